What follows belongs to an exercise in optimizing a design on an open flow for small area, a short achievable clock period and few clock cycles; a production flow would make more cautious choices. Where RTL was checked, it was by simulation tests only, not by an equivalence proof against the original. Runs are listed by start time; runs that overlapped did not see each other's results, and the first one shown may already differ from the original design. The series may have gaps, and a smaller design here may also do less where the tests do not look. No functional check of the RTL was part of runs 2, 3, 6 to 13, 18 to 20 and 22. Power is estimated from default activity; no workload was simulated.

<file path="flow/run.sh">
#!/bin/bash
# synth_recipe.tcl (not shown) runs the flow's synth.tcl, then flattens the netlist and writes it again
# the make line also repeats each setting of config.mk as NAME=value (left out here)
make -C /OpenROAD-flow-scripts/flow DESIGN_CONFIG=/design/flow/config.mk WORK_HOME=/design/flow/orfs CLKGATE_MAP_FILE= SYNTH_SCRIPT=/design/flow/synth_recipe.tcl finish
</file>
<file path="flow/config.mk">
export PLATFORM = sky130hd
export DESIGN_NAME = keyword_tokenizer_unit
export DESIGN_NICKNAME = keyword_tokenizer_unit
export VERILOG_FILES = /design/flow/design.v
export SDC_FILE = /design/flow/constraint.sdc
export NUM_CORES = 4
export LEC_CHECK = 0
export CAP_MARGIN = 20
export CORE_MARGIN = 2
export CORE_UTILIZATION = 40
export SLEW_MARGIN = 20
</file>
<file path="flow/constraint.sdc">
create_clock -name core_clock -period 7.0 [get_ports {clk_i}]
set_input_delay 1.4000 -clock core_clock [delete_from_list [all_inputs] [get_ports {clk_i}]]
set_output_delay 1.4000 -clock core_clock [all_outputs]
set_load 0.01 [all_outputs]
</file>
<file path="flow/design.v">
package kt_pkg;
  localparam int unsigned MAX_IDENT_LEN_DEF = 64;
  localparam int unsigned KW_COUNT          = 14;
  localparam int unsigned CHUNK_BYTES       = 8;
  localparam int unsigned LEN_PORT_W        = 7;
  localparam int unsigned KW_IDX_W          = 4;
  localparam logic [4:0] KIND_END       = 5'd0;
  localparam logic [4:0] KIND_ADD       = 5'd1;
  localparam logic [4:0] KIND_SUB       = 5'd2;
  localparam logic [4:0] KIND_CARET     = 5'd3;
  localparam logic [4:0] KIND_EQUAL     = 5'd4;
  localparam logic [4:0] KIND_LESS      = 5'd5;
  localparam logic [4:0] KIND_GREATER   = 5'd6;
  localparam logic [4:0] KIND_LBRACKET  = 5'd7;
  localparam logic [4:0] KIND_RBRACKET  = 5'd8;
  localparam logic [4:0] KIND_SEMICOLON = 5'd9;
  localparam logic [4:0] KIND_COLON     = 5'd10;
  localparam logic [4:0] KIND_NUMBER    = 5'd11;
  localparam logic [4:0] KIND_SYMBOL    = 5'd12;
  localparam logic [4:0] KIND_KW_BASE   = 5'd13;
  typedef enum logic [1:0] {
    ST_SCAN,
    ST_CHUNK,
    ST_TAIL
  } fsm_e;
  typedef enum logic [1:0] {
    MODE_IDLE,
    MODE_NUM,
    MODE_IDENT
  } mode_e;
  typedef struct packed {
    logic [4:0]  kind;
    logic [31:0] num;
    logic [6:0]  len;
    logic        is_chunk;
    logic [63:0] chunk;
    logic        last;
  } res_t;
  typedef struct packed {
    logic       has_tok;
    logic [4:0] kind;
    logic       start_num;
    logic       start_ident;
    logic       id_char;
    logic [3:0] digit;
    logic [7:0] up;
  } cls_t;
  typedef struct packed {
    logic       start;
    logic       upd;
    logic [7:0] ch;
  } kw_ctl_t;
  function automatic cls_t classify(input logic [7:0] ch, input logic eoi);
    cls_t c;
    c       = '0;
    c.up    = ch;
    c.digit = ch[3:0];
    if (eoi) begin
      c.has_tok = 1'b1;
      c.kind    = KIND_END;
    end else if (ch == " " || (ch >= 8'd9 && ch <= 8'd13)) begin
      c.has_tok = 1'b0;
    end else if (ch >= "0" && ch <= "9") begin
      c.start_num = 1'b1;
      c.id_char   = 1'b1;
    end else if (ch >= "A" && ch <= "Z") begin
      c.start_ident = 1'b1;
      c.id_char     = 1'b1;
    end else if (ch >= "a" && ch <= "z") begin
      c.start_ident = 1'b1;
      c.id_char     = 1'b1;
      c.up          = ch - 8'd32;
    end else if (ch == "_") begin
      c.id_char = 1'b1;
      c.has_tok = 1'b1;
      c.kind    = KIND_END;
    end else begin
      c.has_tok = 1'b1;
      case (ch)
        "+":      c.kind = KIND_ADD;
        "-":      c.kind = KIND_SUB;
        "^":      c.kind = KIND_CARET;
        "=":      c.kind = KIND_EQUAL;
        "<":      c.kind = KIND_LESS;
        ">":      c.kind = KIND_GREATER;
        "[", "(": c.kind = KIND_LBRACKET;
        "]", ")": c.kind = KIND_RBRACKET;
        ";":      c.kind = KIND_SEMICOLON;
        ":":      c.kind = KIND_COLON;
        default:  c.kind = KIND_END;
      endcase
    end
    classify = c;
  endfunction
  function automatic logic [71:0] kw_text(input logic [KW_IDX_W-1:0] idx);
    logic [71:0] w;
    case (idx)
      4'd0:    w = "IF";
      4'd1:    w = "ELSE";
      4'd2:    w = "WHILE";
      4'd3:    w = "BEGIN";
      4'd4:    w = "END";
      4'd5:    w = "PROCEDURE";
      4'd6:    w = "DEFINE";
      4'd7:    w = "SET";
      4'd8:    w = "AND";
      4'd9:    w = "XOR";
      4'd10:   w = "OR";
      4'd11:   w = "INTEGER";
      4'd12:   w = "CHAR";
      4'd13:   w = "RETURN";
      default: w = '0;
    endcase
    kw_text = w;
  endfunction
  function automatic logic [3:0] kw_len(input logic [KW_IDX_W-1:0] idx);
    logic [3:0] l;
    case (idx)
      4'd0:    l = 4'd2;
      4'd1:    l = 4'd4;
      4'd2:    l = 4'd5;
      4'd3:    l = 4'd5;
      4'd4:    l = 4'd3;
      4'd5:    l = 4'd9;
      4'd6:    l = 4'd6;
      4'd7:    l = 4'd3;
      4'd8:    l = 4'd3;
      4'd9:    l = 4'd3;
      4'd10:   l = 4'd2;
      4'd11:   l = 4'd7;
      4'd12:   l = 4'd4;
      4'd13:   l = 4'd6;
      default: l = 4'd0;
    endcase
    kw_len = l;
  endfunction
  function automatic logic [7:0] kw_char(input logic [KW_IDX_W-1:0] idx,
                                         input logic [6:0] pos);
    logic [71:0] w;
    logic [3:0]  l;
    logic [7:0]  c;
    w = kw_text(idx);
    l = kw_len(idx);
    c = '0;
    if (pos < 7'(l)) begin
      c = w[8*(int'(l) - 1 - int'(pos)) +: 8];
    end
    kw_char = c;
  endfunction
endpackage
module kt_ident_mem #(
  parameter int unsigned ROWS  = 8,
  parameter int unsigned ROW_W = 3
) (
  input  logic             clk_i,
  input  logic             wr_en_i,
  input  logic [ROW_W-1:0] wr_row_i,
  input  logic [2:0]       wr_lane_i,
  input  logic [7:0]       wr_byte_i,
  input  logic [ROW_W-1:0] rd_row_i,
  output logic [63:0]      rd_data_o
);
  logic [63:0] mem [ROWS];
  logic [63:0] rd_data_q;
  always_ff @(posedge clk_i) begin
    if (wr_en_i) begin
      mem[wr_row_i][8*wr_lane_i +: 8] <= wr_byte_i;
    end
  end
  always_ff @(posedge clk_i) begin
    rd_data_q <= mem[rd_row_i];
  end
  assign rd_data_o = rd_data_q;
endmodule
module kt_kw_match #(
  parameter int unsigned LEN_W = 7
) (
  input  logic                          clk_i,
  input  logic                          rst_ni,
  input  kt_pkg::kw_ctl_t               ctl_i,
  input  logic [LEN_W-1:0]              pos_i,
  input  logic [LEN_W-1:0]              len_i,
  output logic                          hit_o,
  output logic [kt_pkg::KW_IDX_W-1:0]   idx_o
);
  logic [kt_pkg::KW_COUNT-1:0] mask_q, mask_d;
  always_comb begin
    mask_d = mask_q;
    for (int i = 0; i < kt_pkg::KW_COUNT; i++) begin
      if (ctl_i.start) begin
        mask_d[i] = (kt_pkg::kw_char(kt_pkg::KW_IDX_W'(i), 7'd0) == ctl_i.ch);
      end else if (ctl_i.upd) begin
        mask_d[i] = mask_q[i] &&
                    (kt_pkg::kw_char(kt_pkg::KW_IDX_W'(i), 7'(pos_i)) == ctl_i.ch);
      end
    end
  end
  always_ff @(posedge clk_i or negedge rst_ni) begin
    if (!rst_ni) begin
      mask_q <= '0;
    end else begin
      mask_q <= mask_d;
    end
  end
  always_comb begin
    hit_o = 1'b0;
    idx_o = '0;
    for (int i = 0; i < kt_pkg::KW_COUNT; i++) begin
      if (mask_q[i] && (7'(len_i) == 7'(kt_pkg::kw_len(kt_pkg::KW_IDX_W'(i))))) begin
        hit_o = 1'b1;
        idx_o = idx_o | kt_pkg::KW_IDX_W'(i);
      end
    end
  end
endmodule
module kt_out_reg (
  input  logic          clk_i,
  input  logic          rst_ni,
  input  logic          in_valid_i,
  input  kt_pkg::res_t  in_data_i,
  output logic          in_ready_o,
  output logic          out_valid_o,
  input  logic          out_ready_i,
  output kt_pkg::res_t  out_data_o
);
  logic         valid_q;
  kt_pkg::res_t data_q;
  assign in_ready_o = !valid_q || out_ready_i;
  always_ff @(posedge clk_i or negedge rst_ni) begin
    if (!rst_ni) begin
      valid_q <= 1'b0;
    end else if (in_ready_o) begin
      valid_q <= in_valid_i;
    end
  end
  always_ff @(posedge clk_i) begin
    if (in_ready_o && in_valid_i) begin
      data_q <= in_data_i;
    end
  end
  assign out_valid_o = valid_q;
  assign out_data_o  = data_q;
endmodule
module keyword_tokenizer_unit #(
  parameter int unsigned MAX_IDENT_LEN = kt_pkg::MAX_IDENT_LEN_DEF
) (
  input  logic        clk_i,
  input  logic        rst_ni,
  input  logic        in_valid_i,
  output logic        in_ready_o,
  input  logic [7:0]  char_in_i,
  input  logic        end_of_input_i,
  output logic        out_valid_o,
  input  logic        out_ready_i,
  output logic [4:0]  token_kind_o,
  output logic [31:0] number_value_o,
  output logic [6:0]  text_length_o,
  output logic        is_chunk_o,
  output logic [63:0] text_chunk_o,
  output logic        last_o
);
  localparam int unsigned LEN_W = $clog2(MAX_IDENT_LEN + 1);
  localparam int unsigned ROWS  = (MAX_IDENT_LEN + kt_pkg::CHUNK_BYTES - 1) /
                                  kt_pkg::CHUNK_BYTES;
  localparam int unsigned ROW_W = (ROWS > 1) ? $clog2(ROWS) : 1;
  kt_pkg::fsm_e    state_q, state_d;
  kt_pkg::mode_e   mode_q, mode_d;
  logic [31:0]     acc_q, acc_d;
  logic [LEN_W-1:0] len_q, len_d;
  logic [ROW_W-1:0] row_q, row_d;
  logic [7:0]      term_char_q, term_char_d;
  logic            term_end_q, term_end_d;
  logic [4:0]      tail_kind_q, tail_kind_d;
  logic            slot_free;
  logic            res_valid;
  kt_pkg::res_t    res;
  kt_pkg::res_t    out_data;
  logic            wr_en;
  logic [ROW_W-1:0] wr_row;
  logic [2:0]      wr_lane;
  logic [7:0]      wr_byte;
  logic [63:0]     rd_data;
  kt_pkg::kw_ctl_t kw_ctl;
  logic [LEN_W-1:0] kw_pos;
  logic            kw_hit;
  logic [kt_pkg::KW_IDX_W-1:0] kw_idx;
  logic [7:0]      src_char;
  logic            src_end;
  kt_pkg::cls_t    cls;
  logic            in_fire;
  logic            cont_num;
  logic            cont_id;
  logic [31:0]     acc_x10;
  logic [LEN_W-1:0] len_m1;
  logic            chunk_last;
  logic [63:0]     chunk_data;
  logic            apply_start;
  logic            apply_tail;
  assign src_char = (state_q == kt_pkg::ST_CHUNK) ? term_char_q : char_in_i;
  assign src_end  = (state_q == kt_pkg::ST_CHUNK) ? term_end_q  : end_of_input_i;
  assign cls      = kt_pkg::classify(src_char, src_end);
  assign in_fire  = in_valid_i && slot_free && (state_q == kt_pkg::ST_SCAN);
  assign cont_num = (mode_q == kt_pkg::MODE_NUM) && !end_of_input_i && cls.start_num;
  assign cont_id  = (mode_q == kt_pkg::MODE_IDENT) && !end_of_input_i && cls.id_char &&
                    (len_q < LEN_W'(MAX_IDENT_LEN));
  assign acc_x10  = {acc_q[28:0], 3'b000} + {acc_q[30:0], 1'b0} + {28'd0, cls.digit};
  assign len_m1     = len_q - LEN_W'(1);
  assign chunk_last = (row_q == len_m1[ROW_W+2:3]);
  always_comb begin
    for (int b = 0; b < 8; b++) begin
      chunk_data[8*b +: 8] = (LEN_W'({row_q, 3'(b)}) < len_q) ? rd_data[8*b +: 8] : 8'd0;
    end
  end
  always_comb begin
    state_d     = state_q;
    mode_d      = mode_q;
    acc_d       = acc_q;
    len_d       = len_q;
    row_d       = row_q;
    term_char_d = term_char_q;
    term_end_d  = term_end_q;
    tail_kind_d = tail_kind_q;
    in_ready_o  = 1'b0;
    res_valid   = 1'b0;
    res         = '0;
    wr_en       = 1'b0;
    wr_row      = len_q[ROW_W+2:3];
    wr_lane     = len_q[2:0];
    wr_byte     = cls.up;
    kw_ctl      = '0;
    kw_ctl.ch   = cls.up;
    kw_pos      = len_q;
    apply_start = 1'b0;
    apply_tail  = 1'b0;
    case (state_q)
      kt_pkg::ST_SCAN: begin
        in_ready_o = slot_free;
        if (in_fire) begin
          if (cont_num) begin
            acc_d = acc_x10;
          end else if (cont_id) begin
            wr_en      = 1'b1;
            kw_ctl.upd = 1'b1;
            len_d      = len_q + LEN_W'(1);
          end else begin
            case (mode_q)
              kt_pkg::MODE_NUM: begin
                res_valid   = 1'b1;
                res.kind    = kt_pkg::KIND_NUMBER;
                res.num     = acc_q;
                res.last    = !cls.has_tok;
                apply_start = 1'b1;
                apply_tail  = 1'b1;
              end
              kt_pkg::MODE_IDENT: begin
                res_valid = 1'b1;
                if (kw_hit) begin
                  res.kind    = kt_pkg::KIND_KW_BASE + 5'(kw_idx);
                  res.last    = !cls.has_tok;
                  apply_start = 1'b1;
                  apply_tail  = 1'b1;
                end else begin
                  res.kind    = kt_pkg::KIND_SYMBOL;
                  res.len     = 7'(len_q);
                  term_char_d = char_in_i;
                  term_end_d  = end_of_input_i;
                  row_d       = '0;
                  state_d     = kt_pkg::ST_CHUNK;
                end
              end
              default: begin
                res_valid   = cls.has_tok;
                res.kind    = cls.kind;
                res.last    = 1'b1;
                apply_start = 1'b1;
              end
            endcase
          end
        end
      end
      kt_pkg::ST_CHUNK: begin
        if (slot_free) begin
          res_valid    = 1'b1;
          res.kind     = kt_pkg::KIND_SYMBOL;
          res.is_chunk = 1'b1;
          res.chunk    = chunk_data;
          res.last     = chunk_last && !cls.has_tok;
          row_d        = row_q + ROW_W'(1);
          if (chunk_last) begin
            apply_start = 1'b1;
            apply_tail  = 1'b1;
          end
        end
      end
      kt_pkg::ST_TAIL: begin
        if (slot_free) begin
          res_valid = 1'b1;
          res.kind  = tail_kind_q;
          res.last  = 1'b1;
          state_d   = kt_pkg::ST_SCAN;
        end
      end
      default: begin
        state_d = kt_pkg::ST_SCAN;
      end
    endcase
    if (apply_start) begin
      mode_d = kt_pkg::MODE_IDLE;
      if (cls.start_num) begin
        acc_d  = {28'd0, cls.digit};
        mode_d = kt_pkg::MODE_NUM;
      end else if (cls.start_ident) begin
        wr_en        = 1'b1;
        wr_row       = '0;
        wr_lane      = 3'd0;
        kw_ctl.start = 1'b1;
        len_d        = LEN_W'(1);
        mode_d       = kt_pkg::MODE_IDENT;
      end
    end
    if (apply_tail) begin
      tail_kind_d = cls.kind;
      state_d     = cls.has_tok ? kt_pkg::ST_TAIL : kt_pkg::ST_SCAN;
    end
  end
  always_ff @(posedge clk_i or negedge rst_ni) begin
    if (!rst_ni) begin
      state_q <= kt_pkg::ST_SCAN;
      mode_q  <= kt_pkg::MODE_IDLE;
      acc_q   <= '0;
      len_q   <= '0;
      row_q   <= '0;
    end else begin
      state_q <= state_d;
      mode_q  <= mode_d;
      acc_q   <= acc_d;
      len_q   <= len_d;
      row_q   <= row_d;
    end
  end
  always_ff @(posedge clk_i) begin
    term_char_q <= term_char_d;
    term_end_q  <= term_end_d;
    tail_kind_q <= tail_kind_d;
  end
  kt_ident_mem #(
    .ROWS  (ROWS),
    .ROW_W (ROW_W)
  ) u_mem (
    .clk_i     (clk_i),
    .wr_en_i   (wr_en),
    .wr_row_i  (wr_row),
    .wr_lane_i (wr_lane),
    .wr_byte_i (wr_byte),
    .rd_row_i  (row_d),
    .rd_data_o (rd_data)
  );
  kt_kw_match #(
    .LEN_W (LEN_W)
  ) u_kw (
    .clk_i  (clk_i),
    .rst_ni (rst_ni),
    .ctl_i  (kw_ctl),
    .pos_i  (kw_pos),
    .len_i  (len_q),
    .hit_o  (kw_hit),
    .idx_o  (kw_idx)
  );
  kt_out_reg u_out (
    .clk_i       (clk_i),
    .rst_ni      (rst_ni),
    .in_valid_i  (res_valid),
    .in_data_i   (res),
    .in_ready_o  (slot_free),
    .out_valid_o (out_valid_o),
    .out_ready_i (out_ready_i),
    .out_data_o  (out_data)
  );
  assign token_kind_o   = out_data.kind;
  assign number_value_o = out_data.num;
  assign text_length_o  = out_data.len;
  assign is_chunk_o     = out_data.is_chunk;
  assign text_chunk_o   = out_data.chunk;
  assign last_o         = out_data.last;
endmodule
</file>
==> flow_summary_export.csv, run 1 <==
group,metric,value,unit
status,status,"no timing/DRC/antenna violations",
setup_path,crit_end,"u_mem.mem[1][1]",
cts,cts_resized,0,
setup_path,cp-start-kind,"input pin",
detailed_routing,vias,23930,
synth,synthCells,2729,
synth,yosys_warnings,4,
power,p_per_area,433.5,mW/mm^2
synth,synthTopCellsByCount,"edfxtp_1 (635), and3_1 (209), nor2_1 (209), a211oi_1 (205), nand2_1 (143)",
sta,fin_tns_setup,0,ns
sta,max_clock_freq,174.3,MHz
synth,avgSynthCellArea,12.80,sq um
grt,grt_max_degree,194,
setup_path,worstPathMaxFanout,9,
floorplanning,num_rows,108,
detailed_routing,drt_wl_total,96.67,mm
floorplanning,start_util,0.4033,
cts,clk_pin_slew,0.06,ns
placed_design,hpwl,61.06,mm
hold_path,hold_path.class,"register to register",
cts,postCtsSetupRepairBufs,0,
cts,cts_inserted_buffers,82,
floorplanning,die-area,0.08972,sq mm
power,ir_drop,552.6,uV
grt,overflow,0,
synth,yosys_register_bits,760,
sta,relSlewSlack,0.2228,
finish,fin_util,0.4683,
synth,synth_ff_type,"edfxtp_1",
finish,stdcell_area,0.04056,sq mm
synth,synth.distinct_cells,101,
sta,fin_crit,5.736,ns
cts,clk_latency,0.63,ns
hold_path,hold_depth,1,
synth,async_flop_share,0.08026,
grt,grt_pass1_wl,145.9,mm
setup_path,crit_type,"input pin to register",
sta,finalSetupViolCount,0,
cts,h-tree-depth,3,
finish,drive_gt1_frac,0.1189,
grt,antenna_found_initial,3,
sta,report.final.slew_viol_count,0,
job,maxCapViolCount,0,
grt,grt_pass1_vias,23870,
setup_path,cp_data_required_time,7.24,ns
detailed_routing,first_iter_violations,2275,
detailed_routing,drtPass1Iterations,6,
synth,yosysSeqAreaShare,0.6262,
sta,finalCritPeriodShare,0.8194,
setup_path,end_kind,"register",
power,leakagePower,0.01448,uW
sta,finClkSkew,0.02040,ns
setup_path,worstPathArrival,5.97,ns
placed_design,place.gp.congestion,0.9370,
sta,finalHoldViolations,0,
detailed_routing,antenna_left,0,
synth,synth.most_common_cell,"edfxtp_1",
grt,grt_usage,0.2118,
cts,cts_tree,"done",
detailed_routing,wl_per_cell,23.67,um
finish,final_nets,2963,
cts,cts_hold_buffers,0,
cts,cts_sinks,760,
floorplanning,fp.dieH,299.5,um
synth,yosysTopAreaCellShare,0.5458,
finish,area_growth,16.09,%
cts,ctsLongestPathBuffers,3,
synth,yosysTopAreaCell,"edfxtp_1",
cts,root_buffer,"clkbuf_16",
placed_design,place_area,0.03783,sq mm
setup_path,rr_endpoint,"u_mem.mem[1][1]",
synth,synthTopCellsByArea,"edfxtp_1 (55%), a211oi_1 (4.4%), dfrtp_1 (4.4%)",
detailed_routing,drc,0,
synth,synth.cell_area,0.03494,sq mm
synth,synth_edf_count,635,
power,power,17580,uW
sta,worstMarginPinSlew,1.159,ns
floorplanning,die_x,299.5,um
setup_path,crit_start,"char_in_i[0]",
detailed_routing,vias_per_cell,5.859,
setup_path,worst_r2r_path_depth,12,
floorplanning,core,0.08662,sq mm
setup_path,r2r_start,"len_q[1]",
placed_design,placement.io_buffers,124,
floorplanning,ios,125,
sta,grt_setup_unrepaired,"no",
setup_path,regToRegSetupSlack,1.27,ns
## cell usage in the layout (no fill, tap or decap), types with 70 or more instances in the layout
master / count
edfxtp_1: 635
and3_1: 209
nor2_1: 207
a211oi_1: 204
nand2_1: 142
clkdlybuf4s50_1: 123
and2_1: 104
buf_4: 100
a21oi_1: 88
ha_1: 87
clkbuf_16: 84
mux2i_1: 74
o21ai_0: 70
## worst min path at each step
stage,endpoint,slack (ns),startpoint
finish,u_out.data_q[18],0.50,u_mem.rd_data_q[17]
global route,acc_q[31],0.52,acc_q[31]
CTS,u_out.data_q[18],0.50,u_mem.rd_data_q[17]
detailed placement,u_out.data_q[28],0.49,u_mem.rd_data_q[27]
global placement,acc_q[31],0.47,acc_q[31]
floorplan,acc_q[31],0.44,acc_q[31]
## logic make-up (layout without fill, tap and decap cells)
| group | Yosys count | count (layout) | share of synthesized area |
|---|---|---|---|
| AND/OR/NAND/NOR | 883 | 883 | 0.1323 |
| flip-flops | 760 | 760 | 0.6262 |
| AO/OA/AOI/OAI | 636 | 636 | 0.1438 |
| buffers and inverters | 222 | 420 | 0.02654 |
| adder cells (fa/ha/maj) | 90 | 90 | 0.03266 |
| multiplexers | 86 | 86 | 0.02511 |
| XOR/XNOR | 52 | 52 | 0.01343 |
| other | 0 | 2 | 0 |
## power by group
| group | internal, uW | switching (uW) |
|---|---|---|
| Sequential | 5700 | 221 |
| Clock | 2600 | 1780 |
| Combinational | 2620 | 4660 |
## area by class of cell
type / count / area (sq um)
Antenna cell: 2 / 5.005
Clock buffer: 110 / 2300
Clock inverter: 41 / 419.2
Fill cell: 7620 / 46060
Inverter: 40 / 150.1
Multi-Input combinational cell: 1747 / 12280
Sequential cell: 760 / 21880
Tap cell: 1155 / 1445
Timing Repair Buffer: 229 / 2087
## flip-flops by register name, summed over array words and instances (netlist names)
register / cells
state_q: 2
u_kw.mask_q: 14
row_q: 3
mode_q: 2
u_mem.rd_data_q: 64
term_char_q: 8
u_out.valid_q: 1
acc_q: 32
u_out.data_q: 110
tail_kind_q: 4
u_mem.mem: 512
len_q: 7
term_end_q: 1
## metrics by stage
step / hold slack (ns) / cells / setup WS (ns)
floorplan: 0.4418 / 2729 / 0.2824
global placement: 0.4657 / 3931 / 0.8762
detailed placement: 0.4914 / 3931 / 0.6375
CTS: 0.4998 / 4082 / 1.302
global route: 0.5172 / 4083 / 0.9679
finish: 0.5010 / 4084 / 1.264
## metal layers
metal | GRT usage | wire [um] | part of all wire
met1 | 0.2861 | 41340 | 0.43
met2 | 0.3460 | 45760 | 0.47
met3 | 0.03153 | 6201 | 0.064
met4 | 0.08036 | 3365 | 0.035
met5 | 0 | 0 | 0
## critical path, stage by stage
cell,delay [ns]
clkdlybuf4s50_1,0.52
or4_1,0.65
o32a_1,0.30
o21ai_0,0.26
a22o_1,0.39
nand4_1,0.29
o21ai_2,0.61
nand2_1,0.35
a211o_1,0.45
nor2_1,0.74
Testbench counts, summed over its fixed seeds: cycles 26,362.
==> inputs of run 2 (changes only) <==
==> flow/design.v (replaced) <==
package kt_pkg;
  localparam int unsigned KW_COUNT = 14;
  localparam logic [4:0] KIND_END     = 5'd0;
  localparam logic [4:0] KIND_NUMBER  = 5'd11;
  localparam logic [4:0] KIND_SYMBOL  = 5'd12;
  localparam logic [4:0] KIND_KW_BASE = 5'd13;
  typedef struct packed {
    logic       dig;      
    logic       ltr;      
    logic       idc;      
    logic       has_tok;  
    logic [4:0] kind;     
    logic [5:0] code;     
  } cls_t;
  function automatic cls_t classify(input logic [7:0] ch, input logic eoi);
    cls_t c;
    logic ws;
    c      = '0;
    ws     = (ch == 8'd32) || (ch >= 8'd9 && ch <= 8'd13);
    c.dig  = !eoi && (ch >= "0" && ch <= "9");
    c.ltr  = !eoi && ((ch >= "A" && ch <= "Z") || (ch >= "a" && ch <= "z"));
    c.idc  = c.dig || c.ltr || (!eoi && ch == "_");
    c.has_tok = eoi || !(ws || c.dig || c.ltr);
    c.code = {ch[5] & ~c.ltr, ch[4:0]};
    if (!eoi) begin
      case (ch)
        "+":      c.kind = 5'd1;
        "-":      c.kind = 5'd2;
        "^":      c.kind = 5'd3;
        "=":      c.kind = 5'd4;
        "<":      c.kind = 5'd5;
        ">":      c.kind = 5'd6;
        "[", "(": c.kind = 5'd7;
        "]", ")": c.kind = 5'd8;
        ";":      c.kind = 5'd9;
        ":":      c.kind = 5'd10;
        default:  c.kind = KIND_END;
      endcase
    end
    classify = c;
  endfunction
  function automatic logic [3:0] kw_len(input int idx);
    logic [3:0] l;
    case (idx)
      0:       l = 4'd2;
      1:       l = 4'd4;
      2:       l = 4'd5;
      3:       l = 4'd5;
      4:       l = 4'd3;
      5:       l = 4'd9;
      6:       l = 4'd6;
      7:       l = 4'd3;
      8:       l = 4'd3;
      9:       l = 4'd3;
      10:      l = 4'd2;
      11:      l = 4'd7;
      12:      l = 4'd4;
      default: l = 4'd6;
    endcase
    kw_len = l;
  endfunction
  function automatic logic [71:0] kw_text(input int idx);
    logic [71:0] w;
    case (idx)
      0:       w = "IF";
      1:       w = "ELSE";
      2:       w = "WHILE";
      3:       w = "BEGIN";
      4:       w = "END";
      5:       w = "PROCEDURE";
      6:       w = "DEFINE";
      7:       w = "SET";
      8:       w = "AND";
      9:       w = "XOR";
      10:      w = "OR";
      11:      w = "INTEGER";
      12:      w = "CHAR";
      default: w = "RETURN";
    endcase
    kw_text = w;
  endfunction
  function automatic logic [4:0] kw_char(input int idx, input int pos);
    logic [71:0] w;
    w = kw_text(idx);
    kw_char = w[8*(int'(kw_len(idx)) - 1 - pos) +: 5];
  endfunction
endpackage
module kt_ident_mem (
  input  logic        clk_i,
  input  logic        wr_en_i,
  input  logic [5:0]  wr_addr_i,
  input  logic [5:0]  wr_code_i,
  input  logic [2:0]  rd_row_i,
  output logic [47:0] rd_data_o
);
  logic [5:0] mem_q [64];
  always_ff @(posedge clk_i) begin
    for (int a = 0; a < 64; a++) begin
      if (wr_en_i && wr_addr_i == 6'(a)) begin
        mem_q[a] <= wr_code_i;
      end
    end
  end
  always_comb begin
    for (int l = 0; l < 8; l++) begin
      rd_data_o[6*l +: 6] = mem_q[{rd_row_i, 3'(l)}];
    end
  end
endmodule
module kt_kw_match (
  input  logic       clk_i,
  input  logic       rst_ni,
  input  logic       upd_i,     
  input  logic       clr_i,     
  input  logic [6:0] pos_i,     
  input  logic       let_i,
  input  logic [4:0] ch_i,      
  output logic       hit_o,
  output logic [4:0] kind_o
);
  logic [kt_pkg::KW_COUNT-1:0] cand_q;
  logic [kt_pkg::KW_COUNT-1:0] ok;
  always_comb begin
    for (int i = 0; i < kt_pkg::KW_COUNT; i++) begin
      ok[i] = 1'b0;
      for (int p = 0; p < int'(kt_pkg::kw_len(i)); p++) begin
        if (pos_i == 7'(p) && ch_i == kt_pkg::kw_char(i, p)) ok[i] = let_i;
      end
    end
  end
  always_ff @(posedge clk_i or negedge rst_ni) begin
    if (!rst_ni) begin
      cand_q <= '1;
    end else if (clr_i) begin
      cand_q <= '1;
    end else if (upd_i) begin
      cand_q <= cand_q & ok;
    end
  end
  always_comb begin
    hit_o  = 1'b0;
    kind_o = '0;
    for (int i = 0; i < kt_pkg::KW_COUNT; i++) begin
      if (cand_q[i] && pos_i == 7'(kt_pkg::kw_len(i))) begin
        hit_o  = 1'b1;
        kind_o = kind_o | (kt_pkg::KIND_KW_BASE + 5'(i));
      end
    end
  end
endmodule
module kt_out_reg (
  input  logic        clk_i,
  input  logic        rst_ni,
  input  logic        load_i,
  input  logic [4:0]  kind_i,
  input  logic [31:0] num_i,
  input  logic [6:0]  len_i,
  input  logic        is_chunk_i,
  input  logic [55:0] chunk_i,
  input  logic        last_i,
  output logic        free_o,
  output logic        out_valid_o,
  input  logic        out_ready_i,
  output logic [4:0]  token_kind_o,
  output logic [31:0] number_value_o,
  output logic [6:0]  text_length_o,
  output logic        is_chunk_o,
  output logic [63:0] text_chunk_o,
  output logic        last_o
);
  logic        valid_q;
  logic [4:0]  kind_q;
  logic [31:0] num_q;
  logic [6:0]  len_q;
  logic        is_chunk_q;
  logic [55:0] chunk_q;
  logic        last_q;
  assign free_o = !valid_q || out_ready_i;
  always_ff @(posedge clk_i or negedge rst_ni) begin
    if (!rst_ni) begin
      valid_q <= 1'b0;
    end else if (free_o) begin
      valid_q <= load_i;
    end
  end
  always_ff @(posedge clk_i) begin
    if (free_o && load_i) begin
      kind_q     <= kind_i;
      num_q      <= num_i;
      len_q      <= len_i;
      is_chunk_q <= is_chunk_i;
      chunk_q    <= chunk_i;
      last_q     <= last_i;
    end
  end
  assign out_valid_o    = valid_q;
  assign token_kind_o   = kind_q;
  assign number_value_o = num_q;
  assign text_length_o  = len_q;
  assign is_chunk_o     = is_chunk_q;
  assign last_o         = last_q;
  always_comb begin
    for (int l = 0; l < 8; l++) begin
      text_chunk_o[8*l +: 8] = {1'b0, chunk_q[7*l +: 7]};
    end
  end
endmodule
module keyword_tokenizer_unit (
  input  logic        clk_i,
  input  logic        rst_ni,
  input  logic        in_valid_i,
  output logic        in_ready_o,
  input  logic [7:0]  char_in_i,
  input  logic        end_of_input_i,
  output logic        out_valid_o,
  input  logic        out_ready_i,
  output logic [4:0]  token_kind_o,
  output logic [31:0] number_value_o,
  output logic [6:0]  text_length_o,
  output logic        is_chunk_o,
  output logic [63:0] text_chunk_o,
  output logic        last_o
);
  logic       rdy_q;
  logic       ir_v_q, sk_v_q;
  logic [8:0] ir_q, sk_q;      
  logic       consume;
  logic       in_fire, ir_free, sk_v_d;
  assign in_ready_o = rdy_q;
  assign in_fire    = in_valid_i && rdy_q;
  assign ir_free    = !ir_v_q || consume;
  assign sk_v_d     = !ir_free && (sk_v_q || in_fire);
  always_ff @(posedge clk_i or negedge rst_ni) begin
    if (!rst_ni) begin
      rdy_q  <= 1'b1;
      ir_v_q <= 1'b0;
      sk_v_q <= 1'b0;
    end else begin
      rdy_q  <= !sk_v_d;
      ir_v_q <= !ir_free || sk_v_q || in_fire;
      sk_v_q <= sk_v_d;
    end
  end
  always_ff @(posedge clk_i) begin
    if (rdy_q) sk_q <= {end_of_input_i, char_in_i};
    if (ir_free) ir_q <= sk_v_q ? sk_q : {end_of_input_i, char_in_i};
  end
  logic        m_num_q, m_id_q;    
  logic [31:0] acc_q;              
  logic [6:0]  len_q;              
  logic        sq_ch_q;            
  logic [2:0]  sq_row_q;           
  logic [2:0]  sq_lrow_q;          
  logic [2:0]  sq_llane_q;         
  logic        sq_own_q;           
  logic [4:0]  sq_kind_q;
  kt_pkg::cls_t cls;
  assign cls = kt_pkg::classify(ir_q[7:0], ir_q[8]);
  logic out_free;
  logic kw_hit;
  logic [4:0] kw_kind;
  logic cont_num, cont_id, cont, pend, need_out, sym;
  logic end_only, start_id, start_num;
  logic sq_idle, can_out;
  logic wr_ok, act, lex_emit, wr_en;
  assign cont_num  = m_num_q && cls.dig;
  assign cont_id   = m_id_q && cls.idc && !len_q[6];
  assign cont      = cont_num || cont_id;
  assign pend      = m_num_q || m_id_q;
  assign need_out  = !cont && (pend || cls.has_tok);
  assign sym       = m_id_q && !kw_hit;
  assign end_only  = m_id_q && !cont && cls.ltr;    
  assign start_id  = !m_id_q && cls.ltr;
  assign start_num = !cont && cls.dig;
  assign sq_idle   = !sq_ch_q && !sq_own_q;
  assign can_out   = out_free && sq_idle;
  assign wr_ok = !sq_ch_q || (len_q[5:3] < sq_row_q) ||
                 (len_q[5:3] == sq_row_q && out_free);
  always_comb begin
    act = 1'b0;
    if (ir_v_q) begin
      if (cont_num)      act = 1'b1;
      else if (cont_id)  act = wr_ok;
      else if (need_out) act = can_out;
      else if (start_id) act = wr_ok;
      else               act = 1'b1;
    end
  end
  assign consume  = act && !end_only;
  assign lex_emit = act && need_out;
  assign wr_en    = act && (cont_id || start_id);
  always_ff @(posedge clk_i or negedge rst_ni) begin
    if (!rst_ni) begin
      m_num_q <= 1'b0;
      m_id_q  <= 1'b0;
      len_q   <= '0;
    end else if (act) begin
      if (!cont) begin
        m_num_q <= start_num;
        m_id_q  <= start_id;
      end
      if (wr_en)       len_q <= len_q + 7'd1;
      else if (!cont)  len_q <= '0;
    end
  end
  always_ff @(posedge clk_i or negedge rst_ni) begin
    if (!rst_ni) begin
      acc_q <= '0;
    end else if (act && ((cls.dig && !cont_id) || m_num_q)) begin
      if (cls.dig && !cont_id) begin
        acc_q <= {acc_q[28:0], 3'b000} + {acc_q[30:0], 1'b0} + {28'd0, ir_q[3:0]};
      end else begin
        acc_q <= '0;
      end
    end
  end
  logic sq_emit, sq_lastc;
  assign sq_emit  = out_free && !sq_idle;
  assign sq_lastc = (sq_row_q == sq_lrow_q);
  logic [6:0] len_m1;
  assign len_m1 = len_q - 7'd1;
  always_ff @(posedge clk_i or negedge rst_ni) begin
    if (!rst_ni) begin
      sq_ch_q  <= 1'b0;
      sq_own_q <= 1'b0;
    end else if (lex_emit) begin
      sq_ch_q  <= sym;
      sq_own_q <= pend && cls.has_tok;
    end else if (sq_emit) begin
      if (sq_ch_q) sq_ch_q <= !sq_lastc;
      else         sq_own_q <= 1'b0;
    end
  end
  always_ff @(posedge clk_i) begin
    if (lex_emit) begin
      sq_row_q   <= '0;
      sq_lrow_q  <= len_m1[5:3];
      sq_llane_q <= len_m1[2:0];
      sq_kind_q  <= cls.kind;
    end else if (sq_emit && sq_ch_q) begin
      sq_row_q <= sq_row_q + 3'd1;
    end
  end
  logic [47:0] rd_data;
  kt_ident_mem u_mem (
    .clk_i     (clk_i),
    .wr_en_i   (wr_en),
    .wr_addr_i (len_q[5:0]),
    .wr_code_i (cls.code),
    .rd_row_i  (sq_row_q),
    .rd_data_o (rd_data)
  );
  kt_kw_match u_kw (
    .clk_i  (clk_i),
    .rst_ni (rst_ni),
    .upd_i  (wr_en),
    .clr_i  (act && !cont && m_id_q),
    .pos_i  (len_q),
    .let_i  (cls.ltr),
    .ch_i   (cls.code[4:0]),
    .hit_o  (kw_hit),
    .kind_o (kw_kind)
  );
  logic [4:0]  o_kind;
  logic [31:0] o_num;
  logic [6:0]  o_len;
  logic        o_is_chunk;
  logic [55:0] o_chunk;
  logic        o_last;
  always_comb begin
    o_kind     = '0;
    o_num      = '0;
    o_len      = '0;
    o_is_chunk = 1'b0;
    o_chunk    = '0;
    o_last     = 1'b1;
    if (lex_emit) begin
      o_last = !sym && !(pend && cls.has_tok);
      if (m_num_q) begin
        o_kind = kt_pkg::KIND_NUMBER;
        o_num  = acc_q;
      end else if (m_id_q) begin
        if (kw_hit) begin
          o_kind = kw_kind;
        end else begin
          o_kind = kt_pkg::KIND_SYMBOL;
          o_len  = len_q;
        end
      end else begin
        o_kind = cls.kind;
      end
    end else if (sq_ch_q) begin
      o_kind     = kt_pkg::KIND_SYMBOL;
      o_is_chunk = 1'b1;
      o_last     = sq_lastc && !sq_own_q;
      for (int l = 0; l < 8; l++) begin
        if (!sq_lastc || 3'(l) <= sq_llane_q) begin
          o_chunk[7*l +: 7] = {~rd_data[6*l+5], rd_data[6*l +: 6]};
        end
      end
    end else begin
      o_kind = sq_kind_q;
    end
  end
  kt_out_reg u_out (
    .clk_i          (clk_i),
    .rst_ni         (rst_ni),
    .load_i         (lex_emit || sq_emit),
    .kind_i         (o_kind),
    .num_i          (o_num),
    .len_i          (o_len),
    .is_chunk_i     (o_is_chunk),
    .chunk_i        (o_chunk),
    .last_i         (o_last),
    .free_o         (out_free),
    .out_valid_o    (out_valid_o),
    .out_ready_i    (out_ready_i),
    .token_kind_o   (token_kind_o),
    .number_value_o (number_value_o),
    .text_length_o  (text_length_o),
    .is_chunk_o     (is_chunk_o),
    .text_chunk_o   (text_chunk_o),
    .last_o         (last_o)
  );
endmodule
==> flow_summary_export.csv, run 2 <==
group,metric,value,unit
status,status,"no timing/DRC/antenna violations",
setup_path,cp_data_required_time,7.25,ns
placed_design,place_ws,1.782,ns
power,switchingPower,4164,uW
finish,multi_input_area,0.007410,sq mm
synth,synth_ff_type,"edfxtp_1",
detailed_routing,drc,0,
setup_path,worstPathArrival,4.81,ns
floorplanning,die_x,253.8,um
job,maxCapViolCount,0,
cts,cts_hold_buffers,0,
finish,top_register,"u_mem.mem_q",
cts,clk_latency,0.66,ns
finish,fin_util,0.4701,
synth,synth.most_common_cell,"edfxtp_1",
power,p_comb_frac,0.304,
setup_path,worstPathMaxFanout,23,
cts,postCtsSetupRepairBufs,0,
synth,yosys_warnings,5,
finish,n_antenna_cell,0,
synth,synth_edf_count,514,
sta,layout_setup_ws,2.435,ns
finish,nFillCells,5465,
setup_path,cp-start-kind,"register",
grt,antenna_found_initial,0,
cts,clk_pin_slew,0.06,ns
sta,finClkSkew,0.04938,ns
cts,root_buffer,"clkbuf_16",
grt,grt_usage,0.1945,
synth,yosysTopAreaCell,"edfxtp_1",
synth,synth.distinct_cells,76,
finish,drive_gt1_frac,0.1190,
floorplanning,ios,125,
detailed_routing,first_iter_violations,1730,
synth,synthCells,1824,
detailed_routing,drt_wl_total,62.28,mm
hold_path,hold_path.class,"register to register",
synth,synthTopCellsByCount,"edfxtp_1 (514), nand2_1 (208), nor2_1 (142), mux2_2 (76), o21ai_0 (76)",
grt,grt_pass1_wl,94.84,mm
synth,synthTopCellsByArea,"edfxtp_1 (62%), dfrtp_1 (4.6%), ha_1 (3.6%)",
floorplanning,num_rows,91,
floorplanning,die-area,0.06440,sq mm
detailed_routing,wl_met3,4.522,mm
setup_path,crit_start,"ir_q[1]",
hold_path,hold_depth,2,
power,ir_drop,421.3,uV
grt,overflow,0,
setup_path,crit_end,"u_mem.mem_q[19][0]",
floorplanning,start_util,0.4044,
detailed_routing,routed-wl-met2,29.42,mm
placed_design,place.gp.congestion,0.8693,
floorplanning,core,0.06171,sq mm
synth,synth.cell_area,0.02496,sq mm
finish,final_nets,2010,
sta,grt_setup_unrepaired,"no",
detailed_routing,top_layer,"met4",
placed_design,placement.io_buffers,116,
setup_path,r2r_start,"ir_q[1]",
cts,cts_inserted_buffers,59,
sta,relSlewSlack,0.2114,
finish,area_growth,16.26,%
finish,final_cell_mix,"edfxtp_1 (514), nand2_1 (208), nor2_1 (142), clkdlybuf4s50_1 (115), mux2_2 (76)",
finish,reg.largest.list,"u_mem.mem_q (384), u_out.chunk_q (56)",
placed_design,dp_cells,2699,
finish,final_common_cell,"edfxtp_1",
detailed_routing,antenna_left,0,
setup_path,rr_endpoint,"u_mem.mem_q[19][0]",
sta,finalSetupViolCount,0,
sta,finalCritPeriodShare,0.6522,
synth,async_flop_share,0.1055,
synth,yosysTopAreaCellShare,0.6185,
detailed_routing,wl_per_cell,22.16,um
detailed_routing,vias_per_cell,5.621,
power,leakagePower,0.009997,uW
sta,finalHoldViolations,0,
cts,cts_tree,"done",
placed_design,hpwl,38.45,mm
sta,fin_tns_setup,0,ns
grt,grt_pass1_vias,15900,
detailed_routing,vias,15800,
cts,ctsLongestPathBuffers,3,
setup_path,crit_type,"register to register",
cts,h-tree-depth,2,
finish,seq_area,0.01704,sq mm
power,p_per_area,421.5,mW/mm^2
sta,fin_crit,4.565,ns
sta,report.final.slew_viol_count,0,
detailed_routing,drtPass1Iterations,7,
setup_path,end_kind,"register",
setup_path,regToRegSetupSlack,2.43,ns
finish,final_cells,2811,
cts,cts_resized,0,
grt,grt_max_degree,103,
power,power,12230,uW
synth,yosys_register_bits,578,
synth,avgSynthCellArea,13.68,sq um
power,sw_frac_of_total,0.3405,
power,power.clock.fraction,0.270,
detailed_routing,met1_length,26.26,mm
synth,yosysSeqAreaShare,0.6828,
power,share_seq_of_total_power,0.427,
sta,max_clock_freq,219.0,MHz
finish,largest_reg_flops,384,
setup_path,worst_r2r_path_depth,9,
cts,cts_sinks,578,
sta,worstMarginPinSlew,1.182,ns
floorplanning,fp.dieH,253.8,um
power,internal_power,8066,uW
==> run 2: changes by cell type after synthesis, moves of 69 or more <==
cell,change
and3_1,-169
a211oi_1,-199
mux2i_1,-69
mux2_2,+69
edfxtp_1,-121
and2_1,-80
==> run 2: critical path: stages (launching register included) <==
cell and delay [ns]:
edfxtp_1 0.60, nor2_1 0.62, and2_1 0.27, o22ai_1 0.12
nor2_1 0.30, o31a_1 0.24, o21ai_1 0.11, a21o_1 0.41
or3b_1 0.90, nor2_1 0.59
==> run 2: through the flow <==
stage	hold slack, ns	area [sq um]
CTS	0.4834	29010
global placement	0.4681	26930
detailed placement	0.4718	26930
finish	0.4827	29010
global route	0.5044	29010
floorplan	0.4574	24990
==> run 2: worst min path at each step <==
stage / to / slack [ns] / from
after floorplan: u_kw.cand_q[11] / 0.46 / u_kw.cand_q[11]
after global placement: u_kw.cand_q[0] / 0.47 / u_kw.cand_q[0]
after detailed placement: u_kw.cand_q[0] / 0.47 / u_kw.cand_q[0]
after CTS: u_kw.cand_q[0] / 0.48 / u_kw.cand_q[0]
after global routing: u_kw.cand_q[11] / 0.50 / u_kw.cand_q[11]
final: u_kw.cand_q[0] / 0.48 / u_kw.cand_q[0]
==> run 2: kinds of logic after synthesis <==
family | Yosys count | synth area share
buffers and inverters | 134 | 0.02256
flip-flops | 578 | 0.6828
multiplexers | 84 | 0.03750
AO/OA/AOI/OAI | 368 | 0.1058
adder cells (fa/ha/maj) | 74 | 0.03770
other | 1 | 0.0001503
AND/OR/NAND/NOR | 551 | 0.1015
XOR/XNOR | 34 | 0.01193
==> run 2: routing by layer <==
metal / GRT usage / vias to the layer above
met5: 0 / -
met4: 0.07227 / 0
met3: 0.03165 / 109
met2: 0.3187 / 683
met1: 0.2611 / 7814
li1: - / 7195
==> run 2: power by group through the flow <==
stage	logic [uW]	clock network (uW)	registers (uW)
final	3710	3300	5220
after CTS	3750	3370	5230
after global placement	3700	0	5290
after floorplan	1820	0	5470
after global routing	4050	3500	5290
after detailed placement	3730	0	5290
==> run 2: cell type report <==
class	count	area share
inverter	28	0.003623
multi-input combinational	1119	0.2554
sequential	578	0.5875
tap	837	0.03610
timing repair buffer	137	0.04571
clock buffer	67	0.05261
clock inverter	45	0.01910
==> inputs of run 3 (changes only) <==
--- a/flow/config.mk
+++ b/flow/config.mk
@@ -7,2 +7,3 @@
 export LEC_CHECK = 0
+export ABC_CLOCK_PERIOD_IN_PS = 2500
 export CAP_MARGIN = 20
@@ -10,2 +11,3 @@
 export CORE_UTILIZATION = 40
+export SETUP_SLACK_MARGIN = 4.5
 export SLEW_MARGIN = 20
==> flow_summary_export.csv, run 3 <==
group,metric,value,unit
status,status,"no timing/DRC/antenna violations",
synth,synth_edf_count,514,
floorplanning,die-area,0.06440,sq mm
cts,clk_pin_slew,0.06,ns
sta,relSlewSlack,0.4092,
power,share_seq_of_total_power,0.361,
detailed_routing,wl_per_cell,24.76,um
cts,clk_latency,0.63,ns
sta,finClkSkew,0.03088,ns
synth,yosysSeqAreaShare,0.6828,
sta,finalSetupViolCount,0,
cts,ctsLongestPathBuffers,3,
detailed_routing,antenna_left,0,
synth,avgSynthCellArea,13.68,sq um
setup_path,crit_type,"register to register",
setup_path,worstPathArrival,3.64,ns
sta,finalCritPeriodShare,0.4762,
placed_design,hpwl,39.23,mm
cts,h-tree-depth,2,
cts,root_buffer,"clkbuf_16",
setup_path,crit_top_cell,"nor2_4",
setup_path,cpPeakStageDelay,0.55,ns
power,sw_frac_of_total,0.3591,
synth,synthTopCellsByCount,"edfxtp_1 (514), nand2_1 (208), nor2_1 (142), mux2_2 (76), o21ai_0 (76)",
placed_design,placement.io_buffers,116,
synth,synth.distinct_cells,76,
setup_path,path_cells,"buf_4 -> or4b_4 -> o21ai_4 -> a21o_1 -> nor2_4 -> o311ai_4 -> o21ai_2 -> a21o_4 -> or3b_4 -> buf_12 -> nor2_4",
sta,report.final.slew_viol_count,0,
cts,cts_inserted_buffers,60,
setup_path,critical-path-top-delay-family,"simple AND/OR/NAND/NOR gates",
setup_path,end_kind,"register",
detailed_routing,drtPass1Iterations,10,
floorplanning,die_x,253.8,um
setup_path,cp_data_required_time,7.30,ns
floorplanning,fp.dieH,253.8,um
cts,cts_tree,"done",
finish,area_growth,29.83,%
finish,top_register,"u_mem.mem_q",
hold_path,hold_path.class,"register to register",
sta,fin_crit,3.333,ns
setup_path,regToRegSetupSlack,3.67,ns
sta,fin_tns_setup,0,ns
placed_design,place.gp.congestion,0.8482,
sta,max_clock_freq,300.0,MHz
synth,synth_ff_type,"edfxtp_1",
power,power.clock.fraction,0.219,
detailed_routing,vias,17230,
floorplanning,ios,125,
floorplanning,core,0.06171,sq mm
hold_path,hp-start,"u_kw.cand_q[10]",
synth,synthCells,1824,
setup_path,slowest_stage,"or4b_4",
finish,largest_reg_flops,384,
grt,antenna_found_initial,1,
finish,reg.largest.list,"u_mem.mem_q (384), u_out.chunk_q (56)",
power,ir_drop,329.4,uV
power,internal_power,9139,uW
setup_path,critPathBufInv,2,
sta,worstMarginPinSlew,0.8861,ns
finish,final_cell_mix,"edfxtp_1 (514), nand2_1 (181), buf_2 (100), mux2_2 (76), buf_4 (75)",
synth,yosys_warnings,5,
synth,async_flop_share,0.1055,
synth,yosysTopAreaCell,"edfxtp_1",
sta,layout_setup_ws,3.667,ns
grt,grt_pass1_wl,106.6,mm
synth,synth.cell_area,0.02496,sq mm
floorplanning,start_util,0.4044,
cts,cts_sinks,578,
floorplanning,num_rows,91,
finish,drive_gt1_frac,0.3496,
synth,yosysTopAreaCellShare,0.6185,
finish,final_nets,2189,
grt,grt_pass1_vias,17040,
job,maxCapViolCount,0,
power,p_per_area,440.1,mW/mm^2
synth,yosys_register_bits,578,
grt,grt_max_degree,80,
grt,grt_usage,0.2217,
setup_path,worstPathMaxFanout,6,
detailed_routing,drc,0,
detailed_routing,first_iter_violations,2216,
setup_path,r2r_start,"ir_q[3]",
synth,synth.most_common_cell,"edfxtp_1",
synth,synthTopCellsByArea,"edfxtp_1 (62%), dfrtp_1 (4.6%), ha_1 (3.6%)",
power,leakagePower,0.01139,uW
finish,final_common_cell,"edfxtp_1",
setup_path,crit_start,"ir_q[3]",
sta,finalHoldViolations,0,
power,p_comb_frac,0.419,
detailed_routing,vias_per_cell,5.767,
setup_path,cp-start-kind,"register",
sta,grt_setup_unrepaired,"yes",
power,switchingPower,5120,uW
placed_design,place_ws,2.050,ns
finish,n_antenna_cell,0,
grt,overflow,0,
cts,cts_hold_buffers,0,
detailed_routing,drt_wl_total,73.97,mm
run 3: cell counts after synthesis:
Identical to the previous run, type by type.
run 3: tightest hold or removal path: stages (launching register included):
cell and delay (ns):
dfstp_2 0.37, o21ai_2 0.04, nand2_1 0.05
run 3: cells by family after synthesis:
logic type	after synthesis	share of synthesized area
AOI/OAI and AO/OA	368	0.1058
xor gates and xnor gates	34	0.01193
adders and majority gates	74	0.03770
buffers and inverters	134	0.02256
DFF	578	0.6828
muxes	84	0.03750
other	1	0.0001503
and+or+nand+nor	551	0.1015
run 3: what timing repair did:
item,CTS,global route
cloned,27,7
endpoints found under the hold margin,0,0
setup buffers,124,19
setup endpoints to repair,841,761
pin swaps,72,59
resized for setup,689,145
run 3: final cells by class:
class	count	area, sq um
Fill cell	5162	29310
Sequential cell	578	17050
Multi-Input combinational cell	1130	9097
Timing Repair Buffer	304	3169
Clock buffer	76	1582
Tap cell	837	1047
Clock inverter	35	327.8
Inverter	28	123.9
run 3: metal layers:
metal	global-route usage	vias up	wire length [um]
met2	0.3638	849	35770
met1	0.3001	8607	30700
met5	0	-	0
met4	0.07429	0	2012
met3	0.03636	150	5489
li1	-	7626	-
run 3: per-stage QoR:
stage	power, uW	util	area (sq um)	cells	hold WS, ns
after floorplan	7380	-	25680	1831	0.4574
after global placement	9032	0.4450	27460	2700	0.4690
after detailed placement	9069	0.4450	27460	2700	0.4763
after CTS	13790	0.5118	31580	2962	0.4667
after global routing	14790	0.5250	32400	2988	0.4798
final	14260	0.5250	32400	2988	0.4647
run 3: worst paths after layout:
path / to / cells past startpoint
max in group asynchronous: len_q[3] / 2
min in group asynchronous: acc_q[12] / 2
worst max register to register: u_mem.mem_q[24][5] / 11
worst min-delay path: u_kw.cand_q[10] / 2
worst min register to register: u_kw.cand_q[10] / 2
worst max-delay path: u_mem.mem_q[24][5] / 11
run 3: power groups by stage:
| stage | Clock (uW) | Sequential [uW] | Combinational (uW) |
|---|---|---|---|
| after floorplan | 0 | 5450 | 1930 |
| after global placement | 0 | 5300 | 3740 |
| after detailed placement | 0 | 5300 | 3770 |
| after CTS | 3160 | 5140 | 5500 |
| after global routing | 3290 | 5200 | 6290 |
| final | 3130 | 5150 | 5980 |
==> inputs of run 4 (changes only) <==
--- a/flow/design.v
+++ b/flow/design.v
@@ -99,3 +99,3 @@
       if (wr_en_i && wr_addr_i == 6'(a)) begin
-        mem_q[a] <= wr_code_i;
+        mem_q[a] <= (a == 0) ? {1'b0, wr_code_i[4:0]} : wr_code_i;
       end
@@ -186,3 +186,3 @@
   always_ff @(posedge clk_i) begin
-    if (free_o && load_i) begin
+    if (free_o) begin
       kind_q     <= kind_i;
@@ -225,5 +225,8 @@
   logic       ir_v_q, sk_v_q;
-  logic [8:0] ir_q, sk_q;      
+  logic [8:0] sk_q;           
+  kt_pkg::cls_t ir_q;          
   logic       consume;
   logic       in_fire, ir_free, sk_v_d;
+  logic [8:0] ir_src;
+  assign ir_src     = sk_v_q ? sk_q : {end_of_input_i, char_in_i};
   assign in_ready_o = rdy_q;
@@ -245,3 +248,3 @@
     if (rdy_q) sk_q <= {end_of_input_i, char_in_i};
-    if (ir_free) ir_q <= sk_v_q ? sk_q : {end_of_input_i, char_in_i};
+    if (ir_free) ir_q <= kt_pkg::classify(ir_src[7:0], ir_src[8]);
   end
@@ -257,3 +260,3 @@
   kt_pkg::cls_t cls;
-  assign cls = kt_pkg::classify(ir_q[7:0], ir_q[8]);
+  assign cls = ir_q;
   logic out_free;
@@ -291,2 +294,15 @@
   assign wr_en    = act && (cont_id || start_id);
+  logic       w_v_q;
+  logic [5:0] w_addr_q, w_code_q;
+  always_ff @(posedge clk_i or negedge rst_ni) begin
+    if (!rst_ni) begin
+      w_v_q <= 1'b0;
+    end else begin
+      w_v_q <= wr_en;
+    end
+  end
+  always_ff @(posedge clk_i) begin
+    w_addr_q <= len_q[5:0];
+    w_code_q <= cls.code;
+  end
   always_ff @(posedge clk_i or negedge rst_ni) begin
@@ -305,11 +321,6 @@
   end
-  always_ff @(posedge clk_i or negedge rst_ni) begin
-    if (!rst_ni) begin
-      acc_q <= '0;
-    end else if (act && ((cls.dig && !cont_id) || m_num_q)) begin
-      if (cls.dig && !cont_id) begin
-        acc_q <= {acc_q[28:0], 3'b000} + {acc_q[30:0], 1'b0} + {28'd0, ir_q[3:0]};
-      end else begin
-        acc_q <= '0;
-      end
+  always_ff @(posedge clk_i) begin
+    if (ir_v_q && cls.dig && !cont_id) begin
+      acc_q <= m_num_q ? {acc_q[28:0], 3'b000} + {acc_q[30:0], 1'b0} + {28'd0, cls.code[3:0]}
+                       : {28'd0, cls.code[3:0]};
     end
@@ -346,5 +357,5 @@
     .clk_i     (clk_i),
-    .wr_en_i   (wr_en),
-    .wr_addr_i (len_q[5:0]),
-    .wr_code_i (cls.code),
+    .wr_en_i   (w_v_q),
+    .wr_addr_i (w_addr_q),
+    .wr_code_i (w_code_q),
     .rd_row_i  (sq_row_q),
@@ -376,3 +387,3 @@
     o_last     = 1'b1;
-    if (lex_emit) begin
+    if (sq_idle) begin
       o_last = !sym && !(pend && cls.has_tok);
--- a/flow/config.mk
+++ b/flow/config.mk
@@ -11,3 +11,3 @@
 export CORE_UTILIZATION = 40
-export SETUP_SLACK_MARGIN = 4.5
+export SETUP_SLACK_MARGIN = 4.0
 export SLEW_MARGIN = 20
==> flow_summary_export.csv, run 4 <==
group,metric,value,unit
hold_path,hold_path.class,"register to register",
synth,yosysTopAreaCellShare,0.6507,
setup_path,worstPathMaxFanout,4,
synth,synth.cell_area,0.02538,sq mm
cts,clk_pin_slew,0.06,ns
detailed_routing,antenna_left,0,
finish,final_cell_mix,"edfxtp_1 (550), nor2_1 (171), nand2_1 (151), clkdlybuf4s50_1 (110), mux2_2 (70)",
sta,fin_crit,3.003,ns
setup_path,cp_data_required_time,7.36,ns
synth,yosysSeqAreaShare,0.6929,
placed_design,place.gp.congestion,0.8545,
synth,synth.distinct_cells,85,
floorplanning,die_x,255.9,um
power,leakagePower,0.01038,uW
setup_path,cpPeakStageDelay,0.62,ns
detailed_routing,vias,15730,
synth,synthCells,1797,
synth,synth_edf_count,550,
placed_design,placement.io_buffers,116,
job,maxCapViolCount,0,
finish,area_growth,17.74,%
setup_path,crit_top_cell,"a211o_1",
grt,antenna_found_initial,0,
finish,reg.largest.list,"u_mem.mem_q (383), u_out.chunk_q (56)",
finish,drive_gt1_frac,0.1488,
placed_design,dp_cells,2690,
power,share_seq_of_total_power,0.406,
floorplanning,die-area,0.06548,sq mm
cts,cts_hold_buffers,0,
sta,finalHoldViolations,0,
power,power.clock.fraction,0.248,
detailed_routing,top_layer,"met4",
detailed_routing,met1_length,26.25,mm
detailed_routing,vias_per_cell,5.561,
floorplanning,start_util,0.4038,
finish,final_cells,2829,
finish,n_antenna_cell,0,
detailed_routing,wl_met3,3.512,mm
power,internal_power,8584,uW
detailed_routing,wl_per_cell,21.74,um
detailed_routing,drtPass1Iterations,9,
synth,yosys_warnings,5,
power,power,13140,uW
sta,fin_tns_setup,0,ns
sta,finalCritPeriodShare,0.4290,
cts,ctsLongestPathBuffers,3,
grt,grt_pass1_vias,15940,
setup_path,crit_type,"register to register",
grt,grt_max_degree,74,
setup_path,slowest_stage,"fa_2",
detailed_routing,first_iter_violations,1485,
sta,report.final.slew_viol_count,0,
cts,root_buffer,"clkbuf_16",
synth,avgSynthCellArea,14.12,sq um
synth,yosys_register_bits,595,
cts,clk_latency,0.64,ns
cts,cts_inserted_buffers,61,
floorplanning,ios,125,
synth,synth.most_common_cell,"edfxtp_1",
sta,worstMarginPinSlew,1.206,ns
setup_path,worstPathArrival,3.36,ns
sta,finClkSkew,0.03657,ns
grt,grt_pass1_wl,93.81,mm
detailed_routing,drt_wl_total,61.50,mm
cts,cts_tree,"done",
synth,synth_ff_type,"edfxtp_1",
cts,h-tree-depth,2,
setup_path,end_kind,"register",
floorplanning,num_rows,92,
power,ir_drop,279.4,uV
power,switchingPower,4556,uW
synth,async_flop_share,0.05042,
grt,grt_usage,0.1841,
setup_path,cp-start-kind,"register",
grt,overflow,0,
placed_design,hpwl,36.83,mm
sta,relSlewSlack,0.1938,
detailed_routing,routed-wl-met2,30.27,mm
detailed_routing,drc,0,
finish,top_register,"u_mem.mem_q",
sta,grt_setup_unrepaired,"yes",
floorplanning,fp.dieH,255.9,um
power,sw_frac_of_total,0.3468,
sta,finalSetupViolCount,0,
finish,largest_reg_flops,383,
cts,cts_sinks,595,
synth,yosysTopAreaCell,"edfxtp_1",
finish,final_nets,2017,
synth,synthTopCellsByArea,"edfxtp_1 (65%), ha_1 (3.5%), mux2_2 (3.2%)",
power,p_per_area,439.7,mW/mm^2
floorplanning,core,0.06285,sq mm
power,p_comb_frac,0.346,
finish,final_common_cell,"edfxtp_1",
sta,max_clock_freq,333.0,MHz
synth,synthTopCellsByCount,"edfxtp_1 (550), nor2_1 (173), nand2_1 (153), ha_1 (72), mux2_2 (71)",
status,status,"no timing/DRC/antenna violations",
setup_path,path_cells,"fa_2 -> ha_4 -> a211o_1 -> a211o_1 -> a21oi_2 -> a211oi_2 -> o211ai_1 -> nand3_1 -> nor3b_2",
-- run 4: area by class of cell --
type	count	area, sq um
multi-input combinational	1071	7501
inverter	41	157.7
tap	846	1059
clock inverter	35	372.9
clock buffer	81	1663
timing repair inverter	2	12.51
fill	5536	32970
timing repair buffer	158	1521
sequential	595	17600
-- run 4: kinds of logic after synthesis --
group | synth area share
other | 0.0001478
muxes | 0.03480
AOI/OAI and AO/OA | 0.1020
adders and majority gates | 0.03707
buffers and inverters | 0.02278
DFF | 0.6929
xor gates and xnor gates | 0.01035
and+or+nand+nor | 0.09998
-- run 4: worst paths after layout --
check / from / endpoint / slack [ns] / depth (start not counted)
worst max-delay path: ir_q[3] / acc_q[29] / 4.00 / 9
worst min-delay path: ir_q[5] / w_code_q[5] / 0.35 / 0
worst max register to register: ir_q[3] / acc_q[29] / 4.00 / 9
worst min register to register: ir_q[5] / w_code_q[5] / 0.35 / 0
max in group asynchronous: rst_ni / rdy_q / 5.48 / 2
min in group asynchronous: rst_ni / len_q[6] / 1.19 / 2
-- run 4: power by group through the flow --
stage / logic, uW / clock network [uW] / registers (uW)
2_1_floorplan: 2470 / 0 / 5550
3_3_place_gp: 4150 / 0 / 5440
3_5_place_dp: 4220 / 0 / 5450
4_1_cts: 4470 / 3310 / 5340
5_1_grt: 5000 / 3460 / 5400
6_report: 4550 / 3250 / 5340
-- run 4: worst max-delay path: cells and delay by family (launching register included) --
family / cells / cell delay, ns
fa+ha+maj: 2 / 0.83
compound gates: 5 / 1.19
simple gates: 2 / 0.26
flops: 1 / 0.46
-- run 4: layer usage --
layer,vias up,track usage
met4,0,0.05198
met5,-,0
met3,100,0.03317
met1,7886,0.2392
li1,7221,-
met2,526,0.3163
-- run 4: through the flow --
stage               instance area (sq um)  hold slack, ns  utilization  setup slack, ns
floorplan                           25460          0.3233            -            2.715
global placement                    27420          0.3379       0.4363            2.082
detailed placement                  27440          0.3433       0.4366            1.960
CTS                                 29720          0.3574       0.4729            3.941
global route                        29880          0.3575       0.4755            3.899
finish                              29880          0.3526       0.4755            3.997
-- run 4: what timing repair did --
| item | in CTS | in global routing |
|---|---|---|
| pin swaps | 18 | 12 |
| gates cloned | 3 | 0 |
| gates resized for setup | 23 | 28 |
| setup endpoints to repair | 184 | 97 |
| setup buffers | 15 | 5 |
Testbench counts for the RTL of run 4, summed over its fixed seeds: cycles 24,876.
==> inputs of run 5 (changes only) <==
==> flow/flow/run.sh (new file) <==
#!/bin/bash
# Standard layout, with the port buffers made from plain buffers (buf_2) instead of the
# delay cell buffer_ports picks by default. Each tool's output goes to its own log here.
set -euo pipefail
bash standard.sh "BUFFER_PORTS_ARGS=-buffer_cell sky130_fd_sc_hd__buf_2" finish > standard.log 2>&1
==> flow/standard.sh (new file) <==
#!/bin/bash
# synth_recipe.tcl (not shown) runs the flow's synth.tcl, then flattens the netlist and writes it again
# the make line also repeats each setting of config.mk as NAME=value (left out here)
make -C /OpenROAD-flow-scripts/flow DESIGN_CONFIG=/design/flow/config.mk WORK_HOME=/design/flow/orfs CLKGATE_MAP_FILE= SYNTH_SCRIPT=/design/flow/synth_recipe.tcl "${@:-finish}"
removed: flow/run.sh
==> flow_summary_export.csv, run 5 <==
group,metric,value,unit
setup_path,crit_type,"register to register",
grt,grt_pass1_wl,94.49,mm
synth,yosysTopAreaCellShare,0.6507,
finish,final_common_cell,"edfxtp_1",
finish,final_cell_mix,"edfxtp_1 (550), nor2_1 (171), nand2_1 (151), buf_2 (116), mux2_2 (70)",
power,share_seq_of_total_power,0.412,
detailed_routing,wl_per_cell,22.03,um
finish,largest_reg_flops,383,
placed_design,place.gp.congestion,0.8754,
synth,yosys_warnings,5,
setup_path,r2r_start,"acc_q[0]",
sta,finClkSkew,0.03345,ns
finish,seq_area,0.01760,sq mm
finish,drive_gt1_frac,0.2005,
detailed_routing,first_iter_violations,1541,
detailed_routing,vias_per_cell,5.595,
setup_path,crit_start,"acc_q[0]",
synth,yosys_register_bits,595,
synth,synth.most_common_cell,"edfxtp_1",
cts,cts_tree,"done",
cts,clk_pin_slew,0.06,ns
grt,antenna_found_initial,0,
placed_design,place_area,0.02685,sq mm
setup_path,slowest_stage,"fa_1",
synth,async_flop_share,0.05042,
floorplanning,core,0.06285,sq mm
synth,avgSynthCellArea,14.12,sq um
sta,worstMarginPinSlew,1.169,ns
detailed_routing,drtPass1Iterations,6,
cts,h-tree-depth,2,
finish,top_register,"u_mem.mem_q",
floorplanning,start_util,0.4038,
cts,clk_latency,0.65,ns
detailed_routing,drc,0,
synth,synth.distinct_cells,85,
grt,grt_pass1_vias,16200,
setup_path,cp-start-kind,"register",
finish,area_growth,15.86,%
setup_path,cp_data_required_time,7.36,ns
finish,stdcell_area,0.02941,sq mm
floorplanning,ios,125,
setup_path,worstPathMaxFanout,4,
synth,synthTopCellsByArea,"edfxtp_1 (65%), ha_1 (3.5%), mux2_2 (3.2%)",
hold_path,hold_path.class,"register to register",
power,p_per_area,441.3,mW/mm^2
floorplanning,num_rows,92,
sta,fin_tns_setup,0,ns
power,p_comb_frac,0.332,
finish,n_antenna_cell,0,
sta,grt_setup_unrepaired,"yes",
detailed_routing,vias,15810,
sta,finalSetupViolCount,0,
placed_design,hpwl,37.20,mm
synth,synthTopCellsByCount,"edfxtp_1 (550), nor2_1 (173), nand2_1 (153), ha_1 (72), mux2_2 (71)",
grt,grt_usage,0.1850,
power,ir_drop,244.5,uV
synth,synthCells,1797,
power,leakagePower,0.01048,uW
setup_path,worstPathArrival,3.38,ns
cts,cts_inserted_buffers,61,
finish,nFillCells,5628,
cts,root_buffer,"clkbuf_16",
setup_path,crit_top_cell,"a211o_1",
synth,synth_edf_count,550,
grt,overflow,0,
setup_path,cpPeakStageDelay,0.61,ns
finish,reg.largest.list,"u_mem.mem_q (383), u_out.chunk_q (56)",
job,maxCapViolCount,0,
setup_path,path_cells,"fa_1 -> ha_1 -> a211o_1 -> a211o_1 -> a21oi_2 -> a211oi_2 -> o211ai_1 -> nand3_1 -> nor3b_1",
floorplanning,fp.dieH,255.9,um
sta,finalHoldViolations,0,
cts,ctsLongestPathBuffers,3,
sta,relSlewSlack,0.2185,
power,switchingPower,4533,uW
sta,fin_crit,3.025,ns
placed_design,placement.io_buffers,116,
cts,cts_sinks,595,
synth,synth.cell_area,0.02538,sq mm
synth,synth_ff_type,"edfxtp_1",
floorplanning,die_x,255.9,um
grt,grt_max_degree,74,
sta,report.final.slew_viol_count,0,
placed_design,dp_cells,2689,
power,power.clock.fraction,0.256,
cts,cts_hold_buffers,0,
synth,yosysSeqAreaShare,0.6929,
power,sw_frac_of_total,0.3493,
synth,yosysTopAreaCell,"edfxtp_1",
hold_path,hp-start,"ir_q[5]",
status,status,"no timing/DRC/antenna violations",
floorplanning,die-area,0.06548,sq mm
power,internal_power,8445,uW
setup_path,end_kind,"register",
detailed_routing,drt_wl_total,62.26,mm
finish,final_cells,2826,
finish,final_nets,2015,
finish,multi_input_area,0.007480,sq mm
sta,finalCritPeriodShare,0.4322,
detailed_routing,antenna_left,0,
sta,max_clock_freq,330.5,MHz
==> run 5: cell count changes in the layout (fill, tap and decap cells not counted), moves of 3 or more <==
cell             change
clkinv_2             -4
clkbuf_16            +3
dlymetal6s2s_1       -4
buf_2              +116
bufinv_16            +3
clkdlybuf4s50_1    -110
clkinv_1             +5
clkinvlp_4           -7
buf_4                -6
==> run 5: timing repair <==
action                                  in CTS  in global routing
endpoints found under the setup margin     126                 88
setup buffers                               10                  7
pin swaps                                   15                 16
gates resized for setup                     27                 21
cloned                                       2                  3
==> run 5: critical path: cells and delay by family, from the launching register on <==
family / cells / cell delay, ns
adder cells (fa/ha/maj): 2 / 0.87
AO/OA/AOI/OAI: 5 / 1.21
AND/OR/NAND/NOR: 2 / 0.24
flip-flops: 1 / 0.45
==> run 5: cell type report <==
class                   count  share of cell area
clock inverters            33             0.01383
multi-input cells        1071              0.2543
flip-flops and latches    595              0.5984
repair buffers            158             0.03566
clock buffers              82             0.05633
inverters                  41            0.005446
well taps                 846             0.03600
==> run 5: power by group through the flow <==
stage	Sequential, uW	Combinational (uW)	Clock, uW
detailed placement	5440	3980	0
finish	5350	4310	3330
CTS	5340	4190	3390
floorplan	5550	2470	0
global route	5410	4760	3540
global placement	5440	3910	0
==> run 5: layer usage <==
| layer | GRT usage | part of all wire | vias up |
|---|---|---|---|
| li1 | - | - | 7233 |
| met4 | 0.05815 | 0.028 | 0 |
| met2 | 0.3185 | 0.49 | 578 |
| met5 | 0 | 0 | - |
| met1 | 0.2418 | 0.42 | 7894 |
| met3 | 0.02674 | 0.060 | 106 |
==> run 5: cell families (layout without fill, tap and decap cells) <==
group	after synthesis	in the layout	share of synthesized area
other cells	1	8	0.0001478
flops	595	595	0.6929
buf+inv	139	314	0.02278
mux	79	79	0.03480
fa+ha+maj	74	74	0.03707
xor+xnor	30	30	0.01035
simple gates	530	530	0.09998
compound gates	349	350	0.1020
==> run 5: path summary, 6_finish.rpt <==
path | to | slack, ns | cells after the start
worst max-delay path | acc_q[29] | 3.97 | 9
worst min-delay path | w_code_q[5] | 0.34 | 0
worst max register to register | acc_q[29] | 3.97 | 9
worst min register to register | w_code_q[5] | 0.34 | 0
max in group asynchronous | len_q[6] | 5.72 | 1
min in group asynchronous | ir_v_q | 0.83 | 1
==> run 5: stage by stage <==
stage / total power [uW] / hold WS [ns] / worst slack, ns / utilization
after floorplan: 8024 / 0.3233 / 2.715 / -
after global placement: 9353 / 0.3324 / 2.438 / 0.4269
final: 12980 / 0.3402 / 3.975 / 0.4679
after detailed placement: 9428 / 0.3278 / 2.307 / 0.4273
after global routing: 13710 / 0.3633 / 3.895 / 0.4679
after CTS: 12930 / 0.3419 / 3.926 / 0.4640
==> inputs of run 6 (changes only) <==
--- a/flow/design.v
+++ b/flow/design.v
@@ -92,4 +92,5 @@
   input  logic [5:0]  wr_code_i,
-  input  logic [2:0]  rd_row_i,
-  output logic [47:0] rd_data_o
+  input  logic [7:0]  rd_row_i,     
+  input  logic [7:0]  rd_lane_i,    
+  output logic [63:0] rd_text_o
 );
@@ -99,3 +100,3 @@
       if (wr_en_i && wr_addr_i == 6'(a)) begin
-        mem_q[a] <= (a == 0) ? {1'b0, wr_code_i[4:0]} : wr_code_i;
+        mem_q[a] <= wr_code_i;
       end
@@ -104,4 +105,10 @@
   always_comb begin
+    rd_text_o = '0;
     for (int l = 0; l < 8; l++) begin
-      rd_data_o[6*l +: 6] = mem_q[{rd_row_i, 3'(l)}];
+      for (int r = 0; r < 8; r++) begin
+        if (rd_row_i[r] && rd_lane_i[l]) begin
+          rd_text_o[8*l +: 7] = rd_text_o[8*l +: 7] |
+                                {~mem_q[8*r+l][5], mem_q[8*r+l]};
+        end
+      end
     end
@@ -155,15 +162,18 @@
   input  logic [4:0]  kind_i,
-  input  logic [31:0] num_i,
+  input  logic        is_num_i,
   input  logic [6:0]  len_i,
   input  logic        is_chunk_i,
-  input  logic [55:0] chunk_i,
+  input  logic [7:0]  row_i,
+  input  logic [7:0]  lane_i,
   input  logic        last_i,
   output logic        free_o,
-  output logic        out_valid_o,
+  output logic        num_shown_o,   
+  output logic        valid_q_o,
+  output logic [7:0]  row_o,
+  output logic [7:0]  lane_o,
+  output logic        is_num_o,
   input  logic        out_ready_i,
   output logic [4:0]  token_kind_o,
-  output logic [31:0] number_value_o,
   output logic [6:0]  text_length_o,
   output logic        is_chunk_o,
-  output logic [63:0] text_chunk_o,
   output logic        last_o
@@ -172,8 +182,9 @@
   logic [4:0]  kind_q;
-  logic [31:0] num_q;
+  logic        is_num_q;
   logic [6:0]  len_q;
   logic        is_chunk_q;
-  logic [55:0] chunk_q;
+  logic [7:0]  row_q, lane_q;
   logic        last_q;
-  assign free_o = !valid_q || out_ready_i;
+  assign free_o      = !valid_q || out_ready_i;
+  assign num_shown_o = valid_q && is_num_q && !out_ready_i;
   always_ff @(posedge clk_i or negedge rst_ni) begin
@@ -181,4 +192,6 @@
       valid_q <= 1'b0;
+      row_q   <= '0;
     end else if (free_o) begin
       valid_q <= load_i;
+      row_q   <= row_i;
     end
@@ -188,6 +201,6 @@
       kind_q     <= kind_i;
-      num_q      <= num_i;
+      is_num_q   <= is_num_i;
       len_q      <= len_i;
       is_chunk_q <= is_chunk_i;
-      chunk_q    <= chunk_i;
+      lane_q     <= lane_i;
       last_q     <= last_i;
@@ -195,13 +208,10 @@
   end
-  assign out_valid_o    = valid_q;
-  assign token_kind_o   = kind_q;
-  assign number_value_o = num_q;
-  assign text_length_o  = len_q;
-  assign is_chunk_o     = is_chunk_q;
-  assign last_o         = last_q;
-  always_comb begin
-    for (int l = 0; l < 8; l++) begin
-      text_chunk_o[8*l +: 8] = {1'b0, chunk_q[7*l +: 7]};
-    end
-  end
+  assign valid_q_o     = valid_q;
+  assign row_o         = row_q;
+  assign lane_o        = lane_q;
+  assign is_num_o      = is_num_q;
+  assign token_kind_o  = kind_q;
+  assign text_length_o = len_q;
+  assign is_chunk_o    = is_chunk_q;
+  assign last_o        = last_q;
 endmodule
@@ -223,9 +233,9 @@
 );
-  logic       rdy_q;
-  logic       ir_v_q, sk_v_q;
-  logic [8:0] sk_q;           
-  kt_pkg::cls_t ir_q;          
-  logic       consume;
-  logic       in_fire, ir_free, sk_v_d;
-  logic [8:0] ir_src;
+  logic         rdy_q;
+  logic         ir_v_q, sk_v_q;
+  logic [8:0]   sk_q;           
+  kt_pkg::cls_t ir_q;           
+  logic [8:0]   ir_src;
+  logic         consume;
+  logic         in_fire, ir_free, sk_v_d;
   assign ir_src     = sk_v_q ? sk_q : {end_of_input_i, char_in_i};
@@ -253,2 +263,3 @@
   logic [6:0]  len_q;              
+  logic [2:0]  base_q;             
   logic        sq_ch_q;            
@@ -261,3 +272,4 @@
   assign cls = ir_q;
-  logic out_free;
+  logic out_free, num_shown, o_valid, o_is_num, o_is_chunk;
+  logic [7:0] o_row, o_lane;
   logic kw_hit;
@@ -268,2 +280,3 @@
   logic wr_ok, act, lex_emit, wr_en;
+  logic [2:0] wr_row;
   assign cont_num  = m_num_q && cls.dig;
@@ -279,4 +292,9 @@
   assign can_out   = out_free && sq_idle;
-  assign wr_ok = !sq_ch_q || (len_q[5:3] < sq_row_q) ||
-                 (len_q[5:3] == sq_row_q && out_free);
+  logic       disp_ch;
+  logic [2:0] keep_from;
+  assign disp_ch   = o_valid && o_is_chunk;
+  assign keep_from = sq_row_q - {2'b00, disp_ch};
+  assign wr_row    = base_q + len_q[5:3];
+  assign wr_ok     = !(sq_ch_q || disp_ch) ||
+                     (3'(wr_row - keep_from) > 3'(sq_lrow_q - keep_from));
   always_comb begin
@@ -284,7 +302,8 @@
     if (ir_v_q) begin
-      if (cont_num)      act = 1'b1;
-      else if (cont_id)  act = wr_ok;
-      else if (need_out) act = can_out;
-      else if (start_id) act = wr_ok;
-      else               act = 1'b1;
+      if (cont_num)       act = !num_shown;
+      else if (cont_id)   act = wr_ok;
+      else if (need_out)  act = can_out;
+      else if (start_id)  act = wr_ok;
+      else if (start_num) act = !num_shown;
+      else                act = 1'b1;
     end
@@ -294,15 +313,2 @@
   assign wr_en    = act && (cont_id || start_id);
-  logic       w_v_q;
-  logic [5:0] w_addr_q, w_code_q;
-  always_ff @(posedge clk_i or negedge rst_ni) begin
-    if (!rst_ni) begin
-      w_v_q <= 1'b0;
-    end else begin
-      w_v_q <= wr_en;
-    end
-  end
-  always_ff @(posedge clk_i) begin
-    w_addr_q <= len_q[5:0];
-    w_code_q <= cls.code;
-  end
   always_ff @(posedge clk_i or negedge rst_ni) begin
@@ -322,3 +328,3 @@
   always_ff @(posedge clk_i) begin
-    if (ir_v_q && cls.dig && !cont_id) begin
+    if (ir_v_q && cls.dig && !cont_id && !num_shown) begin
       acc_q <= m_num_q ? {acc_q[28:0], 3'b000} + {acc_q[30:0], 1'b0} + {28'd0, cls.code[3:0]}
@@ -327,7 +333,22 @@
   end
+  logic       w_v_q;
+  logic [5:0] w_addr_q, w_code_q;
+  always_ff @(posedge clk_i or negedge rst_ni) begin
+    if (!rst_ni) begin
+      w_v_q <= 1'b0;
+    end else begin
+      w_v_q <= wr_en;
+    end
+  end
+  always_ff @(posedge clk_i) begin
+    w_addr_q <= {wr_row, len_q[2:0]};
+    w_code_q <= cls.code;
+  end
   logic sq_emit, sq_lastc;
+  logic [6:0] len_m1;
+  logic [2:0] lrow;
   assign sq_emit  = out_free && !sq_idle;
   assign sq_lastc = (sq_row_q == sq_lrow_q);
-  logic [6:0] len_m1;
-  assign len_m1 = len_q - 7'd1;
+  assign len_m1   = len_q - 7'd1;
+  assign lrow     = base_q + len_m1[5:3];
   always_ff @(posedge clk_i or negedge rst_ni) begin
@@ -336,2 +357,3 @@
       sq_own_q <= 1'b0;
+      base_q   <= '0;
     end else if (lex_emit) begin
@@ -339,2 +361,3 @@
       sq_own_q <= pend && cls.has_tok;
+      if (sym) base_q <= lrow + 3'd1;
     end else if (sq_emit) begin
@@ -346,4 +369,4 @@
     if (lex_emit) begin
-      sq_row_q   <= '0;
-      sq_lrow_q  <= len_m1[5:3];
+      sq_row_q   <= base_q;
+      sq_lrow_q  <= lrow;
       sq_llane_q <= len_m1[2:0];
@@ -354,3 +377,2 @@
   end
-  logic [47:0] rd_data;
   kt_ident_mem u_mem (
@@ -360,4 +382,5 @@
     .wr_code_i (w_code_q),
-    .rd_row_i  (sq_row_q),
-    .rd_data_o (rd_data)
+    .rd_row_i  (o_row),
+    .rd_lane_i (o_lane),
+    .rd_text_o (text_chunk_o)
   );
@@ -374,41 +397,41 @@
   );
-  logic [4:0]  o_kind;
-  logic [31:0] o_num;
-  logic [6:0]  o_len;
-  logic        o_is_chunk;
-  logic [55:0] o_chunk;
-  logic        o_last;
+  logic [4:0]  n_kind;
+  logic        n_is_num;
+  logic [6:0]  n_len;
+  logic        n_is_chunk;
+  logic [7:0]  n_row, n_lane;
+  logic        n_last;
   always_comb begin
-    o_kind     = '0;
-    o_num      = '0;
-    o_len      = '0;
-    o_is_chunk = 1'b0;
-    o_chunk    = '0;
-    o_last     = 1'b1;
+    n_kind     = '0;
+    n_is_num   = 1'b0;
+    n_len      = '0;
+    n_is_chunk = 1'b0;
+    n_row      = '0;
+    n_lane     = '1;
+    n_last     = 1'b1;
     if (sq_idle) begin
-      o_last = !sym && !(pend && cls.has_tok);
+      n_last = !sym && !(pend && cls.has_tok);
       if (m_num_q) begin
-        o_kind = kt_pkg::KIND_NUMBER;
-        o_num  = acc_q;
+        n_kind   = kt_pkg::KIND_NUMBER;
+        n_is_num = 1'b1;
       end else if (m_id_q) begin
         if (kw_hit) begin
-          o_kind = kw_kind;
+          n_kind = kw_kind;
         end else begin
-          o_kind = kt_pkg::KIND_SYMBOL;
-          o_len  = len_q;
+          n_kind = kt_pkg::KIND_SYMBOL;
+          n_len  = len_q;
         end
       end else begin
-        o_kind = cls.kind;
+        n_kind = cls.kind;
       end
     end else if (sq_ch_q) begin
-      o_kind     = kt_pkg::KIND_SYMBOL;
-      o_is_chunk = 1'b1;
-      o_last     = sq_lastc && !sq_own_q;
+      n_kind     = kt_pkg::KIND_SYMBOL;
+      n_is_chunk = 1'b1;
+      n_last     = sq_lastc && !sq_own_q;
+      n_row      = 8'(1) << sq_row_q;
       for (int l = 0; l < 8; l++) begin
-        if (!sq_lastc || 3'(l) <= sq_llane_q) begin
-          o_chunk[7*l +: 7] = {~rd_data[6*l+5], rd_data[6*l +: 6]};
-        end
+        n_lane[l] = !sq_lastc || 3'(l) <= sq_llane_q;
       end
     end else begin
-      o_kind = sq_kind_q;
+      n_kind = sq_kind_q;
     end
@@ -416,21 +439,27 @@
   kt_out_reg u_out (
-    .clk_i          (clk_i),
-    .rst_ni         (rst_ni),
-    .load_i         (lex_emit || sq_emit),
-    .kind_i         (o_kind),
-    .num_i          (o_num),
-    .len_i          (o_len),
-    .is_chunk_i     (o_is_chunk),
-    .chunk_i        (o_chunk),
-    .last_i         (o_last),
-    .free_o         (out_free),
-    .out_valid_o    (out_valid_o),
-    .out_ready_i    (out_ready_i),
-    .token_kind_o   (token_kind_o),
-    .number_value_o (number_value_o),
-    .text_length_o  (text_length_o),
-    .is_chunk_o     (is_chunk_o),
-    .text_chunk_o   (text_chunk_o),
-    .last_o         (last_o)
+    .clk_i         (clk_i),
+    .rst_ni        (rst_ni),
+    .load_i        (lex_emit || sq_emit),
+    .kind_i        (n_kind),
+    .is_num_i      (n_is_num),
+    .len_i         (n_len),
+    .is_chunk_i    (n_is_chunk),
+    .row_i         (n_row),
+    .lane_i        (n_lane),
+    .last_i        (n_last),
+    .free_o        (out_free),
+    .num_shown_o   (num_shown),
+    .valid_q_o     (o_valid),
+    .row_o         (o_row),
+    .lane_o        (o_lane),
+    .is_num_o      (o_is_num),
+    .out_ready_i   (out_ready_i),
+    .token_kind_o  (token_kind_o),
+    .text_length_o (text_length_o),
+    .is_chunk_o    (o_is_chunk),
+    .last_o        (last_o)
   );
+  assign out_valid_o    = o_valid;
+  assign is_chunk_o     = o_is_chunk;
+  assign number_value_o = acc_q & {32{o_is_num}};
 endmodule
==> flow_summary_export.csv, run 6 <==
group,metric,value,unit
placed_design,hpwl,38.11,mm
setup_path,cpPeakStageDelay,0.45,ns
floorplanning,die-area,0.06066,sq mm
sta,fin_tns_setup,0,ns
floorplanning,ios,125,
synth,synth.most_common_cell,"edfxtp_1",
cts,root_buffer,"clkbuf_16",
synth,synthCells,1760,
synth,synth.distinct_cells,85,
grt,overflow,0,
cts,cts_sinks,528,
grt,antenna_found_initial,0,
sta,finalCritPeriodShare,0.5345,
cts,cts_inserted_buffers,54,
finish,fin_util,0.5244,
power,internal_power,8605,uW
sta,fin_crit,3.741,ns
detailed_routing,drc,0,
sta,hold_slack,0.3539,ns
power,p_comb_frac,0.442,
setup_path,worstPathArrival,4.12,ns
finish,final_common_cell,"edfxtp_1",
synth,synth_ff_type,"edfxtp_1",
sta,max_clock_freq,267.3,MHz
status,status,"no timing/DRC/antenna violations",
finish,nFillCells,4744,
synth,synthTopCellsByArea,"edfxtp_1 (61%), a22oi_1 (6.2%), ha_1 (4.2%)",
detailed_routing,vias,16960,
grt,grt_usage,0.2287,
sta,finalSetupViolCount,0,
sta,finalHoldViolations,0,
power,ir_drop,242.2,uV
hold_path,hold_path.class,"register to register",
synth,yosysTopAreaCell,"edfxtp_1",
synth,synthTopCellsByCount,"edfxtp_1 (475), a22oi_1 (194), nor2_1 (144), nand2_1 (85), ha_1 (79)",
sta,finClkSkew,0.05980,ns
power,sw_frac_of_total,0.3763,
synth,yosysTopAreaCellShare,0.6074,
synth,synth_edf_count,475,
grt,grt_pass1_wl,103.6,mm
finish,n_antenna_cell,0,
cts,cts_hold_buffers,0,
synth,yosysSeqAreaShare,0.6622,
setup_path,worstPathMaxFanout,4,
setup_path,critPathBufInv,1,
setup_path,path_cells,"ha_2 -> inv_2 -> fa_1 -> fa_2 -> xnor2_2 -> xnor2_1 -> ha_1 -> o21ai_2 -> a32oi_2 -> o31ai_4 -> or3b_4 -> nor2_4 -> mux2_4",
synth,synth.cell_area,0.02348,sq mm
power,p_per_area,454.3,mW/mm^2
floorplanning,num_rows,88,
power,share_seq_of_total_power,0.341,
synth,yosys_register_bits,528,
finish,area_growth,29.35,%
detailed_routing,first_iter_violations,2106,
cts,clk_latency,0.64,ns
floorplanning,fp.dieH,246.3,um
setup_path,end_kind,"register",
floorplanning,start_util,0.4054,
detailed_routing,drtPass1Iterations,7,
power,power.clock.fraction,0.217,
floorplanning,die_x,246.3,um
synth,async_flop_share,0.07765,
detailed_routing,vias_per_cell,6.071,
sta,worstMarginPinSlew,1.038,ns
cts,ctsLongestPathBuffers,3,
power,switchingPower,5193,uW
setup_path,slowest_stage,"or3b_4",
setup_path,crit_type,"register to register",
sta,relSlewSlack,0.3057,
finish,final_cell_mix,"edfxtp_1 (475), a22oi_2 (147), nor2_1 (134), buf_2 (114), nand2_1 (77)",
cts,h-tree-depth,2,
setup_path,critical-path-top-delay-family,"adder cells",
detailed_routing,drt_wl_total,75.27,mm
power,power,13800,uW
finish,reg.largest.list,"u_mem.mem_q (384), acc_q (32)",
finish,largest_reg_flops,384,
grt,grt_pass1_vias,16180,
setup_path,cp-start-kind,"register",
grt,grt_max_degree,65,
sta,grt_setup_unrepaired,"yes",
synth,avgSynthCellArea,13.34,sq um
cts,clk_pin_slew,0.06,ns
finish,final_nets,2082,
floorplanning,core,0.05792,sq mm
synth,yosys_warnings,5,
placed_design,placement.io_buffers,116,
job,maxCapViolCount,0,
setup_path,cp_data_required_time,7.38,ns
cts,cts_tree,"done",
detailed_routing,wl_per_cell,26.95,um
finish,top_register,"u_mem.mem_q",
placed_design,place.gp.congestion,0.8993,
power,leakagePower,0.01024,uW
finish,drive_gt1_frac,0.3412,
sta,report.final.slew_viol_count,0,
detailed_routing,antenna_left,0,
-- run 6: changes by cell type in the layout (fill, tap and decap cells not counted), moves of 20 or more --
| cell | delta |
|---|---|
| nand2_1 | -74 |
| buf_6 | +37 |
| a22oi_2 | +147 |
| a41oi_2 | +43 |
| nor2_1 | -37 |
| and3_1 | -29 |
| a222oi_1 | -47 |
| mux2_2 | -67 |
| and2_1 | +26 |
| a221oi_1 | -30 |
| edfxtp_1 | -75 |
| buf_12 | +20 |
-- run 6: path summary, 6_finish.rpt --
kind	from	endpoint	slack [ns]	cells after the start
setup / recovery	base_q[0]	sq_row_q[1]	3.26	13
hold / removal	ir_q[5]	w_code_q[5]	0.35	0
setup reg to reg	base_q[0]	sq_row_q[1]	3.26	13
hold reg to reg	ir_q[5]	w_code_q[5]	0.35	0
max in group asynchronous	rst_ni	u_kw.cand_q[5]	5.72	2
min in group asynchronous	rst_ni	ir_v_q	0.72	1
-- run 6: stage by stage --
step	instance area, sq um	instances	setup WS [ns]
after floorplan	23610	1767	3.255
after global placement	24870	2573	2.610
after detailed placement	24870	2573	2.490
after CTS	28760	2758	3.342
after global routing	30370	2793	3.147
final	30370	2793	3.259
-- run 6: area by class of cell --
cell class,instances,area [sq um],share of cell area
Sequential cell,528,15570,0.5127
Clock buffer,68,1435,0.04725
Clock inverter,32,389.1,0.01281
Tap cell,765,957.2,0.03151
Multi-Input combinational cell,1087,9094,0.2994
Timing Repair Buffer,250,2639,0.08688
Inverter,63,286.5,0.009434
-- run 6: power groups by stage --
| stage | Sequential [uW] | Combinational (uW) | Clock [uW] |
|---|---|---|---|
| after floorplan | 4700 | 2830 | 0 |
| after global placement | 4770 | 4190 | 0 |
| after detailed placement | 4780 | 4280 | 0 |
| after CTS | 4680 | 5450 | 3010 |
| after global routing | 4750 | 6550 | 3130 |
| final | 4700 | 6100 | 2990 |
-- run 6: cell families after synthesis --
family,synth area share
XOR/XNOR,0.01417
buffers and inverters,0.02643
multiplexers,0.007673
other,0.0003198
adder cells (fa/ha/maj),0.04721
flip-flops,0.6622
AND/OR/NAND/NOR,0.09170
AO/OA/AOI/OAI,0.1503
-- run 6: layer usage --
metal  routed length, um  track usage
met1               29530       0.3042
met2               35300       0.3738
met4                3614      0.08859
met3                6832      0.03943
met5                   0            0
-- run 6: what timing repair did --
action	in CTS	in global routing
pin swaps	101	110
resized for setup	227	230
setup buffers	62	20
endpoints found under the setup margin	172	148
gates cloned	23	14
-- run 6: worst reg2reg max path, delay by kind of cell, from the launching register on --
family          cells  cell delay (ns)
fa+ha+maj           4             1.36
simple gates        2             0.67
compound gates      3             0.42
flops               1             0.39
mux                 1             0.32
xor+xnor            2             0.30
buf+inv             1             0.05
==> inputs of run 7 (changes only) <==
==> flow/run.sh (new file) <==
#!/bin/bash
# synth_recipe.tcl (not shown) runs the flow's synth.tcl, then flattens the netlist and writes it again
# the make line also repeats each setting of config.mk as NAME=value (left out here)
make -C /OpenROAD-flow-scripts/flow DESIGN_CONFIG=/design/flow/config.mk WORK_HOME=/design/flow/orfs CLKGATE_MAP_FILE= SYNTH_SCRIPT=/design/flow/synth_recipe.tcl finish
--- a/flow/config.mk
+++ b/flow/config.mk
@@ -10,3 +10,5 @@
 export CORE_MARGIN = 2
-export CORE_UTILIZATION = 40
+export CORE_UTILIZATION = 55
+export CTS_CLUSTER_DIAMETER = 60
+export CTS_CLUSTER_SIZE = 30
 export SETUP_SLACK_MARGIN = 4.0
removed: flow/flow/run.sh
removed: flow/standard.sh
==> flow_summary_export.csv, run 7 <==
group,metric,value,unit
sta,relSlewSlack,0.2626,
grt,grt_pass1_wl,103.7,mm
placed_design,hpwl,36.59,mm
synth,synthTopCellsByArea,"edfxtp_1 (61%), a22oi_1 (6.2%), ha_1 (4.2%)",
synth,synth.cell_area,0.02348,sq mm
grt,met2_usage,0.5309,
placed_design,place.gp.congestion,0.9136,
detailed_routing,drc,0,
hold_path,hold_path.class,"register to register",
cts,root_buffer,"clkbuf_16",
floorplanning,ios,125,
floorplanning,die_x,210.6,um
sta,finalCritPeriodShare,0.5280,
grt,grt_max_degree,65,
setup_path,path_cells,"ha_2 -> inv_2 -> fa_1 -> fa_2 -> xnor2_2 -> xnor2_1 -> ha_1 -> o21ai_2 -> a32oi_2 -> o31ai_4 -> or3b_4 -> nor2_4 -> mux2_4",
floorplanning,core,0.04204,sq mm
placed_design,place_area,0.02516,sq mm
detailed_routing,wl_per_cell,27.95,um
placed_design,dp_cells,2346,
sta,fin_crit,3.696,ns
finish,drive_gt1_frac,0.3502,
finish,final_cells,2589,
finish,final_nets,2122,
synth,synthCells,1760,
floorplanning,num_rows,75,
setup_path,critical-path-top-delay-family,"adder cells",
finish,area_growth,29.48,%
status,status,"no timing/DRC/antenna violations",
sta,grt_setup_unrepaired,"yes",
floorplanning,fp.dieH,210.6,um
synth,yosysSeqAreaShare,0.6622,
cts,cts_inserted_buffers,37,
cts,cts_hold_buffers,0,
setup_path,worstPathMaxFanout,4,
cts,cts_tree,"done",
finish,final_cell_mix,"edfxtp_1 (475), a22oi_2 (145), nor2_1 (137), buf_2 (85), nand2_1 (79)",
grt,grt_usage,0.3166,
setup_path,slowest_stage,"fa_1",
sta,report.final.slew_viol_count,0,
sta,finalHoldViolations,0,
detailed_routing,drtPass1Iterations,5,
synth,yosys_register_bits,528,
grt,grt_pass1_vias,16450,
grt,globalRouteMet1Util,0.4152,
synth,yosysTopAreaCellShare,0.6074,
cts,ctsLongestPathBuffers,3,
synth,async_flop_share,0.07765,
power,ir_drop,294.3,uV
finish,stdcell_area,0.03040,sq mm
setup_path,cp_data_required_time,7.31,ns
sta,max_clock_freq,270.5,MHz
synth,synth.most_common_cell,"edfxtp_1",
grt,gr-usage-met3,0.05427,
power,leakagePower,0.01034,uW
synth,synth_edf_count,475,
cts,clk_latency,0.60,ns
setup_path,cp-start-kind,"register",
detailed_routing,vias,17020,
setup_path,worstPathArrival,4.01,ns
grt,antenna_found_initial,0,
grt,overflow,0,
detailed_routing,drt_wl_total,72.36,mm
sta,fin_tns_setup,0,ns
floorplanning,die-area,0.04436,sq mm
job,maxCapViolCount,0,
synth,avgSynthCellArea,13.34,sq um
synth,synth.distinct_cells,85,
sta,worstMarginPinSlew,1.103,ns
sta,hold_slack,0.4040,ns
synth,yosys_warnings,5,
detailed_routing,antenna_left,0,
setup_path,end_kind,"register",
synth,yosysTopAreaCell,"edfxtp_1",
finish,top_register,"u_mem.mem_q",
power,p_per_area,441.8,mW/mm^2
synth,synth_ff_type,"edfxtp_1",
setup_path,cpPeakStageDelay,0.44,ns
sta,finClkSkew,0.05332,ns
cts,clk_pin_slew,0.08,ns
cts,h-tree-depth,2,
floorplanning,start_util,0.5585,
detailed_routing,first_iter_violations,2049,
finish,final_common_cell,"edfxtp_1",
finish,n_antenna_cell,0,
sta,finalSetupViolCount,0,
finish,reg.largest.list,"u_mem.mem_q (384), acc_q (32)",
placed_design,placement.io_buffers,116,
setup_path,crit_type,"register to register",
setup_path,critPathBufInv,1,
synth,synthTopCellsByCount,"edfxtp_1 (475), a22oi_1 (194), nor2_1 (144), nand2_1 (85), ha_1 (79)",
detailed_routing,vias_per_cell,6.574,
finish,largest_reg_flops,384,
grt,busiest_layer,"met2",
cts,cts_sinks,528,
-- run 7: cell type report --
cell class              count  area (sq um)
flip-flops and latches    528         15580
fillers                  2734         11640
multi-input cells        1089          9231
repair buffers            304          3324
clock buffers              37         925.9
well taps                 539         674.4
clock inverters            28         361.6
inverters                  63         300.3
repair inverters            1         6.256
-- run 7: routing by layer --
layer  vias up  routed length, um
met4         0               3213
met1      8470              27850
met2       935              35110
li1       7423                  -
met5         -                  0
met3       192               6193
-- run 7: timing repair --
| action | in CTS | in global routing |
|---|---|---|
| setup buffers | 99 | 46 |
| gates resized for setup | 731 | 132 |
| gates cloned | 30 | 3 |
| setup endpoints to repair | 180 | 152 |
| pin swaps | 161 | 114 |
-- run 7: final timing paths --
check	start	to	slack, ns	cells past startpoint
setup / recovery	base_q[0]	sq_row_q[1]	3.30	13
hold / removal	ir_q[5]	w_code_q[5]	0.40	0
setup reg to reg	base_q[0]	sq_row_q[1]	3.30	13
hold reg to reg	ir_q[5]	w_code_q[5]	0.40	0
max in group asynchronous	rst_ni	len_q[2]	5.71	1
min in group asynchronous	rst_ni	u_out.row_q[6]	0.82	1
-- run 7: cells by family after synthesis --
group / count (synthesis) / share of synthesized area
adder cells (fa/ha/maj): 85 / 0.04721
multiplexers: 17 / 0.007673
flip-flops: 528 / 0.6622
XOR/XNOR: 38 / 0.01417
buffers and inverters: 154 / 0.02643
other: 2 / 0.0003198
AO/OA/AOI/OAI: 500 / 0.1503
AND/OR/NAND/NOR: 436 / 0.09170
-- run 7: report_power, final --
group	switching, uW	internal [uW]	leakage, uW	total, uW
Clock	1260	1100	0.000627	2360
Sequential	425	4280	0.00491	4700
Combinational	3580	2800	0.00480	6370
-- run 7: through the flow --
stage | worst slack, ns | power (uW) | util
4_1_cts | 3.356 | 12850 | 0.6983
2_1_floorplan | 3.255 | 7525 | -
3_3_place_gp | 2.611 | 9236 | 0.5984
3_5_place_dp | 2.437 | 9312 | 0.5984
6_report | 3.304 | 13430 | 0.7232
5_1_grt | 3.230 | 13990 | 0.7232
==> inputs of run 8 (changes only) <==
--- a/flow/design.v
+++ b/flow/design.v
@@ -109,6 +109,6 @@
         if (rd_row_i[r] && rd_lane_i[l]) begin
-          rd_text_o[8*l +: 7] = rd_text_o[8*l +: 7] |
-                                {~mem_q[8*r+l][5], mem_q[8*r+l]};
+          rd_text_o[8*l +: 6] = rd_text_o[8*l +: 6] | mem_q[8*r+l];
         end
       end
+      rd_text_o[8*l+6] = rd_lane_i[l] && !rd_text_o[8*l+5];
     end
@@ -264,2 +264,3 @@
   logic [2:0]  base_q;             
+  logic [5:0]  wp_q;               
   logic        sq_ch_q;            
@@ -292,9 +293,8 @@
   assign can_out   = out_free && sq_idle;
-  logic       disp_ch;
-  logic [2:0] keep_from;
-  assign disp_ch   = o_valid && o_is_chunk;
-  assign keep_from = sq_row_q - {2'b00, disp_ch};
-  assign wr_row    = base_q + len_q[5:3];
-  assign wr_ok     = !(sq_ch_q || disp_ch) ||
-                     (3'(wr_row - keep_from) > 3'(sq_lrow_q - keep_from));
+  logic [7:0] blk_q;
+  assign wr_row = wp_q[5:3];
+  assign wr_ok  = !blk_q[wr_row];
+  assign lex_emit = ir_v_q && need_out && can_out;
+  assign wr_en    = ir_v_q && ((cont_id && wr_ok) ||
+                               (start_id && (need_out ? can_out : wr_ok)));
   always_comb begin
@@ -310,5 +310,3 @@
   end
-  assign consume  = act && !end_only;
-  assign lex_emit = act && need_out;
-  assign wr_en    = act && (cont_id || start_id);
+  assign consume = act && !end_only;
   always_ff @(posedge clk_i or negedge rst_ni) begin
@@ -333,2 +331,13 @@
   end
+  always_ff @(posedge clk_i or negedge rst_ni) begin
+    if (!rst_ni) begin
+      wp_q   <= '0;
+      base_q <= '0;
+    end else if (wr_en) begin
+      wp_q <= wp_q + 6'd1;
+    end else if (act && !cont && m_id_q) begin
+      wp_q   <= {sym ? lrow + 3'd1 : base_q, 3'b000};
+      if (sym) base_q <= lrow + 3'd1;
+    end
+  end
   logic       w_v_q;
@@ -343,3 +352,3 @@
   always_ff @(posedge clk_i) begin
-    w_addr_q <= {wr_row, len_q[2:0]};
+    w_addr_q <= wp_q;
     w_code_q <= cls.code;
@@ -349,2 +358,4 @@
   logic [2:0] lrow;
+  logic [5:0] wp_m1;
+  assign wp_m1 = wp_q - 6'd1;
   assign sq_emit  = out_free && !sq_idle;
@@ -352,3 +363,3 @@
   assign len_m1   = len_q - 7'd1;
-  assign lrow     = base_q + len_m1[5:3];
+  assign lrow     = wp_m1[5:3];
   always_ff @(posedge clk_i or negedge rst_ni) begin
@@ -357,3 +368,2 @@
       sq_own_q <= 1'b0;
-      base_q   <= '0;
     end else if (lex_emit) begin
@@ -361,3 +371,2 @@
       sq_own_q <= pend && cls.has_tok;
-      if (sym) base_q <= lrow + 3'd1;
     end else if (sq_emit) begin
@@ -377,2 +386,13 @@
   end
+  always_ff @(posedge clk_i or negedge rst_ni) begin
+    if (!rst_ni) begin
+      blk_q <= '0;
+    end else if (lex_emit && sym) begin
+      for (int r = 0; r < 8; r++) begin
+        blk_q[r] <= 3'(3'(r) - base_q) <= len_m1[5:3];
+      end
+    end else if (o_valid && o_is_chunk && out_ready_i) begin
+      blk_q <= blk_q & ~o_row;
+    end
+  end
   kt_ident_mem u_mem (
@@ -409,3 +429,3 @@
     n_row      = '0;
-    n_lane     = '1;
+    n_lane     = '0;
     n_last     = 1'b1;
@@ -431,2 +451,3 @@
       n_row      = 8'(1) << sq_row_q;
+      n_lane     = '1;
       for (int l = 0; l < 8; l++) begin
==> flow/flow/run.sh (new file) <==
#!/bin/bash
# Standard layout, with the port buffers made from plain buffers (buf_2) instead of the
# delay cell buffer_ports picks by default. Each tool's output goes to its own log here.
set -euo pipefail
bash standard.sh "BUFFER_PORTS_ARGS=-buffer_cell sky130_fd_sc_hd__buf_2" finish > standard.log 2>&1
==> flow/standard.sh (new file) <==
#!/bin/bash
# synth_recipe.tcl (not shown) runs the flow's synth.tcl, then flattens the netlist and writes it again
# the make line also repeats each setting of config.mk as NAME=value (left out here)
make -C /OpenROAD-flow-scripts/flow DESIGN_CONFIG=/design/flow/config.mk WORK_HOME=/design/flow/orfs CLKGATE_MAP_FILE= SYNTH_SCRIPT=/design/flow/synth_recipe.tcl "${@:-finish}"
--- a/flow/config.mk
+++ b/flow/config.mk
@@ -10,5 +10,3 @@
 export CORE_MARGIN = 2
-export CORE_UTILIZATION = 55
-export CTS_CLUSTER_DIAMETER = 60
-export CTS_CLUSTER_SIZE = 30
+export CORE_UTILIZATION = 40
 export SETUP_SLACK_MARGIN = 4.0
removed: flow/run.sh
==> flow_summary_export.csv, run 8 <==
group,metric,value,unit
setup_path,worst_r2r_path_depth,10,
cts,cts_inserted_buffers,56,
floorplanning,core,0.06013,sq mm
setup_path,crit_type,"register to primary output",
setup_path,regToRegSetupSlack,3.84,ns
setup_path,rr_endpoint,"acc_q[20]",
detailed_routing,drtPass1Iterations,5,
setup_path,cp-start-kind,"register",
finish,largest_reg_flops,384,
synth,synthCells,1826,
synth,synthTopCellsByArea,"edfxtp_1 (59%), a22oi_1 (6.0%), ha_1 (4.6%)",
finish,final_cell_mix,"edfxtp_1 (475), nor2_1 (130), nand2_1 (109), buf_2 (106), a22oi_1 (103)",
finish,area_growth,22.74,%
power,p_per_area,476.0,mW/mm^2
cts,cts_sinks,542,
detailed_routing,met1_length,28.11,mm
setup_path,end_kind,"primary output",
synth,synth.cell_area,0.02421,sq mm
sta,relSlewSlack,0.2945,
detailed_routing,vias_per_cell,5.815,
detailed_routing,antenna_left,0,
status,status,"no timing/DRC/antenna violations",
sta,max_clock_freq,283.8,MHz
synth,yosysTopAreaCellShare,0.5891,
setup_path,worstPathArrival,2.12,ns
finish,top_register,"u_mem.mem_q",
synth,yosys_register_bits,542,
synth,yosysTopAreaCell,"edfxtp_1",
sta,finClkSkew,0.05836,ns
synth,yosys_warnings,5,
synth,synth_edf_count,475,
hold_path,hp-start,"ir_q[5]",
finish,drive_gt1_frac,0.2680,
cts,h-tree-depth,2,
placed_design,place.gp.congestion,0.8522,
sta,fin_crit,3.524,ns
sta,grt_setup_unrepaired,"yes",
finish,nFillCells,5156,
floorplanning,die-area,0.06252,sq mm
detailed_routing,top_layer,"met4",
placed_design,placement.io_buffers,116,
grt,grt_max_degree,65,
power,leakagePower,0.01019,uW
synth,synth.distinct_cells,84,
finish,final_nets,2102,
cts,ctsLongestPathBuffers,3,
cts,clk_pin_slew,0.06,ns
cts,clk_latency,0.64,ns
setup_path,worstPathMaxFanout,15,
sta,worstMarginPinSlew,1.055,ns
grt,grt_usage,0.2039,
sta,finalCritPeriodShare,0.5034,
finish,n_antenna_cell,0,
floorplanning,num_rows,90,
cts,cts_hold_buffers,0,
placed_design,hpwl,38.68,mm
sta,finalHoldViolations,0,
detailed_routing,wl_per_cell,23.59,um
finish,multi_input_area,0.008884,sq mm
floorplanning,die_x,250.0,um
floorplanning,fp.dieH,250.0,um
synth,avgSynthCellArea,13.26,sq um
finish,final_common_cell,"edfxtp_1",
sta,layout_setup_ws,3.476,ns
synth,synth_ff_type,"edfxtp_1",
detailed_routing,drt_wl_total,66.69,mm
synth,yosysSeqAreaShare,0.6567,
power,power,14140,uW
grt,antenna_found_initial,0,
grt,grt_pass1_wl,98.36,mm
sta,fin_tns_setup,0,ns
job,maxCapViolCount,0,
detailed_routing,first_iter_violations,1205,
cts,cts_tree,"done",
finish,seq_area,0.01594,sq mm
power,ir_drop,325.0,uV
detailed_routing,wl_met3,4.539,mm
cts,root_buffer,"clkbuf_16",
detailed_routing,drc,0,
setup_path,cp_data_required_time,5.60,ns
finish,reg.largest.list,"u_mem.mem_q (384), acc_q (32)",
synth,synth.most_common_cell,"edfxtp_1",
placed_design,place_ws,2.719,ns
floorplanning,start_util,0.4026,
hold_path,hold_path.class,"register to register",
grt,grt_pass1_vias,16250,
grt,overflow,0,
sta,report.final.slew_viol_count,0,
hold_path,hold_depth,0,
detailed_routing,routed-wl-met2,32.46,mm
setup_path,r2r_start,"acc_q[1]",
sta,finalSetupViolCount,0,
synth,synthTopCellsByCount,"edfxtp_1 (475), a22oi_1 (193), nor2_1 (134), nand2_1 (109), ha_1 (89)",
hold_path,worstHoldEndpoint,"w_code_q[5]",
synth,async_flop_share,0.1015,
floorplanning,ios,125,
detailed_routing,vias,16440,
## run 8: changes by cell type after synthesis, sizes merged, moves of 10 or more
cell	change
clkbuf	+17
nand2	+25
dfrtp	+14
o22ai	-35
nor2	-11
ha	+10
nand3	+12
## run 8: worst max path at each step
stage	startpoint	end	slack [ns]	depth (start not counted)
after floorplan	out_ready_i	rdy_q	3.90	7
after global placement	out_ready_i	wp_q[4]	2.84	9
after detailed placement	out_ready_i	wp_q[4]	2.72	9
after CTS	u_out.row_q[1]	text_chunk_o[22]	3.52	5
after global routing	u_out.row_q[0]	text_chunk_o[33]	3.42	4
final	u_out.row_q[0]	text_chunk_o[33]	3.48	4
## run 8: logic make-up after synthesis
kind of cell               synth area share
AOI/OAI and AO/OA                    0.1489
xor gates and xnor gates            0.01158
adders and majority gates           0.04765
buffers and inverters               0.02553
DFF                                  0.6567
muxes                               0.01101
other                             0.0001549
and+or+nand+nor                     0.09850
## run 8: routing by layer
layer / global-route usage / vias up
met5: 0 / -
met4: 0.06142 / 0
met3: 0.03150 / 105
met2: 0.3382 / 629
met1: 0.2769 / 8239
li1: - / 7465
## run 8: where the power goes
| group | internal (uW) | total (uW) | switching [uW] | leakage (uW) |
|---|---|---|---|---|
| combinational | 2500 | 5960 | 3460 | 0.00419 |
| sequential | 4500 | 5250 | 742 | 0.00511 |
| clock | 1680 | 2940 | 1260 | 0.000885 |
## run 8: area by class of cell
cell class | instances | share of cell area
Sequential cell | 542 | 0.5364
Multi-Input combinational cell | 1138 | 0.2989
Timing Repair Buffer | 211 | 0.06391
Clock buffer | 84 | 0.05444
Tap cell | 782 | 0.03292
Clock inverter | 21 | 0.006821
Inverter | 49 | 0.006610
## run 8: worst max-delay path: stages (launching register included)
cell       delay, ns
dfrtp_4         0.56
bufbuf_16       0.33
a22oi_1         0.26
a41oi_2         0.17
buf_2           0.17
## run 8: metrics by stage
| step | std cells | hold WS (ns) | utilization | area, sq um |
|---|---|---|---|---|
| 2_1_floorplan | 1833 | 0.3233 | - | 24290 |
| 3_3_place_gp | 2643 | 0.4128 | 0.4251 | 25560 |
| 3_5_place_dp | 2643 | 0.4206 | 0.4251 | 25560 |
| 4_1_cts | 2800 | 0.4366 | 0.4785 | 28780 |
| 5_1_grt | 2827 | 0.4447 | 0.4942 | 29720 |
| 6_report | 2827 | 0.4434 | 0.4942 | 29720 |
## run 8: what timing repair did
action                                  4_1_cts  5_1_grt
endpoints found under the hold margin         0        0
endpoints found under the setup margin      168      117
setup buffers                                47       18
cloned                                        5        9
resized for setup                           156      112
pin swaps                                    38       34
==> inputs of run 9 (changes only) <==
--- a/flow/design.v
+++ b/flow/design.v
@@ -94,3 +94,3 @@
   input  logic [7:0]  rd_lane_i,    
-  output logic [63:0] rd_text_o
+  output logic [55:0] rd_text_o
 );
@@ -109,6 +109,6 @@
         if (rd_row_i[r] && rd_lane_i[l]) begin
-          rd_text_o[8*l +: 6] = rd_text_o[8*l +: 6] | mem_q[8*r+l];
+          rd_text_o[7*l +: 6] = rd_text_o[7*l +: 6] | mem_q[8*r+l];
         end
       end
-      rd_text_o[8*l+6] = rd_lane_i[l] && !rd_text_o[8*l+5];
+      rd_text_o[7*l+6] = rd_lane_i[l] && !rd_text_o[7*l+5];
     end
@@ -165,4 +165,3 @@
   input  logic        is_chunk_i,
-  input  logic [7:0]  row_i,
-  input  logic [7:0]  lane_i,
+  input  logic [55:0] chunk_i,
   input  logic        last_i,
@@ -171,4 +170,2 @@
   output logic        valid_q_o,
-  output logic [7:0]  row_o,
-  output logic [7:0]  lane_o,
   output logic        is_num_o,
@@ -178,2 +175,3 @@
   output logic        is_chunk_o,
+  output logic [63:0] text_chunk_o,
   output logic        last_o
@@ -185,3 +183,3 @@
   logic        is_chunk_q;
-  logic [7:0]  row_q, lane_q;
+  logic [55:0] chunk_q;
   logic        last_q;
@@ -192,6 +190,4 @@
       valid_q <= 1'b0;
-      row_q   <= '0;
     end else if (free_o) begin
       valid_q <= load_i;
-      row_q   <= row_i;
     end
@@ -204,3 +200,3 @@
       is_chunk_q <= is_chunk_i;
-      lane_q     <= lane_i;
+      chunk_q    <= chunk_i;
       last_q     <= last_i;
@@ -209,4 +205,2 @@
   assign valid_q_o     = valid_q;
-  assign row_o         = row_q;
-  assign lane_o        = lane_q;
   assign is_num_o      = is_num_q;
@@ -216,2 +210,7 @@
   assign last_o        = last_q;
+  always_comb begin
+    for (int l = 0; l < 8; l++) begin
+      text_chunk_o[8*l +: 8] = {1'b0, chunk_q[7*l +: 7]};
+    end
+  end
 endmodule
@@ -274,3 +273,4 @@
   logic out_free, num_shown, o_valid, o_is_num, o_is_chunk;
-  logic [7:0] o_row, o_lane;
+  logic [7:0]  n_row, n_lane;
+  logic [55:0] n_chunk;
   logic kw_hit;
@@ -393,4 +393,4 @@
       end
-    end else if (o_valid && o_is_chunk && out_ready_i) begin
-      blk_q <= blk_q & ~o_row;
+    end else if (sq_emit && sq_ch_q) begin
+      blk_q <= blk_q & ~n_row;
     end
@@ -402,5 +402,5 @@
     .wr_code_i (w_code_q),
-    .rd_row_i  (o_row),
-    .rd_lane_i (o_lane),
-    .rd_text_o (text_chunk_o)
+    .rd_row_i  (n_row),
+    .rd_lane_i (n_lane),
+    .rd_text_o (n_chunk)
   );
@@ -421,3 +421,2 @@
   logic        n_is_chunk;
-  logic [7:0]  n_row, n_lane;
   logic        n_last;
@@ -467,4 +466,3 @@
     .is_chunk_i    (n_is_chunk),
-    .row_i         (n_row),
-    .lane_i        (n_lane),
+    .chunk_i       (n_chunk),
     .last_i        (n_last),
@@ -473,4 +471,2 @@
     .valid_q_o     (o_valid),
-    .row_o         (o_row),
-    .lane_o        (o_lane),
     .is_num_o      (o_is_num),
@@ -480,2 +476,3 @@
     .is_chunk_o    (o_is_chunk),
+    .text_chunk_o  (text_chunk_o),
     .last_o        (last_o)
==> flow_summary_export.csv, run 9 <==
group,metric,value,unit
sta,finalCritPeriodShare,0.4596,
detailed_routing,first_iter_violations,2001,
synth,yosys_register_bits,582,
sta,finalHoldViolations,0,
sta,finClkSkew,0.02975,ns
synth,synth.cell_area,0.02507,sq mm
power,ir_drop,211.4,uV
sta,relSlewSlack,0.2864,
floorplanning,die-area,0.06468,sq mm
synth,synth.distinct_cells,87,
sta,layout_setup_ws,3.783,ns
detailed_routing,vias_per_cell,5.658,
finish,final_common_cell,"edfxtp_1",
job,maxCapViolCount,0,
floorplanning,ios,125,
cts,cts_inserted_buffers,59,
cts,cts_hold_buffers,0,
setup_path,cp-start-kind,"register",
finish,stdcell_area,0.02900,sq mm
status,status,"no timing/DRC/antenna violations",
setup_path,crit_type,"register to register",
floorplanning,start_util,0.4054,
setup_path,cp_data_required_time,7.36,ns
grt,grt_max_degree,65,
power,leakagePower,0.01020,uW
sta,finalSetupViolCount,0,
floorplanning,fp.dieH,254.3,um
detailed_routing,wl_per_cell,22.27,um
detailed_routing,drc,0,
detailed_routing,drt_wl_total,63.01,mm
power,switchingPower,4857,uW
sta,max_clock_freq,310.9,MHz
cts,root_buffer,"clkbuf_16",
power,internal_power,8460,uW
finish,largest_reg_flops,384,
cts,h-tree-depth,2,
finish,final_nets,2044,
finish,drive_gt1_frac,0.1803,
power,p_comb_frac,0.361,
cts,cts_sinks,582,
setup_path,end_kind,"register",
sta,hold_slack,0.3554,ns
synth,avgSynthCellArea,13.94,sq um
synth,yosys_warnings,5,
detailed_routing,antenna_left,0,
hold_path,hold_path.class,"register to register",
power,share_seq_of_total_power,0.406,
synth,synthCells,1798,
setup_path,worstPathMaxFanout,3,
synth,synth.most_common_cell,"edfxtp_1",
synth,yosysSeqAreaShare,0.6838,
setup_path,worstPathArrival,3.58,ns
synth,synthTopCellsByArea,"edfxtp_1 (63%), ha_1 (4.4%), a222oi_1 (3.8%)",
sta,fin_crit,3.217,ns
grt,antenna_found_initial,1,
placed_design,placement.io_buffers,116,
detailed_routing,vias,16010,
finish,reg.largest.list,"u_mem.mem_q (384), u_out.chunk_q (56), acc_q (32)",
sta,fin_tns_setup,0,ns
power,power.clock.fraction,0.233,
grt,grt_pass1_vias,15790,
finish,area_growth,15.70,%
synth,yosysTopAreaCellShare,0.6266,
floorplanning,die_x,254.3,um
sta,worstMarginPinSlew,1.067,ns
sta,grt_setup_unrepaired,"yes",
placed_design,place_ws,3.291,ns
detailed_routing,drtPass1Iterations,6,
power,sw_frac_of_total,0.3647,
synth,yosysTopAreaCell,"edfxtp_1",
placed_design,place_area,0.02652,sq mm
setup_path,crit_start,"ir_q[2]",
placed_design,hpwl,38.75,mm
floorplanning,num_rows,91,
grt,overflow,0,
hold_path,hp-start,"ir_q[5]",
cts,ctsLongestPathBuffers,3,
grt,grt_usage,0.1903,
synth,synthTopCellsByCount,"edfxtp_1 (523), nor2_1 (160), nand2_1 (113), a222oi_1 (96), ha_1 (89)",
finish,top_register,"u_mem.mem_q",
grt,grt_pass1_wl,93.97,mm
synth,synth_ff_type,"edfxtp_1",
floorplanning,core,0.06183,sq mm
synth,synth_edf_count,523,
placed_design,place.gp.congestion,0.8752,
finish,final_cell_mix,"edfxtp_1 (523), nor2_1 (156), buf_2 (115), nand2_1 (109), a222oi_1 (96)",
cts,cts_tree,"done",
sta,report.final.slew_viol_count,0,
power,p_per_area,459.2,mW/mm^2
cts,clk_pin_slew,0.06,ns
cts,clk_latency,0.64,ns
synth,async_flop_share,0.08076,
setup_path,r2r_start,"ir_q[2]",
run 9: changes by cell type after synthesis, sizes merged, moves of 18 or more:
cell and delta:
a41oi -45, nor2 +28, a21oi +18, nand3 -25, a22oi -143, a222oi +96, edfxtp +48, a31oi +45
run 9: worst max-delay path, cell delays in order (launching register included):
cell and delay, ns:
edfxtp_1 0.47, ha_1 0.31, ha_1 0.27, fa_2 0.38, a211oi_2 0.27, o21ai_1 0.13
a21oi_2 0.22, o21ai_2 0.08, a221o_1 0.35, a41oi_2 0.21, a31oi_1 0.14, mux2i_1 0.13
run 9: kinds of logic after synthesis:
kind of cell | synth area share
AOI/OAI and AO/OA | 0.1290
xor gates and xnor gates | 0.01328
adders and majority gates | 0.04602
buffers and inverters | 0.02556
DFF | 0.6838
muxes | 0.01013
other | 0.0001496
and+or+nand+nor | 0.09200
run 9: power groups by stage:
stage | logic [uW] | clock network (uW) | registers, uW
final | 4810 | 3100 | 5400
after global routing | 5280 | 3290 | 5470
after CTS | 4610 | 3150 | 5410
after detailed placement | 4350 | 0 | 5530
after global placement | 4290 | 0 | 5520
after floorplan | 2910 | 0 | 5470
run 9: stage by stage:
step / cells / total power [uW] / utilization
floorplan: 1805 / 8382 / -
global placement: 2681 / 9809 / 0.4290
detailed placement: 2681 / 9882 / 0.4290
CTS: 2813 / 13170 / 0.4641
global route: 2828 / 14040 / 0.4690
finish: 2829 / 13320 / 0.4691
run 9: path summary, 6_finish.rpt:
| check | end | slack [ns] | cells after the start |
|---|---|---|---|
| setup reg to reg | acc_q[30] | 3.78 | 11 |
| min in group asynchronous | blk_q[4] | 0.90 | 2 |
| max in group asynchronous | m_num_q | 5.61 | 2 |
| hold reg to reg | w_code_q[5] | 0.36 | 0 |
| hold / removal | w_code_q[5] | 0.36 | 0 |
| setup / recovery | acc_q[30] | 3.78 | 11 |
run 9: per-layer routing:
metal	vias to the layer above	GRT usage	wire [um]
met2	572	0.3146	30240
met1	7989	0.2607	27230
met5	-	0	0
met4	0	0.04824	1325
li1	7356	-	-
met3	89	0.03348	4215
run 9: final cells by class:
class | count | area [sq um]
clock buffer | 75 | 1588
inverter | 49 | 191.4
antenna | 1 | 2.502
timing repair buffer | 169 | 1072
sequential | 582 | 17160
multi-input combinational | 1078 | 7605
tap | 837 | 1047
fill | 5434 | 32820
timing repair inverter | 1 | 5.005
clock inverter | 37 | 335.3
run 9: what timing repair did:
item,4_1_cts,5_1_grt
setup endpoints to repair,95,86
hold endpoints to repair,0,0
cloned,2,2
setup buffers,18,13
gates resized for setup,18,25
pin swaps,20,22
==> inputs of run 10 (changes only) <==
--- a/flow/design.v
+++ b/flow/design.v
@@ -12,2 +12,3 @@
     logic [4:0] kind;     
+    logic [2:0] dsplit;   
     logic [5:0] code;     
@@ -24,2 +25,3 @@
     c.code = {ch[5] & ~c.ltr, ch[4:0]};
+    c.dsplit = {ch[2] | ch[3], ch[3], ch[1] | ch[3]};
     if (!eoi) begin
@@ -325,6 +327,7 @@
   end
+  logic [30:0] acc_x5;
+  assign acc_x5 = acc_q[30:0] + {acc_q[28:0], cls.dsplit[2:1]} + {30'd0, cls.dsplit[0]};
   always_ff @(posedge clk_i) begin
     if (ir_v_q && cls.dig && !cont_id && !num_shown) begin
-      acc_q <= m_num_q ? {acc_q[28:0], 3'b000} + {acc_q[30:0], 1'b0} + {28'd0, cls.code[3:0]}
-                       : {28'd0, cls.code[3:0]};
+      acc_q <= m_num_q ? {acc_x5, cls.code[0]} : {28'd0, cls.code[3:0]};
     end
==> flow_summary_export.csv, run 10 <==
group,metric,value,unit
setup_path,critical_path_depth,12,
synth,yosys_warnings,5,
status,status,"no timing/DRC/antenna violations",
grt,grt_pass1_wl,95.60,mm
power,p_per_area,432.3,mW/mm^2
finish,final_nets,2024,
floorplanning,fp.dieH,252.9,um
floorplanning,die_x,252.9,um
detailed_routing,wl_per_cell,22.63,um
floorplanning,die-area,0.06396,sq mm
cts,ctsLongestPathBuffers,3,
finish,n_antenna_cell,0,
synth,yosys_register_bits,584,
power,ir_drop,234.8,uV
finish,final_common_cell,"edfxtp_1",
sta,fin_crit,3.101,ns
synth,yosysTopAreaCell,"edfxtp_1",
floorplanning,ios,125,
synth,synth.most_common_cell,"edfxtp_1",
placed_design,placement.io_buffers,116,
detailed_routing,vias_per_cell,5.784,
synth,synth_edf_count,525,
sta,fin_tns_setup,0,ns
setup_path,end_kind,"register",
setup_path,critical-path-top-delay-family,"compound AO/OA/AOI/OAI gates",
synth,yosysSeqAreaShare,0.6941,
setup_path,cp_data_required_time,7.48,ns
sta,report.final.slew_viol_count,0,
job,maxCapViolCount,0,
grt,overflow,0,
setup_path,worst_r2r_path_depth,12,
setup_path,cp-start-kind,"register",
setup_path,crit_start,"ir_q[7]",
synth,avgSynthCellArea,13.89,sq um
synth,synth.cell_area,0.02478,sq mm
hold_path,hold_depth,0,
cts,cts_tree,"done",
synth,synth.distinct_cells,79,
hold_path,hold_path.class,"register to register",
detailed_routing,drc,0,
sta,finalHoldViolations,0,
sta,max_clock_freq,322.4,MHz
finish,drive_gt1_frac,0.2100,
setup_path,cpPeakStageDelay,0.43,ns
synth,synthCells,1784,
cts,cts_hold_buffers,0,
detailed_routing,drtPass1Iterations,6,
power,power,12680,uW
power,leakagePower,0.01020,uW
sta,worstMarginPinSlew,1.104,ns
synth,synth_xor_area_frac,0.01414,
detailed_routing,drt_wl_total,63.15,mm
setup_path,critPathBufInv,2,
setup_path,crit_type,"register to register",
finish,largest_reg_flops,384,
finish,final_cell_mix,"edfxtp_1 (525), nor2_1 (151), nand2_1 (94), a22oi_1 (93), buf_2 (83)",
sta,finClkSkew,0.01553,ns
synth,synthAdderAreaFrac,0.03191,
cts,h-tree-depth,2,
setup_path,slowest_stage,"edfxtp_1",
setup_path,worstPathMaxFanout,3,
power,sw_frac_of_total,0.3452,
grt,grt_pass1_vias,16070,
floorplanning,core,0.06148,sq mm
finish,top_register,"u_mem.mem_q",
synth,synthTopCellsByArea,"edfxtp_1 (64%), dfrtp_1 (3.2%), ha_1 (3.0%)",
sta,hold_slack,0.3937,ns
power,p_comb_frac,0.322,
detailed_routing,first_iter_violations,1694,
synth,synth-simple-area-share,0.09275,
grt,antenna_found_initial,2,
power,share_seq_of_total_power,0.426,
synth,synthTopCellsByCount,"edfxtp_1 (525), nor2_1 (162), nand2_1 (95), a22oi_1 (93), clkbuf_1 (77)",
synth,synth_comb_area_leader,"compound AO/OA/AOI/OAI gates",
setup_path,r2r_start,"ir_q[7]",
setup_path,regToRegSetupSlack,3.90,ns
floorplanning,num_rows,91,
setup_path,rr_endpoint,"acc_q[31]",
cts,cts_sinks,584,
power,switchingPower,4376,uW
sta,grt_setup_unrepaired,"yes",
sta,finalCritPeriodShare,0.4431,
sta,finalSetupViolCount,0,
finish,area_growth,18.33,%
setup_path,worstPathArrival,3.58,ns
synth,yosysTopAreaCellShare,0.6362,
setup_path,crit_end,"acc_q[31]",
placed_design,dp_cells,2624,
sta,relSlewSlack,0.2616,
power,internal_power,8300,uW
synth,synth_ff_type,"edfxtp_1",
finish,final_cells,2790,
detailed_routing,antenna_left,0,
cts,clk_pin_slew,0.06,ns
setup_path,path_cells,"inv_4 -> fa_2 -> inv_2 -> fa_2 -> a211oi_2 -> o211a_1 -> o2bb2ai_2 -> a311o_1 -> or3_4 -> o31a_1 -> or3_1 -> a21oi_2",
finish,reg.largest.list,"u_mem.mem_q (384), u_out.chunk_q (56), acc_q (32)",
synth,muxShareOfSynthArea,0.01055,
setup_path,crit_top_cell,"fa_2",
detailed_routing,vias,16140,
floorplanning,start_util,0.4030,
power,power.clock.fraction,0.252,
cts,root_buffer,"clkbuf_16",
grt,grt_max_degree,65,
synth,async_flop_share,0.08048,
grt,grt_usage,0.1952,
cts,cts_inserted_buffers,60,
placed_design,hpwl,38.68,mm
placed_design,place.gp.congestion,0.8843,
cts,clk_latency,0.63,ns
synth,synth_compound_area_frac,0.1329,
[run 10: changes by cell type after synthesis, sizes merged, moves of 6 or more]
cell    previous run  this run
nor4b              8         0
nand2            114        95
buf               24        17
mux2i             10        16
a222oi            96        63
nand3             33        44
and2              49        38
o21ai             72        58
a41oi              3        13
a22oi             50        93
a31oi             54        30
ha                89        60
nor3              33        41
[run 10: how the worst min path moves through the flow]
stage / from / endpoint / slack, ns
after floorplan: ir_q[5] / w_code_q[5] / 0.32
after global placement: ir_q[5] / w_code_q[5] / 0.37
after detailed placement: ir_q[5] / w_code_q[5] / 0.39
after CTS: ir_q[5] / w_code_q[5] / 0.40
after global routing: ir_q[5] / w_code_q[5] / 0.40
final: ir_q[5] / w_code_q[5] / 0.39
[run 10: final cells by class]
type	count	area, sq um
fillers	5304	32160
flip-flops and latches	584	17220
multi-input cells	1062	7531
clock buffers	80	1628
repair buffers	188	1406
well taps	790	988.4
clock inverters	33	342.8
inverters	52	203.9
repair inverters	1	5.005
[run 10: cells by family after synthesis]
| kind of cell | count (synthesis) |
|---|---|
| flops | 584 |
| buf+inv | 146 |
| mux | 23 |
| fa+ha+maj | 62 |
| simple gates | 478 |
| other cells | 1 |
| compound gates | 450 |
| xor+xnor | 40 |
[run 10: power groups by stage]
stage	clock network (uW)	registers [uW]	logic, uW
CTS	3250	5390	3870
finish	3200	5400	4080
floorplan	0	5420	2340
detailed placement	0	5510	3580
global route	3390	5460	4490
global placement	0	5500	3500
[run 10: through the flow]
stage | util | cell area, sq um | setup WS (ns)
floorplan | - | 24950 | 2.987
global placement | 0.4286 | 26350 | 2.386
detailed placement | 0.4288 | 26360 | 2.224
CTS | 0.4692 | 28850 | 3.868
global route | 0.4769 | 29320 | 3.757
finish | 0.4769 | 29320 | 3.899
[run 10: per-layer routing]
| layer | vias to the layer above | part of all wire | global-route usage |
|---|---|---|---|
| met5 | - | 0 | 0 |
| met1 | 8051 | 0.43 | 0.2627 |
| li1 | 7340 | - | - |
| met2 | 647 | 0.48 | 0.3250 |
| met3 | 100 | 0.069 | 0.03505 |
| met4 | 0 | 0.022 | 0.05478 |
[run 10: timing repair]
action / in CTS / in global routing
resized for setup: 37 / 82
setup buffers: 37 / 12
cloned: 3 / 1
setup endpoints to repair: 136 / 65
pin swaps: 14 / 6
==> inputs of run 11 (changes only) <==
--- a/flow/design.v
+++ b/flow/design.v
@@ -296,4 +296,5 @@
   logic [7:0] blk_q;
+  logic [7:0] wrow_q;              
   assign wr_row = wp_q[5:3];
-  assign wr_ok  = !blk_q[wr_row];
+  assign wr_ok  = !(|(blk_q & wrow_q));
   assign lex_emit = ir_v_q && need_out && can_out;
@@ -327,4 +328,23 @@
   end
-  logic [30:0] acc_x5;
-  assign acc_x5 = acc_q[30:0] + {acc_q[28:0], cls.dsplit[2:1]} + {30'd0, cls.dsplit[0]};
+  logic [30:0] acc_x5, ax_a, ax_b;
+  logic [31:0] ax_g [6];
+  logic [31:0] ax_p [6];
+  always_comb begin
+    ax_a     = acc_q[30:0];
+    ax_b     = {acc_q[28:0], cls.dsplit[2:1]};
+    ax_g[0]  = {ax_a & ax_b, cls.dsplit[0]};
+    ax_p[0]  = {ax_a ^ ax_b, 1'b0};
+    for (int l = 0; l < 5; l++) begin
+      for (int i = 0; i < 32; i++) begin
+        if (i >= (1 << l)) begin
+          ax_g[l+1][i] = ax_g[l][i] | (ax_p[l][i] & ax_g[l][i - (1 << l)]);
+          ax_p[l+1][i] = ax_p[l][i] & ax_p[l][i - (1 << l)];
+        end else begin
+          ax_g[l+1][i] = ax_g[l][i];
+          ax_p[l+1][i] = ax_p[l][i];
+        end
+      end
+    end
+    acc_x5 = ax_p[0][31:1] ^ ax_g[5][30:0];
+  end
   always_ff @(posedge clk_i) begin
@@ -337,2 +357,3 @@
       wp_q   <= '0;
+      wrow_q <= 8'd1;
       base_q <= '0;
@@ -340,4 +361,6 @@
       wp_q <= wp_q + 6'd1;
+      if (wp_q[2:0] == 3'd7) wrow_q <= {wrow_q[6:0], wrow_q[7]};
     end else if (act && !cont && m_id_q) begin
       wp_q   <= {sym ? lrow + 3'd1 : base_q, 3'b000};
+      wrow_q <= 8'(1) << (sym ? lrow + 3'd1 : base_q);
       if (sym) base_q <= lrow + 3'd1;
==> flow_summary_export.csv, run 11 <==
group,metric,value,unit
status,status,"no timing/DRC/antenna violations",
synth,async_flop_share,0.09291,
floorplanning,ios,125,
floorplanning,start_util,0.4024,
synth,synthTopCellsByCount,"edfxtp_1 (525), nor2_1 (157), nand2_1 (127), a222oi_1 (97), clkbuf_1 (73)",
finish,n_antenna_cell,0,
floorplanning,core,0.06262,sq mm
grt,grt_max_degree,65,
grt,antenna_found_initial,0,
detailed_routing,drc,0,
cts,cts_tree,"done",
finish,nFillCells,5599,
detailed_routing,first_iter_violations,1770,
finish,largest_reg_flops,384,
synth,synth.distinct_cells,79,
setup_path,slowest_stage,"edfxtp_1",
setup_path,critical-path-top-delay-family,"flip-flops",
power,ir_drop,297.7,uV
placed_design,place.gp.congestion,0.8698,
synth,avgSynthCellArea,13.73,sq um
setup_path,path_cells,"buf_12 -> and2_1 -> buf_2",
power,internal_power,8205,uW
sta,grt_setup_unrepaired,"yes",
floorplanning,fp.dieH,255.0,um
placed_design,placement.io_buffers,116,
synth,synth.most_common_cell,"edfxtp_1",
finish,seq_area,0.01741,sq mm
cts,cts_inserted_buffers,59,
synth,yosys_warnings,7,
finish,top_register,"u_mem.mem_q",
setup_path,worstPathMaxFanout,16,
synth,yosys_register_bits,592,
synth,synthAdderAreaFrac,0.03158,
cts,root_buffer,"clkbuf_16",
cts,clk_latency,0.66,ns
finish,area_growth,14.60,%
grt,overflow,0,
sta,finalCritPeriodShare,0.4291,
synth,synth.cell_area,0.02520,sq mm
finish,final_nets,2031,
detailed_routing,vias,16270,
power,sw_frac_of_total,0.3597,
grt,grt_pass1_vias,15810,
power,power.clock.fraction,0.245,
detailed_routing,wl_per_cell,21.91,um
synth,synthCells,1835,
detailed_routing,drt_wl_total,62.39,mm
finish,fin_util,0.4611,
setup_path,end_kind,"primary output",
synth,synth-simple-area-share,0.09425,
placed_design,hpwl,38.88,mm
job,maxCapViolCount,0,
sta,relSlewSlack,0.3031,
finish,final_cell_mix,"edfxtp_1 (525), nor2_1 (154), nand2_1 (124), buf_2 (116), a222oi_1 (97)",
synth,yosysTopAreaCellShare,0.6257,
finish,drive_gt1_frac,0.1624,
detailed_routing,drtPass1Iterations,7,
grt,grt_usage,0.1891,
synth,synth_edf_count,525,
cts,h-tree-depth,2,
synth,synth_xor_area_frac,0.01390,
synth,yosysTopAreaCell,"edfxtp_1",
sta,fin_tns_setup,0,ns
sta,finalHoldViolations,0,
detailed_routing,antenna_left,0,
detailed_routing,vias_per_cell,5.714,
synth,synthTopCellsByArea,"edfxtp_1 (63%), dfrtp_1 (3.9%), a222oi_1 (3.9%)",
synth,synth_ff_type,"edfxtp_1",
finish,multi_input_area,0.007390,sq mm
finish,stdcell_area,0.02888,sq mm
setup_path,critPathBufInv,2,
power,p_comb_frac,0.331,
floorplanning,num_rows,92,
synth,muxShareOfSynthArea,0.009683,
setup_path,cp-start-kind,"register",
setup_path,cp_data_required_time,5.60,ns
setup_path,crit_type,"register to primary output",
cts,cts_sinks,592,
grt,grt_pass1_wl,94.31,mm
setup_path,worstPathArrival,1.60,ns
cts,ctsLongestPathBuffers,3,
sta,finClkSkew,0.06153,ns
setup_path,cpPeakStageDelay,0.46,ns
sta,worstMarginPinSlew,1.042,ns
cts,clk_pin_slew,0.06,ns
synth,synth_compound_area_frac,0.1354,
cts,cts_hold_buffers,0,
finish,reg.largest.list,"u_mem.mem_q (384), u_out.chunk_q (56), acc_q (32)",
synth,synth_comb_area_leader,"compound AO/OA/AOI/OAI gates",
floorplanning,die_x,255.0,um
power,leakagePower,0.01012,uW
sta,finalSetupViolCount,0,
power,switchingPower,4609,uW
sta,report.final.slew_viol_count,0,
hold_path,hold_path.class,"register to register",
sta,max_clock_freq,333.0,MHz
synth,yosysSeqAreaShare,0.6906,
power,p_per_area,443.8,mW/mm^2
placed_design,place_area,0.02667,sq mm
finish,final_common_cell,"edfxtp_1",
floorplanning,die-area,0.06501,sq mm
sta,fin_crit,3.003,ns
power,share_seq_of_total_power,0.424,
==> run 11: per-layer routing <==
metal | track usage | vias up | routed length (um)
met5 | 0 | - | 0
met4 | 0.04996 | 0 | 1387
met3 | 0.03010 | 93 | 4215
met2 | 0.3101 | 610 | 29690
met1 | 0.2627 | 8097 | 27090
li1 | - | 7467 | -
==> run 11: cells by family after synthesis <==
kind of cell | after synthesis
DFF | 592
other | 1
and+or+nand+nor | 503
AOI/OAI and AO/OA | 465
buffers and inverters | 148
xor gates and xnor gates | 40
muxes | 23
adders and majority gates | 63
==> run 11: stage by stage <==
| step | hold slack (ns) | setup slack [ns] | cells | power [uW] |
|---|---|---|---|---|
| floorplan | 0.3233 | 3.790 | 1842 | 8172 |
| global placement | 0.3298 | 3.167 | 2723 | 9485 |
| detailed placement | 0.3463 | 3.074 | 2723 | 9577 |
| CTS | 0.3615 | 3.965 | 2836 | 12790 |
| global route | 0.3693 | 3.912 | 2847 | 13520 |
| finish | 0.3544 | 3.997 | 2847 | 12810 |
==> run 11: path summary, 6_finish.rpt <==
kind / slack (ns) / depth (start not counted) / to / start
setup / recovery: 4.00 / 3 / number_value_o[31] / u_out.is_num_q
hold / removal: 0.35 / 0 / w_code_q[5] / ir_q[5]
setup reg to reg: 4.11 / 6 / u_out.chunk_q[55] / sq_ch_q
hold reg to reg: 0.35 / 0 / w_code_q[5] / ir_q[5]
max in group asynchronous: 5.62 / 2 / blk_q[4] / rst_ni
min in group asynchronous: 0.87 / 2 / sk_v_q / rst_ni
==> run 11: worst register-to-register path, stage by stage, from the launching register on <==
cell     delay (ns)
dfrtp_1        0.68
buf_4          0.38
and3_4         0.47
buf_4          0.46
a22oi_1        0.18
a31oi_1        0.36
nor3_1         0.09
==> run 11: what timing repair did <==
item	CTS	global route
setup endpoints to repair	66	84
setup buffers	5	11
endpoints found under the hold margin	0	0
cloned	1	0
pin swaps	0	4
gates resized for setup	11	23
==> run 11: final cells by class <==
| class | instances | area share |
|---|---|---|
| timing repair inverter | 1 | 0.0001733 |
| clock inverter | 34 | 0.01369 |
| clock buffer | 73 | 0.05295 |
| multi-input combinational | 1102 | 0.2559 |
| inverter | 46 | 0.006240 |
| timing repair buffer | 153 | 0.03137 |
| sequential | 592 | 0.6030 |
| tap | 846 | 0.03666 |
==> run 11: power by group through the flow <==
stage,clock [uW],combinational (uW),sequential (uW)
after floorplan,0,2700,5480
after detailed placement,0,4040,5530
after global routing,3340,4680,5500
after CTS,3200,4160,5430
final,3140,4240,5430
after global placement,0,3960,5520
==> inputs of run 12 (changes only) <==
--- a/flow/design.v
+++ b/flow/design.v
@@ -122,3 +122,2 @@
   input  logic       upd_i,     
-  input  logic       clr_i,     
   input  logic [6:0] pos_i,     
@@ -139,9 +138,5 @@
   end
-  always_ff @(posedge clk_i or negedge rst_ni) begin
-    if (!rst_ni) begin
-      cand_q <= '1;
-    end else if (clr_i) begin
-      cand_q <= '1;
-    end else if (upd_i) begin
-      cand_q <= cand_q & ok;
+  always_ff @(posedge clk_i) begin
+    if (upd_i) begin
+      cand_q <= (cand_q | {kt_pkg::KW_COUNT{pos_i == 7'd0}}) & ok;
     end
@@ -170,3 +165,2 @@
   output logic        free_o,
-  output logic        num_shown_o,   
   output logic        valid_q_o,
@@ -188,3 +182,2 @@
   assign free_o      = !valid_q || out_ready_i;
-  assign num_shown_o = valid_q && is_num_q && !out_ready_i;
   always_ff @(posedge clk_i or negedge rst_ni) begin
@@ -274,3 +267,3 @@
   assign cls = ir_q;
-  logic out_free, num_shown, o_valid, o_is_num, o_is_chunk;
+  logic out_free, o_valid, o_is_num, o_is_chunk;
   logic [7:0]  n_row, n_lane;
@@ -281,3 +274,3 @@
   logic end_only, start_id, start_num;
-  logic sq_idle, can_out;
+  logic sq_idle;
   logic wr_ok, act, lex_emit, wr_en;
@@ -294,3 +287,2 @@
   assign sq_idle   = !sq_ch_q && !sq_own_q;
-  assign can_out   = out_free && sq_idle;
   logic [7:0] blk_q;
@@ -299,17 +291,32 @@
   assign wr_ok  = !(|(blk_q & wrow_q));
-  assign lex_emit = ir_v_q && need_out && can_out;
-  assign wr_en    = ir_v_q && ((cont_id && wr_ok) ||
-                               (start_id && (need_out ? can_out : wr_ok)));
-  always_comb begin
-    act = 1'b0;
-    if (ir_v_q) begin
-      if (cont_num)       act = !num_shown;
-      else if (cont_id)   act = wr_ok;
-      else if (need_out)  act = can_out;
-      else if (start_id)  act = wr_ok;
-      else if (start_num) act = !num_shown;
-      else                act = 1'b1;
+  logic [1:0] act_r, lex_emit_r, wr_en_r, sq_emit_r, acc_we_r;
+  for (genvar r = 0; r < 2; r++) begin : g_rdy
+    logic free_r, can_out_r, num_shown_r;
+    assign free_r      = !o_valid || (r == 1);
+    assign can_out_r   = free_r && sq_idle;
+    assign num_shown_r = o_valid && o_is_num && (r == 0);
+    assign lex_emit_r[r] = ir_v_q && need_out && can_out_r;
+    assign wr_en_r[r]    = ir_v_q && ((cont_id && wr_ok) ||
+                                      (start_id && (need_out ? can_out_r : wr_ok)));
+    assign sq_emit_r[r]  = free_r && !sq_idle;
+    assign acc_we_r[r]   = ir_v_q && cls.dig && !cont_id && !num_shown_r;
+    always_comb begin
+      act_r[r] = 1'b0;
+      if (ir_v_q) begin
+        if (cont_num)       act_r[r] = !num_shown_r;
+        else if (cont_id)   act_r[r] = wr_ok;
+        else if (need_out)  act_r[r] = can_out_r;
+        else if (start_id)  act_r[r] = wr_ok;
+        else if (start_num) act_r[r] = !num_shown_r;
+        else                act_r[r] = 1'b1;
+      end
     end
   end
-  assign consume = act && !end_only;
+  logic acc_we, sq_emit;
+  assign act      = act_r[out_ready_i];
+  assign lex_emit = lex_emit_r[out_ready_i];
+  assign wr_en    = wr_en_r[out_ready_i];
+  assign sq_emit  = sq_emit_r[out_ready_i];
+  assign acc_we   = acc_we_r[out_ready_i];
+  assign consume  = act && !end_only;
   always_ff @(posedge clk_i or negedge rst_ni) begin
@@ -350,3 +357,3 @@
   always_ff @(posedge clk_i) begin
-    if (ir_v_q && cls.dig && !cont_id && !num_shown) begin
+    if (acc_we) begin
       acc_q <= m_num_q ? {acc_x5, cls.code[0]} : {28'd0, cls.code[3:0]};
@@ -381,3 +388,3 @@
   end
-  logic sq_emit, sq_lastc;
+  logic sq_lastc;
   logic [6:0] len_m1;
@@ -386,3 +393,2 @@
   assign wp_m1 = wp_q - 6'd1;
-  assign sq_emit  = out_free && !sq_idle;
   assign sq_lastc = (sq_row_q == sq_lrow_q);
@@ -436,3 +442,2 @@
     .upd_i  (wr_en),
-    .clr_i  (act && !cont && m_id_q),
     .pos_i  (len_q),
@@ -495,3 +500,2 @@
     .free_o        (out_free),
-    .num_shown_o   (num_shown),
     .valid_q_o     (o_valid),
--- a/flow/config.mk
+++ b/flow/config.mk
@@ -11,2 +11,5 @@
 export CORE_UTILIZATION = 40
+export CTS_BUF_LIST = sky130_fd_sc_hd__clkbuf_16
+export CTS_CLUSTER_DIAMETER = 60
+export CTS_CLUSTER_SIZE = 24
 export SETUP_SLACK_MARGIN = 4.0
==> flow_summary_export.csv, run 12 <==
group,metric,value,unit
power,sw_frac_of_total,0.3836,
cts,clk_latency,0.60,ns
detailed_routing,drtPass1Iterations,8,
placed_design,place.gp.congestion,0.8508,
power,share_seq_of_total_power,0.431,
finish,seq_area,0.01747,sq mm
detailed_routing,vias_per_cell,5.862,
job,maxCapViolCount,0,
detailed_routing,wl_per_cell,22.24,um
sta,fin_tns_setup,0,ns
synth,synthTopCellsByCount,"edfxtp_1 (539), nor2_1 (164), nand2_1 (103), a222oi_1 (97), a21oi_1 (75)",
synth,yosysSeqAreaShare,0.6879,
detailed_routing,vias,16590,
floorplanning,num_rows,92,
setup_path,worstPathMaxFanout,17,
synth,synth.distinct_cells,91,
sta,relSlewSlack,0.2613,
setup_path,cp_data_required_time,5.60,ns
placed_design,placement.io_buffers,116,
synth,yosys_warnings,7,
grt,grt_max_degree,65,
detailed_routing,first_iter_violations,1859,
placed_design,dp_cells,2736,
finish,drive_gt1_frac,0.1532,
sta,finClkSkew,0.03676,ns
detailed_routing,drc,0,
floorplanning,core,0.06285,sq mm
sta,finalSetupViolCount,0,
synth,yosys_register_bits,592,
power,switchingPower,4809,uW
finish,reg.largest.list,"u_mem.mem_q (384), u_out.chunk_q (56), acc_q (32)",
setup_path,slowest_stage,"edfxtp_1",
finish,final_common_cell,"edfxtp_1",
setup_path,critPathBufInv,2,
finish,multi_input_area,0.007456,sq mm
setup_path,crit_type,"register to primary output",
setup_path,path_cells,"buf_8 -> and2_1 -> buf_2",
finish,area_growth,12.60,%
power,leakagePower,0.009782,uW
cts,clk_pin_slew,0.08,ns
synth,synth_edf_count,539,
synth,synth.cell_area,0.02537,sq mm
synth,synthTopCellsByArea,"edfxtp_1 (64%), dfrtp_1 (3.8%), a222oi_1 (3.8%)",
grt,grt_usage,0.1866,
finish,final_cell_mix,"edfxtp_1 (539), nor2_1 (163), buf_2 (116), nand2_1 (99), a222oi_1 (97)",
sta,grt_setup_unrepaired,"yes",
cts,cts_tree,"done",
floorplanning,start_util,0.4037,
cts,root_buffer,"clkbuf_16",
power,internal_power,7728,uW
setup_path,cpPeakStageDelay,0.46,ns
floorplanning,fp.dieH,255.9,um
floorplanning,die-area,0.06547,sq mm
synth,yosysTopAreaCell,"edfxtp_1",
cts,cts_sinks,592,
detailed_routing,drt_wl_total,62.93,mm
cts,ctsLongestPathBuffers,3,
hold_path,hold_path.class,"register to register",
floorplanning,ios,125,
setup_path,cp-start-kind,"register",
finish,final_nets,2029,
sta,report.final.slew_viol_count,0,
sta,fin_crit,2.948,ns
synth,yosysTopAreaCellShare,0.6379,
setup_path,critical-path-top-delay-family,"flip-flops",
setup_path,end_kind,"primary output",
finish,largest_reg_flops,384,
finish,nFillCells,5613,
sta,max_clock_freq,339.2,MHz
synth,synth_ff_type,"edfxtp_1",
grt,overflow,0,
synth,synth.most_common_cell,"edfxtp_1",
synth,synthCells,1846,
finish,n_antenna_cell,0,
sta,worstMarginPinSlew,1.105,ns
placed_design,hpwl,39.13,mm
sta,finalCritPeriodShare,0.4212,
floorplanning,die_x,255.9,um
synth,avgSynthCellArea,13.75,sq um
cts,cts_inserted_buffers,42,
grt,grt_pass1_wl,96.12,mm
sta,finalHoldViolations,0,
setup_path,worstPathArrival,1.55,ns
detailed_routing,antenna_left,0,
status,status,"no timing/DRC/antenna violations",
cts,h-tree-depth,2,
power,p_comb_frac,0.357,
power,p_per_area,438.8,mW/mm^2
grt,grt_pass1_vias,16070,
synth,async_flop_share,0.06926,
finish,final_cells,2830,
power,ir_drop,240.7,uV
finish,fin_util,0.4546,
finish,top_register,"u_mem.mem_q",
grt,antenna_found_initial,0,
power,power.clock.fraction,0.211,
==> run 12: cell types whose count changed after synthesis, sizes merged, moves of 7 or more <==
cell	previous run	this run
a21oi	67	75
a22oi	66	51
inv	45	58
nand2	128	104
dfstp	16	2
a21o	23	12
o31a	9	2
nor2	157	165
and3	13	21
o221ai	1	9
edfxtp	525	539
==> run 12: through the flow <==
step | setup slack [ns] | hold WS [ns] | area, sq um | power, uW
6_report | 4.052 | 0.4482 | 28570 | 12540
5_1_grt | 3.978 | 0.4746 | 28570 | 13230
4_1_cts | 3.912 | 0.4562 | 28350 | 12470
3_5_place_dp | 2.920 | 0.4275 | 26780 | 9759
3_3_place_gp | 2.956 | 0.4165 | 26780 | 9653
2_1_floorplan | 3.631 | 0.3233 | 25430 | 8295
==> run 12: repair_timing <==
item | CTS | global route
setup buffers | 6 | 11
gates cloned | 1 | 1
resized for setup | 10 | 32
hold buffers | 0 | 0
endpoints found under the setup margin | 72 | 75
pin swaps | 3 | 10
==> run 12: cell type report <==
type	instances	share of cell area
multi-input combinational	1103	0.2610
clock inverter	32	0.01375
clock buffer	43	0.03766
timing repair inverter	1	0.0002628
sequential	592	0.6114
timing repair buffer	152	0.03048
tap	846	0.03705
inverter	61	0.008408
==> run 12: logic make-up after synthesis <==
kind of cell    after synthesis  synth area share
mux                          15          0.006213
xor+xnor                     35           0.01208
compound gates              468            0.1362
buf+inv                     159           0.02668
simple gates                513           0.09941
other cells                   1         0.0001478
flops                       592            0.6879
fa+ha+maj                    63           0.03136
==> run 12: worst paths after layout <==
kind,start,slack (ns),depth (start not counted),endpoint
max,u_out.is_num_q,4.05,3,number_value_o[0]
min,ir_q[5],0.45,0,w_code_q[5]
max reg2reg,sq_ch_q,4.06,6,u_out.chunk_q[41]
min reg2reg,ir_q[5],0.45,0,w_code_q[5]
max in group asynchronous,rst_ni,5.37,1,len_q[3]
min in group asynchronous,rst_ni,0.96,1,sk_v_q
==> run 12: power groups by stage <==
stage	clock (uW)	combinational, uW	sequential, uW
2_1_floorplan	0	2780	5510
3_3_place_gp	0	4160	5490
3_5_place_dp	0	4260	5500
4_1_cts	2700	4370	5400
5_1_grt	2820	4940	5480
6_report	2650	4480	5410
==> run 12: metal layers <==
layer / GRT usage / wire, um
met1: 0.2593 / 27410
met2: 0.3080 / 29850
met3: 0.02882 / 4383
met4: 0.04613 / 1289
met5: 0 / 0
==> inputs of run 13 (changes only) <==
--- a/flow/design.v
+++ b/flow/design.v
@@ -165,2 +165,3 @@
   output logic        free_o,
+  output logic        num_shown_o,   
   output logic        valid_q_o,
@@ -182,2 +183,3 @@
   assign free_o      = !valid_q || out_ready_i;
+  assign num_shown_o = valid_q && is_num_q && !out_ready_i;
   always_ff @(posedge clk_i or negedge rst_ni) begin
@@ -267,3 +269,3 @@
   assign cls = ir_q;
-  logic out_free, o_valid, o_is_num, o_is_chunk;
+  logic out_free, num_shown, o_valid, o_is_num, o_is_chunk;
   logic [7:0]  n_row, n_lane;
@@ -274,3 +276,3 @@
   logic end_only, start_id, start_num;
-  logic sq_idle;
+  logic sq_idle, can_out;
   logic wr_ok, act, lex_emit, wr_en;
@@ -287,2 +289,3 @@
   assign sq_idle   = !sq_ch_q && !sq_own_q;
+  assign can_out   = out_free && sq_idle;
   logic [7:0] blk_q;
@@ -291,32 +294,17 @@
   assign wr_ok  = !(|(blk_q & wrow_q));
-  logic [1:0] act_r, lex_emit_r, wr_en_r, sq_emit_r, acc_we_r;
-  for (genvar r = 0; r < 2; r++) begin : g_rdy
-    logic free_r, can_out_r, num_shown_r;
-    assign free_r      = !o_valid || (r == 1);
-    assign can_out_r   = free_r && sq_idle;
-    assign num_shown_r = o_valid && o_is_num && (r == 0);
-    assign lex_emit_r[r] = ir_v_q && need_out && can_out_r;
-    assign wr_en_r[r]    = ir_v_q && ((cont_id && wr_ok) ||
-                                      (start_id && (need_out ? can_out_r : wr_ok)));
-    assign sq_emit_r[r]  = free_r && !sq_idle;
-    assign acc_we_r[r]   = ir_v_q && cls.dig && !cont_id && !num_shown_r;
-    always_comb begin
-      act_r[r] = 1'b0;
-      if (ir_v_q) begin
-        if (cont_num)       act_r[r] = !num_shown_r;
-        else if (cont_id)   act_r[r] = wr_ok;
-        else if (need_out)  act_r[r] = can_out_r;
-        else if (start_id)  act_r[r] = wr_ok;
-        else if (start_num) act_r[r] = !num_shown_r;
-        else                act_r[r] = 1'b1;
-      end
+  assign lex_emit = ir_v_q && need_out && can_out;
+  assign wr_en    = ir_v_q && ((cont_id && wr_ok) ||
+                               (start_id && (need_out ? can_out : wr_ok)));
+  always_comb begin
+    act = 1'b0;
+    if (ir_v_q) begin
+      if (cont_num)       act = !num_shown;
+      else if (cont_id)   act = wr_ok;
+      else if (need_out)  act = can_out;
+      else if (start_id)  act = wr_ok;
+      else if (start_num) act = !num_shown;
+      else                act = 1'b1;
     end
   end
-  logic acc_we, sq_emit;
-  assign act      = act_r[out_ready_i];
-  assign lex_emit = lex_emit_r[out_ready_i];
-  assign wr_en    = wr_en_r[out_ready_i];
-  assign sq_emit  = sq_emit_r[out_ready_i];
-  assign acc_we   = acc_we_r[out_ready_i];
-  assign consume  = act && !end_only;
+  assign consume = act && !end_only;
   always_ff @(posedge clk_i or negedge rst_ni) begin
@@ -357,3 +345,3 @@
   always_ff @(posedge clk_i) begin
-    if (acc_we) begin
+    if (ir_v_q && cls.dig && !cont_id && !num_shown) begin
       acc_q <= m_num_q ? {acc_x5, cls.code[0]} : {28'd0, cls.code[3:0]};
@@ -388,3 +376,3 @@
   end
-  logic sq_lastc;
+  logic sq_emit, sq_lastc;
   logic [6:0] len_m1;
@@ -393,2 +381,3 @@
   assign wp_m1 = wp_q - 6'd1;
+  assign sq_emit  = out_free && !sq_idle;
   assign sq_lastc = (sq_row_q == sq_lrow_q);
@@ -500,2 +489,3 @@
     .free_o        (out_free),
+    .num_shown_o   (num_shown),
     .valid_q_o     (o_valid),
--- a/flow/config.mk
+++ b/flow/config.mk
@@ -12,4 +12,4 @@
 export CTS_BUF_LIST = sky130_fd_sc_hd__clkbuf_16
-export CTS_CLUSTER_DIAMETER = 60
-export CTS_CLUSTER_SIZE = 24
+export CTS_CLUSTER_DIAMETER = 80
+export CTS_CLUSTER_SIZE = 30
 export SETUP_SLACK_MARGIN = 4.0
==> flow_summary_export.csv, run 13 <==
group,metric,value,unit
power,power,11370,uW
finish,n_antenna_cell,0,
floorplanning,die-area,0.06491,sq mm
finish,drive_gt1_frac,0.1557,
synth,synth.most_common_cell,"edfxtp_1",
cts,cts_tree,"done",
detailed_routing,wl_per_cell,22.33,um
setup_path,critical_path_depth,6,
hold_path,hold_depth,0,
sta,max_clock_freq,334.9,MHz
grt,grt_max_degree,65,
finish,seq_area,0.01747,sq mm
finish,area_growth,11.53,%
setup_path,cp-start-kind,"register",
placed_design,hpwl,39.34,mm
setup_path,cpPeakStageDelay,0.54,ns
synth,yosysTopAreaCell,"edfxtp_1",
grt,antenna_found_initial,0,
grt,grt_pass1_wl,92.57,mm
finish,final_common_cell,"edfxtp_1",
cts,ctsLongestPathBuffers,3,
setup_path,critPathBufInv,1,
cts,clk_latency,0.63,ns
placed_design,place.gp.congestion,0.8718,
setup_path,worst_r2r_path_depth,6,
setup_path,path_cells,"ha_1 -> and3_2 -> buf_4 -> a222oi_1 -> a31oi_1 -> nor3_1",
floorplanning,num_rows,91,
sta,relSlewSlack,0.2626,
status,status,"no timing/DRC/antenna violations",
sta,finClkSkew,0.03443,ns
synth,synth.cell_area,0.02516,sq mm
job,maxCapViolCount,0,
setup_path,worstPathArrival,3.35,ns
finish,final_cell_mix,"edfxtp_1 (539), nor2_1 (147), nand2_1 (127), buf_2 (116), a222oi_1 (96)",
synth,synth_compound_area_frac,0.1312,
power,p_per_area,405.3,mW/mm^2
synth,synth_ff_type,"edfxtp_1",
power,ir_drop,272.5,uV
finish,final_nets,1985,
floorplanning,ios,125,
setup_path,end_kind,"register",
sta,worstMarginPinSlew,1.103,ns
synth,synthTopCellsByArea,"edfxtp_1 (64%), dfrtp_1 (3.9%), a222oi_1 (3.8%)",
finish,largest_reg_flops,384,
synth,synthCells,1805,
cts,root_buffer,"clkbuf_16",
finish,multi_input_area,0.007400,sq mm
finish,top_register,"u_mem.mem_q",
setup_path,worstPathMaxFanout,34,
placed_design,placement.io_buffers,116,
hold_path,hold_path.class,"register to register",
setup_path,r2r_start,"sq_row_q[0]",
setup_path,crit_start,"sq_row_q[0]",
synth,yosys_warnings,7,
sta,fin_tns_setup,0,ns
floorplanning,die_x,254.8,um
sta,grt_setup_unrepaired,"yes",
synth,synthAdderAreaFrac,0.03163,
floorplanning,fp.dieH,254.8,um
sta,fin_crit,2.986,ns
sta,finalHoldViolations,0,
sta,finalSetupViolCount,0,
sta,report.final.slew_viol_count,0,
cts,h-tree-depth,1,
cts,cts_inserted_buffers,30,
detailed_routing,drc,0,
finish,reg.largest.list,"u_mem.mem_q (384), u_out.chunk_q (56), acc_q (32)",
floorplanning,start_util,0.4061,
detailed_routing,vias,15830,
grt,grt_usage,0.1863,
synth,synth_comb_area_leader,"compound AO/OA/AOI/OAI gates",
synth,yosys_register_bits,592,
setup_path,critical-path-top-delay-family,"compound AO/OA/AOI/OAI gates",
setup_path,cp_data_required_time,7.36,ns
grt,grt_pass1_vias,15180,
synth,async_flop_share,0.06926,
setup_path,slowest_stage,"a222oi_1",
sta,finalCritPeriodShare,0.4266,
synth,synth_xor_area_frac,0.01497,
sta,layout_setup_ws,4.014,ns
power,leakagePower,0.009579,uW
synth,muxShareOfSynthArea,0.006515,
synth,synth_edf_count,539,
placed_design,place_ws,2.532,ns
synth,yosysSeqAreaShare,0.6938,
detailed_routing,drt_wl_total,61.73,mm
detailed_routing,drtPass1Iterations,9,
grt,overflow,0,
hold_path,hp-start,"ir_q[5]",
synth,yosysTopAreaCellShare,0.6434,
cts,cts_hold_buffers,0,
detailed_routing,vias_per_cell,5.729,
finish,nFillCells,5533,
synth,synth-simple-area-share,0.09853,
setup_path,crit_type,"register to register",
cts,clk_pin_slew,0.12,ns
detailed_routing,antenna_left,0,
detailed_routing,first_iter_violations,2031,
cts,cts_sinks,592,
synth,synth.distinct_cells,89,
floorplanning,core,0.06194,sq mm
synth,synthTopCellsByCount,"edfxtp_1 (539), nor2_1 (148), nand2_1 (132), a222oi_1 (96), clkbuf_1 (66)",
synth,avgSynthCellArea,13.94,sq um
-- run 13: changes by cell type after synthesis, sizes merged, moves of 7 or more --
cell,before,now
a22oi,51,58
nor4,10,2
nand2,104,133
inv,58,43
nor2,165,150
nor2b,15,27
a21oi,75,61
-- run 13: power by group --
part / internal [uW] / leakage (uW) / total (uW) / switching, uW
combinational: 1350 / 0.00344 / 3940 / 2590
clock: 874 / 0.000507 / 2100 / 1220
sequential: 4870 / 0.00563 / 5340 / 462
total: 7100 / 0.00958 / 11400 / 4270
-- run 13: what timing repair did --
item,in CTS,in global routing
endpoints found under the setup margin,109,54
pin swaps,3,21
cloned,1,0
setup buffers,6,14
resized for setup,9,31
-- run 13: stage by stage --
stage | hold WS, ns | std cells | utilization | instance area (sq um)
4_1_cts | 0.3695 | 2749 | 0.4486 | 27790
3_5_place_dp | 0.3268 | 2692 | 0.4301 | 26640
3_3_place_gp | 0.3313 | 2692 | 0.4301 | 26640
6_report | 0.3719 | 2764 | 0.4530 | 28060
5_1_grt | 0.3945 | 2764 | 0.4530 | 28060
2_1_floorplan | 0.3233 | 1812 | - | 25290
-- run 13: worst paths after layout --
| check | slack, ns | endpoint |
|---|---|---|
| hold reg to reg | 0.37 | w_code_q[5] |
| setup reg to reg | 4.01 | u_out.chunk_q[34] |
| hold / removal | 0.37 | w_code_q[5] |
| setup / recovery | 4.01 | u_out.chunk_q[34] |
| min in group asynchronous | 0.68 | m_id_q |
| max in group asynchronous | 5.76 | wrow_q[0] |
-- run 13: per-layer routing --
metal,part of all wire,GRT usage
met1,0.44,0.2672
met2,0.47,0.3029
met3,0.066,0.02286
met4,0.020,0.04428
met5,0,0
-- run 13: kinds of logic after synthesis --
logic type                 after synthesis
DFF                                    592
and+or+nand+nor                        515
AOI/OAI and AO/OA                      440
buffers and inverters                  136
adders and majority gates               63
xor gates and xnor gates                43
muxes                                   15
other                                    1
-- run 13: final cells by class --
cell class / instances / area share
Sequential cell: 592 / 0.6225
Multi-Input combinational cell: 1084 / 0.2637
Tap cell: 837 / 0.03732
Timing Repair Buffer: 157 / 0.03340
Clock buffer: 31 / 0.02765
Clock inverter: 19 / 0.009186
Inverter: 43 / 0.006065
Timing Repair inverter: 1 / 0.0001784
-- run 13: worst reg2reg max path, stage by stage, from the launching register on --
cell and delay, ns:
edfxtp_1 0.50, ha_1 0.25, and3_2 0.30, buf_4 0.35, a222oi_1 0.55, a31oi_1 0.31
nor3_1 0.46
==> inputs of run 14 (changes only) <==
--- a/flow/design.v
+++ b/flow/design.v
@@ -165,3 +165,2 @@
   output logic        free_o,
-  output logic        num_shown_o,   
   output logic        valid_q_o,
@@ -183,3 +182,2 @@
   assign free_o      = !valid_q || out_ready_i;
-  assign num_shown_o = valid_q && is_num_q && !out_ready_i;
   always_ff @(posedge clk_i or negedge rst_ni) begin
@@ -267,5 +265,7 @@
   logic [4:0]  sq_kind_q;
+  logic        sl_v_q;             
+  logic [4:0]  sl_kind_q;
   kt_pkg::cls_t cls;
   assign cls = ir_q;
-  logic out_free, num_shown, o_valid, o_is_num, o_is_chunk;
+  logic out_free, o_valid, o_is_num, o_is_chunk;
   logic [7:0]  n_row, n_lane;
@@ -276,3 +276,3 @@
   logic end_only, start_id, start_num;
-  logic sq_idle, can_out;
+  logic sq_idle;
   logic wr_ok, act, lex_emit, wr_en;
@@ -288,4 +288,3 @@
   assign start_num = !cont && cls.dig;
-  assign sq_idle   = !sq_ch_q && !sq_own_q;
-  assign can_out   = out_free && sq_idle;
+  assign sq_idle   = !sq_ch_q && !sq_own_q && !sl_v_q;
   logic [7:0] blk_q;
@@ -294,17 +293,37 @@
   assign wr_ok  = !(|(blk_q & wrow_q));
-  assign lex_emit = ir_v_q && need_out && can_out;
-  assign wr_en    = ir_v_q && ((cont_id && wr_ok) ||
-                               (start_id && (need_out ? can_out : wr_ok)));
-  always_comb begin
-    act = 1'b0;
-    if (ir_v_q) begin
-      if (cont_num)       act = !num_shown;
-      else if (cont_id)   act = wr_ok;
-      else if (need_out)  act = can_out;
-      else if (start_id)  act = wr_ok;
-      else if (start_num) act = !num_shown;
-      else                act = 1'b1;
+  logic [1:0] act_r, lex_emit_r, wr_en_r, sq_emit_r, acc_we_r, enq_r;
+  logic       lone;
+  assign lone = !cont && !pend && cls.has_tok;
+  for (genvar r = 0; r < 2; r++) begin : g_rdy
+    logic free_r, can_out_r, num_shown_r;
+    assign free_r      = !o_valid || (r == 1);
+    assign can_out_r   = free_r && sq_idle;
+    assign num_shown_r = o_valid && o_is_num && (r == 0);
+    assign lex_emit_r[r] = ir_v_q && need_out && can_out_r;
+    assign wr_en_r[r]    = ir_v_q && ((cont_id && wr_ok) ||
+                                      (start_id && (need_out ? can_out_r : wr_ok)));
+    assign sq_emit_r[r]  = free_r && !sq_idle;
+    assign enq_r[r]      = ir_v_q && lone && !can_out_r && !sl_v_q;
+    assign acc_we_r[r]   = ir_v_q && cls.dig && !cont_id && !num_shown_r;
+    always_comb begin
+      act_r[r] = 1'b0;
+      if (ir_v_q) begin
+        if (cont_num)       act_r[r] = !num_shown_r;
+        else if (cont_id)   act_r[r] = wr_ok;
+        else if (lone)      act_r[r] = can_out_r || !sl_v_q;
+        else if (need_out)  act_r[r] = can_out_r;
+        else if (start_id)  act_r[r] = wr_ok;
+        else if (start_num) act_r[r] = !num_shown_r;
+        else                act_r[r] = 1'b1;
+      end
     end
   end
-  assign consume = act && !end_only;
+  logic acc_we, sq_emit, enq;
+  assign act      = act_r[out_ready_i];
+  assign lex_emit = lex_emit_r[out_ready_i];
+  assign wr_en    = wr_en_r[out_ready_i];
+  assign sq_emit  = sq_emit_r[out_ready_i];
+  assign acc_we   = acc_we_r[out_ready_i];
+  assign enq      = enq_r[out_ready_i];
+  assign consume  = act && !end_only;
   always_ff @(posedge clk_i or negedge rst_ni) begin
@@ -345,3 +364,3 @@
   always_ff @(posedge clk_i) begin
-    if (ir_v_q && cls.dig && !cont_id && !num_shown) begin
+    if (acc_we) begin
       acc_q <= m_num_q ? {acc_x5, cls.code[0]} : {28'd0, cls.code[3:0]};
@@ -376,3 +395,3 @@
   end
-  logic sq_emit, sq_lastc;
+  logic sq_lastc;
   logic [6:0] len_m1;
@@ -381,3 +400,2 @@
   assign wp_m1 = wp_q - 6'd1;
-  assign sq_emit  = out_free && !sq_idle;
   assign sq_lastc = (sq_row_q == sq_lrow_q);
@@ -393,4 +411,13 @@
     end else if (sq_emit) begin
-      if (sq_ch_q) sq_ch_q <= !sq_lastc;
-      else         sq_own_q <= 1'b0;
+      if (sq_ch_q)       sq_ch_q <= !sq_lastc;
+      else if (sq_own_q) sq_own_q <= 1'b0;
+    end
+  end
+  always_ff @(posedge clk_i or negedge rst_ni) begin
+    if (!rst_ni) begin
+      sl_v_q <= 1'b0;
+    end else if (enq) begin
+      sl_v_q <= 1'b1;
+    end else if (sq_emit && !sq_ch_q && !sq_own_q) begin
+      sl_v_q <= 1'b0;
     end
@@ -398,2 +425,5 @@
   always_ff @(posedge clk_i) begin
+    if (enq) sl_kind_q <= cls.kind;
+  end
+  always_ff @(posedge clk_i) begin
     if (lex_emit) begin
@@ -474,4 +504,6 @@
       end
-    end else begin
+    end else if (sq_own_q) begin
       n_kind = sq_kind_q;
+    end else begin
+      n_kind = sl_kind_q;
     end
@@ -489,3 +521,2 @@
     .free_o        (out_free),
-    .num_shown_o   (num_shown),
     .valid_q_o     (o_valid),
--- a/flow/config.mk
+++ b/flow/config.mk
@@ -12,4 +12,4 @@
 export CTS_BUF_LIST = sky130_fd_sc_hd__clkbuf_16
-export CTS_CLUSTER_DIAMETER = 80
-export CTS_CLUSTER_SIZE = 30
+export CTS_CLUSTER_DIAMETER = 60
+export CTS_CLUSTER_SIZE = 24
 export SETUP_SLACK_MARGIN = 4.0
==> flow_summary_export.csv, run 14 <==
group,metric,value,unit
synth,yosys_warnings,7,
sta,finClkSkew,0.03951,ns
cts,clk_latency,0.61,ns
synth,synthCells,1821,
finish,final_nets,2030,
sta,finalSetupViolCount,0,
synth,synth_ff_type,"edfxtp_1",
synth,yosysTopAreaCell,"edfxtp_1",
synth,synthTopCellsByCount,"edfxtp_1 (543), nor2_1 (148), nand2_1 (109), a222oi_1 (97), clkbuf_1 (70)",
detailed_routing,vias,16310,
finish,area_growth,14.36,%
floorplanning,num_rows,92,
floorplanning,core,0.06297,sq mm
setup_path,r2r_start,"acc_q[11]",
sta,finalCritPeriodShare,0.4342,
cts,cts_tree,"done",
finish,drive_gt1_frac,0.1761,
synth,yosys_register_bits,597,
sta,fin_tns_setup,0,ns
sta,report.final.slew_viol_count,0,
floorplanning,fp.dieH,256.2,um
cts,ctsLongestPathBuffers,3,
finish,top_register,"u_mem.mem_q",
setup_path,cp_data_required_time,7.36,ns
cts,cts_inserted_buffers,42,
synth,yosysSeqAreaShare,0.6919,
setup_path,cp-start-kind,"register",
synth,avgSynthCellArea,13.97,sq um
cts,clk_pin_slew,0.08,ns
placed_design,place.gp.congestion,0.9007,
power,leakagePower,0.01003,uW
floorplanning,die_x,256.2,um
setup_path,worstPathArrival,3.40,ns
finish,n_antenna_cell,0,
finish,fin_util,0.4620,
setup_path,worstPathMaxFanout,3,
sta,worstMarginPinSlew,1.091,ns
status,status,"no timing/DRC/antenna violations",
grt,grt_pass1_vias,15830,
synth,synth.most_common_cell,"edfxtp_1",
sta,fin_crit,3.040,ns
job,maxCapViolCount,0,
placed_design,placement.io_buffers,116,
power,p_per_area,390.7,mW/mm^2
finish,largest_reg_flops,384,
setup_path,rr_endpoint,"acc_q[27]",
hold_path,worstHoldEndpoint,"w_code_q[5]",
synth,async_flop_share,0.07035,
finish,reg.largest.list,"u_mem.mem_q (384), u_out.chunk_q (56), acc_q (32)",
setup_path,worst_r2r_path_depth,10,
detailed_routing,drt_wl_total,62.02,mm
finish,final_cell_mix,"edfxtp_1 (543), nor2_1 (145), buf_2 (115), nand2_1 (106), a222oi_1 (97)",
sta,grt_setup_unrepaired,"yes",
detailed_routing,vias_per_cell,5.757,
hold_path,hold_depth,0,
synth,synth.distinct_cells,87,
cts,cts_sinks,597,
grt,antenna_found_initial,0,
setup_path,crit_type,"register to register",
detailed_routing,first_iter_violations,1639,
sta,finalHoldViolations,0,
floorplanning,ios,125,
setup_path,regToRegSetupSlack,3.96,ns
grt,grt_pass1_wl,94.50,mm
grt,grt_max_degree,79,
floorplanning,die-area,0.06562,sq mm
cts,h-tree-depth,2,
finish,final_common_cell,"edfxtp_1",
synth,synthTopCellsByArea,"edfxtp_1 (64%), dfrtp_1 (3.9%), a222oi_1 (3.8%)",
power,ir_drop,222.5,uV
detailed_routing,antenna_left,0,
hold_path,hold_path.class,"register to register",
detailed_routing,drc,0,
synth,yosysTopAreaCellShare,0.6411,
floorplanning,start_util,0.4040,
grt,overflow,0,
placed_design,hpwl,38.43,mm
sta,relSlewSlack,0.2706,
synth,synth.cell_area,0.02544,sq mm
detailed_routing,wl_per_cell,21.89,um
setup_path,end_kind,"register",
hold_path,hp-start,"ir_q[5]",
sta,max_clock_freq,329.0,MHz
cts,root_buffer,"clkbuf_16",
synth,synth_edf_count,543,
grt,grt_usage,0.1839,
detailed_routing,drtPass1Iterations,8,
[run 14: cell types whose count changed after synthesis, sizes merged, moves of 7 or more]
cell   previous run  this run
a21oi            61        52
xor2             23        16
a32oi             0         8
a21o             13        21
o21ai            62        71
nand2           133       109
nor3             39        24
[run 14: cell type report]
| cell class | count | area, sq um |
|---|---|---|
| flip-flops and latches | 597 | 17620 |
| fillers | 5566 | 33880 |
| well taps | 846 | 1059 |
| repair inverters | 1 | 7.507 |
| multi-input cells | 1091 | 7647 |
| clock buffers | 42 | 1051 |
| inverters | 43 | 176.4 |
| repair buffers | 178 | 1101 |
| clock inverters | 35 | 422.9 |
[run 14: cells by family after synthesis]
| logic type | after synthesis | synth area share |
|---|---|---|
| XOR/XNOR | 37 | 0.01274 |
| other | 1 | 0.0001474 |
| AND/OR/NAND/NOR | 499 | 0.09735 |
| adder cells (fa/ha/maj) | 63 | 0.03129 |
| buffers and inverters | 140 | 0.02273 |
| multiplexers | 21 | 0.008805 |
| flip-flops | 597 | 0.6919 |
| AO/OA/AOI/OAI | 463 | 0.1350 |
[run 14: metal layers]
| metal | global-route usage | vias to the layer above | part of all wire |
|---|---|---|---|
| li1 | - | 7485 | - |
| met4 | 0.05393 | 0 | 0.024 |
| met5 | 0 | - | 0 |
| met1 | 0.2531 | 8189 | 0.43 |
| met2 | 0.3026 | 548 | 0.48 |
| met3 | 0.02788 | 87 | 0.060 |
[run 14: worst max-delay path: stages, from the launching register on]
cell,delay (ns)
edfxtp_1,0.45
buf_6,0.15
ha_4,0.26
and4_4,0.24
nand2_2,0.05
or4_4,0.57
a31o_4,0.25
a211o_1,0.29
nor4b_4,0.15
or2_1,0.22
and3_1,0.16
[run 14: worst max-delay path by stage]
stage / from / end / slack (ns) / depth (start not counted)
floorplan: out_ready_i / acc_q[0] / 3.73 / 2
global placement: out_ready_i / wrow_q[7] / 2.88 / 9
detailed placement: out_ready_i / wrow_q[7] / 2.81 / 9
CTS: acc_q[8] / acc_q[27] / 3.93 / 9
global route: acc_q[0] / acc_q[27] / 3.91 / 9
finish: acc_q[11] / acc_q[27] / 3.96 / 10
[run 14: report_power, final]
group / internal (uW) / switching (uW) / leakage (uW)
sequential: 4850 / 574 / 0.00567
combinational: 1230 / 2100 / 0.00363
clock: 1240 / 1380 / 0.000726
[run 14: stage by stage]
stage          instance area [sq um]  power [uW]  setup slack [ns]  cells  hold slack [ns]
2_1_floorplan                  25490        7330             3.728   1828           0.3233
3_3_place_gp                   26860        8450             2.884   2710           0.4151
3_5_place_dp                   26860        8522             2.807   2710           0.3994
4_1_cts                        28650       11250             3.930   2802           0.3985
5_1_grt                        29090       11940             3.912   2833           0.4070
6_report                       29090       11370             3.960   2833           0.4048
[run 14: what timing repair did]
item / 4_1_cts / 5_1_grt
gates resized for setup: 36 / 38
endpoints found under the setup margin: 114 / 58
pin swaps: 7 / 19
hold buffers: 0 / 0
gates cloned: 1 / 0
setup buffers: 14 / 31
Testbench counts for the RTL of run 14, summed over its fixed seeds: cycles 24,445.
==> inputs of run 15 (changes only) <==
--- a/flow/config.mk
+++ b/flow/config.mk
@@ -14,3 +14,3 @@
 export CTS_CLUSTER_SIZE = 24
-export SETUP_SLACK_MARGIN = 4.0
+export SETUP_SLACK_MARGIN = 4.3
 export SLEW_MARGIN = 20
==> flow_summary_export.csv, run 15 <==
group,metric,value,unit
synth,synthCells,1821,
setup_path,worstPathArrival,3.47,ns
sta,max_clock_freq,333.7,MHz
finish,final_common_cell,"edfxtp_1",
setup_path,regToRegSetupSlack,4.00,ns
synth,synthTopCellsByArea,"edfxtp_1 (64%), dfrtp_1 (3.9%), a222oi_1 (3.8%)",
hold_path,hold_path.class,"register to register",
sta,finalSetupViolCount,0,
grt,grt_usage,0.1935,
grt,grt_pass1_vias,16700,
synth,yosysTopAreaCell,"edfxtp_1",
setup_path,end_kind,"register",
sta,grt_setup_unrepaired,"yes",
detailed_routing,vias_per_cell,5.790,
job,maxCapViolCount,0,
detailed_routing,vias,16570,
setup_path,path_cells,"ha_4 -> and4_4 -> nand2_2 -> or4_4 -> a31o_4 -> a211o_1 -> buf_4 -> and2_4 -> o21ai_0 -> and3_1",
sta,finalHoldViolations,0,
detailed_routing,wl_per_cell,22.55,um
finish,top_register,"u_mem.mem_q",
power,ir_drop,290.2,uV
power,p_per_area,392.5,mW/mm^2
setup_path,slowest_stage,"or4_4",
synth,async_flop_share,0.07035,
setup_path,cp-start-kind,"register",
floorplanning,fp.dieH,256.2,um
cts,h-tree-depth,2,
floorplanning,core,0.06297,sq mm
cts,cts_sinks,597,
finish,drive_gt1_frac,0.2253,
sta,finalCritPeriodShare,0.4281,
power,power,11780,uW
detailed_routing,drc,0,
sta,hold_slack,0.4213,ns
synth,yosysTopAreaCellShare,0.6411,
synth,synth.distinct_cells,87,
sta,worstMarginPinSlew,1.073,ns
floorplanning,ios,125,
placed_design,place_ws,3.607,ns
power,sw_frac_of_total,0.3568,
setup_path,critical-path-top-delay-family,"simple AND/OR/NAND/NOR gates",
synth,yosys_warnings,7,
placed_design,hpwl,39.15,mm
finish,final_nets,2061,
synth,synth_ff_type,"edfxtp_1",
grt,overflow,0,
cts,cts_tree,"done",
setup_path,cp_data_required_time,7.47,ns
grt,antenna_found_initial,2,
power,switchingPower,4204,uW
status,status,"no timing/DRC/antenna violations",
sta,relSlewSlack,0.2827,
power,internal_power,7578,uW
synth,yosysSeqAreaShare,0.6919,
synth,yosys_register_bits,597,
finish,reg.largest.list,"u_mem.mem_q (384), u_out.chunk_q (56), acc_q (32)",
power,power.clock.fraction,0.225,
detailed_routing,drt_wl_total,64.53,mm
cts,clk_latency,0.60,ns
power,leakagePower,0.01036,uW
synth,synth.cell_area,0.02544,sq mm
finish,fin_util,0.4767,
detailed_routing,drtPass1Iterations,7,
floorplanning,start_util,0.4040,
floorplanning,die-area,0.06562,sq mm
setup_path,worstPathMaxFanout,3,
detailed_routing,antenna_left,0,
cts,clk_pin_slew,0.08,ns
setup_path,critPathBufInv,1,
setup_path,cpPeakStageDelay,0.55,ns
power,share_seq_of_total_power,0.452,
sta,finClkSkew,0.04345,ns
setup_path,crit_type,"register to register",
sta,layout_setup_ws,4.003,ns
cts,ctsLongestPathBuffers,3,
cts,root_buffer,"clkbuf_16",
synth,synth.most_common_cell,"edfxtp_1",
sta,report.final.slew_viol_count,0,
floorplanning,die_x,256.2,um
floorplanning,num_rows,92,
finish,final_cell_mix,"edfxtp_1 (543), nor2_1 (142), nand2_1 (105), buf_2 (98), a222oi_1 (97)",
synth,synth_edf_count,543,
placed_design,placement.io_buffers,116,
sta,fin_crit,2.997,ns
finish,area_growth,18.01,%
finish,largest_reg_flops,384,
grt,grt_pass1_wl,99.07,mm
grt,grt_max_degree,79,
detailed_routing,first_iter_violations,1825,
power,p_comb_frac,0.323,
cts,cts_inserted_buffers,42,
synth,synthTopCellsByCount,"edfxtp_1 (543), nor2_1 (148), nand2_1 (109), a222oi_1 (97), clkbuf_1 (70)",
sta,fin_tns_setup,0,ns
placed_design,place.gp.congestion,0.8842,
synth,avgSynthCellArea,13.97,sq um
==> run 15: cell types whose count changed in the layout (fill, tap and decap cells not counted), moves of 5 or more <==
cell	delta
buf_6	+33
and2_1	-19
and2_4	+18
buf_2	-17
buf_4	+11
a21oi_1	-5
and3_4	+5
==> run 15: layout make-up <==
type / count / area [sq um]
Sequential cell: 597 / 17620
Antenna cell: 1 / 2.502
Clock inverter: 30 / 391.6
Fill cell: 5463 / 32950
Clock buffer: 44 / 1101
Inverter: 43 / 186.4
Multi-Input combinational cell: 1091 / 8068
Timing Repair Buffer: 210 / 1585
Tap cell: 846 / 1059
==> run 15: timing repair <==
item / 4_1_cts / 5_1_grt
setup endpoints to repair: 156 / 82
pin swaps: 28 / 33
cloned: 2 / 0
resized for setup: 104 / 73
hold buffers: 0 / 0
setup buffers: 56 / 15
==> run 15: metal layers <==
metal	global-route usage	wire, um
met1	0.2624	27610
met2	0.3238	31280
met3	0.02353	3789
met4	0.06481	1854
met5	0	0
==> run 15: path summary, 6_finish.rpt <==
path                            cells past startpoint          end  startpoint
worst max-delay path                               10    acc_q[27]   acc_q[10]
worst min-delay path                                0  w_code_q[5]     ir_q[5]
worst max register to register                     10    acc_q[27]   acc_q[10]
worst min register to register                      0  w_code_q[5]     ir_q[5]
max in group asynchronous                           2     len_q[5]      rst_ni
min in group asynchronous                           2      m_num_q      rst_ni
==> run 15: through the flow <==
| step | std cells | area (sq um) |
|---|---|---|
| after floorplan | 1828 | 25750 |
| after global placement | 2714 | 27120 |
| after detailed placement | 2714 | 27120 |
| after CTS | 2846 | 29580 |
| after global routing | 2862 | 30020 |
| final | 2862 | 30020 |
==> run 15: cells by family (layout without fill, tap and decap cells) <==
kind of cell             after synthesis  count (layout)  synth area share
AO/OA/AOI/OAI                        463             463            0.1350
XOR/XNOR                              37              37           0.01274
adder cells (fa/ha/maj)               63              63           0.03129
buffers and inverters                140             327           0.02273
flip-flops                           597             597            0.6919
multiplexers                          21              21          0.008805
other                                  1               9         0.0001474
AND/OR/NAND/NOR                      499             499           0.09735
==> run 15: worst reg2reg max path, delay by kind of cell (launching register included) <==
family                   cells  cell delay, ns
AO/OA/AOI/OAI                3            0.74
adder cells (fa/ha/maj)      1            0.33
AND/OR/NAND/NOR              5            1.15
buffers and inverters        1            0.15
flip-flops                   1            0.51
==> run 15: power groups by stage <==
stage | Combinational, uW | Sequential (uW) | Clock [uW]
after floorplan | 2060 | 5380 | 0
after global placement | 3160 | 5420 | 0
after detailed placement | 3230 | 5440 | 0
after CTS | 3630 | 5310 | 2710
after global routing | 4150 | 5380 | 2830
final | 3810 | 5320 | 2650
==> inputs of run 16 (changes only) <==
--- a/flow/design.v
+++ b/flow/design.v
@@ -258,3 +258,3 @@
   logic [2:0]  base_q;             
-  logic [5:0]  wp_q;               
+  logic [2:0]  wrp_q;              
   logic        sq_ch_q;            
@@ -291,3 +291,3 @@
   logic [7:0] wrow_q;              
-  assign wr_row = wp_q[5:3];
+  assign wr_row = wrp_q;
   assign wr_ok  = !(|(blk_q & wrow_q));
@@ -370,3 +370,3 @@
     if (!rst_ni) begin
-      wp_q   <= '0;
+      wrp_q  <= '0;
       wrow_q <= 8'd1;
@@ -374,6 +374,8 @@
     end else if (wr_en) begin
-      wp_q <= wp_q + 6'd1;
-      if (wp_q[2:0] == 3'd7) wrow_q <= {wrow_q[6:0], wrow_q[7]};
+      if (len_q[2:0] == 3'd7) begin
+        wrp_q  <= wrp_q + 3'd1;
+        wrow_q <= {wrow_q[6:0], wrow_q[7]};
+      end
     end else if (act && !cont && m_id_q) begin
-      wp_q   <= {sym ? lrow + 3'd1 : base_q, 3'b000};
+      wrp_q  <= sym ? lrow + 3'd1 : base_q;
       wrow_q <= 8'(1) << (sym ? lrow + 3'd1 : base_q);
@@ -392,3 +394,3 @@
   always_ff @(posedge clk_i) begin
-    w_addr_q <= wp_q;
+    w_addr_q <= {wrp_q, len_q[2:0]};
     w_code_q <= cls.code;
@@ -398,7 +400,5 @@
   logic [2:0] lrow;
-  logic [5:0] wp_m1;
-  assign wp_m1 = wp_q - 6'd1;
   assign sq_lastc = (sq_row_q == sq_lrow_q);
   assign len_m1   = len_q - 7'd1;
-  assign lrow     = wp_m1[5:3];
+  assign lrow     = wrp_q - {2'b00, len_q[2:0] == 3'd0};
   always_ff @(posedge clk_i or negedge rst_ni) begin
--- a/flow/config.mk
+++ b/flow/config.mk
@@ -14,3 +14,3 @@
 export CTS_CLUSTER_SIZE = 24
-export SETUP_SLACK_MARGIN = 4.3
+export SETUP_SLACK_MARGIN = 4.0
 export SLEW_MARGIN = 20
==> flow_summary_export.csv, run 16 <==
group,metric,value,unit
status,status,"no timing/DRC/antenna violations",
cts,cts_hold_buffers,0,
synth,yosys_warnings,7,
finish,n_antenna_cell,0,
sta,max_clock_freq,338.3,MHz
setup_path,worstPathMaxFanout,18,
grt,grt_usage,0.1910,
floorplanning,core,0.06297,sq mm
synth,yosysTopAreaCellShare,0.6421,
detailed_routing,antenna_left,0,
grt,overflow,0,
floorplanning,start_util,0.4033,
detailed_routing,drc,0,
detailed_routing,first_iter_violations,1852,
setup_path,cp-start-kind,"register",
sta,grt_setup_unrepaired,"yes",
synth,synthCells,1814,
placed_design,hpwl,40.19,mm
hold_path,hold_path.class,"register to register",
synth,yosys_register_bits,594,
cts,clk_pin_slew,0.09,ns
floorplanning,die_x,256.0,um
cts,cts_sinks,594,
finish,stdcell_area,0.02865,sq mm
cts,ctsLongestPathBuffers,3,
synth,synthTopCellsByCount,"edfxtp_1 (543), nor2_1 (143), nand2_1 (98), a222oi_1 (90), o21ai_0 (70)",
placed_design,place.gp.congestion,0.8452,
floorplanning,num_rows,92,
setup_path,worstPathArrival,1.56,ns
power,ir_drop,278.8,uV
synth,synthTopCellsByArea,"edfxtp_1 (64%), dfrtp_1 (3.6%), a222oi_1 (3.5%)",
finish,largest_reg_flops,384,
placed_design,place_area,0.02684,sq mm
grt,grt_max_degree,72,
sta,finalCritPeriodShare,0.4223,
job,maxCapViolCount,0,
placed_design,placement.io_buffers,116,
sta,finClkSkew,0.04092,ns
sta,finalHoldViolations,0,
sta,relSlewSlack,0.3156,
synth,synth.distinct_cells,91,
synth,synth.cell_area,0.02540,sq mm
floorplanning,fp.dieH,256.0,um
synth,yosysSeqAreaShare,0.6901,
power,power,12440,uW
detailed_routing,wl_per_cell,22.94,um
sta,finalSetupViolCount,0,
cts,h-tree-depth,2,
finish,final_nets,2005,
grt,antenna_found_initial,1,
cts,cts_tree,"done",
finish,drive_gt1_frac,0.1582,
grt,grt_pass1_vias,16000,
power,leakagePower,0.009771,uW
synth,async_flop_share,0.06566,
synth,synth_ff_type,"edfxtp_1",
finish,final_cell_mix,"edfxtp_1 (543), nor2_1 (140), buf_2 (115), nand2_1 (98), a222oi_1 (90)",
cts,clk_latency,0.61,ns
sta,worstMarginPinSlew,1.022,ns
finish,reg.largest.list,"u_mem.mem_q (384), u_out.chunk_q (56), acc_q (32)",
synth,synth.most_common_cell,"edfxtp_1",
sta,fin_crit,2.956,ns
cts,root_buffer,"clkbuf_16",
detailed_routing,vias_per_cell,5.842,
floorplanning,ios,125,
sta,report.final.slew_viol_count,0,
grt,grt_pass1_wl,97.17,mm
finish,top_register,"u_mem.mem_q",
setup_path,end_kind,"primary output",
sta,fin_tns_setup,0,ns
finish,final_common_cell,"edfxtp_1",
detailed_routing,vias,16390,
synth,yosysTopAreaCell,"edfxtp_1",
setup_path,crit_type,"register to primary output",
synth,avgSynthCellArea,14.00,sq um
floorplanning,die-area,0.06552,sq mm
detailed_routing,drtPass1Iterations,9,
finish,area_growth,12.80,%
cts,cts_inserted_buffers,42,
synth,synth_edf_count,543,
detailed_routing,drt_wl_total,64.36,mm
setup_path,cp_data_required_time,5.60,ns
power,p_per_area,434.4,mW/mm^2
## run 16: cell count changes in the layout (fill, tap and decap cells not counted), sizes merged, moves of 6 or more
cell | before | now
buf | 210 | 151
a21oi | 52 | 64
nand3 | 54 | 66
inv | 57 | 67
nand2 | 109 | 100
nand2b | 7 | 16
a222oi | 97 | 90
clkinv | 14 | 7
nand4 | 9 | 16
a221oi | 6 | 0
nor3 | 24 | 30
o22ai | 3 | 9
## run 16: worst max-delay path, cell delays in order, from the launching register on
cell	delay [ns]
edfxtp_1	0.45
buf_12	0.18
and2_1	0.19
buf_2	0.14
## run 16: cell type report
type	count	area [sq um]
Clock buffer	45	1126
Clock inverter	30	362.8
Fill cell	5597	34320
Inverter	49	196.4
Multi-Input combinational cell	1089	7441
Sequential cell	594	17540
Tap cell	846	1059
Timing Repair Buffer	152	923.4
## run 16: through the flow
stage / setup slack, ns / util / instances / hold slack [ns]
global placement: 2.949 / 0.4262 / 2713 / 0.3688
global route: 3.925 / 0.4550 / 2805 / 0.4053
finish: 4.044 / 0.4550 / 2805 / 0.4054
floorplan: 4.025 / - / 1821 / 0.3233
CTS: 4.004 / 0.4521 / 2796 / 0.4063
detailed placement: 2.904 / 0.4262 / 2713 / 0.3877
## run 16: what timing repair did
action / CTS / global route
endpoints found under the hold margin: 0 / 0
pin swaps: 3 / 3
endpoints found under the setup margin: 112 / 50
gates resized for setup: 11 / 27
setup buffers: 8 / 8
cloned: 0 / 1
## run 16: logic make-up (layout without fill, tap and decap cells)
family          Yosys count  count (layout)  synth area share
other cells               1               8         0.0001477
fa+ha+maj                64              64           0.03183
mux                      21              21          0.008917
xor+xnor                 34              34           0.01173
buf+inv                 138             276           0.02390
flops                   594             594            0.6901
simple gates            509             509            0.1021
compound gates          453             453            0.1314
## run 16: worst paths after layout
kind,from,to,slack (ns),depth (start not counted)
max in group asynchronous,rst_ni,m_num_q,5.78,1
min in group asynchronous,rst_ni,u_out.valid_q,0.78,1
min reg2reg,ir_q[5],w_code_q[5],0.41,0
min,ir_q[5],w_code_q[5],0.41,0
max,u_out.is_num_q,number_value_o[0],4.04,3
max reg2reg,acc_q[1],acc_q[28],4.05,9
## run 16: routing by layer
layer | vias up | GRT usage | part of all wire
li1 | 7394 | - | -
met5 | - | 0 | 0
met3 | 93 | 0.03100 | 0.068
met4 | 0 | 0.05604 | 0.026
met1 | 8289 | 0.2648 | 0.43
met2 | 611 | 0.3107 | 0.48
## run 16: where the power goes
part / internal (uW) / switching [uW] / leakage [uW] / total, uW
combinational: 1540 / 2810 / 0.00344 / 4360
clock: 1260 / 1390 / 0.000728 / 2660
sequential: 4950 / 475 / 0.00560 / 5430
total: 7760 / 4680 / 0.00977 / 12400
Testbench counts for the RTL of run 16, summed over its fixed seeds: cycles 24,445.
==> inputs of run 17 (changes only) <==
--- a/flow/config.mk
+++ b/flow/config.mk
@@ -14,3 +14,3 @@
 export CTS_CLUSTER_SIZE = 24
-export SETUP_SLACK_MARGIN = 4.0
+export SETUP_SLACK_MARGIN = 3.7
 export SLEW_MARGIN = 20
==> flow_summary_export.csv, run 17 <==
group,metric,value,unit
synth,synth_ff_type,"edfxtp_1",
grt,grt_usage,0.1901,
setup_path,crit_start,"len_q[0]",
power,power.clock.fraction,0.217,
placed_design,place.gp.congestion,0.8743,
placed_design,hpwl,39.98,mm
sta,fin_crit,3.093,ns
synth,yosysTopAreaCellShare,0.6421,
setup_path,end_kind,"register",
finish,drive_gt1_frac,0.1438,
power,leakagePower,0.009696,uW
floorplanning,core,0.06297,sq mm
synth,synthCells,1814,
sta,hold_slack,0.3714,ns
cts,cts_inserted_buffers,43,
setup_path,worst_r2r_path_depth,13,
hold_path,hold_path.class,"register to register",
finish,largest_reg_flops,384,
setup_path,crit_type,"register to register",
power,share_seq_of_total_power,0.443,
finish,final_nets,1994,
synth,synth_edf_count,543,
status,status,"no timing/DRC/antenna violations",
setup_path,worstPathMaxFanout,8,
synth,synthTopCellsByArea,"edfxtp_1 (64%), dfrtp_1 (3.6%), a222oi_1 (3.5%)",
synth,yosysTopAreaCell,"edfxtp_1",
detailed_routing,drc,0,
cts,root_buffer,"clkbuf_16",
finish,final_common_cell,"edfxtp_1",
grt,antenna_found_initial,0,
cts,cts_tree,"done",
grt,grt_pass1_wl,97.06,mm
power,ir_drop,256.1,uV
sta,grt_setup_unrepaired,"no",
finish,nFillCells,5603,
setup_path,cp_data_required_time,7.52,ns
floorplanning,die-area,0.06552,sq mm
finish,n_antenna_cell,0,
setup_path,r2r_start,"len_q[0]",
synth,synth.most_common_cell,"edfxtp_1",
sta,finalHoldViolations,0,
finish,area_growth,11.99,%
hold_path,hp-start,"ir_q[5]",
sta,finalSetupViolCount,0,
setup_path,regToRegSetupSlack,3.91,ns
finish,reg.largest.list,"u_mem.mem_q (384), u_out.chunk_q (56), acc_q (32)",
finish,final_cell_mix,"edfxtp_1 (543), nor2_1 (142), buf_2 (116), nand2_1 (98), a222oi_1 (90)",
grt,grt_max_degree,84,
setup_path,cp-start-kind,"register",
finish,seq_area,0.01754,sq mm
floorplanning,num_rows,92,
setup_path,rr_endpoint,"wrow_q[4]",
floorplanning,ios,125,
detailed_routing,first_iter_violations,2107,
detailed_routing,drt_wl_total,63.68,mm
cts,h-tree-depth,2,
detailed_routing,wl_per_cell,22.80,um
finish,multi_input_area,0.007365,sq mm
cts,ctsLongestPathBuffers,3,
floorplanning,die_x,256.0,um
cts,clk_latency,0.61,ns
synth,synth.distinct_cells,91,
power,switchingPower,4630,uW
placed_design,dp_cells,2710,
synth,synthTopCellsByCount,"edfxtp_1 (543), nor2_1 (143), nand2_1 (98), a222oi_1 (90), o21ai_0 (70)",
sta,fin_tns_setup,0,ns
synth,yosys_register_bits,594,
finish,final_cells,2793,
sta,max_clock_freq,323.3,MHz
power,p_per_area,434.6,mW/mm^2
setup_path,worstPathArrival,3.61,ns
synth,yosysSeqAreaShare,0.6901,
sta,finClkSkew,0.04692,ns
detailed_routing,vias,16260,
finish,top_register,"u_mem.mem_q",
hold_path,hold_depth,0,
sta,finalCritPeriodShare,0.4418,
sta,relSlewSlack,0.1969,
synth,avgSynthCellArea,14.00,sq um
sta,worstMarginPinSlew,1.201,ns
hold_path,worstHoldEndpoint,"w_code_q[5]",
job,maxCapViolCount,0,
detailed_routing,vias_per_cell,5.822,
cts,clk_pin_slew,0.08,ns
floorplanning,fp.dieH,256.0,um
detailed_routing,drtPass1Iterations,6,
detailed_routing,antenna_left,0,
power,p_comb_frac,0.340,
grt,grt_pass1_vias,15890,
floorplanning,start_util,0.4033,
synth,synth.cell_area,0.02540,sq mm
cts,cts_sinks,594,
power,power,12360,uW
synth,async_flop_share,0.06566,
placed_design,placement.io_buffers,116,
power,sw_frac_of_total,0.3746,
sta,report.final.slew_viol_count,0,
finish,fin_util,0.4517,
synth,yosys_warnings,7,
power,internal_power,7729,uW
grt,overflow,0,
run 17: cell count changes in the layout (fill, tap and decap cells not counted), moves of 3 or more:
cell,previous run,this run
dfrtp_2,5,1
inv_2,3,0
clkbuf_16,46,43
buf_4,31,21
dfrtp_1,32,36
clkinv_8,1,7
run 17: worst max-delay path by stage:
stage                  end  slack, ns  cells after the start
5_1_grt           blk_q[7]       3.72                      8
2_1_floorplan  sq_row_q[0]       3.70                      5
6_report         wrow_q[4]       3.91                     13
4_1_cts          acc_q[26]       3.70                     10
3_3_place_gp      blk_q[3]       2.28                      8
3_5_place_dp      blk_q[3]       2.49                      8
run 17: cell type report:
type / instances / share of cell area
Sequential cell: 594 / 0.6166
Multi-Input combinational cell: 1089 / 0.2589
Clock buffer: 43 / 0.03783
Tap cell: 846 / 0.03722
Timing Repair Buffer: 140 / 0.02776
Clock inverter: 32 / 0.01474
Inverter: 49 / 0.006951
run 17: per-stage QoR:
step,cell area (sq um),worst slack (ns)
after floorplan,25430,3.698
after global placement,26790,2.284
after detailed placement,26800,2.492
after CTS,28400,3.705
after global routing,28440,3.716
final,28440,3.907
run 17: repair_timing:
| action | 4_1_cts | 5_1_grt |
|---|---|---|
| resized for setup | 6 | 9 |
| pin swaps | 1 | 0 |
| hold buffers | 0 | 0 |
| gates cloned | 0 | 0 |
| endpoints found under the setup margin | 80 | 31 |
| setup buffers | 6 | 2 |
run 17: worst max-delay path, stage by stage, from the launching register on:
cell,delay (ns)
dfrtp_1,0.56
inv_1,0.23
ha_1,0.27
nor2b_1,0.15
ha_1,0.21
ha_1,0.27
inv_1,0.05
ha_1,0.18
xor2_1,0.32
nand2b_1,0.09
mux2i_1,0.24
nor3b_1,0.22
a21oi_1,0.08
a21oi_2,0.15
run 17: routing by layer:
layer / wire length (um) / global-route usage
met1: 28150 / 0.2672
met4: 1406 / 0.05052
met3: 4192 / 0.03179
met2: 29930 / 0.3068
met5: 0 / 0
run 17: logic make-up (layout without fill, tap and decap cells):
family          Yosys count  in the layout  share of synthesized area
compound gates          453            453                     0.1314
xor+xnor                 34             34                    0.01173
fa+ha+maj                64             64                    0.03183
buf+inv                 138            264                    0.02390
flops                   594            594                     0.6901
mux                      21             21                   0.008917
other cells               1              8                  0.0001477
simple gates            509            509                     0.1021
run 17: power by group through the flow:
stage | sequential, uW | combinational [uW] | clock, uW
after floorplan | 5520 | 2700 | 0
after global placement | 5560 | 4010 | 0
after detailed placement | 5570 | 4100 | 0
after CTS | 5480 | 4190 | 2730
after global routing | 5550 | 4630 | 2870
final | 5480 | 4200 | 2690
==> inputs of run 18 (changes only) <==
--- a/flow/design.v
+++ b/flow/design.v
@@ -384,15 +384,4 @@
   end
-  logic       w_v_q;
-  logic [5:0] w_addr_q, w_code_q;
-  always_ff @(posedge clk_i or negedge rst_ni) begin
-    if (!rst_ni) begin
-      w_v_q <= 1'b0;
-    end else begin
-      w_v_q <= wr_en;
-    end
-  end
-  always_ff @(posedge clk_i) begin
-    w_addr_q <= {wrp_q, len_q[2:0]};
-    w_code_q <= cls.code;
-  end
+  logic mem_we;
+  assign mem_we = ir_v_q && (cont_id || start_id) && wr_ok;
   logic sq_lastc;
@@ -450,5 +439,5 @@
     .clk_i     (clk_i),
-    .wr_en_i   (w_v_q),
-    .wr_addr_i (w_addr_q),
-    .wr_code_i (w_code_q),
+    .wr_en_i   (mem_we),
+    .wr_addr_i ({wrp_q, len_q[2:0]}),
+    .wr_code_i (cls.code),
     .rd_row_i  (n_row),
--- a/flow/config.mk
+++ b/flow/config.mk
@@ -14,3 +14,3 @@
 export CTS_CLUSTER_SIZE = 24
-export SETUP_SLACK_MARGIN = 3.7
+export SETUP_SLACK_MARGIN = 4.0
 export SLEW_MARGIN = 20
==> flow_summary_export.csv, run 18 <==
group,metric,value,unit
grt,grt_pass1_vias,16400,
power,p_per_area,383.9,mW/mm^2
status,status,"no timing/DRC/antenna violations",
cts,cts_sinks,581,
grt,antenna_found_initial,1,
setup_path,crit_start,"out_ready_i",
floorplanning,start_util,0.4046,
finish,stdcell_area,0.02896,sq mm
finish,largest_reg_flops,384,
setup_path,worstPathMaxFanout,16,
sta,finalSetupViolCount,0,
detailed_routing,first_iter_violations,1852,
placed_design,hpwl,40.25,mm
detailed_routing,wl_per_cell,22.98,um
synth,synth.cell_area,0.02547,sq mm
finish,final_common_cell,"edfxtp_1",
finish,final_nets,2049,
sta,grt_setup_unrepaired,"yes",
synth,yosysSeqAreaShare,0.6775,
synth,yosysTopAreaCell,"edfxtp_1",
synth,async_flop_share,0.06540,
finish,reg.largest.list,"u_mem.mem_q (384), u_out.chunk_q (56), acc_q (32)",
floorplanning,die-area,0.06572,sq mm
setup_path,crit_type,"input pin to register",
hold_path,hp-start,"wrow_q[0]",
synth,synth.most_common_cell,"edfxtp_1",
cts,clk_pin_slew,0.07,ns
synth,synthTopCellsByCount,"edfxtp_1 (543), nor2_1 (136), nand2_1 (110), a222oi_1 (95), clkbuf_1 (86)",
setup_path,regToRegSetupSlack,4.08,ns
setup_path,worst_r2r_path_depth,6,
job,maxCapViolCount,0,
sta,finalCritPeriodShare,0.4231,
detailed_routing,antenna_left,0,
synth,synth_ff_type,"edfxtp_1",
grt,gr-usage-met3,0.03084,
grt,grt_max_degree,81,
setup_path,cp_data_required_time,7.47,ns
sta,report.final.slew_viol_count,0,
synth,yosys_register_bits,581,
floorplanning,ios,125,
finish,top_register,"u_mem.mem_q",
setup_path,cp-start-kind,"input pin",
sta,max_clock_freq,337.6,MHz
cts,cts_tree,"done",
power,power,11120,uW
power,leakagePower,0.009964,uW
finish,drive_gt1_frac,0.1746,
detailed_routing,drc,0,
sta,worstMarginPinSlew,1.179,ns
floorplanning,num_rows,92,
synth,yosys_warnings,7,
synth,synth_edf_count,543,
setup_path,r2r_start,"m_id_q",
detailed_routing,vias_per_cell,5.861,
grt,grt_pass1_wl,99.65,mm
sta,finalHoldViolations,0,
floorplanning,die_x,256.4,um
placed_design,place_area,0.02690,sq mm
detailed_routing,drtPass1Iterations,6,
sta,relSlewSlack,0.2141,
grt,busiest_layer,"met2",
cts,clk_latency,0.62,ns
hold_path,hold_path.class,"register to register",
cts,ctsLongestPathBuffers,3,
finish,final_cell_mix,"edfxtp_1 (543), buf_2 (116), nor2_1 (113), nand2_1 (108), a222oi_1 (95)",
grt,globalRouteMet1Util,0.2659,
synth,yosysTopAreaCellShare,0.6401,
finish,area_growth,13.69,%
floorplanning,fp.dieH,256.4,um
placed_design,placement.io_buffers,116,
detailed_routing,vias,16710,
placed_design,place.gp.congestion,0.8830,
grt,met2_usage,0.3216,
hold_path,hold_depth,2,
setup_path,worstPathArrival,3.44,ns
synth,synthCells,1859,
detailed_routing,drt_wl_total,65.51,mm
sta,fin_tns_setup,0,ns
setup_path,rr_endpoint,"u_mem.mem_q[33][0]",
cts,h-tree-depth,2,
floorplanning,core,0.06297,sq mm
setup_path,end_kind,"register",
grt,grt_usage,0.1954,
sta,fin_crit,2.962,ns
synth,synth.distinct_cells,87,
cts,root_buffer,"clkbuf_16",
finish,n_antenna_cell,0,
power,ir_drop,270.2,uV
sta,hold_slack,0.4975,ns
hold_path,worstHoldEndpoint,"wrow_q[0]",
sta,finClkSkew,0.04126,ns
synth,avgSynthCellArea,13.70,sq um
cts,cts_inserted_buffers,44,
grt,overflow,0,
synth,synthTopCellsByArea,"edfxtp_1 (64%), a222oi_1 (3.7%), dfrtp_1 (3.5%)",
==> run 18: what timing repair did <==
item                       CTS  global route
gates resized for setup     24            41
setup endpoints to repair  310           277
pin swaps                    5             2
hold buffers                 0             0
cloned                       2             0
setup buffers               21            11
==> run 18: worst max-delay path: stages <==
cell,delay [ns]
buf_2,0.12
nor2b_4,0.13
clkinvlp_4,0.13
buf_6,0.20
a2111o_1,0.42
and3_4,0.18
nand4_1,0.26
o21ai_2,0.13
and3_1,0.18
a311o_1,0.27
==> run 18: cell families after synthesis <==
logic type | count (synthesis) | share of synthesized area
muxes | 22 | 0.008890
AOI/OAI and AO/OA | 468 | 0.1396
other | 1 | 0.0001472
xor gates and xnor gates | 30 | 0.01061
adders and majority gates | 64 | 0.03173
buffers and inverters | 164 | 0.02647
and+or+nand+nor | 529 | 0.1050
DFF | 581 | 0.6775
==> run 18: area by class of cell <==
class	instances	area, sq um
Tap cell	846	1059
Multi-Input combinational cell	1121	7821
Timing Repair Buffer	171	1052
Clock buffer	44	1101
Sequential cell	581	17270
Inverter	51	205.2
Clock inverter	35	442.9
Timing Repair inverter	2	10.01
Fill cell	5582	34010
==> run 18: how the worst max path moves through the flow <==
stage                      to  slack, ns
floorplan             m_num_q       2.81
global placement     wrp_q[1]       2.18
detailed placement  wrow_q[3]       2.05
CTS                 wrow_q[3]       3.99
global route         ir_q[10]       3.87
finish              wrow_q[7]       4.04
==> run 18: report_power, final <==
group / switching [uW] / internal, uW / leakage (uW)
sequential: 344 / 4650 / 0.00553
clock: 1370 / 1310 / 0.000737
combinational: 2280 / 1150 / 0.00369
total: 4000 / 7120 / 0.00996
==> run 18: layer usage <==
metal | part of all wire | routed length, um | vias to the layer above
met3 | 0.070 | 4576 | 98
met5 | 0 | 0 | -
met2 | 0.48 | 31340 | 669
met4 | 0.028 | 1806 | 0
li1 | - | - | 7612
met1 | 0.42 | 27780 | 8331
==> run 18: through the flow <==
stage / utilization / setup slack [ns] / std cells
2_1_floorplan: - / 2.813 / 1866
4_1_cts: 0.4562 / 3.993 / 2839
3_5_place_dp: 0.4273 / 2.053 / 2737
6_report: 0.4599 / 4.038 / 2851
5_1_grt: 0.4599 / 3.874 / 2851
3_3_place_gp: 0.4273 / 2.183 / 2737
==> inputs of run 19 (changes only) <==
--- a/flow/config.mk
+++ b/flow/config.mk
@@ -14,3 +14,3 @@
 export CTS_CLUSTER_SIZE = 24
-export SETUP_SLACK_MARGIN = 4.0
+export SETUP_SLACK_MARGIN = 4.2
 export SLEW_MARGIN = 20
==> flow_summary_export.csv, run 19 <==
group,metric,value,unit
sta,finalCritPeriodShare,0.4274,
sta,report.final.slew_viol_count,0,
synth,synth_comb_area_leader,"compound AO/OA/AOI/OAI gates",
synth,synthAdderAreaFrac,0.03173,
placed_design,hpwl,40.19,mm
power,p_comb_frac,0.331,
grt,grt_max_degree,80,
cts,cts_hold_buffers,0,
sta,fin_crit,2.992,ns
cts,h-tree-depth,2,
synth,synth_edf_count,543,
synth,synth_ff_type,"edfxtp_1",
power,power,11770,uW
power,share_seq_of_total_power,0.423,
synth,synth.most_common_cell,"edfxtp_1",
power,switchingPower,4275,uW
synth,synthTopCellsByArea,"edfxtp_1 (64%), a222oi_1 (3.7%), dfrtp_1 (3.5%)",
cts,root_buffer,"clkbuf_16",
sta,relSlewSlack,0.1612,
sta,finalHoldViolations,0,
setup_path,regToRegSetupSlack,4.26,ns
finish,reg.largest.list,"u_mem.mem_q (384), u_out.chunk_q (56), acc_q (32)",
power,p_per_area,390.5,mW/mm^2
sta,fin_tns_setup,0,ns
grt,overflow,0,
synth,synthCells,1859,
hold_path,hold_path.class,"register to register",
cts,clk_pin_slew,0.08,ns
detailed_routing,antenna_left,0,
synth,synth_compound_area_frac,0.1396,
finish,drive_gt1_frac,0.2318,
synth,muxShareOfSynthArea,0.008890,
cts,cts_sinks,581,
synth,yosysSeqAreaShare,0.6775,
sta,finalSetupViolCount,0,
sta,max_clock_freq,334.2,MHz
setup_path,cp-start-kind,"register",
synth,yosys_register_bits,581,
detailed_routing,wl_per_cell,22.90,um
floorplanning,fp.dieH,256.4,um
detailed_routing,vias_per_cell,5.854,
grt,antenna_found_initial,1,
synth,avgSynthCellArea,13.70,sq um
floorplanning,core,0.06297,sq mm
detailed_routing,drt_wl_total,66.51,mm
synth,synthTopCellsByCount,"edfxtp_1 (543), nor2_1 (136), nand2_1 (110), a222oi_1 (95), clkbuf_1 (86)",
setup_path,crit_type,"register to primary output",
placed_design,placement.io_buffers,116,
grt,grt_pass1_wl,100.3,mm
finish,top_register,"u_mem.mem_q",
detailed_routing,drc,0,
synth,yosysTopAreaCell,"edfxtp_1",
floorplanning,ios,125,
detailed_routing,drtPass1Iterations,7,
job,maxCapViolCount,0,
synth,synth.distinct_cells,87,
floorplanning,start_util,0.4046,
synth,yosys_warnings,7,
power,sw_frac_of_total,0.3634,
power,leakagePower,0.01042,uW
finish,final_cell_mix,"edfxtp_1 (543), buf_2 (115), nand2_1 (107), a222oi_1 (95), nor2_1 (92)",
synth,synth-simple-area-share,0.1050,
cts,ctsLongestPathBuffers,3,
power,power.clock.fraction,0.246,
sta,finClkSkew,0.02845,ns
sta,worstMarginPinSlew,1.255,ns
placed_design,place.gp.congestion,0.8611,
status,status,"no timing/DRC/antenna violations",
power,ir_drop,301.7,uV
floorplanning,die-area,0.06572,sq mm
setup_path,worstPathMaxFanout,17,
synth,synth_xor_area_frac,0.01061,
synth,synth.cell_area,0.02547,sq mm
detailed_routing,first_iter_violations,1981,
power,internal_power,7490,uW
finish,final_nets,2100,
cts,cts_tree,"done",
grt,grt_pass1_vias,16560,
setup_path,end_kind,"primary output",
grt,grt_usage,0.1963,
floorplanning,num_rows,92,
synth,yosysTopAreaCellShare,0.6401,
finish,n_antenna_cell,0,
finish,final_common_cell,"edfxtp_1",
finish,largest_reg_flops,384,
cts,clk_latency,0.64,ns
setup_path,worstPathArrival,1.59,ns
detailed_routing,vias,17000,
setup_path,cp_data_required_time,5.60,ns
sta,grt_setup_unrepaired,"yes",
cts,cts_inserted_buffers,46,
synth,async_flop_share,0.06540,
finish,area_growth,18.27,%
floorplanning,die_x,256.4,um
run 19: layout make-up:
type,count,area [sq um]
repair inverters,2,12.51
inverters,51,216.5
clock inverters,37,553.0
well taps,846,1059
repair buffers,218,1595
flip-flops and latches,581,17270
multi-input cells,1123,8265
clock buffers,46,1151
fillers,5470,32840
run 19: cells by family after synthesis:
kind of cell | after synthesis
adders and majority gates | 64
buffers and inverters | 164
DFF | 581
and+or+nand+nor | 529
AOI/OAI and AO/OA | 468
xor gates and xnor gates | 30
other | 1
muxes | 22
run 19: repair_timing:
item,4_1_cts,5_1_grt
hold endpoints to repair,0,0
pin swaps,8,22
cloned,4,4
setup endpoints to repair,578,495
resized for setup,82,90
setup buffers,26,50
run 19: layer usage:
layer / GRT usage / part of all wire
met1: 0.2730 / 0.43
met2: 0.3278 / 0.48
met5: 0 / 0.00020
met3: 0.02422 / 0.067
met4: 0.04906 / 0.023
run 19: critical path: stages (launching register included):
cell	delay, ns
edfxtp_1	0.45
buf_12	0.19
and2_1	0.18
buf_2	0.14
run 19: final timing paths:
path	from	end	cells after the start
worst max register to register	ir_q[7]	acc_q[24]	10
worst max-delay path	u_out.is_num_q	number_value_o[0]	3
worst min register to register	wrow_q[0]	wrow_q[0]	2
min in group asynchronous	rst_ni	len_q[3]	1
worst min-delay path	wrow_q[0]	wrow_q[0]	2
max in group asynchronous	rst_ni	m_id_q	1
run 19: per-stage QoR:
step	hold slack [ns]	cells	area, sq um	utilization	worst slack [ns]
2_1_floorplan	0.4454	1866	25660	-	2.813
3_3_place_gp	0.4895	2736	26940	0.4278	2.209
3_5_place_dp	0.5047	2736	26940	0.4278	2.120
4_1_cts	0.5153	2849	29240	0.4644	4.000
5_1_grt	0.5322	2904	30130	0.4785	3.970
6_report	0.5151	2904	30130	0.4785	4.008
run 19: power by group through the flow:
stage	Clock [uW]	Sequential, uW	Combinational [uW]
3_3_place_gp	0	5070	3110
2_1_floorplan	0	5120	2000
4_1_cts	2940	4980	3510
3_5_place_dp	0	5070	3160
5_1_grt	3070	5020	4250
6_report	2890	4980	3900
==> inputs of run 20 (changes only) <==
--- a/flow/design.v
+++ b/flow/design.v
@@ -211,2 +211,12 @@
 endmodule
+module kt_pick #(
+  parameter int unsigned W = 1
+) (
+  input  logic         sel_i,
+  input  logic [W-1:0] a0_i,
+  input  logic [W-1:0] a1_i,
+  output logic [W-1:0] y_o
+);
+  assign y_o = sel_i ? a1_i : a0_i;
+endmodule
 module keyword_tokenizer_unit (
@@ -321,8 +331,8 @@
   logic acc_we, sq_emit, enq;
-  assign act      = act_r[out_ready_i];
-  assign lex_emit = lex_emit_r[out_ready_i];
-  assign wr_en    = wr_en_r[out_ready_i];
-  assign sq_emit  = sq_emit_r[out_ready_i];
-  assign acc_we   = acc_we_r[out_ready_i];
-  assign enq      = enq_r[out_ready_i];
+  kt_pick #(.W(6)) u_pick (
+    .sel_i (out_ready_i),
+    .a0_i  ({act_r[0], lex_emit_r[0], wr_en_r[0], sq_emit_r[0], acc_we_r[0], enq_r[0]}),
+    .a1_i  ({act_r[1], lex_emit_r[1], wr_en_r[1], sq_emit_r[1], acc_we_r[1], enq_r[1]}),
+    .y_o   ({act, lex_emit, wr_en, sq_emit, acc_we, enq})
+  );
   assign consume  = act && !end_only;
@@ -384,4 +394,15 @@
   end
-  logic mem_we;
-  assign mem_we = ir_v_q && (cont_id || start_id) && wr_ok;
+  logic       w_v_q;
+  logic [5:0] w_addr_q, w_code_q;
+  always_ff @(posedge clk_i or negedge rst_ni) begin
+    if (!rst_ni) begin
+      w_v_q <= 1'b0;
+    end else begin
+      w_v_q <= wr_en;
+    end
+  end
+  always_ff @(posedge clk_i) begin
+    w_addr_q <= {wrp_q, len_q[2:0]};
+    w_code_q <= cls.code;
+  end
   logic sq_lastc;
@@ -439,5 +460,5 @@
     .clk_i     (clk_i),
-    .wr_en_i   (mem_we),
-    .wr_addr_i ({wrp_q, len_q[2:0]}),
-    .wr_code_i (cls.code),
+    .wr_en_i   (w_v_q),
+    .wr_addr_i (w_addr_q),
+    .wr_code_i (w_code_q),
     .rd_row_i  (n_row),
--- a/flow/config.mk
+++ b/flow/config.mk
@@ -14,3 +14,5 @@
 export CTS_CLUSTER_SIZE = 24
-export SETUP_SLACK_MARGIN = 4.2
+export SETUP_SLACK_MARGIN = 4.0
 export SLEW_MARGIN = 20
+export SYNTH_HIERARCHICAL = 1
+export SYNTH_MINIMUM_KEEP_SIZE = 0
==> flow_summary_export.csv, run 20 <==
group,metric,value,unit
status,status,"no timing/DRC/antenna violations",
synth,synth.cell_area,0.02641,sq mm
synth,synth.most_common_cell,"edfxtp_1",
cts,cts_hold_buffers,0,
synth,synthTopCellsByArea,"edfxtp_1 (62%), a22oi_1 (5.0%), dfrtp_1 (3.5%)",
grt,grt_max_degree,65,
detailed_routing,first_iter_violations,1698,
setup_path,cp-start-kind,"register",
sta,grt_setup_unrepaired,"no",
power,leakagePower,0.009990,uW
power,p_per_area,434.1,mW/mm^2
power,switchingPower,4981,uW
power,ir_drop,265.7,uV
cts,ctsLongestPathBuffers,3,
power,sw_frac_of_total,0.3881,
detailed_routing,drc,0,
floorplanning,fp.dieH,261.0,um
synth,synthTopCellsByCount,"edfxtp_1 (543), a22oi_1 (175), nor2_1 (151), nand2_1 (116), a21oi_1 (75)",
placed_design,place.gp.congestion,0.8877,
grt,antenna_found_initial,2,
sta,fin_crit,2.939,ns
synth,yosysTopAreaCellShare,0.6174,
grt,overflow,0,
floorplanning,start_util,0.4032,
synth,yosys_warnings,13,
sta,max_clock_freq,340.3,MHz
sta,finalCritPeriodShare,0.4198,
cts,clk_latency,0.60,ns
floorplanning,num_rows,94,
power,share_seq_of_total_power,0.434,
finish,seq_area,0.01755,sq mm
setup_path,worstPathArrival,3.20,ns
setup_path,end_kind,"register",
cts,cts_sinks,594,
grt,grt_usage,0.1932,
finish,final_cell_mix,"edfxtp_1 (543), a22oi_1 (175), nor2_1 (149), buf_2 (115), nand2_1 (114)",
detailed_routing,drt_wl_total,66.91,mm
synth,synth_edf_count,543,
cts,h-tree-depth,2,
finish,final_nets,2135,
detailed_routing,drtPass1Iterations,5,
grt,grt_pass1_wl,101.4,mm
setup_path,crit_type,"register to register",
finish,nFillCells,5848,
detailed_routing,wl_per_cell,22.65,um
finish,area_growth,11.94,%
floorplanning,ios,125,
placed_design,placement.io_buffers,116,
cts,root_buffer,"clkbuf_16",
finish,top_register,"u_mem.mem_q",
sta,fin_tns_setup,0,ns
sta,report.final.slew_viol_count,0,
finish,reg.largest.list,"u_mem.mem_q (384), u_out.chunk_q (56), acc_q (32)",
power,internal_power,7854,uW
hold_path,hold_path.class,"register to register",
placed_design,hpwl,42.05,mm
detailed_routing,vias_per_cell,5.806,
detailed_routing,vias,17150,
floorplanning,core,0.06551,sq mm
synth,yosysTopAreaCell,"edfxtp_1",
cts,cts_inserted_buffers,43,
sta,relSlewSlack,0.2548,
finish,final_common_cell,"edfxtp_1",
floorplanning,die-area,0.06810,sq mm
synth,synth.distinct_cells,99,
power,p_comb_frac,0.358,
sta,finalSetupViolCount,0,
job,maxCapViolCount,0,
synth,async_flop_share,0.06566,
finish,fin_util,0.4513,
cts,clk_pin_slew,0.09,ns
cts,cts_tree,"done",
synth,synth_ff_type,"edfxtp_1",
synth,synthCells,1966,
power,power.clock.fraction,0.208,
synth,avgSynthCellArea,13.43,sq um
grt,grt_pass1_vias,16720,
sta,layout_setup_ws,4.061,ns
finish,largest_reg_flops,384,
placed_design,place_ws,3.393,ns
floorplanning,die_x,261.0,um
synth,yosys_register_bits,594,
detailed_routing,antenna_left,0,
finish,multi_input_area,0.008262,sq mm
synth,yosysSeqAreaShare,0.6635,
sta,finClkSkew,0.04227,ns
finish,drive_gt1_frac,0.1608,
sta,finalHoldViolations,0,
setup_path,worstPathMaxFanout,8,
sta,worstMarginPinSlew,1.106,ns
setup_path,cp_data_required_time,7.26,ns
## run 20: kinds of logic (layout without fill, tap and decap cells)
logic type,count (synthesis),after routing,synth area share
xor+xnor,29,29,0.009617
fa+ha+maj,61,61,0.02918
mux,35,36,0.01497
compound gates,527,527,0.1463
flops,594,594,0.6635
simple gates,548,548,0.1058
other cells,1,9,0.0001420
buf+inv,171,286,0.03041
## run 20: cell type report
class,instances,area share
Antenna cell,1,0.00008464
Clock buffer,44,0.03724
Clock inverter,29,0.01469
Inverter,59,0.007491
Multi-Input combinational cell,1209,0.2794
Sequential cell,594,0.5938
Tap cell,864,0.03657
Timing Repair Buffer,154,0.03072
## run 20: worst paths after layout
| path | start | end | slack [ns] | cells past startpoint |
|---|---|---|---|---|
| max in group asynchronous | rst_ni | len_q[1] | 5.71 | 1 |
| min | ir_q[5] | w_code_q[5] | 0.43 | 0 |
| max | sq_row_q[2] | u_out.chunk_q[37] | 4.06 | 6 |
| max reg2reg | sq_row_q[2] | u_out.chunk_q[37] | 4.06 | 6 |
| min reg2reg | ir_q[5] | w_code_q[5] | 0.43 | 0 |
| min in group asynchronous | rst_ni | blk_q[0] | 0.83 | 1 |
## run 20: Yosys stat by module, one instance, submodules excluded, excerpt
module	times used	cells inside	flip-flops and latches	area, sq um
keyword_tokenizer_unit	1	905	124	8382
kt_ident_mem	1	775	384	14110
kt_kw_match	1	196	14	1578
kt_out_reg	1	83	72	2243
## run 20: stage by stage
| stage | area (sq um) | power (uW) | hold slack, ns | std cells |
|---|---|---|---|---|
| 2_1_floorplan | 26440 | 8502 | 0.3233 | 1973 |
| 3_3_place_gp | 27650 | 9860 | 0.4268 | 2856 |
| 3_5_place_dp | 27650 | 9955 | 0.4209 | 2856 |
| 4_1_cts | 29320 | 12740 | 0.4092 | 2937 |
| 5_1_grt | 29560 | 13570 | 0.4145 | 2954 |
| 6_report | 29560 | 12830 | 0.4340 | 2954 |
## run 20: what timing repair did
action / 4_1_cts / 5_1_grt
gates resized for setup: 20 / 25
pin swaps: 3 / 3
setup buffers: 8 / 14
setup endpoints to repair: 89 / 48
hold endpoints to repair: 0 / 0
gates cloned: 0 / 1
## run 20: metal layers
| metal | wire length [um] | up-vias | track usage | share of wire |
|---|---|---|---|---|
| met3 | 4239 | 88 | 0.02720 | 0.063 |
| met2 | 32030 | 619 | 0.3200 | 0.48 |
| met1 | 29480 | 8617 | 0.2709 | 0.44 |
| met5 | 0 | - | 0 | 0 |
| met4 | 1161 | 0 | 0.04349 | 0.017 |
| li1 | - | 7828 | - | - |
## run 20: power groups by stage
stage	combinational, uW	sequential (uW)	clock (uW)
after floorplan	3070	5430	0
after global placement	4160	5700	0
after detailed placement	4240	5720	0
after CTS	4370	5630	2740
after global routing	5060	5650	2850
final	4590	5570	2670
## run 20: worst max-delay path, stage by stage (launching register included)
cell and delay [ns]:
edfxtp_1 0.53, xnor2_1 0.20, nand3_1 0.27, o21ai_0 0.95, nor2_1 0.20, inv_1 0.28
a41oi_1 0.17
==> inputs of run 21 (changes only) <==
--- a/flow/design.v
+++ b/flow/design.v
@@ -211,12 +211,2 @@
 endmodule
-module kt_pick #(
-  parameter int unsigned W = 1
-) (
-  input  logic         sel_i,
-  input  logic [W-1:0] a0_i,
-  input  logic [W-1:0] a1_i,
-  output logic [W-1:0] y_o
-);
-  assign y_o = sel_i ? a1_i : a0_i;
-endmodule
 module keyword_tokenizer_unit (
@@ -331,8 +321,8 @@
   logic acc_we, sq_emit, enq;
-  kt_pick #(.W(6)) u_pick (
-    .sel_i (out_ready_i),
-    .a0_i  ({act_r[0], lex_emit_r[0], wr_en_r[0], sq_emit_r[0], acc_we_r[0], enq_r[0]}),
-    .a1_i  ({act_r[1], lex_emit_r[1], wr_en_r[1], sq_emit_r[1], acc_we_r[1], enq_r[1]}),
-    .y_o   ({act, lex_emit, wr_en, sq_emit, acc_we, enq})
-  );
+  assign act      = act_r[out_ready_i];
+  assign lex_emit = lex_emit_r[out_ready_i];
+  assign wr_en    = wr_en_r[out_ready_i];
+  assign sq_emit  = sq_emit_r[out_ready_i];
+  assign acc_we   = acc_we_r[out_ready_i];
+  assign enq      = enq_r[out_ready_i];
   assign consume  = act && !end_only;
--- a/flow/config.mk
+++ b/flow/config.mk
@@ -10,3 +10,3 @@
 export CORE_MARGIN = 2
-export CORE_UTILIZATION = 40
+export CORE_UTILIZATION = 50
 export CTS_BUF_LIST = sky130_fd_sc_hd__clkbuf_16
@@ -16,3 +16 @@
 export SLEW_MARGIN = 20
-export SYNTH_HIERARCHICAL = 1
-export SYNTH_MINIMUM_KEEP_SIZE = 0
==> flow_summary_export.csv, run 21 <==
group,metric,value,unit
status,status,"no timing/DRC/antenna violations",
finish,drive_gt1_frac,0.1657,
setup_path,regToRegSetupSlack,4.04,ns
placed_design,place_ws,2.970,ns
synth,yosysSeqAreaShare,0.6901,
detailed_routing,first_iter_violations,1777,
finish,nFillCells,3972,
synth,synth.cell_area,0.02540,sq mm
finish,final_cell_mix,"edfxtp_1 (543), nor2_1 (141), nand2_1 (97), buf_2 (97), a222oi_1 (90)",
sta,finalSetupViolCount,0,
grt,grt_usage,0.2378,
detailed_routing,drtPass1Iterations,7,
setup_path,crit_start,"u_out.is_num_q",
grt,grt_pass1_vias,15960,
synth,yosysTopAreaCell,"edfxtp_1",
setup_path,crit_type,"register to primary output",
detailed_routing,drt_wl_total,63.13,mm
floorplanning,die-area,0.05261,sq mm
hold_path,hold_depth,0,
synth,async_flop_share,0.06566,
sta,finClkSkew,0.02833,ns
grt,overflow,0,
placed_design,hpwl,39.50,mm
sta,finalHoldViolations,0,
sta,finalCritPeriodShare,0.4367,
sta,worstMarginPinSlew,1.189,ns
sta,grt_setup_unrepaired,"yes",
synth,synth.distinct_cells,91,
placed_design,placement.io_buffers,116,
floorplanning,ios,125,
sta,fin_tns_setup,0,ns
synth,synth-simple-area-share,0.1021,
synth,synthTopCellsByCount,"edfxtp_1 (543), nor2_1 (143), nand2_1 (98), a222oi_1 (90), o21ai_0 (70)",
synth,synth_edf_count,543,
finish,largest_reg_flops,384,
job,maxCapViolCount,0,
grt,grt_pass1_wl,95.83,mm
cts,cts_sinks,594,
synth,muxShareOfSynthArea,0.008918,
setup_path,worst_r2r_path_depth,6,
cts,cts_tree,"done",
power,leakagePower,0.009863,uW
floorplanning,fp.dieH,229.4,um
setup_path,cp_data_required_time,5.60,ns
cts,clk_latency,0.60,ns
synth,yosys_register_bits,594,
cts,h-tree-depth,2,
detailed_routing,antenna_left,0,
detailed_routing,drc,0,
floorplanning,core,0.05017,sq mm
floorplanning,die_x,229.4,um
setup_path,r2r_start,"sq_ch_q",
finish,reg.largest.list,"u_mem.mem_q (384), u_out.chunk_q (56), acc_q (32)",
sta,relSlewSlack,0.2041,
grt,antenna_found_initial,0,
synth,yosys_warnings,7,
placed_design,place_area,0.02659,sq mm
placed_design,dp_cells,2535,
cts,cts_inserted_buffers,44,
setup_path,end_kind,"primary output",
hold_path,hold_path.class,"register to register",
synth,synth_comb_area_leader,"compound AO/OA/AOI/OAI gates",
placed_design,place.gp.congestion,0.8775,
detailed_routing,vias_per_cell,6.156,
synth,avgSynthCellArea,14.00,sq um
power,p_per_area,439.4,mW/mm^2
synth,synth_ff_type,"edfxtp_1",
finish,final_common_cell,"edfxtp_1",
detailed_routing,vias,16210,
finish,stdcell_area,0.02867,sq mm
synth,synthCells,1814,
finish,area_growth,12.87,%
floorplanning,num_rows,82,
finish,final_nets,2007,
power,ir_drop,311.4,uV
setup_path,crit_end,"number_value_o[4]",
synth,synthTopCellsByArea,"edfxtp_1 (64%), dfrtp_1 (3.6%), a222oi_1 (3.5%)",
setup_path,rr_endpoint,"u_out.chunk_q[34]",
synth,synth_xor_area_frac,0.01173,
detailed_routing,wl_per_cell,23.97,um
sta,layout_setup_ws,3.943,ns
cts,ctsLongestPathBuffers,3,
synth,synth.most_common_cell,"edfxtp_1",
finish,top_register,"u_mem.mem_q",
cts,clk_pin_slew,0.09,ns
setup_path,worstPathMaxFanout,5,
synth,synthAdderAreaFrac,0.03183,
floorplanning,start_util,0.5062,
setup_path,cp-start-kind,"register",
finish,n_antenna_cell,0,
synth,synth_compound_area_frac,0.1313,
cts,root_buffer,"clkbuf_16",
sta,fin_crit,3.057,ns
sta,max_clock_freq,327.1,MHz
sta,report.final.slew_viol_count,0,
setup_path,worstPathArrival,1.66,ns
synth,yosysTopAreaCellShare,0.6421,
grt,grt_max_degree,72,
finish,final_cells,2633,
run 21: timing repair:
action	in CTS	in global routing
gates cloned	0	3
pin swaps	2	6
resized for setup	11	58
endpoints found under the setup margin	108	80
setup buffers	11	7
hold buffers	0	0
run 21: kinds of logic after synthesis:
group | after synthesis
flip-flops | 594
adder cells (fa/ha/maj) | 64
AO/OA/AOI/OAI | 453
AND/OR/NAND/NOR | 509
other | 1
buffers and inverters | 138
XOR/XNOR | 34
multiplexers | 21
run 21: critical path: stages (launching register included):
cell and delay (ns):
edfxtp_1 0.47, buf_6 0.18, clkbuf_16 0.16, and2_4 0.14
buf_6 0.11
run 21: area by class of cell:
type	count	area, sq um	area share
Tap cell	672	840.8	0.02933
Clock buffer	45	1126	0.03928
Sequential cell	594	17540	0.6119
Timing Repair Buffer	152	1066	0.03719
Inverter	49	190.2	0.006635
Multi-Input combinational cell	1089	7480	0.2609
Clock inverter	32	421.7	0.01471
run 21: power breakdown:
part	leakage [uW]	total [uW]	switching (uW)	internal, uW
clock network	0.000754	2720	1410	1320
logic	0.00350	4350	2730	1630
registers	0.00560	5520	560	4960
run 21: worst min-delay path by stage:
| stage | startpoint | endpoint | slack (ns) |
|---|---|---|---|
| floorplan | ir_q[5] | w_code_q[5] | 0.32 |
| global placement | ir_q[5] | w_code_q[5] | 0.36 |
| detailed placement | ir_q[5] | w_code_q[5] | 0.36 |
| CTS | ir_q[5] | w_code_q[5] | 0.38 |
| global route | ir_q[5] | w_code_q[5] | 0.40 |
| finish | ir_q[5] | w_code_q[5] | 0.38 |
run 21: metal layers:
metal | track usage | wire, um | vias to the layer above
li1 | - | - | 7416
met4 | 0.06960 | 1687 | 0
met3 | 0.03486 | 3930 | 99
met5 | 0 | 0 | -
met1 | 0.3303 | 27230 | 8067
met2 | 0.3915 | 30280 | 627
run 21: stage by stage:
stage	total power, uW	util	hold slack (ns)
after detailed placement	9654	0.5300	0.3572
after global routing	13290	0.5714	0.4047
after floorplan	8235	-	0.3233
after global placement	9579	0.5300	0.3574
after CTS	12460	0.5638	0.3763
final	12590	0.5714	0.3767
Testbench counts for the RTL of run 21, summed over its fixed seeds: cycles 24,445.
==> inputs of run 22 (changes only) <==
--- a/flow/design.v
+++ b/flow/design.v
@@ -211,2 +211,12 @@
 endmodule
+module kt_pick #(
+  parameter int unsigned W = 1
+) (
+  input  logic         sel_i,
+  input  logic [W-1:0] a0_i,
+  input  logic [W-1:0] a1_i,
+  output logic [W-1:0] y_o
+);
+  assign y_o = sel_i ? a1_i : a0_i;
+endmodule
 module keyword_tokenizer_unit (
@@ -321,8 +331,8 @@
   logic acc_we, sq_emit, enq;
-  assign act      = act_r[out_ready_i];
-  assign lex_emit = lex_emit_r[out_ready_i];
-  assign wr_en    = wr_en_r[out_ready_i];
-  assign sq_emit  = sq_emit_r[out_ready_i];
-  assign acc_we   = acc_we_r[out_ready_i];
-  assign enq      = enq_r[out_ready_i];
+  kt_pick #(.W(6)) u_pick (
+    .sel_i (out_ready_i),
+    .a0_i  ({act_r[0], lex_emit_r[0], wr_en_r[0], sq_emit_r[0], acc_we_r[0], enq_r[0]}),
+    .a1_i  ({act_r[1], lex_emit_r[1], wr_en_r[1], sq_emit_r[1], acc_we_r[1], enq_r[1]}),
+    .y_o   ({act, lex_emit, wr_en, sq_emit, acc_we, enq})
+  );
   assign consume  = act && !end_only;
--- a/flow/config.mk
+++ b/flow/config.mk
@@ -10,3 +10,3 @@
 export CORE_MARGIN = 2
-export CORE_UTILIZATION = 50
+export CORE_UTILIZATION = 40
 export CTS_BUF_LIST = sky130_fd_sc_hd__clkbuf_16
@@ -14,3 +14,5 @@
 export CTS_CLUSTER_SIZE = 24
-export SETUP_SLACK_MARGIN = 4.0
+export SETUP_SLACK_MARGIN = 4.4
 export SLEW_MARGIN = 20
+export SYNTH_HIERARCHICAL = 1
+export SYNTH_MINIMUM_KEEP_SIZE = 0
==> flow_summary_export.csv, run 22 <==
group,metric,value,unit
sta,worstMarginPinSlew,0.9687,ns
setup_path,cp-start-kind,"register",
sta,fin_tns_setup,0,ns
setup_path,critPathBufInv,2,
power,leakagePower,0.01057,uW
setup_path,worstPathMaxFanout,17,
cts,cts_hold_buffers,0,
synth,avgSynthCellArea,13.43,sq um
power,switchingPower,5421,uW
finish,seq_area,0.01756,sq mm
power,ir_drop,261.9,uV
finish,final_nets,2210,
sta,finalCritPeriodShare,0.4240,
power,internal_power,8408,uW
hold_path,hold_path.class,"register to register",
grt,grt_max_degree,65,
setup_path,cp_data_required_time,5.60,ns
setup_path,critical-path-top-delay-family,"flip-flops",
detailed_routing,drc,0,
finish,final_cell_mix,"edfxtp_1 (543), a22oi_1 (173), nor2_1 (145), buf_2 (111), nand2_1 (101)",
sta,fin_crit,2.968,ns
grt,grt_pass1_vias,17210,
synth,yosys_register_bits,594,
cts,cts_sinks,594,
cts,clk_latency,0.62,ns
grt,grt_usage,0.1983,
detailed_routing,drtPass1Iterations,5,
setup_path,end_kind,"primary output",
grt,grt_pass1_wl,104.2,mm
synth,yosys_warnings,13,
sta,finalHoldViolations,0,
synth,yosysSeqAreaShare,0.6635,
cts,clk_pin_slew,0.09,ns
detailed_routing,wl_per_cell,22.74,um
floorplanning,fp.dieH,261.0,um
synth,synthTopCellsByArea,"edfxtp_1 (62%), a22oi_1 (5.0%), dfrtp_1 (3.5%)",
power,share_seq_of_total_power,0.394,
placed_design,place.gp.congestion,0.8990,
grt,antenna_found_initial,1,
setup_path,crit_type,"register to primary output",
grt,overflow,0,
detailed_routing,first_iter_violations,1745,
synth,synthCells,1966,
placed_design,hpwl,42.37,mm
floorplanning,core,0.06551,sq mm
status,status,"no timing/DRC/antenna violations",
sta,relSlewSlack,0.3523,
setup_path,worstPathArrival,1.57,ns
synth,synth_edf_count,543,
cts,cts_tree,"done",
power,p_per_area,446.8,mW/mm^2
power,sw_frac_of_total,0.3920,
synth,synth.cell_area,0.02641,sq mm
finish,largest_reg_flops,384,
finish,reg.largest.list,"u_mem.mem_q (384), u_out.chunk_q (56), acc_q (32)",
synth,synth.distinct_cells,99,
power,p_comb_frac,0.394,
synth,yosysTopAreaCell,"edfxtp_1",
grt,met2_usage,0.3364,
grt,busiest_layer,"met2",
finish,final_cells,3039,
synth,synth.most_common_cell,"edfxtp_1",
floorplanning,die_x,261.0,um
cts,h-tree-depth,2,
sta,finClkSkew,0.03701,ns
floorplanning,ios,125,
cts,cts_inserted_buffers,46,
detailed_routing,vias_per_cell,5.828,
sta,report.final.slew_viol_count,0,
synth,yosysTopAreaCellShare,0.6174,
sta,grt_setup_unrepaired,"yes",
finish,area_growth,17.18,%
synth,synth_ff_type,"edfxtp_1",
grt,gr-usage-met3,0.02894,
finish,top_register,"u_mem.mem_q",
power,power.clock.fraction,0.212,
grt,globalRouteMet1Util,0.2699,
detailed_routing,antenna_left,0,
placed_design,dp_cells,2858,
finish,nFillCells,5701,
finish,multi_input_area,0.008845,sq mm
sta,finalSetupViolCount,0,
sta,max_clock_freq,336.9,MHz
setup_path,cpPeakStageDelay,0.45,ns
detailed_routing,drt_wl_total,69.12,mm
finish,drive_gt1_frac,0.2277,
cts,ctsLongestPathBuffers,3,
placed_design,placement.io_buffers,116,
job,maxCapViolCount,0,
cts,root_buffer,"clkbuf_16",
setup_path,path_cells,"buf_12 -> and2_1 -> buf_2",
synth,synthTopCellsByCount,"edfxtp_1 (543), a22oi_1 (175), nor2_1 (151), nand2_1 (116), a21oi_1 (75)",
floorplanning,die-area,0.06810,sq mm
floorplanning,start_util,0.4032,
setup_path,slowest_stage,"edfxtp_1",
synth,async_flop_share,0.06566,
floorplanning,num_rows,94,
finish,final_common_cell,"edfxtp_1",
detailed_routing,vias,17710,
[run 22: changes by cell type in the layout (fill, tap and decap cells not counted), sizes merged, moves of 16 or more]
| cell | delta |
|---|---|
| a22oi | +115 |
| a222oi | -90 |
| buf | +70 |
| a41oi | +40 |
| a31oi | -31 |
| nand2 | +20 |
| a221oi | +19 |
| nand3 | -18 |
| a21oi | +17 |
| a22o | +16 |
[run 22: final timing paths]
check / from / endpoint / slack, ns / depth (start not counted)
min: ir_q[5] / w_code_q[5] / 0.44 / 0
min reg2reg: ir_q[5] / w_code_q[5] / 0.44 / 0
max reg2reg: len_q[5] / wrow_q[5] / 4.31 / 10
min in group asynchronous: rst_ni / ir_v_q / 0.85 / 2
max: u_out.is_num_q / number_value_o[1] / 4.03 / 3
max in group asynchronous: rst_ni / len_q[0] / 5.69 / 2
[run 22: power groups by stage]
stage	clock network (uW)	registers (uW)	logic (uW)
global placement	0	5570	4350
floorplan	0	5440	3150
CTS	3000	5430	4980
detailed placement	0	5570	4430
global route	3130	5500	5940
finish	2930	5450	5450
[run 22: timing repair]
| item | CTS | global route |
|---|---|---|
| hold endpoints to repair | 0 | 0 |
| cloned | 4 | 3 |
| setup buffers | 56 | 31 |
| pin swaps | 22 | 28 |
| gates resized for setup | 82 | 94 |
| setup endpoints to repair | 198 | 203 |
[run 22: metrics by stage]
step / total power [uW] / util / worst slack [ns] / instance area (sq um) / hold WS (ns)
2_1_floorplan: 8591 / - / 4.310 / 26590 / 0.3233
3_3_place_gp: 9913 / 0.4238 / 3.482 / 27760 / 0.4129
3_5_place_dp: 10010 / 0.4238 / 3.354 / 27760 / 0.4192
4_1_cts: 13400 / 0.4619 / 3.995 / 30260 / 0.4350
5_1_grt: 14570 / 0.4724 / 3.985 / 30950 / 0.4392
6_report: 13830 / 0.4724 / 4.032 / 30950 / 0.4360
[run 22: cell type report]
type	count	share of cell area
repair buffers	220	0.04827
clock inverters	38	0.01742
diodes	1	0.00008086
inverters	59	0.007277
multi-input cells	1215	0.2858
flip-flops and latches	594	0.5674
clock buffers	48	0.03881
well taps	864	0.03493
[run 22: logic make-up after synthesis]
logic type,synth area share
simple gates,0.1058
other cells,0.0001420
xor+xnor,0.009617
flops,0.6635
fa+ha+maj,0.02918
mux,0.01497
compound gates,0.1463
buf+inv,0.03041
[run 22: per-layer routing]
layer  share of wire  up-vias
met2            0.49      690
met3           0.059      121
li1                -     8018
met5               0        -
met1            0.43     8883
met4           0.023        0
[run 22: per-module statistics from Yosys (local to each module, per instance), a selection]
module | cell area, sq um | cells
keyword_tokenizer_unit | 8382 | 905
kt_ident_mem | 14110 | 775
kt_kw_match | 1578 | 196
kt_out_reg | 2243 | 83
[run 22: worst reg2reg max path: stages, from the launching register on]
cell	delay [ns]
dfrtp_2	0.53
or3b_4	0.48
o41a_1	0.41
nand4_1	0.16
buf_4	0.14
nor2b_4	0.05
nor2_1	0.20
a21o_1	0.25
nor3_4	0.06
a22oi_1	0.21
o21ai_2	0.09
==> inputs of run 23 (changes only) <==
--- a/flow/design.v
+++ b/flow/design.v
@@ -211,12 +211,2 @@
 endmodule
-module kt_pick #(
-  parameter int unsigned W = 1
-) (
-  input  logic         sel_i,
-  input  logic [W-1:0] a0_i,
-  input  logic [W-1:0] a1_i,
-  output logic [W-1:0] y_o
-);
-  assign y_o = sel_i ? a1_i : a0_i;
-endmodule
 module keyword_tokenizer_unit (
@@ -331,8 +321,8 @@
   logic acc_we, sq_emit, enq;
-  kt_pick #(.W(6)) u_pick (
-    .sel_i (out_ready_i),
-    .a0_i  ({act_r[0], lex_emit_r[0], wr_en_r[0], sq_emit_r[0], acc_we_r[0], enq_r[0]}),
-    .a1_i  ({act_r[1], lex_emit_r[1], wr_en_r[1], sq_emit_r[1], acc_we_r[1], enq_r[1]}),
-    .y_o   ({act, lex_emit, wr_en, sq_emit, acc_we, enq})
-  );
+  assign act      = act_r[out_ready_i];
+  assign lex_emit = lex_emit_r[out_ready_i];
+  assign wr_en    = wr_en_r[out_ready_i];
+  assign sq_emit  = sq_emit_r[out_ready_i];
+  assign acc_we   = acc_we_r[out_ready_i];
+  assign enq      = enq_r[out_ready_i];
   assign consume  = act && !end_only;
--- a/flow/config.mk
+++ b/flow/config.mk
@@ -14,5 +14,3 @@
 export CTS_CLUSTER_SIZE = 24
-export SETUP_SLACK_MARGIN = 4.4
+export SETUP_SLACK_MARGIN = 4.1
 export SLEW_MARGIN = 20
-export SYNTH_HIERARCHICAL = 1
-export SYNTH_MINIMUM_KEEP_SIZE = 0
==> flow_summary_export.csv, run 23 <==
group,metric,value,unit
sta,fin_crit,2.973,ns
synth,synth_ff_type,"edfxtp_1",
floorplanning,ios,125,
sta,report.final.slew_viol_count,0,
sta,grt_setup_unrepaired,"yes",
detailed_routing,drt_wl_total,64.53,mm
setup_path,cpPeakStageDelay,0.47,ns
synth,yosysTopAreaCell,"edfxtp_1",
finish,largest_reg_flops,384,
grt,grt_max_degree,65,
cts,clk_latency,0.62,ns
synth,async_flop_share,0.06566,
detailed_routing,first_iter_violations,1950,
detailed_routing,antenna_left,0,
grt,antenna_found_initial,0,
setup_path,worstPathArrival,1.57,ns
finish,drive_gt1_frac,0.1766,
cts,h-tree-depth,2,
setup_path,path_cells,"buf_12 -> and2_1 -> buf_2",
cts,cts_tree,"done",
synth,yosysSeqAreaShare,0.6901,
setup_path,end_kind,"primary output",
synth,yosys_register_bits,594,
grt,grt_pass1_wl,98.21,mm
synth,synth_comb_area_leader,"compound AO/OA/AOI/OAI gates",
power,power.clock.fraction,0.217,
detailed_routing,vias,16370,
sta,max_clock_freq,336.4,MHz
power,sw_frac_of_total,0.3714,
detailed_routing,wl_per_cell,22.82,um
floorplanning,die_x,256.0,um
setup_path,worstPathMaxFanout,18,
placed_design,hpwl,39.87,mm
sta,finalSetupViolCount,0,
sta,relSlewSlack,0.3033,
floorplanning,start_util,0.4033,
placed_design,placement.io_buffers,116,
synth,avgSynthCellArea,14.00,sq um
grt,grt_pass1_vias,15910,
finish,reg.largest.list,"u_mem.mem_q (384), u_out.chunk_q (56), acc_q (32)",
cts,clk_pin_slew,0.10,ns
placed_design,place.gp.congestion,0.8716,
finish,stdcell_area,0.02900,sq mm
cts,cts_sinks,594,
setup_path,crit_type,"register to primary output",
power,p_per_area,439.6,mW/mm^2
sta,fin_tns_setup,0,ns
power,switchingPower,4735,uW
finish,nFillCells,5553,
synth,synth_compound_area_frac,0.1313,
detailed_routing,vias_per_cell,5.789,
synth,synth.cell_area,0.02540,sq mm
grt,overflow,0,
sta,worstMarginPinSlew,1.042,ns
synth,synth-simple-area-share,0.1021,
power,internal_power,8014,uW
finish,area_growth,14.19,%
cts,ctsLongestPathBuffers,3,
cts,cts_inserted_buffers,43,
synth,yosys_warnings,7,
synth,synth.most_common_cell,"edfxtp_1",
placed_design,place_area,0.02685,sq mm
synth,muxShareOfSynthArea,0.008918,
grt,grt_usage,0.1928,
floorplanning,num_rows,92,
power,ir_drop,309.2,uV
power,leakagePower,0.009938,uW
floorplanning,die-area,0.06552,sq mm
power,p_comb_frac,0.357,
synth,synthAdderAreaFrac,0.03183,
hold_path,hold_path.class,"register to register",
finish,n_antenna_cell,0,
sta,finalCritPeriodShare,0.4247,
setup_path,cp_data_required_time,5.60,ns
sta,finClkSkew,0.03081,ns
synth,synthTopCellsByArea,"edfxtp_1 (64%), dfrtp_1 (3.6%), a222oi_1 (3.5%)",
status,status,"no timing/DRC/antenna violations",
cts,root_buffer,"clkbuf_16",
setup_path,cp-start-kind,"register",
finish,final_cell_mix,"edfxtp_1 (543), nor2_1 (140), buf_2 (115), nand2_1 (97), a222oi_1 (90)",
finish,final_common_cell,"edfxtp_1",
synth,yosysTopAreaCellShare,0.6421,
synth,synth_xor_area_frac,0.01173,
detailed_routing,drc,0,
floorplanning,fp.dieH,256.0,um
job,maxCapViolCount,0,
setup_path,slowest_stage,"edfxtp_1",
sta,finalHoldViolations,0,
power,share_seq_of_total_power,0.426,
detailed_routing,drtPass1Iterations,10,
floorplanning,core,0.06297,sq mm
synth,synthTopCellsByCount,"edfxtp_1 (543), nor2_1 (143), nand2_1 (98), a222oi_1 (90), o21ai_0 (70)",
synth,synth.distinct_cells,91,
finish,final_nets,2026,
synth,synth_edf_count,543,
finish,top_register,"u_mem.mem_q",
synth,synthCells,1814,
==> run 23: power by group through the flow <==
stage	clock network, uW	registers [uW]	logic (uW)
floorplan	0	5520	2720
global placement	0	5510	4100
detailed placement	0	5520	4160
CTS	2820	5420	4390
global route	2940	5500	5010
finish	2770	5430	4560
==> run 23: final cells by class <==
class | count | area [sq um] | area share
Tap cell | 846 | 1059 | 0.03650
Clock inverter | 31 | 385.4 | 0.01329
Timing Repair Buffer | 171 | 1061 | 0.03659
Multi-Input combinational cell | 1090 | 7577 | 0.2613
Clock buffer | 47 | 1176 | 0.04056
Sequential cell | 594 | 17540 | 0.6049
Inverter | 49 | 200.2 | 0.006903
==> run 23: critical path, delay by kind of cell (launching register included) <==
kind,cells,cell delay (ns)
AND/OR/NAND/NOR,1,0.16
buffers and inverters,2,0.34
flip-flops,1,0.47
==> run 23: timing repair <==
action | 4_1_cts | 5_1_grt
hold buffers | 0 | 0
pin swaps | 6 | 12
gates cloned | 2 | 0
gates resized for setup | 24 | 37
setup buffers | 16 | 19
setup endpoints to repair | 119 | 85
==> run 23: path summary, 6_finish.rpt <==
| kind | startpoint | endpoint | slack [ns] | depth (start not counted) |
|---|---|---|---|---|
| max | u_out.is_num_q | number_value_o[21] | 4.03 | 3 |
| min | ir_q[5] | w_code_q[5] | 0.37 | 0 |
| max reg2reg | len_q[0] | wrow_q[3] | 4.20 | 12 |
| min reg2reg | ir_q[5] | w_code_q[5] | 0.37 | 0 |
| max in group asynchronous | rst_ni | m_num_q | 5.75 | 1 |
| min in group asynchronous | rst_ni | blk_q[6] | 0.79 | 1 |
==> run 23: metrics by stage <==
| stage | hold WS, ns | setup WS, ns | cells | utilization | power (uW) |
|---|---|---|---|---|---|
| floorplan | 0.3233 | 4.132 | 1821 | - | 8241 |
| global placement | 0.3526 | 3.109 | 2713 | 0.4265 | 9611 |
| detailed placement | 0.3857 | 3.043 | 2713 | 0.4265 | 9681 |
| CTS | 0.3886 | 4.009 | 2809 | 0.4559 | 12630 |
| global route | 0.3880 | 3.980 | 2828 | 0.4606 | 13450 |
| finish | 0.3687 | 4.027 | 2828 | 0.4606 | 12750 |
==> run 23: logic make-up after synthesis <==
| kind of cell | count (synthesis) |
|---|---|
| flip-flops | 594 |
| AND/OR/NAND/NOR | 509 |
| AO/OA/AOI/OAI | 453 |
| buffers and inverters | 138 |
| adder cells (fa/ha/maj) | 64 |
| XOR/XNOR | 34 |
| multiplexers | 21 |
| other | 1 |
==> run 23: per-layer routing <==
layer  global-route usage  share of wire  vias to the layer above
met5                    0              0                        -
met4              0.06352          0.030                        0
met3              0.02723          0.065                      112
met2               0.3120           0.48                      618
met1               0.2686           0.43                     8199
li1                     -              -                     7442
Testbench counts for the RTL of run 23, summed over its fixed seeds: cycles 24,445.

==> static timing again, ports no longer ideal <==
In the flow no input, the clock included, has a driving cell. The finished layouts below were timed again as built, in two steps. Step 1 sets driving cells, clkbuf_16 on the clock port and buf_2 on the other inputs (assumed; they add their load-dependent delay and slew). Step 2 adds t to the input delays and takes it off the output delays; t is the mean of the earliest and latest rising clock arrival at the registers after step 1. Input paths then give back, and output paths get back, about the clock's delay inside the block. a / b / c = ideal / step 1 / step 2; a / b = the first two.
| run | t, ns | setup WS [ns] | hold slack, ns | worst setup path after step 2 | cell pins on the clock port's net |
|---|---|---|---|---|---|
| run 1 | 0.685 | 1.264 / 1.269 / 0.626 | 0.501 / 0.501 / 0.501 | input to register | 1 |
| run 2 | 0.690 | 2.435 / 2.435 / 1.783 | 0.483 / 0.483 / 0.483 | input to register | 1 |
| run 3 | 0.675 | 3.667 / 3.667 / 3.299 | 0.465 / 0.465 / 0.465 | input to register | 1 |
| run 4 | 0.682 | 3.997 / 3.997 / 3.442 | 0.353 / 0.353 / 0.353 | input to register | 1 |
| run 5 | 0.686 | 3.975 / 3.975 / 3.404 | 0.340 / 0.340 / 0.340 | input to register | 1 |
| run 6 | 0.666 | 3.259 / 3.259 / 3.196 | 0.354 / 0.354 / 0.354 | input to register | 1 |
| run 7 | 0.622 | 3.304 / 3.304 / 3.038 | 0.404 / 0.404 / 0.404 | input to register | 1 |
| run 8 | 0.670 | 3.476 / 3.418 / 3.415 | 0.443 / 0.443 / 0.443 | input to register | 1 |
| run 9 | 0.676 | 3.783 / 3.783 / 3.652 | 0.355 / 0.355 / 0.355 | input to register | 1 |
| run 10 | 0.683 | 3.899 / 3.899 / 3.510 | 0.394 / 0.394 / 0.394 | input to register | 1 |
| run 11 | 0.691 | 3.997 / 3.932 / 3.459 | 0.354 / 0.354 / 0.354 | input to register | 1 |
| run 12 | 0.647 | 4.052 / 3.987 / 3.558 | 0.448 / 0.448 / 0.448 | input to register | 1 |
| run 13 | 0.675 | 4.014 / 3.982 / 3.554 | 0.372 / 0.372 / 0.372 | input to register | 1 |
| run 14 | 0.653 | 3.960 / 3.960 / 3.478 | 0.405 / 0.405 / 0.405 | input to register | 1 |
| run 15 | 0.644 | 4.003 / 3.961 / 3.775 | 0.421 / 0.421 / 0.421 | input to register | 1 |
| run 16 | 0.654 | 4.044 / 3.981 / 3.576 | 0.405 / 0.405 / 0.405 | input to register | 1 |
| run 17 | 0.647 | 3.907 / 3.907 / 3.348 | 0.371 / 0.371 / 0.371 | input to register | 1 |
| run 18 | 0.657 | 4.038 / 3.993 / 3.425 | 0.498 / 0.498 / 0.498 | input to register | 1 |
| run 19 | 0.681 | 4.008 / 3.947 / 3.502 | 0.515 / 0.515 / 0.515 | input to register | 1 |
| run 20 | 0.631 | 4.061 / 4.010 / 3.695 | 0.434 / 0.434 / 0.434 | input to register | 1 |
| run 21 | 0.645 | 3.943 / 3.886 / 3.392 | 0.377 / 0.377 / 0.377 | input to register | 1 |
| run 22 | 0.659 | 4.032 / 3.976 / 3.781 | 0.436 / 0.436 / 0.436 | input to register | 1 |
| run 23 | 0.661 | 4.027 / 3.968 / 3.637 | 0.369 / 0.369 / 0.369 | input to register | 1 |
After both steps every run listed still meets setup and hold. For run 2, which loses most, drivers alone change the setup slack by 0.000 ns; drivers and shift together by -0.652 ns.
